This is an optimization exercise on Yosys and OpenROAD, whose aim is a short achievable clock period and few clock cycles, not a production implementation. At most, simulation tests tie the RTL to the original design; equivalence was not proved. Runs are listed by start time; runs that overlapped did not see each other's results, and the first one shown may already differ from the original design. The series may have gaps, and a smaller design here may also do less where the tests do not look. Only the layout flow was run in runs 1 to 7, 10 and 11; the RTL was not checked for function there.

$ cat flow/run.sh
#!/bin/bash
# synth_recipe.tcl (not shown) runs the flow's synth.tcl, then flattens the netlist and writes it again
# the make line also repeats each setting of config.mk as NAME=value (left out here)
make -C /OpenROAD-flow-scripts/flow DESIGN_CONFIG=/design/flow/config.mk WORK_HOME=/design/flow/orfs CLKGATE_MAP_FILE= SYNTH_SCRIPT=/design/flow/synth_recipe.tcl finish
$ cat flow/config.mk
export PLATFORM = sky130hd
export DESIGN_NAME = cqt_decoder
export DESIGN_NICKNAME = cqt_decoder
export VERILOG_FILES = /design/flow/design.v
export SDC_FILE = /design/flow/constraint.sdc
export NUM_CORES = 4
export LEC_CHECK = 0
export ABC_CLOCK_PERIOD_IN_PS = 2800
export CAP_MARGIN = 20
export CORE_MARGIN = 2
export CORE_UTILIZATION = 40
export SETUP_SLACK_MARGIN = 3.0
export SLEW_MARGIN = 20
export TNS_END_PERCENT = 100
$ cat flow/design.v
`timescale 1ns/1ps
package cqt_state_pkg;
    typedef enum logic [2:0] {
        IDLE        = 3'd0,   
        CALC        = 3'd1,   
        SPLIT_FLAG  = 3'd2,   
        FORCE_SPLIT = 3'd3,   
        LEAF_CU     = 3'd4,   
        NEXT        = 3'd5,   
        ENDING      = 3'd6    
    } cqt_state_t;
endpackage
`timescale 1ns/1ps
package cqt_syntax_pkg;
    typedef logic [1:0] cqt_depth_t;
    typedef enum logic [1:0] {
        CTX_NONE = 2'd0,
        CTX_ONE  = 2'd1,
        CTX_BOTH = 2'd2
    } split_ctx_t;
endpackage
`timescale 1ns/1ps
module cqt_decoder (
    input  logic        clk,
    input  logic        rst_n,
    input  logic        cqt_start,
    input  logic [5:0]  ctb_x,
    input  logic [4:0]  ctb_y,
    input  logic [11:0] pic_width,
    input  logic [10:0] pic_height,
    input  logic        bin,
    input  logic        bin_vld,
    input  logic        cu_done,
    output logic        dec_run,
    output logic        ctx_addr_vld,
    output logic [9:0]  ctx_addr,
    output logic        cu_start,
    output logic [11:0] cu_x,
    output logic [10:0] cu_y,
    output logic [2:0]  cu_log2_size,
    output logic        cqt_done
);
localparam logic [2:0] M_IDLE  = 3'd0;   
localparam logic [2:0] M_PRE   = 3'd1;   
localparam logic [2:0] M_FWBIN = 3'd2;   
localparam logic [2:0] M_FWCU  = 3'd3;   
localparam logic [2:0] M_SCALC = 3'd4;   
localparam logic [2:0] M_SWBIN = 3'd5;   
localparam logic [2:0] M_SWCU  = 3'd6;   
localparam logic [2:0] M_SNEXT = 3'd7;   
function automatic logic [2:0] ctxv(input logic cl, input logic ca);
    ctxv = (cl & ca) ? 3'd4 : ((cl | ca) ? 3'd3 : 3'd2);
endfunction
logic [2:0]  mode;
logic [1:0]  d, i1, i2, i3;       
logic [1:0]  nl, na;              
logic [2:0]  ctx_r;
logic        qreq, qcu, qdone;    
logic        b1req, b1cu, b0cu;   
logic        e_req, e_cu, e_done; 
logic        newpic;
logic [1:0]  left_d  [8];
logic [1:0]  above_d [8];
logic [15:0] above_buf [64];
logic        wr_pend;
logic [5:0]  wr_idx;
logic [15:0] wr_data;
logic [5:0]  cx;
logic [4:0]  cy;
logic        cx_nz, cy_nz;
logic [5:0]  r_wf, r_colsm1;
logic [2:0]  r_wl, r_hl;
logic [4:0]  r_hf, r_rowsm1;
logic [5:0]  r_ncx;
logic [4:0]  r_ncy;
logic        r_nnew, r_nfull, r_nsame, r_ncx_nz, r_ncy_nz;
wire trig = cqt_start | cu_done;
assign dec_run      = (trig & qreq) | (bin_vld & bin & b1req) | e_req;
assign ctx_addr_vld = (trig & qreq) | (bin_vld & bin & b1req) | e_req;
assign cu_start     = (cu_done & qcu) | (bin_vld & ~bin & b0cu) | (bin_vld & bin & b1cu) | e_cu;
assign cqt_done     = (cu_done & qdone) | e_done;
assign ctx_addr     = {7'd0, ctx_r};
wire [2:0] col_n = {i1[0], i2[0], i3[0]};
wire [2:0] row_n = {i1[1], i2[1], i3[1]};
wire [2:0] sz_n  = 3'd6 - {1'b0, d};
assign cu_x = {ctb_x, col_n, 3'b000};
assign cu_y = {ctb_y, row_n, 3'b000};
assign cu_log2_size = (bin & b1cu) ? 3'd3 : sz_n;
logic        s_done, s_byp;
logic [1:0]  s_k, s_i1, s_i2, s_i3;
always_comb begin
    s_done = 1'b0;
    s_byp  = 1'b0;
    s_k    = d;
    s_i1   = i1;
    s_i2   = i2;
    s_i3   = i3;
    if (d == 2'd3 && i3 != 2'd3) begin
        s_k  = 2'd3;
        s_i3 = i3 + 2'd1;
        s_byp = ~i3[0];
    end else if (d >= 2'd2 && i2 != 2'd3) begin
        s_k  = 2'd2;
        s_i2 = i2 + 2'd1;
        s_i3 = 2'd0;
        s_byp = (d == 2'd2) & ~i2[0];
    end else if (d >= 2'd1 && i1 != 2'd3) begin
        s_k  = 2'd1;
        s_i1 = i1 + 2'd1;
        s_i2 = 2'd0;
        s_i3 = 2'd0;
        s_byp = (d == 2'd1) & ~i1[0];
    end else begin
        s_done = 1'b1;
    end
end
wire [2:0] s_col = {s_i1[0], s_i2[0], s_i3[0]};
wire [2:0] s_row = {s_i1[1], s_i2[1], s_i3[1]};
wire [1:0] s_nl = (s_byp || !((|s_col) || cx_nz)) ? 2'd0 : left_d[s_row];
wire [1:0] s_na = !((|s_row) || cy_nz) ? 2'd0 : above_d[s_col];
wire [2:0] s_ctx = ctxv(s_nl > s_k, s_na > s_k);
wire [3:0] wu = (cx == r_wf) ? {1'b0, r_wl} : 4'd8;    
wire [3:0] hu = (cy == r_hf) ? {1'b0, r_hl} : 4'd8;
wire [3:0] span_n = 4'd8 >> d;
wire outside_n = ({1'b0, col_n} >= wu) || ({1'b0, row_n} >= hu);
wire cross_n   = ({1'b0, col_n} + span_n > wu) || ({1'b0, row_n} + span_n > hu);
wire [1:0] n_nl = !((|col_n) || cx_nz) ? 2'd0 : left_d[row_n];
wire [1:0] n_na = !((|row_n) || cy_nz) ? 2'd0 : above_d[col_n];
logic [1:0] idx_n;
always_comb begin
    case (d)
        2'd1:    idx_n = i1;
        2'd2:    idx_n = i2;
        2'd3:    idx_n = i3;
        default: idx_n = 2'd0;
    endcase
end
wire [15:0] above_rd = above_buf[r_ncx];
logic [1:0] above_next [8];
always_comb
    for (int c = 0; c < 8; c++)
        above_next[c] = r_nsame ? above_d[c] : above_rd[2*c +: 2];
wire [1:0] root_nl = r_ncx_nz ? left_d[0] : 2'd0;
wire [1:0] root_na = r_ncy_nz ? above_next[0] : 2'd0;
wire full_now = (ctb_x < pic_width[11:6]) && (ctb_y < pic_height[10:6]);
wire ev_bin0   = (mode == M_FWBIN) & bin_vld & ~bin;
wire ev_bin1   = (mode == M_FWBIN) & bin_vld & bin;
wire ev_fcu    = (mode == M_FWCU) & cu_done & qcu;
wire ev_fdone  = (mode == M_FWCU) & cu_done & qdone;
wire ev_sdone  = (mode == M_SNEXT) & (d == 2'd0);
wire ev_done   = ev_fdone | ev_sdone;
wire s_cu_calc = (mode == M_SCALC) & ~outside_n & (d == 2'd3);
wire s_cu_bin  = (mode == M_SWBIN) & bin_vld & ~bin;
wire       wr_en = ev_bin0 | (ev_bin1 & (d == 2'd2)) | ev_fcu | s_cu_calc | s_cu_bin;
wire       wr_8  = (mode == M_FWBIN) & bin;
wire [1:0] wr_v  = wr_8 ? 2'd3 : d;
wire [2:0] mask_d = {d != 2'd0, d[1], d == 2'd3};
logic [7:0] hit_row, hit_col;
always_comb
    for (int u = 0; u < 8; u++) begin
        hit_row[u] = wr_8 ? (3'(u) == row_n) : (((3'(u) ^ row_n) & mask_d) == 3'd0);
        hit_col[u] = wr_8 ? (3'(u) == col_n) : (((3'(u) ^ col_n) & mask_d) == 3'd0);
    end
always_ff @(posedge clk) begin
    for (int u = 0; u < 8; u++) begin
        if (wr_en && hit_row[u]) left_d[u] <= wr_v;
        if (rst_n && ev_done) above_d[u] <= above_next[u];
        else if (wr_en && hit_col[u]) above_d[u] <= wr_v;
    end
    if (wr_pend) above_buf[wr_idx] <= wr_data;
end
always_ff @(posedge clk) begin
    if (cqt_start) begin
        cx    <= ctb_x;
        cy    <= ctb_y;
        cx_nz <= |ctb_x;
        cy_nz <= |ctb_y;
    end
    r_wf     <= pic_width[11:6];
    r_wl     <= pic_width[5:3];
    r_hf     <= pic_height[10:6];
    r_hl     <= pic_height[5:3];
    r_colsm1 <= pic_width[11:6] - 6'(pic_width[5:0] == 6'd0);
    r_rowsm1 <= pic_height[10:6] - 5'(pic_height[5:0] == 6'd0);
end
logic       lastcol, lastrow;
logic [5:0] ncx;
logic [4:0] ncy;
always_comb begin
    lastcol = (cx >= r_colsm1);
    lastrow = (cy >= r_rowsm1);
    ncx = lastcol ? 6'd0 : cx + 6'd1;
    ncy = lastcol ? (lastrow ? 5'd0 : cy + 5'd1) : cy;
end
always_ff @(posedge clk) begin
    r_ncx    <= ncx;
    r_ncy    <= ncy;
    r_nnew   <= lastcol & lastrow;
    r_nfull  <= (ncx < r_wf) && (ncy < r_hf);
    r_nsame  <= (ncx == cx);
    r_ncx_nz <= |ncx;
    r_ncy_nz <= |ncy;
end
always_ff @(posedge clk) begin
    e_req   <= 1'b0;
    e_cu    <= 1'b0;
    e_done  <= 1'b0;
    wr_pend <= 1'b0;
    if (!rst_n) begin
        mode   <= M_IDLE;
        d      <= 2'd0;
        i1     <= 2'd0;
        i2     <= 2'd0;
        i3     <= 2'd0;
        nl     <= 2'd0;
        na     <= 2'd0;
        ctx_r  <= 3'd2;
        qreq   <= 1'b0;
        qcu    <= 1'b0;
        qdone  <= 1'b0;
        b1req  <= 1'b0;
        b1cu   <= 1'b0;
        b0cu   <= 1'b0;
        newpic <= 1'b1;
    end else begin
        if ((trig & qreq) | ((mode == M_PRE) & e_req)) begin
            mode  <= M_FWBIN;
            ctx_r <= ctxv({1'b0, nl} > {1'b0, d} + 3'd1, {1'b0, na} > {1'b0, d} + 3'd1);
            b1req <= (d < 2'd2);
            b1cu  <= (d == 2'd2);
            b0cu  <= 1'b1;
            qreq  <= 1'b0;
            qcu   <= 1'b0;
            qdone <= 1'b0;
        end else if (ev_bin0 | ev_fcu) begin
            mode  <= M_FWCU;
            d     <= s_k;
            i1    <= s_i1;
            i2    <= s_i2;
            i3    <= s_i3;
            nl    <= s_nl;
            na    <= s_na;
            ctx_r <= s_ctx;
            qreq  <= ~s_done & (s_k != 2'd3);
            qcu   <= ~s_done & (s_k == 2'd3);
            qdone <= s_done;
            b1req <= 1'b0;
            b1cu  <= 1'b0;
            b0cu  <= 1'b0;
        end else if (ev_bin1) begin
            if (d != 2'd2) begin
                d     <= d + 2'd1;
                ctx_r <= ctxv({1'b0, nl} > {1'b0, d} + 3'd2, {1'b0, na} > {1'b0, d} + 3'd2);
                b1req <= (d == 2'd0);
                b1cu  <= (d == 2'd1);
            end else begin
                mode  <= M_FWCU;
                d     <= 2'd3;
                i3    <= 2'd1;
                qcu   <= 1'b1;
                b1req <= 1'b0;
                b1cu  <= 1'b0;
                b0cu  <= 1'b0;
            end
        end else if (ev_done) begin
            mode   <= M_IDLE;
            d      <= 2'd0;
            i1     <= 2'd0;
            i2     <= 2'd0;
            i3     <= 2'd0;
            nl     <= root_nl;
            na     <= root_na;
            ctx_r  <= ctxv(root_nl != 2'd0, root_na != 2'd0);
            qreq   <= ~r_nnew & r_nfull;
            qcu    <= 1'b0;
            qdone  <= 1'b0;
            newpic <= r_nnew;
            e_done <= ev_sdone;
            wr_pend <= 1'b1;
            wr_idx  <= cx;
            for (int c = 0; c < 8; c++) wr_data[2*c +: 2] <= above_d[c];
        end else begin
            case (mode)
                M_IDLE: begin
                    if (cqt_start) begin
                        mode  <= M_PRE;
                        e_req <= full_now;
                    end
                end
                M_PRE: mode <= M_SCALC;
                M_SCALC: begin
                    if (outside_n) begin
                        mode <= M_SNEXT;
                    end else if (d == 2'd3) begin
                        mode <= M_SWCU;
                        e_cu <= 1'b1;
                    end else if (cross_n) begin
                        d <= d + 2'd1;
                    end else begin
                        mode  <= M_SWBIN;
                        e_req <= 1'b1;
                        ctx_r <= ctxv(n_nl > d, n_na > d);
                    end
                end
                M_SWBIN: begin
                    if (bin_vld) begin
                        if (bin) begin
                            mode <= M_SCALC;
                            d    <= d + 2'd1;
                        end else begin
                            mode <= M_SWCU;
                            e_cu <= 1'b1;
                        end
                    end
                end
                M_SWCU: begin
                    if (cu_done) mode <= M_SNEXT;
                end
                M_SNEXT: begin
                    case (d)
                        2'd1:    i1 <= i1 + 2'd1;
                        2'd2:    i2 <= i2 + 2'd1;
                        default: i3 <= i3 + 2'd1;
                    endcase
                    if (idx_n == 2'd3) d <= d - 2'd1;
                    else               mode <= M_SCALC;
                end
                default: ;   
            endcase
        end
    end
end
endmodule
$ cat flow/constraint.sdc
create_clock -name core_clock -period 6.0 [get_ports {clk}]
set_input_delay 1.2000 -clock core_clock [delete_from_list [all_inputs] [get_ports {clk}]]
set_output_delay 1.2000 -clock core_clock [all_outputs]
set_load 0.01 [all_outputs]
==> results of run 1 <==
critical path: cells and delay by family, from the launching register on:
family / cells / cell delay (ps)
AOI/OAI and AO/OA: 7 / 1610
adders and majority gates: 3 / 630
and+or+nand+nor: 3 / 440
buffers and inverters: 3 / 360
DFF: 1 / 350
muxes: 1 / 90
what timing repair did:
action	CTS	global route
endpoints found under the setup margin	116	64
hold endpoints to repair	0	0
cloned	6	10
setup buffers	75	45
resized for setup	233	102
pin swaps	40	55
flip-flops by register name, summed over array words and instances, names as in the netlist, 2 cells and up, named ones only:
name,count
above_buf,1024
above_d,16
ctx_r,3
cx,6
cy,5
d,2
i1,2
i2,2
i3,2
left_d,16
mode,3
na,2
nl,2
r_colsm1,6
r_hf,5
r_hl,3
r_rowsm1,5
r_wf,6
r_wl,3
wr_data,16
wr_idx,6
final timing paths:
kind,endpoint,cells after the start
worst max-delay path,ctx_r[0],17
worst min-delay path,b0cu,2
worst max register to register,ctx_r[0],17
worst min register to register,b0cu,2
logic make-up (layout without fill, tap and decap cells):
kind of cell	count (synthesis)	after routing	share of synthesized area, %
other cells	1	13	0.00783
compound gates	260	262	3.90
mux	378	378	16.0
xor+xnor	28	28	0.512
buf+inv	221	591	2.06
fa+ha+maj	94	94	2.49
simple gates	383	384	3.81
flops	1158	1158	71.2
routing by layer:
layer / vias up / part of all wire [%] / wire [microns]
met1: 13600 / 42 / 50900
met4: 0 / 2.5 / 3030
met5: - / 0 / 0
li1: 10900 / - / -
met3: 184 / 6.4 / 7680
met2: 937 / 49 / 58800
layout make-up:
| class | instances | area [sq um] | area share [%] |
|---|---|---|---|
| Clock inverter | 87 | 923 | 1.61 |
| Multi-Input combinational cell | 1159 | 13900 | 24.3 |
| Clock buffer | 124 | 2890 | 5.04 |
| Tap cell | 1600 | 2000 | 3.49 |
| Sequential cell | 1158 | 34200 | 59.6 |
| Timing Repair Buffer | 306 | 3130 | 5.46 |
| Inverter | 74 | 294 | 0.513 |
metrics by stage:
stage,setup WS [ps],util [%],std cells
2_1_floorplan,2670,-,2535
4_1_cts,2510,47.5,4449
3_5_place_dp,1510,43.1,4157
3_3_place_gp,1610,43.0,4154
5_1_grt,2290,48.4,4508
6_report,2400,48.4,4508
cell usage after synthesis (all sizes together) (5+ instances only):
library cell     n
buf             86
nand2b          14
nand3           35
a311oi           6
nor3b            6
o22ai           15
a21o            24
and3             5
nand4            7
a2111oi          5
o21ai           41
edfxtp        1091
xor2             9
nand2           72
nand3b           8
nor4             8
xnor2           19
a221oi           6
and2             5
or4              5
o21a            11
mux4           308
mux2i           63
mux2             7
nor2           147
nor2b           14
ha              92
clkbuf          61
dfxtp           67
o221ai          19
or2              6
inv             71
a21oi           59
or3              8
a31oi           12
nor3            36
a211oi          16
==> metrics.md, run 1 <==
| Metric | Value |
|---|---|
| Clock transition at path regs | `60 ps` |
| Ys flop type | `edfxtp_1` |
| Chip width | `350 microns` |
| Max_cap viols | `0` |
| Measured slew at the worst slew-check pin | `1110 ps` |
| Die Height | `350 microns` |
| Outcome | `finished clean` |
| Critical-path cell list | `buf_12 > ha_2 > o21bai_4 > buf_4 > a41oi_2 > nand2_1 > o32ai_1 > or2_4 > ha_4 > inv_1 > a21oi_2 > a21oi_2 > ha_1 > a221oi_2 > o22ai_1 > nand2_1 > mux2i_1` |
| GPL Wtd Cong | `0.885` |
| Mapped cell area | `0.0479 sq mm` |
| HPWL Detailed | `70.8 mm` |
| Total GRT Usage | `19.4%` |
| Drt total wl | `120 mm` |
| Core area | `0.118 sq mm` |
| Busiest grt layer | `met2` |
| Hold_buf cts | `0` |
| Tmin final | `3600 ps` |
| Top Ports | `80` |
| Hold_ws | `468 ps` |
| Nets | `2946` |
| Syn. warnings | `4` |
| Share of the synthesized area in the top cell type | `68.4%` |
| Final period util | `60.1%` |
| Antenna Cells | `0` |
| Most frequent cells in the layout | `edfxtp_1, mux4_2, buf_4` |
| # clock sinks | `1158` |
| CTS tree | `done` |
| Vias | `25600` |
| Met2 track demand over resource | `31.9%` |
| Root Buffer | `clkbuf_16` |
| Clock tree buffer depth | `3` |
| Cell Area, Placed | `0.0510 sq mm` |
| Number of synthesized flops with an enable pin | `1091` |
| Critical path peak fanout | `10` |
| WS Path Type | `reg2reg` |
| Crit. Startpoint | `i2[0]` |
| # rows | `126` |
| Avg Cell Area, Syn | `19.0 sq um` |
| Met1 usage in global routing | `26.9%` |
| Synthesis-stage register bit count | `1158` |
| First-pass GRT wire length | `175 mm` |
| First-pass DRT Iterations | `6` |
| Worst R2R Start | `i2[0]` |
| Die Area | `0.122 sq mm` |
| Skew-Pair Late Insertion Delay | `710 ps` |
| Critical path endpoint category | `register` |
| Via density | `5.67` |
| Cells after synthesis | `2523` |
| Post-synth cell types | `86` |
| Worst path max stage delay | `400 ps` |
| Final Cell Area | `0.0573 sq mm` |
| Sequential share of the synthesized area | `71.2%` |
| Crit start category | `register` |
| Synth area leaders | `edfxtp_1, mux4_2, dfxtp_1` |
| DRC violations left | `0` |
| Filler cells | `9645` |
| Routed len/inst | `26.7 microns` |
| Fmax | `277 MHz` |
| Hold_sp | `b0cu` |
| I/O Buffers | `66` |
| Vias in the first global route | `25800` |
| Slowest cell on crit path | `o32ai_1` |
| Setup TNS Final | `0 ps` |
| Clock Skew | `37.4 ps` |
| Congestion Overflow GR | `0` |
| RSZ-0062 raised after global routing | `yes` |
| Critical Path RT | `6580 ps` |
| Worst slew margin | `26.0%` |
| Worst R2R Setup Slack | `2400 ps` |
| Initial DRC count | `2601` |
| Final setup viols | `0` |
| Fraction of layout cells with a size suffix above 1 | `31.9%` |
| Final hold violation count | `0` |
| Initial antenna violation count | `1` |
| Starting Density | `40.4%` |
| Maximum number of pins on one net before global-route repair | `65` |
| Arr. time, crit path | `4180 ps` |
| Synth-to-layout area growth | `19.7%` |
| H-tree levels | `3` |
| Async SR Flop Fraction | `0%` |
| Pins Over Slew Limit | `0` |
| Met3 track demand over resource | `3.13%` |
| Worst min-delay path class | `reg2reg` |
| Most common cell after layout, fill and taps aside | `edfxtp_1` |
| Num CTS Buffers | `113` |
| Post-DRT Antenna Nets | `0` |
| Leading area contributor after synthesis | `edfxtp_1` |
Power of run 1 is not shown: the default activity estimate is doubtful for this run.
==> run 2: changes to the inputs <==
--- a/flow/design.v
+++ b/flow/design.v
@@ -61,9 +61,8 @@
 logic        newpic;
 logic [1:0]  left_d  [8];
 logic [1:0]  above_d [8];
-logic [15:0] above_buf [64];
+logic [15:0] above_buf [64];     
 logic        wr_pend;
-logic [5:0]  wr_idx;
 logic [15:0] wr_data;
 logic [5:0]  cx;
 logic [4:0]  cy;
@@ -71,8 +70,6 @@
 logic [5:0]  r_wf, r_colsm1;
 logic [2:0]  r_wl, r_hl;
 logic [4:0]  r_hf, r_rowsm1;
-logic [5:0]  r_ncx;
-logic [4:0]  r_ncy;
 logic        r_nnew, r_nfull, r_nsame, r_ncx_nz, r_ncy_nz;
 wire trig = cqt_start | cu_done;
 assign dec_run      = (trig & qreq) | (bin_vld & bin & b1req) | e_req;
@@ -86,39 +83,26 @@
 assign cu_x = {ctb_x, col_n, 3'b000};
 assign cu_y = {ctb_y, row_n, 3'b000};
 assign cu_log2_size = (bin & b1cu) ? 3'd3 : sz_n;
-logic        s_done, s_byp;
-logic [1:0]  s_k, s_i1, s_i2, s_i3;
-always_comb begin
-    s_done = 1'b0;
-    s_byp  = 1'b0;
-    s_k    = d;
-    s_i1   = i1;
-    s_i2   = i2;
-    s_i3   = i3;
-    if (d == 2'd3 && i3 != 2'd3) begin
-        s_k  = 2'd3;
-        s_i3 = i3 + 2'd1;
-        s_byp = ~i3[0];
-    end else if (d >= 2'd2 && i2 != 2'd3) begin
-        s_k  = 2'd2;
-        s_i2 = i2 + 2'd1;
-        s_i3 = 2'd0;
-        s_byp = (d == 2'd2) & ~i2[0];
-    end else if (d >= 2'd1 && i1 != 2'd3) begin
-        s_k  = 2'd1;
-        s_i1 = i1 + 2'd1;
-        s_i2 = 2'd0;
-        s_i3 = 2'd0;
-        s_byp = (d == 2'd1) & ~i1[0];
-    end else begin
-        s_done = 1'b1;
-    end
-end
-wire [2:0] s_col = {s_i1[0], s_i2[0], s_i3[0]};
-wire [2:0] s_row = {s_i1[1], s_i2[1], s_i3[1]};
-wire [1:0] s_nl = (s_byp || !((|s_col) || cx_nz)) ? 2'd0 : left_d[s_row];
-wire [1:0] s_na = !((|s_row) || cy_nz) ? 2'd0 : above_d[s_col];
-wire [2:0] s_ctx = ctxv(s_nl > s_k, s_na > s_k);
+wire [1:0] i1n = i1 + 2'd1;
+wire [1:0] i2n = i2 + 2'd1;
+wire [1:0] i3n = i3 + 2'd1;
+wire sel3   = (d == 2'd3) & (i3 != 2'd3);
+wire sel2   = ~sel3 & d[1] & (i2 != 2'd3);
+wire sel1   = ~sel3 & ~sel2 & (d != 2'd0) & (i1 != 2'd3);
+wire s_done = ~sel3 & ~sel2 & ~sel1;
+wire [1:0] s_k  = sel3 ? 2'd3 : (sel2 ? 2'd2 : 2'd1);
+wire [1:0] s_i1 = sel1 ? i1n : i1;
+wire [1:0] s_i2 = sel2 ? i2n : (sel1 ? 2'd0 : i2);
+wire [1:0] s_i3 = sel3 ? i3n : 2'd0;
+wire [2:0] row2 = {i1[1], i2n[1], 1'b0};
+wire [2:0] col2 = {i1[0], i2n[0], 1'b0};
+wire byp2 = (d == 2'd2) & ~i2[0];
+wire cl2  = ~byp2 & ((|col2) | cx_nz) & (left_d[row2] == 2'd3);
+wire ca2  = ((|row2) | cy_nz) & (above_d[col2] == 2'd3);
+wire byp1 = (d == 2'd1) & ~i1[0];
+wire [1:0] s_nl = (byp1 | ~(i1n[0] | cx_nz)) ? 2'd0 : (i1n[1] ? left_d[4] : left_d[0]);
+wire [1:0] s_na = ~(i1n[1] | cy_nz) ? 2'd0 : (i1n[0] ? above_d[4] : above_d[0]);
+wire [2:0] s_ctx = sel2 ? ctxv(cl2, ca2) : ctxv(s_nl[1], s_na[1]);
 wire [3:0] wu = (cx == r_wf) ? {1'b0, r_wl} : 4'd8;    
 wire [3:0] hu = (cy == r_hf) ? {1'b0, r_hl} : 4'd8;
 wire [3:0] span_n = 4'd8 >> d;
@@ -135,7 +119,7 @@
         default: idx_n = 2'd0;
     endcase
 end
-wire [15:0] above_rd = above_buf[r_ncx];
+wire [15:0] above_rd = above_buf[1];
 logic [1:0] above_next [8];
 always_comb
     for (int c = 0; c < 8; c++)
@@ -167,7 +151,9 @@
         if (rst_n && ev_done) above_d[u] <= above_next[u];
         else if (wr_en && hit_col[u]) above_d[u] <= wr_v;
     end
-    if (wr_pend) above_buf[wr_idx] <= wr_data;
+    if (wr_pend)
+        for (int k = 0; k < 64; k++)
+            above_buf[k] <= (6'(k) == r_colsm1) ? wr_data : above_buf[(k + 1) % 64];
 end
 always_ff @(posedge clk) begin
     if (cqt_start) begin
@@ -193,11 +179,9 @@
     ncy = lastcol ? (lastrow ? 5'd0 : cy + 5'd1) : cy;
 end
 always_ff @(posedge clk) begin
-    r_ncx    <= ncx;
-    r_ncy    <= ncy;
     r_nnew   <= lastcol & lastrow;
     r_nfull  <= (ncx < r_wf) && (ncy < r_hf);
-    r_nsame  <= (ncx == cx);
+    r_nsame  <= (r_colsm1 == 6'd0);
     r_ncx_nz <= |ncx;
     r_ncy_nz <= |ncy;
 end
@@ -277,7 +261,6 @@
             newpic <= r_nnew;
             e_done <= ev_sdone;
             wr_pend <= 1'b1;
-            wr_idx  <= cx;
             for (int c = 0; c < 8; c++) wr_data[2*c +: 2] <= above_d[c];
         end else begin
             case (mode)
==> run 2 against run 1 <==
Against the previous run: still clean; flip-flop and latch count fell by 12; worst hold slack barely moved; cell count rose by 12%; setup slack improved by 540 ps; largest cell class unchanged.
==> metrics.md, run 2 <==
| Metric | Value |
|---|---|
| Antenna Cells | `0 (unchanged)` |
| Synthesis-stage register bit count | `1146 (was 1158)` |
| Setup TNS Final | `0 ps (unchanged)` |
| Outcome | `finished clean (unchanged)` |
| Total GRT Usage | `16.8% (was 19.4%)` |
| Worst slew margin | `29.5% (was 26.0%)` |
| Arr. time, crit path | `3540 ps (was 4180 ps)` |
| Die Height | `363 microns (was 350 microns)` |
| Largest reg by FF count | `above_buf (unchanged)` |
| Reg2reg end | `above_buf[53][14] (was ctx_r[0])` |
| Critical path endpoint category | `register (unchanged)` |
| Post-DRT Antenna Nets | `0 (unchanged)` |
| Worst R2R Setup Slack | `2930 ps (was 2400 ps)` |
| Ys flop type | `edfxtp_1 (unchanged)` |
| Leading area contributor after synthesis | `edfxtp_1 (unchanged)` |
| Post-synth cell types | `76 (was 86)` |
| I/O Buffers | `66 (unchanged)` |
| Critical Path Most Common Cell | `nand2_1` |
| Worst min-delay path class | `reg2reg (unchanged)` |
| Vias in the first global route | `27100 (was 25800)` |
| Mapped cell area | `0.0514 sq mm (was 0.0479 sq mm)` |
| Critical Path RT | `6470 ps (was 6580 ps)` |
| Cell Area, Placed | `0.0538 sq mm (was 0.0510 sq mm)` |
| Drt total wl | `111 mm (was 120 mm)` |
| Vias | `27000 (was 25600)` |
| Pins Over Slew Limit | `0 (unchanged)` |
| GPL Wtd Cong | `0.819 (was 0.885)` |
| Hold depth | `2 (unchanged)` |
| CTS tree | `done (unchanged)` |
| Measured slew at the worst slew-check pin | `1060 ps (was 1110 ps)` |
| Sequential share of the synthesized area | `65.7% (was 71.2%)` |
| Hold_sp | `ctx_r[2] (was b0cu)` |
| Cells after synthesis | `3196 (was 2523)` |
| Starting Density | `40.3% (was 40.4%)` |
| Share of the synthesized area in the top cell type | `63.4% (was 68.4%)` |
| Most common cell after layout, fill and taps aside | `edfxtp_1 (unchanged)` |
| Worst R2R Start | `r_colsm1[1] (was i2[0])` |
| Clock transition at path regs | `60 ps (about the same)` |
| Critical path peak fanout | `16 (was 10)` |
| Congestion Overflow GR | `0 (unchanged)` |
| Clock Skew | `24.9 ps (was 37.4 ps)` |
| Final setup viols | `0 (unchanged)` |
| Synth area leaders | `edfxtp_1, mux2_2, dfxtp_1 (was edfxtp_1, mux4_2, dfxtp_1)` |
| Max_cap viols | `0 (unchanged)` |
| Crit start category | `register (unchanged)` |
| Largest register FFs | `1024 (unchanged)` |
| Tmin final | `3070 ps (was 3600 ps)` |
| Fmax | `326 MHz (was 277 MHz)` |
| Final hold violation count | `0 (unchanged)` |
| First-pass GRT wire length | `170 mm (was 175 mm)` |
| RSZ-0062 raised after global routing | `yes (unchanged)` |
| Num CTS Buffers | `130 (was 113)` |
| Avg Cell Area, Syn | `16.1 sq um (was 19.0 sq um)` |
| Initial antenna violation count | `1 (unchanged)` |
| Slowest cell on crit path | `nand2_1 (was o32ai_1)` |
| Worst hold endpoint | `ctx_r[2] (was b0cu)` |
| Crit. Startpoint | `r_colsm1[1] (was i2[0])` |
| First-pass DRT Iterations | `8 (was 6)` |
| Critical-path cell list | `inv_1 > nand2_1 > nor2_1 > nand2_1 > mux2_2 (was buf_12 > ha_2 > o21bai_4 > buf_4 > a41oi_2 > nand2_1 > o32ai_1 > or2_4 > ha_4 > inv_1 > a21oi_2 > a21oi_2 > ha_1 > a221oi_2 > o22ai_1 > nand2_1 > mux2i_1)` |
| Pre-CTS WS | `1960 ps (was 1510 ps)` |
| HPWL Detailed | `63.5 mm (was 70.8 mm)` |
| Syn. warnings | `5 (was 4)` |
| # clock sinks | `1146 (was 1158)` |
| DRC violations left | `0 (unchanged)` |
| Clock tree buffer depth | `3 (unchanged)` |
| Routed len/inst | `22.0 microns (was 26.7 microns)` |
| # rows | `131 (was 126)` |
| Final Cell Area | `0.0590 sq mm (was 0.0573 sq mm)` |
| Count leader, synth | `edfxtp_1 (unchanged)` |
| Top cells by count, synth | `edfxtp_1, mux2_2, clkbuf_1 (was edfxtp_1, mux4_2, nor2_1)` |
| Worst path max stage delay | `790 ps (was 400 ps)` |
| Most frequent cells in the layout | `edfxtp_1, mux2_2, clkbuf_16 (was edfxtp_1, mux4_2, buf_4)` |
| Worst Reg-to-Reg Cells | `5 (was 17)` |
| Skew-Pair Late Insertion Delay | `740 ps (was 710 ps)` |
| Top Ports | `80 (unchanged)` |
| Fraction of layout cells with a size suffix above 1 | `43.6% (was 31.9%)` |
| H-tree levels | `4 (was 3)` |
| Hold_buf cts | `0 (unchanged)` |
| Root Buffer | `clkbuf_16 (unchanged)` |
| Post-layout util | `46.3% (was 48.4%)` |
| Async SR Flop Fraction | `0% (unchanged)` |
| Die Area | `0.131 sq mm (was 0.122 sq mm)` |
| WS Path Type | `reg2reg (unchanged)` |
| Synth-to-layout area growth | `14.8% (was 19.7%)` |
| Number of synthesized flops with an enable pin | `1085 (was 1091)` |
| Maximum number of pins on one net before global-route repair | `208 (was 65)` |
| Chip width | `363 microns (was 350 microns)` |
| Setup ws final | `2930 ps (was 2400 ps)` |
| Nets | `3410 (was 2946)` |
| Via density | `5.36 (was 5.67)` |
| Final period util | `51.1% (was 60.1%)` |
| Core area | `0.128 sq mm (was 0.118 sq mm)` |
| Initial DRC count | `2597 (was 2601)` |
==> run 2: cell count changes after synthesis, moves of 16 or more <==
cell / change
mux2_2: +1014
mux4_2: -304
clkbuf_1: +119
nor2_1: -64
mux2i_1: -47
nand2_1: +45
buf_2: -22
o21ai_0: +19
o221ai_1: -16
==> run 2: timing repair <==
| action | CTS | global route |
|---|---|---|
| gates resized for setup | 173 | 64 |
| setup buffers | 58 | 15 |
| cloned | 0 | 0 |
| endpoints found under the setup margin | 407 | 423 |
| pin swaps | 32 | 21 |
==> run 2: cell families (layout without fill, tap and decap cells) <==
logic type,count (synthesis),in the layout,share of synthesized area [%]
muxes,1047,1047,23.0
adders and majority gates,89,89,2.19
xor gates and xnor gates,22,22,0.375
and+or+nand+nor,352,352,3.26
other,1,13,0.00729
buffers and inverters,315,486,2.55
DFF,1146,1146,65.7
AOI/OAI and AO/OA,224,224,2.90
==> run 2: cell type report <==
| class | count | area [sq um] |
|---|---|---|
| fillers | 11000 | 68500 |
| flip-flops and latches | 1146 | 33800 |
| multi-input cells | 1747 | 17000 |
| clock buffers | 161 | 3460 |
| well taps | 1662 | 2080 |
| repair buffers | 187 | 1800 |
| clock inverters | 69 | 544 |
| inverters | 69 | 288 |
==> run 2: how the worst max path moves through the flow <==
| stage | endpoint | slack (ps) | depth (start not counted) |
|---|---|---|---|
| after CTS | above_buf[56][7] | 2890 | 4 |
| after global routing | r_nfull | 2770 | 16 |
| final | above_buf[53][14] | 2930 | 5 |
| after detailed placement | ctx_addr_vld | 1960 | 5 |
| after floorplan | above_buf[0][0] | -1740 | 0 |
| after global placement | cu_start | 1970 | 5 |
==> run 2: through the flow <==
| step | cells | hold slack (ps) |
|---|---|---|
| after floorplan | 3208 | 421 |
| after global placement | 4734 | 459 |
| after detailed placement | 4735 | 452 |
| after CTS | 5023 | 471 |
| after global routing | 5041 | 501 |
| final | 5041 | 468 |
==> run 2: critical path, delay by kind of cell, from the launching register on <==
family / cells / cell delay (ps)
AND/OR/NAND/NOR: 3 / 1700
multiplexers: 1 / 510
flip-flops: 1 / 370
buffers and inverters: 1 / 210
==> run 2: metal layers <==
| layer | track usage [%] | up-vias | part of all wire, % |
|---|---|---|---|
| li1 | - | 12400 | - |
| met1 | 23.6 | 13800 | 46 |
| met2 | 26.6 | 618 | 47 |
| met3 | 2.95 | 157 | 4.5 |
| met4 | 4.87 | 0 | 2.2 |
| met5 | 0 | - | 0 |
Power of run 2 is not shown: the default activity estimate is doubtful for this run.
==> run 3: changes to the inputs <==
--- a/flow/design.v
+++ b/flow/design.v
@@ -80,8 +80,8 @@
 wire [2:0] col_n = {i1[0], i2[0], i3[0]};
 wire [2:0] row_n = {i1[1], i2[1], i3[1]};
 wire [2:0] sz_n  = 3'd6 - {1'b0, d};
-assign cu_x = {ctb_x, col_n, 3'b000};
-assign cu_y = {ctb_y, row_n, 3'b000};
+assign cu_x = {cx, col_n, 3'b000};
+assign cu_y = {cy, row_n, 3'b000};
 assign cu_log2_size = (bin & b1cu) ? 3'd3 : sz_n;
 wire [1:0] i1n = i1 + 2'd1;
 wire [1:0] i2n = i2 + 2'd1;
--- a/flow/config.mk
+++ b/flow/config.mk
@@ -5,10 +5,10 @@
 export SDC_FILE = /design/flow/constraint.sdc
 export NUM_CORES = 4
 export LEC_CHECK = 0
-export ABC_CLOCK_PERIOD_IN_PS = 2800
+export ABC_CLOCK_PERIOD_IN_PS = 2500
 export CAP_MARGIN = 20
 export CORE_MARGIN = 2
 export CORE_UTILIZATION = 40
-export SETUP_SLACK_MARGIN = 3.0
+export SETUP_SLACK_MARGIN = 4.0
 export SLEW_MARGIN = 20
 export TNS_END_PERCENT = 100
==> run 3 against run 2 <==
Against the previous run: still clean; die area down 0.16%; setup slack better by 23 ps; flip-flop and latch count unchanged; cell count is 3.0% higher; sequential share of layout area is 3.0 points lower; count of clock-buffer cells in the layout is 3 higher; first-iteration DRC count fell by 5.4%; non-clock buffer count is 159 higher; fmax is 0.76% higher; synthesized area decreased by 0.16%; wire length grew 6.5%.
==> metrics.md, run 3 <==
| Metric | Value |
|---|---|
| Pins Over Slew Limit | `0 (unchanged)` |
| Compound-cell area share of the yosys netlist | `2.91% (was 2.90%)` |
| I/O Buffers | `66 (unchanged)` |
| Largest reg by FF count | `above_buf (unchanged)` |
| Critical Path RT | `4800 ps (was 6470 ps)` |
| Cells after synthesis | `3185 (was 3196)` |
| Fraction of layout cells with a size suffix above 1 | `50.4% (was 43.6%)` |
| Multi-input combinational cell area | `0.0185 sq mm (was 0.0170 sq mm)` |
| # clock sinks | `1146 (unchanged)` |
| Mapped cell area | `0.0513 sq mm (was 0.0514 sq mm)` |
| Final hold violation count | `0 (unchanged)` |
| Worst R2R Setup Slack | `3030 ps (was 2930 ps)` |
| Chip width | `362 microns (was 363 microns)` |
| Clock transition at path regs | `60 ps (about the same)` |
| Syn. warnings | `5 (unchanged)` |
| Most frequent cells in the layout | `edfxtp_1, mux2_2, buf_4 (was edfxtp_1, mux2_2, clkbuf_16)` |
| First-pass DRT Iterations | `5 (was 8)` |
| Worst R2R Start | `cx[1] (was r_colsm1[1])` |
| RSZ-0062 raised after global routing | `yes (unchanged)` |
| Count leader, synth | `edfxtp_1 (unchanged)` |
| Initial antenna violation count | `1 (unchanged)` |
| Outcome | `finished clean (unchanged)` |
| Layout Cells excl Fill | `5193 (was 5041)` |
| Tmin final | `3040 ps (was 3070 ps)` |
| Reg2reg end | `above_d[6][0] (was above_buf[53][14])` |
| XOR/XNOR share of the synthesized area | `0.375% (about the same)` |
| # rows | `131 (unchanged)` |
| Initial DRC count | `2458 (was 2597)` |
| Starting Density | `40.3% (about the same)` |
| Worst hold endpoint | `wr_data[6] (was ctx_r[2])` |
| Hold_sp | `above_d[3][0] (was ctx_r[2])` |
| Hold_buf cts | `0 (unchanged)` |
| Congestion Overflow GR | `0 (unchanged)` |
| Hold depth | `0 (was 2)` |
| Top Ports | `80 (unchanged)` |
| Nets | `3561 (was 3410)` |
| Final setup viols | `0 (unchanged)` |
| Root Buffer | `clkbuf_16 (unchanged)` |
| Clock Skew | `33.6 ps (was 24.9 ps)` |
| Avg Cell Area, Syn | `16.1 sq um (about the same)` |
| Vias in the first global route | `27900 (was 27100)` |
| Fmax | `329 MHz (was 326 MHz)` |
| Num CTS Buffers | `117 (was 130)` |
| Arr. time, crit path | `1840 ps (was 3540 ps)` |
| Post-synth cell types | `76 (unchanged)` |
| Multiplexer share of the synthesized area | `23.0% (about the same)` |
| Drt total wl | `118 mm (was 111 mm)` |
| FF+latch area | `0.0339 sq mm (was 0.0338 sq mm)` |
| Worst Reg-to-Reg Cells | `13 (was 5)` |
| Die Area | `0.131 sq mm (about the same)` |
| Worst slew margin | `32.1% (was 29.5%)` |
| Filler cells | `10700 (was 11000)` |
| WS Path Type | `in2out (was reg2reg)` |
| CTS tree | `done (unchanged)` |
| HPWL Detailed | `64.7 mm (was 63.5 mm)` |
| Critical path peak fanout | `5 (was 16)` |
| Measured slew at the worst slew-check pin | `1020 ps (was 1060 ps)` |
| Max_cap viols | `0 (unchanged)` |
| Clock tree buffer depth | `3 (unchanged)` |
| Sequential share of the synthesized area | `65.8% (was 65.7%)` |
| Crit start category | `input port (was register)` |
| Synthesis-stage register bit count | `1146 (unchanged)` |
| Synth-to-layout area growth | `21.4% (was 14.8%)` |
| H-tree levels | `3 (was 4)` |
| Largest register FFs | `1024 (unchanged)` |
| Post-synthesis adder-cell area fraction | `2.20% (was 2.19%)` |
| Leading area contributor after synthesis | `edfxtp_1 (unchanged)` |
| Async SR Flop Fraction | `0% (unchanged)` |
| GPL Wtd Cong | `0.829 (was 0.819)` |
| Via density | `5.40 (was 5.36)` |
| Total GRT Usage | `17.3% (was 16.8%)` |
| Worst min-delay path class | `reg2reg (unchanged)` |
| Top cells by count, synth | `edfxtp_1, mux2_2, clkbuf_1 (unchanged)` |
| Synth area leaders | `edfxtp_1, mux2_2, dfxtp_1 (unchanged)` |
| Share of the synthesized area in the top cell type | `63.5% (was 63.4%)` |
| Setup TNS Final | `0 ps (unchanged)` |
| Placed cells | `4741 (was 4735)` |
| Number of synthesized flops with an enable pin | `1085 (unchanged)` |
| Post-DRT Antenna Nets | `0 (unchanged)` |
| Core area | `0.128 sq mm (unchanged)` |
| Vias | `28100 (was 27000)` |
| Maximum number of pins on one net before global-route repair | `194 (was 208)` |
| Skew-Pair Late Insertion Delay | `740 ps (about the same)` |
| Antenna Cells | `0 (unchanged)` |
| Ys flop type | `edfxtp_1 (unchanged)` |
| DRC violations left | `0 (unchanged)` |
| Final period util | `50.7% (was 51.1%)` |
| Critical path endpoint category | `primary output (was register)` |
| First-pass GRT wire length | `175 mm (was 170 mm)` |
| Largest family of logic cells by synthesized area | `multiplexers (unchanged)` |
| Die Height | `362 microns (was 363 microns)` |
| Routed len/inst | `22.7 microns (was 22.0 microns)` |
| Most common cell after layout, fill and taps aside | `edfxtp_1 (unchanged)` |
| Simple-gate share of the synthesized area | `3.26% (about the same)` |
[run 3: changes by cell type after synthesis]
cell / before / now
buf_4: 27 / 16
[run 3: worst max-delay path: stages]
cell and delay (ps):
buf_12 110, nand2_4 60, o21ai_2 50, a221o_1 280, buf_2 140
[run 3: layer usage]
metal / vias to the layer above / part of all wire [%] / global-route usage (%)
li1: 12700 / - / -
met1: 14400 / 46 / 24.2
met2: 667 / 47 / 27.7
met3: 214 / 4.6 / 2.87
met4: 0 / 3.1 / 4.95
met5: - / 0 / 0
[run 3: timing repair]
| item | in CTS | in global routing |
|---|---|---|
| gates resized for setup | 501 | 256 |
| setup endpoints to repair | 1531 | 1017 |
| endpoints found under the hold margin | 0 | 0 |
| pin swaps | 101 | 71 |
| gates cloned | 5 | 15 |
| setup buffers | 174 | 40 |
[run 3: how the worst max path moves through the flow]
stage,from,endpoint,slack [ps],depth (start not counted)
after floorplan,wr_pend,above_buf[0][0],-1740,0
after global placement,cqt_start,dec_run,1800,4
after detailed placement,cqt_start,dec_run,1770,4
after CTS,bin,cu_start,2950,5
after global routing,cx[0],above_d[3][0],2900,13
final,bin,cu_start,2960,5
[run 3: metrics by stage]
stage | worst slack, ps | instance area (sq um) | utilization [%] | hold slack [ps]
2_1_floorplan | -1740 | 51700 | - | 421
3_3_place_gp | 1800 | 53800 | 42.2 | 443
3_5_place_dp | 1770 | 53900 | 42.3 | 435
4_1_cts | 2950 | 60600 | 47.5 | 449
5_1_grt | 2900 | 62300 | 48.9 | 460
6_report | 2960 | 62300 | 48.9 | 448
[run 3: cell families (layout without fill, tap and decap cells)]
family / count (synthesis) / after routing
xor+xnor: 22 / 22
other cells: 1 / 13
mux: 1047 / 1047
buf+inv: 304 / 633
flops: 1146 / 1146
simple gates: 352 / 357
compound gates: 224 / 224
fa+ha+maj: 89 / 89
[run 3: layout make-up]
cell class              count  share of cell area, %
clock buffers             164                   5.21
flip-flops and latches   1146                   54.4
clock inverters            54                  0.787
repair buffers            346                   6.08
inverters                  69                  0.468
well taps                1662                   3.34
multi-input cells        1752                   29.8
Power of run 3 is not shown: the default activity estimate is doubtful for this run.
==> run 4: changes to the inputs <==
--- a/flow/design.v
+++ b/flow/design.v
@@ -20,6 +20,34 @@
     } split_ctx_t;
 endpackage
 `timescale 1ns/1ps
+module cqt_walker (
+    input  logic       cqt_start,
+    input  logic       bin,
+    input  logic       bin_vld,
+    input  logic       cu_done,
+    input  logic       qreq,       
+    input  logic       qcu,        
+    input  logic       qdone,      
+    input  logic       b1req,      
+    input  logic       b1cu,       
+    input  logic       b0cu,       
+    input  logic       e_req,      
+    input  logic       e_cu,
+    input  logic       e_done,
+    input  logic [2:0] sz_n,       
+    output logic       dec_run,
+    output logic       ctx_addr_vld,
+    output logic       cu_start,
+    output logic [2:0] cu_log2_size,
+    output logic       cqt_done
+);
+assign dec_run      = (cqt_start & qreq) | (cu_done & qreq) | (bin_vld & bin & b1req) | e_req;
+assign ctx_addr_vld = (cqt_start & qreq) | (cu_done & qreq) | (bin_vld & bin & b1req) | e_req;
+assign cu_start     = (cu_done & qcu) | (bin_vld & ~bin & b0cu) | (bin_vld & bin & b1cu) | e_cu;
+assign cqt_done     = (cu_done & qdone) | e_done;
+assign cu_log2_size = (bin & b1cu) ? 3'd3 : sz_n;
+endmodule
+`timescale 1ns/1ps
 module cqt_decoder (
     input  logic        clk,
     input  logic        rst_n,
@@ -70,19 +98,21 @@
 logic [5:0]  r_wf, r_colsm1;
 logic [2:0]  r_wl, r_hl;
 logic [4:0]  r_hf, r_rowsm1;
+logic [63:0] r_lastsel;           
 logic        r_nnew, r_nfull, r_nsame, r_ncx_nz, r_ncy_nz;
 wire trig = cqt_start | cu_done;
-assign dec_run      = (trig & qreq) | (bin_vld & bin & b1req) | e_req;
-assign ctx_addr_vld = (trig & qreq) | (bin_vld & bin & b1req) | e_req;
-assign cu_start     = (cu_done & qcu) | (bin_vld & ~bin & b0cu) | (bin_vld & bin & b1cu) | e_cu;
-assign cqt_done     = (cu_done & qdone) | e_done;
+wire [2:0] sz_n = 3'd6 - {1'b0, d};
+cqt_walker i_pulse (
+    .cqt_start, .bin, .bin_vld, .cu_done,
+    .qreq, .qcu, .qdone, .b1req, .b1cu, .b0cu, .e_req, .e_cu, .e_done,
+    .sz_n,
+    .dec_run, .ctx_addr_vld, .cu_start, .cu_log2_size, .cqt_done
+);
 assign ctx_addr     = {7'd0, ctx_r};
 wire [2:0] col_n = {i1[0], i2[0], i3[0]};
 wire [2:0] row_n = {i1[1], i2[1], i3[1]};
-wire [2:0] sz_n  = 3'd6 - {1'b0, d};
 assign cu_x = {cx, col_n, 3'b000};
 assign cu_y = {cy, row_n, 3'b000};
-assign cu_log2_size = (bin & b1cu) ? 3'd3 : sz_n;
 wire [1:0] i1n = i1 + 2'd1;
 wire [1:0] i2n = i2 + 2'd1;
 wire [1:0] i3n = i3 + 2'd1;
@@ -153,7 +183,7 @@
     end
     if (wr_pend)
         for (int k = 0; k < 64; k++)
-            above_buf[k] <= (6'(k) == r_colsm1) ? wr_data : above_buf[(k + 1) % 64];
+            above_buf[k] <= r_lastsel[k] ? wr_data : above_buf[(k + 1) % 64];
 end
 always_ff @(posedge clk) begin
     if (cqt_start) begin
@@ -168,6 +198,7 @@
     r_hl     <= pic_height[5:3];
     r_colsm1 <= pic_width[11:6] - 6'(pic_width[5:0] == 6'd0);
     r_rowsm1 <= pic_height[10:6] - 5'(pic_height[5:0] == 6'd0);
+    for (int k = 0; k < 64; k++) r_lastsel[k] <= (r_colsm1 == 6'(k));
 end
 logic       lastcol, lastrow;
 logic [5:0] ncx;
--- a/flow/config.mk
+++ b/flow/config.mk
@@ -11,4 +11,6 @@
 export CORE_UTILIZATION = 40
 export SETUP_SLACK_MARGIN = 4.0
 export SLEW_MARGIN = 20
+export SYNTH_HIERARCHICAL = 1
+export SYNTH_MINIMUM_KEEP_SIZE = 0
 export TNS_END_PERCENT = 100
==> run 4 against run 3 <==
Against the previous run: utilization shrank 2.0 points; synthesized cell count grew 3.6%; via count shrank 2.4%; flip-flop and latch count grew 63; wire length shrank 11%; cell count grew 1.2%; still clean on timing, DRC and antenna; non-clock buffer count shrank 108; design area shrank 1.2%; worst hold slack gained 16 ps; clock skew shrank 3.5 ps; register-to-register slack lost 250 ps; global-route usage shrank 1.9 points.
==> metrics.md, run 4 <==
| Metric | Value |
|---|---|
| Fmax | `310 MHz (was 329 MHz)` |
| Cell Area, Placed | `0.0551 sq mm (was 0.0539 sq mm)` |
| Worst min-delay path class | `reg2reg (unchanged)` |
| Largest register FFs | `1024 (unchanged)` |
| Congestion Overflow GR | `0 (unchanged)` |
| Final period util | `53.7% (was 50.7%)` |
| Arr. time, crit path | `3890 ps (was 1840 ps)` |
| Worst path max stage delay | `480 ps (was 280 ps)` |
| Synth-to-layout area growth | `16.6% (was 21.4%)` |
| Top cells by count, synth | `edfxtp_1, mux2_2, clkbuf_1 (unchanged)` |
| Clock Skew | `30.1 ps (was 33.6 ps)` |
| Crit. Startpoint | `d[1] (was bin)` |
| Final setup viols | `0 (unchanged)` |
| Syn. warnings | `11 (was 5)` |
| Async SR Flop Fraction | `0% (unchanged)` |
| Critical path buffers and inverters | `4 (was 2)` |
| WS Path Type | `reg2reg (was in2out)` |
| Worst slew margin | `35.0% (was 32.1%)` |
| Top Ports | `80 (unchanged)` |
| Mapped cell area | `0.0528 sq mm (was 0.0513 sq mm)` |
| Pins Over Slew Limit | `0 (unchanged)` |
| Number of synthesized flops with an enable pin | `1085 (unchanged)` |
| Drt total wl | `105 mm (was 118 mm)` |
| Setup TNS Final | `0 ps (unchanged)` |
| Most frequent cells in the layout | `edfxtp_1, mux2_2, clkbuf_16 (was edfxtp_1, mux2_2, buf_4)` |
| H-tree levels | `4 (was 3)` |
| Fraction of layout cells with a size suffix above 1 | `45.8% (was 50.4%)` |
| CTS tree | `done (unchanged)` |
| Root Buffer | `clkbuf_16 (unchanged)` |
| Max_cap viols | `0 (unchanged)` |
| Outcome | `finished clean (unchanged)` |
| Hold depth | `1 (was 0)` |
| Maximum number of pins on one net before global-route repair | `191 (was 194)` |
| Ys flop type | `edfxtp_1 (unchanged)` |
| Number of cells on the critical path | `15 (was 5)` |
| CP top delay family | `adder cells (was compound AO/OA/AOI/OAI gates)` |
| Largest reg by FF count | `above_buf (unchanged)` |
| Core area | `0.131 sq mm (was 0.128 sq mm)` |
| # rows | `133 (was 131)` |
| Antenna Cells | `0 (unchanged)` |
| DRC violations left | `0 (unchanged)` |
| Total GRT Usage | `15.4% (was 17.3%)` |
| Share of the synthesized area in the top cell type | `61.7% (was 63.5%)` |
| Worst R2R Setup Slack | `2780 ps (was 3030 ps)` |
| Regs by FF count | `above_buf x1024, r_lastsel x64` |
| Final hold violation count | `0 (unchanged)` |
| Nets | `3523 (was 3561)` |
| Hold_buf cts | `0 (unchanged)` |
| Synthesis-stage register bit count | `1209 (was 1146)` |
| Setup ws final | `2780 ps (was 2960 ps)` |
| Measured slew at the worst slew-check pin | `974 ps (was 1020 ps)` |
| Critical Path Most Common Cell | `ha_4` |
| Final Cell Area | `0.0616 sq mm (was 0.0623 sq mm)` |
| # clock sinks | `1209 (was 1146)` |
| Die Area | `0.135 sq mm (was 0.131 sq mm)` |
| Crit start category | `register (was input port)` |
| Routed len/inst | `20.0 microns (was 22.7 microns)` |
| Chip width | `367 microns (was 362 microns)` |
| Synth area leaders | `edfxtp_1, mux2_2, dfxtp_1 (unchanged)` |
| Leading area contributor after synthesis | `edfxtp_1 (unchanged)` |
| Skew-Pair Late Insertion Delay | `730 ps (was 740 ps)` |
| Placed cells | `4876 (was 4741)` |
| Clock tree buffer depth | `3 (unchanged)` |
| Starting Density | `40.2% (was 40.3%)` |
| Pre-CTS WS | `1800 ps (was 1770 ps)` |
| Tmin final | `3220 ps (was 3040 ps)` |
| Worst R2R Start | `d[1] (was cx[1])` |
| HPWL Detailed | `58.5 mm (was 64.7 mm)` |
| Count leader, synth | `edfxtp_1 (unchanged)` |
| Hold_sp | `ctx_r[1] (was above_d[3][0])` |
| Num CTS Buffers | `132 (was 117)` |
| Initial DRC count | `2164 (was 2458)` |
| Slowest cell on crit path | `fa_1 (was a221o_1)` |
| Critical Path RT | `6660 ps (was 4800 ps)` |
| Initial antenna violation count | `0 (was 1)` |
| Die Height | `367 microns (was 362 microns)` |
| First-pass GRT wire length | `166 mm (was 175 mm)` |
| GPL Wtd Cong | `0.848 (was 0.829)` |
| Critical path endpoint category | `register (was primary output)` |
| Cells after synthesis | `3300 (was 3185)` |
| Critical-path cell list | `buf_6 > ha_4 > buf_6 > ha_4 > inv_2 > fa_1 > inv_2 > ha_4 > nor2b_4 > o211ai_1 > a21oi_2 > or2_4 > and3_4 > o311ai_4 > mux2i_1 (was buf_12 > nand2_4 > o21ai_2 > a221o_1 > buf_2)` |
| Post-synth cell types | `92 (was 76)` |
| Clock transition at path regs | `60 ps (about the same)` |
| Sequential share of the synthesized area | `66.4% (was 65.8%)` |
| I/O Buffers | `66 (unchanged)` |
| Via density | `5.21 (was 5.40)` |
| Post-DRT Antenna Nets | `0 (unchanged)` |
| Critical path peak fanout | `4 (was 5)` |
| RSZ-0062 raised after global routing | `yes (unchanged)` |
| Most common cell after layout, fill and taps aside | `edfxtp_1 (unchanged)` |
| Avg Cell Area, Syn | `16.0 sq um (was 16.1 sq um)` |
| Layout Cells excl Fill | `5253 (was 5193)` |
| Worst Reg-to-Reg Cells | `15 (was 13)` |
| First-pass DRT Iterations | `8 (was 5)` |
| Vias in the first global route | `28100 (was 27900)` |
| Vias | `27400 (was 28100)` |
==> run 4: path summary, 6_finish.rpt <==
path,to
setup / recovery,d[1]
hold / removal,ctx_r[1]
setup reg to reg,d[1]
hold reg to reg,ctx_r[1]
==> run 4: per-stage QoR <==
| stage | hold slack [ps] | util, % |
|---|---|---|
| 5_1_grt | 470 | 46.9 |
| 6_report | 464 | 46.9 |
| 3_5_place_dp | 444 | 41.9 |
| 3_3_place_gp | 443 | 41.9 |
| 4_1_cts | 464 | 46.5 |
| 2_1_floorplan | 421 | - |
==> run 4: what timing repair did <==
| item | 4_1_cts | 5_1_grt |
|---|---|---|
| pin swaps | 58 | 41 |
| cloned | 3 | 1 |
| setup buffers | 109 | 26 |
| setup endpoints to repair | 1022 | 496 |
| resized for setup | 346 | 68 |
==> run 4: Yosys stat by module, one instance, submodules excluded <==
module	flip-flops and latches	cells	area, sq um
cqt_decoder	1209	3289	52800
cqt_walker	0	11	76.3
==> run 4: cell families after synthesis <==
family,count (synthesis),synth area share (%)
flip-flops,1209,66.4
AO/OA/AOI/OAI,216,2.88
other,1,0.00710
multiplexers,1044,22.2
XOR/XNOR,23,0.381
adder cells (fa/ha/maj),89,2.14
AND/OR/NAND/NOR,358,3.17
buffers and inverters,360,2.85
==> run 4: layout make-up <==
cell class / instances / area, sq um
Sequential cell: 1209 / 35100
Clock buffer: 167 / 3620
Timing Repair Buffer: 238 / 2350
Clock inverter: 71 / 681
Inverter: 69 / 309
Multi-Input combinational cell: 1744 / 17300
Fill cell: 11100 / 69700
Tap cell: 1755 / 2200
==> run 4: routing by layer <==
metal / vias to the layer above / wire (microns) / global-route usage [%]
li1: 12600 / - / -
met1: 14000 / 48200 / 21.3
met2: 584 / 49800 / 24.4
met3: 207 / 4390 / 2.80
met4: 0 / 2730 / 5.05
met5: - / 0 / 0
Power of run 4 is not shown: the default activity estimate is doubtful for this run.
==> run 5: changes to the inputs <==
--- a/flow/design.v
+++ b/flow/design.v
@@ -20,34 +20,6 @@
     } split_ctx_t;
 endpackage
 `timescale 1ns/1ps
-module cqt_walker (
-    input  logic       cqt_start,
-    input  logic       bin,
-    input  logic       bin_vld,
-    input  logic       cu_done,
-    input  logic       qreq,       
-    input  logic       qcu,        
-    input  logic       qdone,      
-    input  logic       b1req,      
-    input  logic       b1cu,       
-    input  logic       b0cu,       
-    input  logic       e_req,      
-    input  logic       e_cu,
-    input  logic       e_done,
-    input  logic [2:0] sz_n,       
-    output logic       dec_run,
-    output logic       ctx_addr_vld,
-    output logic       cu_start,
-    output logic [2:0] cu_log2_size,
-    output logic       cqt_done
-);
-assign dec_run      = (cqt_start & qreq) | (cu_done & qreq) | (bin_vld & bin & b1req) | e_req;
-assign ctx_addr_vld = (cqt_start & qreq) | (cu_done & qreq) | (bin_vld & bin & b1req) | e_req;
-assign cu_start     = (cu_done & qcu) | (bin_vld & ~bin & b0cu) | (bin_vld & bin & b1cu) | e_cu;
-assign cqt_done     = (cu_done & qdone) | e_done;
-assign cu_log2_size = (bin & b1cu) ? 3'd3 : sz_n;
-endmodule
-`timescale 1ns/1ps
 module cqt_decoder (
     input  logic        clk,
     input  logic        rst_n,
@@ -101,18 +73,17 @@
 logic [63:0] r_lastsel;           
 logic        r_nnew, r_nfull, r_nsame, r_ncx_nz, r_ncy_nz;
 wire trig = cqt_start | cu_done;
-wire [2:0] sz_n = 3'd6 - {1'b0, d};
-cqt_walker i_pulse (
-    .cqt_start, .bin, .bin_vld, .cu_done,
-    .qreq, .qcu, .qdone, .b1req, .b1cu, .b0cu, .e_req, .e_cu, .e_done,
-    .sz_n,
-    .dec_run, .ctx_addr_vld, .cu_start, .cu_log2_size, .cqt_done
-);
+assign dec_run      = (trig & qreq) | (bin_vld & bin & b1req) | e_req;
+assign ctx_addr_vld = (trig & qreq) | (bin_vld & bin & b1req) | e_req;
+assign cu_start     = (cu_done & qcu) | (bin_vld & ~bin & b0cu) | (bin_vld & bin & b1cu) | e_cu;
+assign cqt_done     = (cu_done & qdone) | e_done;
 assign ctx_addr     = {7'd0, ctx_r};
 wire [2:0] col_n = {i1[0], i2[0], i3[0]};
 wire [2:0] row_n = {i1[1], i2[1], i3[1]};
+wire [2:0] sz_n  = 3'd6 - {1'b0, d};
 assign cu_x = {cx, col_n, 3'b000};
 assign cu_y = {cy, row_n, 3'b000};
+assign cu_log2_size = (bin & b1cu) ? 3'd3 : sz_n;
 wire [1:0] i1n = i1 + 2'd1;
 wire [1:0] i2n = i2 + 2'd1;
 wire [1:0] i3n = i3 + 2'd1;
--- a/flow/config.mk
+++ b/flow/config.mk
@@ -11,6 +11,4 @@
 export CORE_UTILIZATION = 40
 export SETUP_SLACK_MARGIN = 4.0
 export SLEW_MARGIN = 20
-export SYNTH_HIERARCHICAL = 1
-export SYNTH_MINIMUM_KEEP_SIZE = 0
 export TNS_END_PERCENT = 100
==> run 5 against run 4 <==
Against the previous run: still clean; first-iteration DRC count decreased by 7.2%; wire length decreased by 1.5%; count of clock-buffer cells in the layout increased by 16; fmax increased by 2.1%; non-clock buffer count decreased by 13; die area about the same; flip-flop and latch count unchanged; synthesized area about the same; critical path depth increased by 2; sequential share of layout area increased by 0.32 points; clock skew decreased by 3.2 ps; critical endpoint is now r_nfull.
==> metrics.md, run 5 <==
| Metric | Value |
|---|---|
| Cell Area, Placed | `0.0552 sq mm (was 0.0551 sq mm)` |
| Met3 WL | `4.44 mm (was 4.39 mm)` |
| Via density | `5.17 (was 5.21)` |
| Largest register FFs | `1024 (unchanged)` |
| Sequential share of the synthesized area | `66.4% (about the same)` |
| Fraction of layout cells with a size suffix above 1 | `45.1% (was 45.8%)` |
| Clock Skew | `26.9 ps (was 30.1 ps)` |
| Die Height | `367 microns (about the same)` |
| Post-synth cell types | `81 (was 92)` |
| Most frequent cells in the layout | `edfxtp_1, mux2_2, clkbuf_16 (unchanged)` |
| Avg Cell Area, Syn | `16.0 sq um (about the same)` |
| Fmax | `317 MHz (was 310 MHz)` |
| Skew-Pair Late Insertion Delay | `710 ps (was 730 ps)` |
| Critical path peak fanout | `7 (was 4)` |
| First-pass DRT Iterations | `5 (was 8)` |
| Vias in the first global route | `27800 (was 28100)` |
| Synth-to-layout area growth | `15.9% (was 16.6%)` |
| Nets | `3515 (was 3523)` |
| # clock sinks | `1209 (unchanged)` |
| Largest family of logic cells by synthesized area | `multiplexers (unchanged)` |
| Congestion Overflow GR | `0 (unchanged)` |
| RSZ-0062 raised after global routing | `yes (unchanged)` |
| HPWL Detailed | `58.5 mm (about the same)` |
| Synthesis-stage register bit count | `1209 (unchanged)` |
| Max_cap viols | `0 (unchanged)` |
| Share of the synthesized area in the top cell type | `61.7% (about the same)` |
| Top Ports | `80 (unchanged)` |
| Most common cell after layout, fill and taps aside | `edfxtp_1 (unchanged)` |
| Largest reg by FF count | `above_buf (unchanged)` |
| Post-DRT Antenna Nets | `0 (unchanged)` |
| Regs by FF count | `above_buf x1024, r_lastsel x64 (unchanged)` |
| Clock transition at path regs | `60 ps (about the same)` |
| Maximum number of pins on one net before global-route repair | `181 (was 191)` |
| Final period util | `52.6% (was 53.7%)` |
| Simple-gate share of the synthesized area | `3.02% (was 3.17%)` |
| Final Cell Area | `0.0612 sq mm (was 0.0616 sq mm)` |
| Setup TNS Final | `0 ps (unchanged)` |
| Final setup viols | `0 (unchanged)` |
| Worst slew margin | `30.9% (was 35.0%)` |
| Arr. time, crit path | `3810 ps (was 3890 ps)` |
| Routed len/inst | `19.7 microns (was 20.0 microns)` |
| Ys flop type | `edfxtp_1 (unchanged)` |
| Met2 Wirelength | `48.7 mm (was 49.8 mm)` |
| # rows | `133 (unchanged)` |
| DRC violations left | `0 (unchanged)` |
| I/O Buffers | `66 (unchanged)` |
| Top sig layer | `met4 (unchanged)` |
| Tmin final | `3160 ps (was 3220 ps)` |
| Outcome | `finished clean (unchanged)` |
| Mapped cell area | `0.0528 sq mm (about the same)` |
| Number of synthesized flops with an enable pin | `1085 (unchanged)` |
| Leading area contributor after synthesis | `edfxtp_1 (unchanged)` |
| Final hold violation count | `0 (unchanged)` |
| Total GRT Usage | `15.2% (was 15.4%)` |
| Initial DRC count | `2008 (was 2164)` |
| First-pass GRT wire length | `164 mm (was 166 mm)` |
| Initial antenna violation count | `1 (was 0)` |
| Critical Path RT | `6650 ps (was 6660 ps)` |
| Core area | `0.131 sq mm (unchanged)` |
| XOR/XNOR share of the synthesized area | `0.431% (was 0.381%)` |
| Starting Density | `40.2% (about the same)` |
| Clock tree buffer depth | `3 (unchanged)` |
| Top cells by count, synth | `edfxtp_1, mux2_2, clkbuf_1 (unchanged)` |
| Critical path endpoint category | `register (unchanged)` |
| Async SR Flop Fraction | `0% (unchanged)` |
| Compound-cell area share of the yosys netlist | `3.03% (was 2.88%)` |
| Worst min-delay path class | `reg2reg (unchanged)` |
| Met1 Wirelength | `48.2 mm (about the same)` |
| Cells after synthesis | `3307 (was 3300)` |
| Root Buffer | `clkbuf_16 (unchanged)` |
| Drt total wl | `104 mm (was 105 mm)` |
| Num CTS Buffers | `132 (unchanged)` |
| Measured slew at the worst slew-check pin | `1040 ps (was 974 ps)` |
| H-tree levels | `4 (unchanged)` |
| Post-synthesis adder-cell area fraction | `2.14% (about the same)` |
| GPL Wtd Cong | `0.818 (was 0.848)` |
| WS Path Type | `reg2reg (unchanged)` |
| Vias | `27100 (was 27400)` |
| Synth area leaders | `edfxtp_1, mux2_2, dfxtp_1 (unchanged)` |
| Die Area | `0.135 sq mm (about the same)` |
| CTS tree | `done (unchanged)` |
| Crit start category | `register (unchanged)` |
| Chip width | `367 microns (about the same)` |
| Syn. warnings | `5 (was 11)` |
| Count leader, synth | `edfxtp_1 (unchanged)` |
| Multiplexer share of the synthesized area | `22.3% (was 22.2%)` |
| Pins Over Slew Limit | `0 (unchanged)` |
[run 5: metrics by stage]
step           worst slack, ps  hold WS (ps)  cells  util [%]
3_5_place_dp              1800           441   4882      42.1
3_3_place_gp              1850           437   4882      42.1
6_report                  2840           449   5247      46.6
2_1_floorplan            -1740           420   3319         -
5_1_grt                   2660           467   5247      46.6
4_1_cts                   2860           454   5219      46.2
[run 5: final timing paths]
kind / start / to / slack [ps] / cells after the start
hold reg to reg: above_d[5][1] / wr_data[11] / 450 / 0
setup reg to reg: cx[0] / r_nfull / 2840 / 17
hold / removal: above_d[5][1] / wr_data[11] / 450 / 0
setup / recovery: cx[0] / r_nfull / 2840 / 17
[run 5: per-layer routing]
| metal | vias up | GRT usage [%] |
|---|---|---|
| met2 | 502 | 23.9 |
| met4 | 0 | 4.72 |
| met5 | - | 0 |
| li1 | 12600 | - |
| met3 | 150 | 2.85 |
| met1 | 13900 | 21.4 |
[run 5: cell families after synthesis]
group / Yosys count
compound gates: 231
xor+xnor: 26
buf+inv: 366
simple gates: 340
fa+ha+maj: 89
flops: 1209
other cells: 1
mux: 1045
[run 5: critical path, cell delays in order (launching register included)]
cell and delay [ps]:
edfxtp_1 410, buf_6 140, inv_4 50, ha_4 180, nand2b_4 130, a211oi_2 250
o21bai_1 120, a21o_1 250, a21o_4 270, nor2_2 110, ha_1 250, and3_4 180
o211ai_1 110, a21oi_2 60, nor4_2 220, nand3_1 120, a21oi_2 120, o31a_1 130
[run 5: repair_timing]
action | 4_1_cts | 5_1_grt
endpoints found under the setup margin | 996 | 137
gates cloned | 2 | 1
hold buffers | 0 | 0
setup buffers | 96 | 26
pin swaps | 60 | 53
gates resized for setup | 314 | 100
[run 5: final cells by class]
cell class                      count  area (sq um)
Fill cell                       11200         70100
Sequential cell                  1209         35100
Multi-Input combinational cell   1745         17400
Clock buffer                      183          3650
Timing Repair Buffer              225          2230
Tap cell                         1755          2200
Clock inverter                     56           388
Inverter                           73           294
Antenna cell                        1          2.50
Power of run 5 is not shown: the default activity estimate is doubtful for this run.
==> run 6: changes to the inputs <==
==> flow/design.v (replaced) <==
`timescale 1ns/1ps
package cqt_state_pkg;
    typedef enum logic [2:0] {
        IDLE        = 3'd0,   
        CALC        = 3'd1,   
        SPLIT_FLAG  = 3'd2,   
        FORCE_SPLIT = 3'd3,   
        LEAF_CU     = 3'd4,   
        NEXT        = 3'd5,   
        ENDING      = 3'd6    
    } cqt_state_t;
endpackage
`timescale 1ns/1ps
package cqt_syntax_pkg;
    typedef logic [1:0] cqt_depth_t;
    typedef enum logic [1:0] {
        CTX_NONE = 2'd0,
        CTX_ONE  = 2'd1,
        CTX_BOTH = 2'd2
    } split_ctx_t;
endpackage
`timescale 1ns/1ps
module cqt_walker (
    input  logic       cqt_start,
    input  logic       bin,
    input  logic       bin_vld,
    input  logic       cu_done,
    input  logic       qreq,       
    input  logic       qcu,        
    input  logic       qdone,      
    input  logic       b1req,      
    input  logic       b1cu,       
    input  logic       b0cu,       
    input  logic       e_req,      
    input  logic       e_cu,
    input  logic       e_done,
    input  logic [2:0] sz_n,       
    output logic       dec_run,
    output logic       ctx_addr_vld,
    output logic       cu_start,
    output logic [2:0] cu_log2_size,
    output logic       cqt_done
);
assign dec_run      = (cqt_start & qreq) | (cu_done & qreq) | (bin_vld & bin & b1req) | e_req;
assign ctx_addr_vld = (cqt_start & qreq) | (cu_done & qreq) | (bin_vld & bin & b1req) | e_req;
assign cu_start     = (cu_done & qcu) | (bin_vld & ~bin & b0cu) | (bin_vld & bin & b1cu) | e_cu;
assign cqt_done     = (cu_done & qdone) | e_done;
assign cu_log2_size = (bin & b1cu) ? 3'd3 : sz_n;
endmodule
`timescale 1ns/1ps
module cqt_decoder (
    input  logic        clk,
    input  logic        rst_n,
    input  logic        cqt_start,
    input  logic [5:0]  ctb_x,
    input  logic [4:0]  ctb_y,
    input  logic [11:0] pic_width,
    input  logic [10:0] pic_height,
    input  logic        bin,
    input  logic        bin_vld,
    input  logic        cu_done,
    output logic        dec_run,
    output logic        ctx_addr_vld,
    output logic [9:0]  ctx_addr,
    output logic        cu_start,
    output logic [11:0] cu_x,
    output logic [10:0] cu_y,
    output logic [2:0]  cu_log2_size,
    output logic        cqt_done
);
function automatic logic [2:0] ctxv(input logic cl, input logic ca);
    ctxv = (cl & ca) ? 3'd4 : ((cl | ca) ? 3'd3 : 3'd2);
endfunction
logic m_idle;     
logic m_pre;      
logic m_fwbin;    
logic m_fwcu;     
logic m_scalc;    
logic m_sact;     
logic m_swbin;    
logic m_swcu;     
logic m_snext;    
logic [1:0]  d, i1, i2, i3;       
logic [2:0]  ctx_r;               
logic [2:0]  ctxc1, ctxc2;        
logic        qreq, qcu, qdone;    
logic        b1req, b1cu, b0cu;   
logic        e_req, e_cu, e_done; 
logic        newpic;
logic        c_out, c_cross;      
logic [1:0]  left_d  [8];
logic [1:0]  above_d [8];
logic [15:0] above_buf [64];      
logic        wr_pend;
logic [15:0] wr_data;
logic [5:0]  cx;
logic [4:0]  cy;
logic        cx_nz, cy_nz;
logic [5:0]  r_wf, r_colsm1;
logic [2:0]  r_wl, r_hl;
logic [4:0]  r_hf, r_rowsm1;
logic [3:0]  r_wu, r_hu;          
logic [63:0] r_lastsel;           
logic        r_nnew, r_nfull, r_nsame, r_ncx_nz, r_ncy_nz;
wire [2:0] sz_n = 3'd6 - {1'b0, d};
cqt_walker i_pulse (
    .cqt_start, .bin, .bin_vld, .cu_done,
    .qreq, .qcu, .qdone, .b1req, .b1cu, .b0cu, .e_req, .e_cu, .e_done,
    .sz_n,
    .dec_run, .ctx_addr_vld, .cu_start, .cu_log2_size, .cqt_done
);
assign ctx_addr = {7'd0, ctx_r};
wire [2:0] col_n = {i1[0], i2[0], i3[0]};
wire [2:0] row_n = {i1[1], i2[1], i3[1]};
assign cu_x = {cx, col_n, 3'b000};
assign cu_y = {cy, row_n, 3'b000};
wire [1:0] i1n = i1 + 2'd1;
wire [1:0] i2n = i2 + 2'd1;
wire [1:0] i3n = i3 + 2'd1;
wire sel3   = (d == 2'd3) & (i3 != 2'd3);
wire sel2   = ~sel3 & d[1] & (i2 != 2'd3);
wire sel1   = ~sel3 & ~sel2 & (d != 2'd0) & (i1 != 2'd3);
wire s_done = ~sel3 & ~sel2 & ~sel1;
wire [1:0] s_k  = sel3 ? 2'd3 : (sel2 ? 2'd2 : 2'd1);
wire [1:0] s_i1 = sel1 ? i1n : i1;
wire [1:0] s_i2 = sel2 ? i2n : (sel1 ? 2'd0 : i2);
wire [1:0] s_i3 = sel3 ? i3n : 2'd0;
wire [2:0] row2 = {i1[1], i2n[1], 1'b0};
wire [2:0] col2 = {i1[0], i2n[0], 1'b0};
wire byp2 = (d == 2'd2) & ~i2[0];
wire cl2  = ~byp2 & ((|col2) | cx_nz) & (left_d[row2] == 2'd3);
wire ca2  = ((|row2) | cy_nz) & (above_d[col2] == 2'd3);
wire byp1 = (d == 2'd1) & ~i1[0];
wire [1:0] s_nl = (byp1 | ~(i1n[0] | cx_nz)) ? 2'd0 : (i1n[1] ? left_d[4] : left_d[0]);
wire [1:0] s_na = ~(i1n[1] | cy_nz) ? 2'd0 : (i1n[0] ? above_d[4] : above_d[0]);
wire [2:0] s_ctx  = sel2 ? ctxv(cl2, ca2) : ctxv(s_nl[1], s_na[1]);
wire [2:0] s_ctx1 = ctxv(s_nl == 2'd3, s_na == 2'd3);
wire [3:0] span_n = 4'd8 >> d;
wire [1:0] n_nl = !((|col_n) || cx_nz) ? 2'd0 : left_d[row_n];
wire [1:0] n_na = !((|row_n) || cy_nz) ? 2'd0 : above_d[col_n];
logic [1:0] idx_n;
always_comb begin
    case (d)
        2'd1:    idx_n = i1;
        2'd2:    idx_n = i2;
        2'd3:    idx_n = i3;
        default: idx_n = 2'd0;
    endcase
end
wire [15:0] above_rd = above_buf[1];
logic [1:0] above_next [8];
always_comb
    for (int c = 0; c < 8; c++)
        above_next[c] = r_nsame ? above_d[c] : above_rd[2*c +: 2];
wire [1:0] root_nl = r_ncx_nz ? left_d[0] : 2'd0;
wire [1:0] root_na = r_ncy_nz ? above_next[0] : 2'd0;
wire full_now = (ctb_x < pic_width[11:6]) && (ctb_y < pic_height[10:6]);
wire ev_qreq  = (cqt_start | cu_done) & qreq;            
wire ev_proot = m_pre & e_req;                           
wire ev_bin0  = m_fwbin & bin_vld & ~bin;                
wire ev_bin1  = m_fwbin & bin_vld & bin;                 
wire ev_fcu   = cu_done & qcu;                           
wire ev_fdone = cu_done & qdone;
wire ev_sdone = m_snext & (d == 2'd0);
wire ev_done  = ev_fdone | ev_sdone;
wire s_cu_act = m_sact & ~c_out & (d == 2'd3);
wire s_cu_bin = m_swbin & bin_vld & ~bin;
wire       wr_en = ev_bin0 | (ev_bin1 & (d == 2'd2)) | ev_fcu | s_cu_act | s_cu_bin;
wire       wr_8  = m_fwbin & bin;
wire [1:0] wr_v  = wr_8 ? 2'd3 : d;
wire [2:0] mask_d = {d != 2'd0, d[1], d == 2'd3};
logic [7:0] hit_row, hit_col;
always_comb
    for (int u = 0; u < 8; u++) begin
        hit_row[u] = wr_8 ? (3'(u) == row_n) : (((3'(u) ^ row_n) & mask_d) == 3'd0);
        hit_col[u] = wr_8 ? (3'(u) == col_n) : (((3'(u) ^ col_n) & mask_d) == 3'd0);
    end
always_ff @(posedge clk) begin
    for (int u = 0; u < 8; u++) begin
        if (wr_en && hit_row[u]) left_d[u] <= wr_v;
        if (rst_n && ev_done) above_d[u] <= above_next[u];
        else if (wr_en && hit_col[u]) above_d[u] <= wr_v;
    end
    if (wr_pend)
        for (int k = 0; k < 64; k++)
            above_buf[k] <= r_lastsel[k] ? wr_data : above_buf[(k + 1) % 64];
end
always_ff @(posedge clk) begin
    if (cqt_start) begin
        cx    <= ctb_x;
        cy    <= ctb_y;
        cx_nz <= |ctb_x;
        cy_nz <= |ctb_y;
    end
    r_wf     <= pic_width[11:6];
    r_wl     <= pic_width[5:3];
    r_hf     <= pic_height[10:6];
    r_hl     <= pic_height[5:3];
    r_colsm1 <= pic_width[11:6] - 6'(pic_width[5:0] == 6'd0);
    r_rowsm1 <= pic_height[10:6] - 5'(pic_height[5:0] == 6'd0);
    for (int k = 0; k < 64; k++) r_lastsel[k] <= (r_colsm1 == 6'(k));
    r_wu     <= (cx == r_wf) ? {1'b0, r_wl} : 4'd8;
    r_hu     <= (cy == r_hf) ? {1'b0, r_hl} : 4'd8;
end
logic       lastcol, lastrow;
logic [5:0] ncx;
logic [4:0] ncy;
always_comb begin
    lastcol = (cx >= r_colsm1);
    lastrow = (cy >= r_rowsm1);
    ncx = lastcol ? 6'd0 : cx + 6'd1;
    ncy = lastcol ? (lastrow ? 5'd0 : cy + 5'd1) : cy;
end
always_ff @(posedge clk) begin
    r_nnew   <= lastcol & lastrow;
    r_nfull  <= (ncx < r_wf) && (ncy < r_hf);
    r_nsame  <= (r_colsm1 == 6'd0);
    r_ncx_nz <= |ncx;
    r_ncy_nz <= |ncy;
end
always_ff @(posedge clk) begin
    e_req   <= 1'b0;
    e_cu    <= 1'b0;
    e_done  <= 1'b0;
    wr_pend <= 1'b0;
    if (!rst_n) begin
        m_idle  <= 1'b1;
        m_pre   <= 1'b0;
        m_fwbin <= 1'b0;
        m_fwcu  <= 1'b0;
        m_scalc <= 1'b0;
        m_sact  <= 1'b0;
        m_swbin <= 1'b0;
        m_swcu  <= 1'b0;
        m_snext <= 1'b0;
        d       <= 2'd0;
        i1      <= 2'd0;
        i2      <= 2'd0;
        i3      <= 2'd0;
        ctx_r   <= 3'd2;
        ctxc1   <= 3'd2;
        ctxc2   <= 3'd2;
        qreq    <= 1'b0;
        qcu     <= 1'b0;
        qdone   <= 1'b0;
        b1req   <= 1'b0;
        b1cu    <= 1'b0;
        b0cu    <= 1'b0;
        newpic  <= 1'b1;
    end else if (ev_qreq | ev_proot) begin
        m_idle  <= 1'b0;
        m_pre   <= 1'b0;
        m_fwcu  <= 1'b0;
        m_fwbin <= 1'b1;
        ctx_r   <= ctxc1;
        b1req   <= (d < 2'd2);
        b1cu    <= (d == 2'd2);
        b0cu    <= 1'b1;
        qreq    <= 1'b0;
    end else if (ev_bin0 | ev_fcu) begin
        m_fwbin <= 1'b0;
        m_fwcu  <= 1'b1;
        d       <= s_k;
        i1      <= s_i1;
        i2      <= s_i2;
        i3      <= s_i3;
        ctx_r   <= s_ctx;
        ctxc1   <= s_ctx1;
        qreq    <= ~s_done & ~sel3;
        qcu     <= sel3;
        qdone   <= s_done;
        b1req   <= 1'b0;
        b1cu    <= 1'b0;
        b0cu    <= 1'b0;
    end else if (ev_bin1) begin
        if (d != 2'd2) begin
            d       <= d + 2'd1;
            ctx_r   <= ctxc2;
            ctxc1   <= ctxc2;
            b1req   <= (d == 2'd0);
            b1cu    <= (d == 2'd1);
        end else begin
            m_fwbin <= 1'b0;
            m_fwcu  <= 1'b1;
            d       <= 2'd3;
            i3      <= 2'd1;
            qcu     <= 1'b1;
            b1req   <= 1'b0;
            b1cu    <= 1'b0;
            b0cu    <= 1'b0;
        end
    end else if (ev_done) begin
        m_fwcu  <= 1'b0;
        m_snext <= 1'b0;
        m_idle  <= 1'b1;
        d       <= 2'd0;
        i1      <= 2'd0;
        i2      <= 2'd0;
        i3      <= 2'd0;
        ctx_r   <= ctxv(root_nl != 2'd0, root_na != 2'd0);
        ctxc1   <= ctxv(root_nl[1], root_na[1]);
        ctxc2   <= ctxv(root_nl == 2'd3, root_na == 2'd3);
        qreq    <= ~r_nnew & r_nfull;
        qcu     <= 1'b0;
        qdone   <= 1'b0;
        newpic  <= r_nnew;
        e_done  <= ev_sdone;
        wr_pend <= 1'b1;
        for (int c = 0; c < 8; c++) wr_data[2*c +: 2] <= above_d[c];
    end else begin
        if (m_idle && cqt_start) begin
            m_idle <= 1'b0;
            m_pre  <= 1'b1;
            e_req  <= full_now;
        end
        if (m_pre) begin
            m_pre   <= 1'b0;
            m_scalc <= 1'b1;
        end
        if (m_scalc) begin
            m_scalc <= 1'b0;
            m_sact  <= 1'b1;
            c_out   <= ({1'b0, col_n} >= r_wu) || ({1'b0, row_n} >= r_hu);
            c_cross <= ({1'b0, col_n} + span_n > r_wu) || ({1'b0, row_n} + span_n > r_hu);
            ctx_r   <= ctxv(n_nl > d, n_na > d);
        end
        if (m_sact) begin
            m_sact <= 1'b0;
            if (c_out) begin
                m_snext <= 1'b1;
            end else if (d == 2'd3) begin
                m_swcu <= 1'b1;
                e_cu   <= 1'b1;
            end else if (c_cross) begin
                m_scalc <= 1'b1;
                d       <= d + 2'd1;
            end else begin
                m_swbin <= 1'b1;
                e_req   <= 1'b1;
            end
        end
        if (m_swbin && bin_vld) begin
            m_swbin <= 1'b0;
            if (bin) begin
                m_scalc <= 1'b1;
                d       <= d + 2'd1;
            end else begin
                m_swcu <= 1'b1;
                e_cu   <= 1'b1;
            end
        end
        if (m_swcu && cu_done) begin
            m_swcu  <= 1'b0;
            m_snext <= 1'b1;
        end
        if (m_snext) begin
            case (d)
                2'd1:    i1 <= i1 + 2'd1;
                2'd2:    i2 <= i2 + 2'd1;
                default: i3 <= i3 + 2'd1;
            endcase
            if (idx_n == 2'd3) begin
                d <= d - 2'd1;
            end else begin
                m_snext <= 1'b0;
                m_scalc <= 1'b1;
            end
        end
    end
end
endmodule
--- a/flow/config.mk
+++ b/flow/config.mk
@@ -11,4 +11,6 @@
 export CORE_UTILIZATION = 40
 export SETUP_SLACK_MARGIN = 4.0
 export SLEW_MARGIN = 20
+export SYNTH_HIERARCHICAL = 1
+export SYNTH_MINIMUM_KEEP_SIZE = 0
 export TNS_END_PERCENT = 100
==> run 6 against run 5 <==
Against the previous run: via count grew 1.7%; non-clock buffer count shrank 1; utilization rose by 0.45 points; first-iteration DRC count up 8.4%; sequential share of layout area is essentially flat; still clean; synthesized area increased by 0.14%; fmax shrank 2.3%; design area rose by 0.96%; largest cell class unchanged; critical path type is now in2out.
==> metrics.md, run 6 <==
| Metric | Value |
|---|---|
| Outcome | `finished clean (unchanged)` |
| Placed cells | `4892 (was 4882)` |
| Worst min-delay path class | `reg2reg (unchanged)` |
| Count leader, synth | `edfxtp_1 (unchanged)` |
| CP top delay family | `compound AO/OA/AOI/OAI gates (unchanged)` |
| Chip width | `368 microns (was 367 microns)` |
| Worst R2R Start | `d[1] (was cx[0])` |
| Largest register FFs | `1024 (unchanged)` |
| Tmin final | `3230 ps (was 3160 ps)` |
| Met2 Wirelength | `51.2 mm (was 48.7 mm)` |
| Worst Reg-to-Reg Cells | `13 (was 17)` |
| First-pass GRT wire length | `168 mm (was 164 mm)` |
| Async SR Flop Fraction | `0% (unchanged)` |
| Cell Area, Placed | `0.0552 sq mm (about the same)` |
| Post-synth cell types | `73 (was 81)` |
| Critical-path cell list | `buf_12 > mux2_4 > a221o_1 > buf_2 (was buf_6 > inv_4 > ha_4 > nand2b_4 > a211oi_2 > o21bai_1 > a21o_1 > a21o_4 > nor2_2 > ha_1 > and3_4 > o211ai_1 > a21oi_2 > nor4_2 > nand3_1 > a21oi_2 > o31a_1)` |
| Synth area leaders | `edfxtp_1, mux2_2, dfxtp_1 (unchanged)` |
| Largest reg by FF count | `above_buf (unchanged)` |
| Layout Cells excl Fill | `5261 (was 5247)` |
| Vias in the first global route | `27900 (was 27800)` |
| Critical path peak fanout | `2 (was 7)` |
| WS Path Type | `in2out (was reg2reg)` |
| Total GRT Usage | `15.8% (was 15.2%)` |
| Vias | `27600 (was 27100)` |
| Final setup viols | `0 (unchanged)` |
| Most frequent cells in the layout | `edfxtp_1, mux2_2, clkbuf_16 (unchanged)` |
| Regs by FF count | `above_buf x1024, r_lastsel x64 (unchanged)` |
| Pins Over Slew Limit | `0 (unchanged)` |
| Synthesis-stage register bit count | `1225 (was 1209)` |
| Core area | `0.131 sq mm (unchanged)` |
| Final hold violation count | `0 (unchanged)` |
| Top cells by count, synth | `edfxtp_1, mux2_2, clkbuf_1 (unchanged)` |
| Hold_buf cts | `0 (unchanged)` |
| Mapped cell area | `0.0529 sq mm (was 0.0528 sq mm)` |
| Crit. Startpoint | `bin (was cx[0])` |
| I/O Buffers | `66 (unchanged)` |
| CTS tree | `done (unchanged)` |
| Final period util | `53.9% (was 52.6%)` |
| Number of synthesized flops with an enable pin | `1087 (was 1085)` |
| HPWL Detailed | `59.7 mm (was 58.5 mm)` |
| Measured slew at the worst slew-check pin | `1000 ps (was 1040 ps)` |
| Arr. time, crit path | `2030 ps (was 3810 ps)` |
| Post-DRT Antenna Nets | `0 (unchanged)` |
| Routed len/inst | `20.7 microns (was 19.7 microns)` |
| Setup TNS Final | `0 ps (unchanged)` |
| Top Ports | `80 (unchanged)` |
| Cells after synthesis | `3313 (was 3307)` |
| Die Height | `368 microns (was 367 microns)` |
| Initial DRC count | `2177 (was 2008)` |
| Initial antenna violation count | `1 (unchanged)` |
| Fraction of layout cells with a size suffix above 1 | `45.7% (was 45.1%)` |
| Via density | `5.24 (was 5.17)` |
| DRC violations left | `0 (unchanged)` |
| Max_cap viols | `0 (unchanged)` |
| Share of the synthesized area in the top cell type | `61.7% (about the same)` |
| Worst slew margin | `33.0% (was 30.9%)` |
| Avg Cell Area, Syn | `16.0 sq um (about the same)` |
| # clock sinks | `1225 (was 1209)` |
| Skew-Pair Late Insertion Delay | `750 ps (was 710 ps)` |
| # rows | `133 (unchanged)` |
| Starting Density | `40.3% (was 40.2%)` |
| Antenna Cells | `0 (was 1)` |
| Top sig layer | `met4 (unchanged)` |
| Number of cells on the critical path | `4 (was 17)` |
| Hold_sp | `r_wl[1] (was above_d[5][1])` |
| Nets | `3519 (was 3515)` |
| H-tree levels | `4 (unchanged)` |
| Hold depth | `1 (was 0)` |
| Critical Path RT | `4800 ps (was 6650 ps)` |
| Crit start category | `input port (was register)` |
| Congestion Overflow GR | `0 (unchanged)` |
| Synth-to-layout area growth | `16.9% (was 15.9%)` |
| Num CTS Buffers | `133 (was 132)` |
| Fmax | `309 MHz (was 317 MHz)` |
| Worst path max stage delay | `300 ps (was 410 ps)` |
| Maximum number of pins on one net before global-route repair | `170 (was 181)` |
| RSZ-0062 raised after global routing | `yes (unchanged)` |
| Die Area | `0.135 sq mm (about the same)` |
| Clock transition at path regs | `60 ps (about the same)` |
| Final Cell Area | `0.0618 sq mm (was 0.0612 sq mm)` |
| Clock Skew | `25.6 ps (was 26.9 ps)` |
| Leading area contributor after synthesis | `edfxtp_1 (unchanged)` |
| Sequential share of the synthesized area | `66.9% (was 66.4%)` |
| Drt total wl | `109 mm (was 104 mm)` |
| Root Buffer | `clkbuf_16 (unchanged)` |
| Most common cell after layout, fill and taps aside | `edfxtp_1 (unchanged)` |
| Critical path endpoint category | `primary output (was register)` |
| Ys flop type | `edfxtp_1 (unchanged)` |
| Syn. warnings | `11 (was 5)` |
| Met1 Wirelength | `50.0 mm (was 48.2 mm)` |
| Post-layout util | `47.1% (was 46.6%)` |
| First-pass DRT Iterations | `5 (unchanged)` |
| Critical path buffers and inverters | `2 (unchanged)` |
| GPL Wtd Cong | `0.816 (was 0.818)` |
| Met3 WL | `4.91 mm (was 4.44 mm)` |
| Slowest cell on crit path | `a221o_1 (was edfxtp_1)` |
| Clock tree buffer depth | `3 (unchanged)` |
[run 6: cell count changes after synthesis, moves of 8 or more]
cell,change
buf_1,+8
o21a_1,-8
o21ai_0,+20
dfxtp_1,+14
inv_1,-10
a21oi_1,+8
nand3_1,+13
nor2_1,+16
buf_2,-8
[run 6: final timing paths]
kind / to / slack (ps)
setup / recovery: cu_start / 2770
setup reg to reg: c_cross / 3230
hold / removal: r_wu[1] / 430
hold reg to reg: r_wu[1] / 430
[run 6: final cells by class]
class	instances	area, sq um
fill	11200	69500
sequential	1225	35400
multi-input combinational	1746	17200
clock buffer	181	3630
inverter	67	304
timing repair buffer	224	2360
clock inverter	63	656
tap	1755	2200
[run 6: kinds of logic (layout without fill, tap and decap cells)]
| group | after synthesis | after routing | synth area share (%) |
|---|---|---|---|
| AO/OA/AOI/OAI | 226 | 226 | 2.72 |
| XOR/XNOR | 26 | 26 | 0.430 |
| adder cells (fa/ha/maj) | 82 | 82 | 1.97 |
| buffers and inverters | 354 | 535 | 2.65 |
| flip-flops | 1225 | 1225 | 66.9 |
| multiplexers | 1048 | 1048 | 22.3 |
| other | 1 | 13 | 0.00709 |
| AND/OR/NAND/NOR | 351 | 351 | 3.03 |
[run 6: per-module statistics from Yosys (local to each module, per instance)]
module | area, sq um | flops+latches | cells inside
cqt_decoder | 52800 | 1225 | 3302
cqt_walker | 76.3 | 0 | 11
[run 6: worst reg2reg max path, stage by stage (launching register included)]
cell	delay (ps)
dfxtp_4	350
buf_4	140
buf_12	120
buf_12	140
ha_4	190
ha_4	170
fa_1	450
ha_1	300
nor2b_1	130
o21ai_1	110
nand2b_1	90
a21oi_2	130
a41o_1	130
nand2_1	70
[run 6: routing by layer]
layer	GRT usage, %	vias to the layer above
li1	-	12600
met1	22.1	14200
met2	24.9	602
met3	2.90	211
met4	5.39	0
met5	0	-
[run 6: stage by stage]
stage          hold slack, ps  setup WS [ps]
4_1_cts                   435           2770
6_report                  430           2770
2_1_floorplan             406          -1740
3_3_place_gp              416           1730
3_5_place_dp              421           1710
5_1_grt                   446           2750
[run 6: timing repair]
| item | 4_1_cts | 5_1_grt |
|---|---|---|
| resized for setup | 381 | 119 |
| pin swaps | 53 | 48 |
| endpoints found under the setup margin | 1025 | 635 |
| gates cloned | 3 | 0 |
| setup buffers | 97 | 25 |
Power of run 6 is not shown: the default activity estimate is doubtful for this run.
==> run 7: changes to the inputs <==
--- a/flow/design.v
+++ b/flow/design.v
@@ -20,6 +20,21 @@
     } split_ctx_t;
 endpackage
 `timescale 1ns/1ps
+module cqt_nand2 (input logic a, input logic b, output logic y);
+assign y = ~(a & b);
+endmodule
+module cqt_nand3 (input logic a, input logic b, input logic c, output logic y);
+assign y = ~(a & b & c);
+endmodule
+module cqt_nand3b (input logic a_n, input logic b, input logic c, output logic y);
+assign y = ~(~a_n & b & c);
+endmodule
+module cqt_nand4 (input logic a, input logic b, input logic c, input logic d, output logic y);
+assign y = ~(a & b & c & d);
+endmodule
+module cqt_a21oi (input logic a1, input logic a2, input logic b1, output logic y);
+assign y = ~((a1 & a2) | b1);
+endmodule
 module cqt_walker (
     input  logic       cqt_start,
     input  logic       bin,
@@ -31,21 +46,32 @@
     input  logic       b1req,      
     input  logic       b1cu,       
     input  logic       b0cu,       
-    input  logic       e_req,      
-    input  logic       e_cu,
-    input  logic       e_done,
-    input  logic [2:0] sz_n,       
+    input  logic       e_req_n,    
+    input  logic       e_cu_n,
+    input  logic       e_done_n,
+    input  logic [2:0] sz_n_n,     
     output logic       dec_run,
     output logic       ctx_addr_vld,
     output logic       cu_start,
     output logic [2:0] cu_log2_size,
     output logic       cqt_done
 );
-assign dec_run      = (cqt_start & qreq) | (cu_done & qreq) | (bin_vld & bin & b1req) | e_req;
-assign ctx_addr_vld = (cqt_start & qreq) | (cu_done & qreq) | (bin_vld & bin & b1req) | e_req;
-assign cu_start     = (cu_done & qcu) | (bin_vld & ~bin & b0cu) | (bin_vld & bin & b1cu) | e_cu;
-assign cqt_done     = (cu_done & qdone) | e_done;
-assign cu_log2_size = (bin & b1cu) ? 3'd3 : sz_n;
+logic r_start, r_cu, r_bin, c_cu, c_bin1, c_bin0, d_cu, s_bin;
+cqt_nand2 i_r_start (.a(cqt_start), .b(qreq), .y(r_start));
+cqt_nand2 i_r_cu    (.a(cu_done), .b(qreq), .y(r_cu));
+cqt_nand3 i_r_bin   (.a(bin_vld), .b(bin), .c(b1req), .y(r_bin));
+cqt_nand4 i_r_out   (.a(r_start), .b(r_cu), .c(r_bin), .d(e_req_n), .y(dec_run));
+assign ctx_addr_vld = dec_run;
+cqt_nand2  i_c_cu   (.a(cu_done), .b(qcu), .y(c_cu));
+cqt_nand3  i_c_bin1 (.a(bin_vld), .b(bin), .c(b1cu), .y(c_bin1));
+cqt_nand3b i_c_bin0 (.a_n(bin), .b(bin_vld), .c(b0cu), .y(c_bin0));
+cqt_nand4  i_c_out  (.a(c_cu), .b(c_bin1), .c(c_bin0), .d(e_cu_n), .y(cu_start));
+cqt_nand2 i_d_cu  (.a(cu_done), .b(qdone), .y(d_cu));
+cqt_nand2 i_d_out (.a(d_cu), .b(e_done_n), .y(cqt_done));
+cqt_nand2 i_s_bin (.a(bin), .b(b1cu), .y(s_bin));
+cqt_a21oi i_s2    (.a1(bin), .a2(b1cu), .b1(sz_n_n[2]), .y(cu_log2_size[2]));
+cqt_nand2 i_s1    (.a(s_bin), .b(sz_n_n[1]), .y(cu_log2_size[1]));
+cqt_nand2 i_s0    (.a(s_bin), .b(sz_n_n[0]), .y(cu_log2_size[0]));
 endmodule
 `timescale 1ns/1ps
 module cqt_decoder (
@@ -105,8 +131,9 @@
 wire [2:0] sz_n = 3'd6 - {1'b0, d};
 cqt_walker i_pulse (
     .cqt_start, .bin, .bin_vld, .cu_done,
-    .qreq, .qcu, .qdone, .b1req, .b1cu, .b0cu, .e_req, .e_cu, .e_done,
-    .sz_n,
+    .qreq, .qcu, .qdone, .b1req, .b1cu, .b0cu,
+    .e_req_n(~e_req), .e_cu_n(~e_cu), .e_done_n(~e_done),
+    .sz_n_n(~sz_n),
     .dec_run, .ctx_addr_vld, .cu_start, .cu_log2_size, .cqt_done
 );
 assign ctx_addr = {7'd0, ctx_r};
==> run 7 against run 6 <==
Against the previous run: still clean on timing, DRC and antenna; design area rose by 0.14%; first-iteration DRC count rose by 5.9%; clock skew rose by 15 ps; register-to-register slack barely moved; setup slack improved by 260 ps; fmax rose by 8.7%; wire length rose by 1.6%; synthesized cell count fell by 0.27%; global-route usage rose by 0.11 points; largest cell class unchanged.
==> metrics.md, run 7 <==
| Metric | Value |
|---|---|
| Avg Cell Area, Syn | `16.0 sq um (about the same)` |
| Final hold violation count | `0 (unchanged)` |
| Via density | `5.21 (was 5.24)` |
| Share of the synthesized area in the top cell type | `61.7% (about the same)` |
| Cell Area, Placed | `0.0551 sq mm (was 0.0552 sq mm)` |
| Multi-input combinational cell area | `0.0173 sq mm (was 0.0172 sq mm)` |
| Maximum number of pins on one net before global-route repair | `148 (was 170)` |
| Clock Skew | `40.6 ps (was 25.6 ps)` |
| Die Height | `368 microns (about the same)` |
| Critical path endpoint category | `primary output (unchanged)` |
| Clock transition at path regs | `70 ps (was 60 ps)` |
| Largest register FFs | `1024 (unchanged)` |
| Worst min-delay path class | `reg2reg (unchanged)` |
| Sequential share of the synthesized area | `67.0% (was 66.9%)` |
| Multiplexer share of the synthesized area | `22.2% (was 22.3%)` |
| Core area | `0.131 sq mm (unchanged)` |
| Congestion Overflow GR | `0 (unchanged)` |
| Fraction of layout cells with a size suffix above 1 | `46.6% (was 45.7%)` |
| Final period util | `49.6% (was 53.9%)` |
| RSZ-0062 raised after global routing | `yes (unchanged)` |
| Nets | `3520 (was 3519)` |
| Tmin final | `2970 ps (was 3230 ps)` |
| Leading area contributor after synthesis | `edfxtp_1 (unchanged)` |
| Starting Density | `40.3% (about the same)` |
| Vias in the first global route | `27700 (was 27900)` |
| Critical Path RT | `4800 ps (about the same)` |
| Chip width | `368 microns (about the same)` |
| Top Ports | `80 (unchanged)` |
| Ys flop type | `edfxtp_1 (unchanged)` |
| Syn. warnings | `11 (unchanged)` |
| Initial antenna violation count | `0 (was 1)` |
| Synth-to-layout area growth | `17.1% (was 16.9%)` |
| Crit start category | `register (was input port)` |
| Largest reg by FF count | `above_buf (unchanged)` |
| Number of synthesized flops with an enable pin | `1087 (unchanged)` |
| Critical path peak fanout | `2 (unchanged)` |
| Mapped cell area | `0.0529 sq mm (about the same)` |
| Synthesis-stage register bit count | `1225 (unchanged)` |
| XOR/XNOR share of the synthesized area | `0.431% (was 0.430%)` |
| Simple-gate share of the synthesized area | `2.98% (was 3.03%)` |
| Initial DRC count | `2306 (was 2177)` |
| Measured slew at the worst slew-check pin | `979 ps (was 1000 ps)` |
| Pins Over Slew Limit | `0 (unchanged)` |
| # clock sinks | `1225 (unchanged)` |
| # rows | `133 (unchanged)` |
| Count leader, synth | `edfxtp_1 (unchanged)` |
| Final Cell Area | `0.0619 sq mm (was 0.0618 sq mm)` |
| Root Buffer | `clkbuf_16 (unchanged)` |
| Vias | `27400 (was 27600)` |
| Clock tree buffer depth | `3 (unchanged)` |
| Synth area leaders | `edfxtp_1, mux2_2, dfxtp_1 (unchanged)` |
| CTS tree | `done (unchanged)` |
| Drt total wl | `111 mm (was 109 mm)` |
| Outcome | `finished clean (unchanged)` |
| HPWL Detailed | `60.3 mm (was 59.7 mm)` |
| FF+latch area | `0.0355 sq mm (was 0.0354 sq mm)` |
| Post-synth cell types | `77 (was 73)` |
| Fmax | `336 MHz (was 309 MHz)` |
| Layout Cells excl Fill | `5260 (was 5261)` |
| Placed cells | `4880 (was 4892)` |
| Arr. time, crit path | `1770 ps (was 2030 ps)` |
| Filler cells | `11100 (was 11200)` |
| Final setup viols | `0 (unchanged)` |
| H-tree levels | `3 (was 4)` |
| Regs by FF count | `above_buf x1024, r_lastsel x64 (unchanged)` |
| Most frequent cells in the layout | `edfxtp_1, mux2_2, clkbuf_16 (unchanged)` |
| I/O Buffers | `66 (unchanged)` |
| Total GRT Usage | `16.0% (was 15.8%)` |
| First-pass DRT Iterations | `7 (was 5)` |
| Num CTS Buffers | `121 (was 133)` |
| Antenna Cells | `0 (unchanged)` |
| Largest family of logic cells by synthesized area | `multiplexers (unchanged)` |
| Post-synthesis adder-cell area fraction | `1.95% (was 1.97%)` |
| GPL Wtd Cong | `0.859 (was 0.816)` |
| Routed len/inst | `21.0 microns (was 20.7 microns)` |
| First-pass GRT wire length | `170 mm (was 168 mm)` |
| Die Area | `0.135 sq mm (about the same)` |
| Max_cap viols | `0 (unchanged)` |
| Top cells by count, synth | `edfxtp_1, mux2_2, clkbuf_1 (unchanged)` |
| Cells after synthesis | `3304 (was 3313)` |
| Most common cell after layout, fill and taps aside | `edfxtp_1 (unchanged)` |
| Async SR Flop Fraction | `0% (unchanged)` |
| Compound-cell area share of the yosys netlist | `2.78% (was 2.72%)` |
| DRC violations left | `0 (unchanged)` |
| Skew-Pair Late Insertion Delay | `740 ps (was 750 ps)` |
| Worst slew margin | `34.6% (was 33.0%)` |
| WS Path Type | `reg2out (was in2out)` |
| Post-DRT Antenna Nets | `0 (unchanged)` |
-- run 7: through the flow --
step	worst slack, ps	hold slack, ps	utilization, %	TNS [ps]
floorplan	-1740	406	-	-1776680
global placement	1750	415	42.0	0
detailed placement	1750	411	42.0	0
CTS	2970	426	46.2	0
global route	3000	433	47.2	0
finish	3030	428	47.2	0
-- run 7: final cells by class --
class	instances	share of cell area, %
clock buffers	162	5.45
clock inverters	67	1.28
inverters	69	0.471
multi-input cells	1737	27.9
flip-flops and latches	1225	57.3
well taps	1755	3.55
repair buffers	245	4.13
-- run 7: timing repair --
item	in CTS	in global routing
endpoints found under the setup margin	862	289
gates resized for setup	338	172
cloned	3	4
setup buffers	81	63
hold buffers	0	0
pin swaps	37	77
-- run 7: modules after synthesis (local to each module, per instance) --
module / times used / area (sq um) / cells
cqt_nand3b: 1 / 7.51 / 1
cqt_walker: 1 / 7.51 / 1
cqt_decoder: 1 / 52800 / 3289
cqt_nand4: 2 / 6.26 / 1
cqt_nand3: 2 / 5.00 / 1
cqt_a21oi: 1 / 8.76 / 1
cqt_nand2: 8 / 3.75 / 1
-- run 7: final timing paths --
path,startpoint,endpoint,slack [ps],cells past startpoint
worst max-delay path,d[1],cu_log2_size[1],3030,4
worst min register to register,r_wl[0],r_wu[0],430,1
worst max register to register,d[1],c_cross,3230,12
worst min-delay path,r_wl[0],r_wu[0],430,1
-- run 7: kinds of logic (layout without fill, tap and decap cells) --
family | after synthesis | after routing
other cells | 1 | 13
fa+ha+maj | 81 | 81
compound gates | 224 | 224
simple gates | 347 | 348
flops | 1225 | 1225
xor+xnor | 26 | 26
mux | 1045 | 1045
buf+inv | 355 | 543
-- run 7: worst max-delay path, stage by stage, from the launching register on --
cell,delay (ps)
dfxtp_4,390
clkinvlp_4,170
ha_4,320
nand2_2,50
buf_6,110
-- run 7: per-layer routing --
| metal | wire length, microns | part of all wire, % | global-route usage, % | vias to the layer above |
|---|---|---|---|---|
| li1 | - | - | - | 12600 |
| met1 | 51700 | 47 | 22.7 | 14100 |
| met4 | 3270 | 3.0 | 4.86 | 0 |
| met3 | 4370 | 3.9 | 2.54 | 188 |
| met5 | 0 | 0 | 0 | - |
| met2 | 51400 | 46 | 25.1 | 506 |
Power of run 7 is not shown: the default activity estimate is doubtful for this run.
==> run 8: changes to the inputs <==
--- a/flow/design.v
+++ b/flow/design.v
@@ -108,6 +108,7 @@
 logic m_snext;    
 logic [1:0]  d, i1, i2, i3;       
 logic [2:0]  ctx_r;               
+logic [2:0]  szn_r;               
 logic [2:0]  ctxc1, ctxc2;        
 logic        qreq, qcu, qdone;    
 logic        b1req, b1cu, b0cu;   
@@ -128,12 +129,11 @@
 logic [3:0]  r_wu, r_hu;          
 logic [63:0] r_lastsel;           
 logic        r_nnew, r_nfull, r_nsame, r_ncx_nz, r_ncy_nz;
-wire [2:0] sz_n = 3'd6 - {1'b0, d};
 cqt_walker i_pulse (
     .cqt_start, .bin, .bin_vld, .cu_done,
     .qreq, .qcu, .qdone, .b1req, .b1cu, .b0cu,
     .e_req_n(~e_req), .e_cu_n(~e_cu), .e_done_n(~e_done),
-    .sz_n_n(~sz_n),
+    .sz_n_n(szn_r),
     .dec_run, .ctx_addr_vld, .cu_start, .cu_log2_size, .cqt_done
 );
 assign ctx_addr = {7'd0, ctx_r};
@@ -162,7 +162,7 @@
 wire [1:0] s_na = ~(i1n[1] | cy_nz) ? 2'd0 : (i1n[0] ? above_d[4] : above_d[0]);
 wire [2:0] s_ctx  = sel2 ? ctxv(cl2, ca2) : ctxv(s_nl[1], s_na[1]);
 wire [2:0] s_ctx1 = ctxv(s_nl == 2'd3, s_na == 2'd3);
-wire [3:0] span_n = 4'd8 >> d;
+wire [2:0] low_n = 3'd7 >> d;    
 wire [1:0] n_nl = !((|col_n) || cx_nz) ? 2'd0 : left_d[row_n];
 wire [1:0] n_na = !((|row_n) || cy_nz) ? 2'd0 : above_d[col_n];
 logic [1:0] idx_n;
@@ -240,7 +240,8 @@
 end
 always_ff @(posedge clk) begin
     r_nnew   <= lastcol & lastrow;
-    r_nfull  <= (ncx < r_wf) && (ncy < r_hf);
+    r_nfull  <= lastcol ? ((r_wf != 6'd0) && (lastrow ? (r_hf != 5'd0) : (cy + 5'd1 < r_hf)))
+                        : ((cx + 6'd1 < r_wf) && (cy < r_hf));
     r_nsame  <= (r_colsm1 == 6'd0);
     r_ncx_nz <= |ncx;
     r_ncy_nz <= |ncy;
@@ -261,6 +262,7 @@
         m_swcu  <= 1'b0;
         m_snext <= 1'b0;
         d       <= 2'd0;
+        szn_r   <= ~(3'd6 - {1'b0, 2'd0});
         i1      <= 2'd0;
         i2      <= 2'd0;
         i3      <= 2'd0;
@@ -288,6 +290,7 @@
         m_fwbin <= 1'b0;
         m_fwcu  <= 1'b1;
         d       <= s_k;
+        szn_r   <= ~(3'd6 - {1'b0, s_k});
         i1      <= s_i1;
         i2      <= s_i2;
         i3      <= s_i3;
@@ -302,6 +305,7 @@
     end else if (ev_bin1) begin
         if (d != 2'd2) begin
             d       <= d + 2'd1;
+            szn_r   <= ~(3'd6 - {1'b0, d + 2'd1});
             ctx_r   <= ctxc2;
             ctxc1   <= ctxc2;
             b1req   <= (d == 2'd0);
@@ -310,6 +314,7 @@
             m_fwbin <= 1'b0;
             m_fwcu  <= 1'b1;
             d       <= 2'd3;
+            szn_r   <= ~(3'd6 - {1'b0, 2'd3});
             i3      <= 2'd1;
             qcu     <= 1'b1;
             b1req   <= 1'b0;
@@ -321,6 +326,7 @@
         m_snext <= 1'b0;
         m_idle  <= 1'b1;
         d       <= 2'd0;
+        szn_r   <= ~(3'd6 - {1'b0, 2'd0});
         i1      <= 2'd0;
         i2      <= 2'd0;
         i3      <= 2'd0;
@@ -348,7 +354,7 @@
             m_scalc <= 1'b0;
             m_sact  <= 1'b1;
             c_out   <= ({1'b0, col_n} >= r_wu) || ({1'b0, row_n} >= r_hu);
-            c_cross <= ({1'b0, col_n} + span_n > r_wu) || ({1'b0, row_n} + span_n > r_hu);
+            c_cross <= ({1'b0, col_n | low_n} >= r_wu) || ({1'b0, row_n | low_n} >= r_hu);
             ctx_r   <= ctxv(n_nl > d, n_na > d);
         end
         if (m_sact) begin
@@ -361,6 +367,7 @@
             end else if (c_cross) begin
                 m_scalc <= 1'b1;
                 d       <= d + 2'd1;
+                szn_r   <= ~(3'd6 - {1'b0, d + 2'd1});
             end else begin
                 m_swbin <= 1'b1;
                 e_req   <= 1'b1;
@@ -371,6 +378,7 @@
             if (bin) begin
                 m_scalc <= 1'b1;
                 d       <= d + 2'd1;
+                szn_r   <= ~(3'd6 - {1'b0, d + 2'd1});
             end else begin
                 m_swcu <= 1'b1;
                 e_cu   <= 1'b1;
@@ -388,6 +396,7 @@
             endcase
             if (idx_n == 2'd3) begin
                 d <= d - 2'd1;
+                szn_r   <= ~(3'd6 - {1'b0, d - 2'd1});
             end else begin
                 m_snext <= 1'b0;
                 m_scalc <= 1'b1;
==> run 8 against run 7 <==
Against the previous run: still clean on timing, DRC and antenna; die area hardly changed; utilization is 0.49 points lower; design area is 0.92% lower; fmax is 4.2% higher; worst hold slack worse by 1.5 ps; flip-flop and latch count is 3 higher; global-route usage is 0.12 points higher; synthesized area hardly changed; register-to-register slack hardly changed; count of clock-buffer cells in the layout is 21 higher; via count hardly changed.
==> metrics.md, run 8 <==
| Metric | Value |
|---|---|
| Compound-cell area share of the yosys netlist | `2.86% (was 2.78%)` |
| Skew-Pair Late Insertion Delay | `750 ps (was 740 ps)` |
| Most common cell after layout, fill and taps aside | `edfxtp_1 (unchanged)` |
| Final period util | `47.6% (was 49.6%)` |
| Pins Over Slew Limit | `0 (unchanged)` |
| Initial DRC count | `2162 (was 2306)` |
| Outcome | `finished clean (unchanged)` |
| HPWL Detailed | `60.4 mm (was 60.3 mm)` |
| Leading area contributor after synthesis | `edfxtp_1 (unchanged)` |
| Maximum number of pins on one net before global-route repair | `153 (was 148)` |
| CP top delay family | `buffers and inverters (was flip-flops)` |
| Final setup viols | `0 (unchanged)` |
| Starting Density | `40.3% (about the same)` |
| Critical path endpoint category | `primary output (unchanged)` |
| RSZ-0062 raised after global routing | `yes (unchanged)` |
| Largest register FFs | `1024 (unchanged)` |
| GPL Wtd Cong | `0.824 (was 0.859)` |
| Setup ws final | `3140 ps (was 3030 ps)` |
| Max_cap viols | `0 (unchanged)` |
| Root Buffer | `clkbuf_16 (unchanged)` |
| Post-synthesis adder-cell area fraction | `1.82% (was 1.95%)` |
| Pre-CTS WS | `1880 ps (was 1750 ps)` |
| Setup TNS Final | `0 ps (unchanged)` |
| Syn. warnings | `11 (unchanged)` |
| Crit start category | `input port (was register)` |
| Antenna Cells | `0 (unchanged)` |
| Layout Cells excl Fill | `5218 (was 5260)` |
| Number of synthesized flops with an enable pin | `1087 (unchanged)` |
| Placed cells | `4876 (was 4880)` |
| Critical path buffers and inverters | `2 (unchanged)` |
| Fmax | `350 MHz (was 336 MHz)` |
| Chip width | `368 microns (about the same)` |
| First-pass DRT Iterations | `5 (was 7)` |
| Worst slew margin | `36.5% (was 34.6%)` |
| Most frequent cells in the layout | `edfxtp_1, mux2_2, clkbuf_16 (unchanged)` |
| Synth area leaders | `edfxtp_1, mux2_2, dfxtp_1 (unchanged)` |
| Via density | `5.25 (was 5.21)` |
| Critical Path RT | `4800 ps (about the same)` |
| Largest family of logic cells by synthesized area | `multiplexers (unchanged)` |
| Worst min-delay path class | `reg2reg (unchanged)` |
| # rows | `133 (unchanged)` |
| First-pass GRT wire length | `170 mm (about the same)` |
| Post-synth cell types | `69 (was 77)` |
| Measured slew at the worst slew-check pin | `952 ps (was 979 ps)` |
| Worst path max stage delay | `140 ps (was 390 ps)` |
| Slowest cell on crit path | `nand3b_1 (was dfxtp_4)` |
| Fraction of layout cells with a size suffix above 1 | `44.6% (was 46.6%)` |
| H-tree levels | `4 (was 3)` |
| Die Area | `0.135 sq mm (about the same)` |
| Nets | `3479 (was 3520)` |
| Congestion Overflow GR | `0 (unchanged)` |
| Post-DRT Antenna Nets | `0 (unchanged)` |
| Total GRT Usage | `16.1% (was 16.0%)` |
| Initial antenna violation count | `1 (was 0)` |
| Top cells by count, synth | `edfxtp_1, mux2_2, clkbuf_1 (unchanged)` |
| Tmin final | `2860 ps (was 2970 ps)` |
| Synthesis-stage register bit count | `1228 (was 1225)` |
| I/O Buffers | `66 (unchanged)` |
| Vias | `27400 (about the same)` |
| # clock sinks | `1228 (was 1225)` |
| Final hold violation count | `0 (unchanged)` |
| Critical-path cell list | `buf_12 > nand3b_1 > nand4_1 > buf_2 (was clkinvlp_4 > ha_4 > nand2_2 > buf_6)` |
| Async SR Flop Fraction | `0% (unchanged)` |
| Clock transition at path regs | `60 ps (was 70 ps)` |
| Drt total wl | `109 mm (was 111 mm)` |
| DRC violations left | `0 (unchanged)` |
| Clock tree buffer depth | `3 (unchanged)` |
| Cells after synthesis | `3304 (unchanged)` |
| Sequential share of the synthesized area | `67.0% (about the same)` |
| Avg Cell Area, Syn | `16.0 sq um (about the same)` |
| WS Path Type | `in2out (was reg2out)` |
| Routed len/inst | `21.0 microns (about the same)` |
| CTS tree | `done (unchanged)` |
| Top Ports | `80 (unchanged)` |
| Synth-to-layout area growth | `15.9% (was 17.1%)` |
| Largest reg by FF count | `above_buf (unchanged)` |
| Multiplexer share of the synthesized area | `22.2% (about the same)` |
| Simple-gate share of the synthesized area | `3.12% (was 2.98%)` |
| Vias in the first global route | `28200 (was 27700)` |
| Clock Skew | `25.2 ps (was 40.6 ps)` |
| Die Height | `368 microns (about the same)` |
| Arr. time, crit path | `1660 ps (was 1770 ps)` |
| Ys flop type | `edfxtp_1 (unchanged)` |
| Num CTS Buffers | `134 (was 121)` |
| Count leader, synth | `edfxtp_1 (unchanged)` |
| Regs by FF count | `above_buf x1024, r_lastsel x64 (unchanged)` |
| Hold_buf cts | `0 (unchanged)` |
| XOR/XNOR share of the synthesized area | `0.331% (was 0.431%)` |
| Mapped cell area | `0.0529 sq mm (about the same)` |
| Share of the synthesized area in the top cell type | `61.7% (about the same)` |
| Core area | `0.131 sq mm (about the same)` |
| Critical path peak fanout | `6 (was 2)` |
## run 8: cell types whose count changed after synthesis, sizes merged, moves of 6 or more
cell	delta
a21oi	-9
nor4	+6
nand2	+6
o21ai	-10
nor3	+10
nor2	-21
## run 8: path summary, 6_finish.rpt
check | from | end | slack (ps) | depth (start not counted)
worst max-delay path | bin | cu_start | 3140 | 4
worst min-delay path | r_wl[2] | r_wu[2] | 430 | 1
worst min register to register | r_wl[2] | r_wu[2] | 430 | 1
worst max register to register | i3[0] | ctx_r[0] | 3230 | 13
## run 8: routing by layer
layer  part of all wire, %  global-route usage, %  routed length [microns]
met2                    47                   24.9                    50900
met4                   2.2                   4.68                     2400
met1                    47                   22.9                    51200
met5                     0                      0                        0
met3                   4.5                   3.23                     4920
## run 8: kinds of logic (layout without fill, tap and decap cells)
kind of cell,count (synthesis),count (layout)
adder cells (fa/ha/maj),77,77
XOR/XNOR,20,20
other,1,13
buffers and inverters,355,501
flip-flops,1228,1228
AND/OR/NAND/NOR,351,351
multiplexers,1043,1043
AO/OA/AOI/OAI,229,230
## run 8: layout make-up
cell class,count,area (sq um)
Multi-Input combinational cell,1734,17100
Fill cell,11300,70100
Inverter,63,249
Clock buffer,183,3750
Clock inverter,54,500
Sequential cell,1228,35500
Tap cell,1755,2200
Timing Repair Buffer,201,2080
## run 8: repair_timing
action,in CTS,in global routing
setup endpoints to repair,1048,452
gates resized for setup,341,69
setup buffers,74,25
cloned,4,2
pin swaps,67,38
## run 8: metrics by stage
| stage | hold slack (ps) | area, sq um | utilization (%) |
|---|---|---|---|
| floorplan | 406 | 53200 | - |
| global placement | 412 | 55100 | 41.9 |
| detailed placement | 416 | 55100 | 41.9 |
| CTS | 431 | 60700 | 46.2 |
| global route | 455 | 61300 | 46.7 |
| finish | 426 | 61300 | 46.7 |
## run 8: per-module statistics from Yosys, one instance, submodules excluded
| module | area [sq um] | times used | flip-flops and latches | cells inside |
|---|---|---|---|---|
| cqt_a21oi | 8.76 | 1 | 0 | 1 |
| cqt_decoder | 52800 | 1 | 1228 | 3289 |
| cqt_nand2 | 3.75 | 8 | 0 | 1 |
| cqt_nand3 | 5.00 | 2 | 0 | 1 |
| cqt_nand3b | 7.51 | 1 | 0 | 1 |
| cqt_nand4 | 6.26 | 2 | 0 | 1 |
| cqt_walker | 7.51 | 1 | 0 | 1 |
Testbench counts for the RTL of run 8, summed over its fixed seeds: cycles 8,561.
Power of run 8 is not shown: the default activity estimate is doubtful for this run.
==> run 9: changes to the inputs <==
--- a/flow/config.mk
+++ b/flow/config.mk
@@ -8,7 +8,7 @@
 export ABC_CLOCK_PERIOD_IN_PS = 2500
 export CAP_MARGIN = 20
 export CORE_MARGIN = 2
-export CORE_UTILIZATION = 40
+export CORE_UTILIZATION = 65
 export SETUP_SLACK_MARGIN = 4.0
 export SLEW_MARGIN = 20
 export SYNTH_HIERARCHICAL = 1
==> run 9 against run 8 <==
Against the previous run: still clean on timing, DRC and antenna; non-clock buffer count increased by 7; fmax down 0.49%; clock skew is 3.8 ps lower; register-to-register slack improved by 20 ps; global-route usage grew 11 points.
==> metrics.md, run 9 <==
| Metric | Value |
|---|---|
| Die Height | `289 microns (was 368 microns)` |
| Top Ports | `80 (unchanged)` |
| Critical path peak fanout | `5 (was 6)` |
| # clock sinks | `1228 (unchanged)` |
| H-tree levels | `3 (was 4)` |
| Most frequent cells in the layout | `edfxtp_1, mux2_2, dfxtp_1 (was edfxtp_1, mux2_2, clkbuf_16)` |
| Regs by FF count | `above_buf x1024, r_lastsel x64 (unchanged)` |
| Congestion Overflow GR | `0 (unchanged)` |
| Critical Path RT | `4800 ps (about the same)` |
| Cells after synthesis | `3304 (unchanged)` |
| First-pass GRT wire length | `170 mm (about the same)` |
| Via density | `6.23 (was 5.25)` |
| Share of the synthesized area in the top cell type | `61.7% (unchanged)` |
| DRC violations left | `0 (unchanged)` |
| Top cells by count, synth | `edfxtp_1, mux2_2, clkbuf_1 (unchanged)` |
| RSZ-0062 raised after global routing | `yes (unchanged)` |
| Routed len/inst | `25.2 microns (was 21.0 microns)` |
| Vias | `28200 (was 27400)` |
| Crit start category | `input port (unchanged)` |
| Synth area leaders | `edfxtp_1, mux2_2, dfxtp_1 (unchanged)` |
| Initial antenna violation count | `1 (unchanged)` |
| Leading area contributor after synthesis | `edfxtp_1 (unchanged)` |
| Die Area | `0.0837 sq mm (was 0.135 sq mm)` |
| WS Path Type | `in2out (unchanged)` |
| Initial DRC count | `2273 (was 2162)` |
| Core area | `0.0805 sq mm (was 0.131 sq mm)` |
| Number of synthesized flops with an enable pin | `1087 (unchanged)` |
| Critical path endpoint category | `primary output (unchanged)` |
| Fraction of layout cells with a size suffix above 1 | `45.1% (was 44.6%)` |
| Count leader, synth | `edfxtp_1 (unchanged)` |
| Sequential share of the synthesized area | `67.0% (unchanged)` |
| I/O Buffers | `66 (unchanged)` |
| Syn. warnings | `11 (unchanged)` |
| Pre-CTS WS | `1670 ps (was 1880 ps)` |
| Root Buffer | `clkbuf_16 (unchanged)` |
| Maximum number of pins on one net before global-route repair | `211 (was 153)` |
| Tmin final | `2870 ps (was 2860 ps)` |
| Ys flop type | `edfxtp_1 (unchanged)` |
| Largest reg by FF count | `above_buf (unchanged)` |
| Synth-to-layout area growth | `14.3% (was 15.9%)` |
| GPL Wtd Cong | `0.883 (was 0.824)` |
| Mapped cell area | `0.0529 sq mm (unchanged)` |
| Filler cells | `4672 (was 11300)` |
| Arr. time, crit path | `1670 ps (was 1660 ps)` |
| Pins Over Slew Limit | `0 (unchanged)` |
| Antenna Cells | `0 (unchanged)` |
| Starting Density | `65.7% (was 40.3%)` |
| Most common cell after layout, fill and taps aside | `edfxtp_1 (unchanged)` |
| Clock transition at path regs | `60 ps (about the same)` |
| Post-DRT Antenna Nets | `0 (unchanged)` |
| Worst slew margin | `35.2% (was 36.5%)` |
| Skew-Pair Late Insertion Delay | `690 ps (was 750 ps)` |
| Num CTS Buffers | `120 (was 134)` |
| Post-synth cell types | `69 (unchanged)` |
| First-pass DRT Iterations | `6 (was 5)` |
| Final period util | `47.8% (was 47.6%)` |
| Drt total wl | `114 mm (was 109 mm)` |
| Clock tree buffer depth | `3 (unchanged)` |
| Clock Skew | `21.4 ps (was 25.2 ps)` |
| Chip width | `289 microns (was 368 microns)` |
| Hold_buf cts | `0 (unchanged)` |
| HPWL Detailed | `63.0 mm (was 60.4 mm)` |
| CTS tree | `done (unchanged)` |
| Fmax | `348 MHz (was 350 MHz)` |
| # rows | `104 (was 133)` |
| Synthesis-stage register bit count | `1228 (unchanged)` |
| Avg Cell Area, Syn | `16.0 sq um (unchanged)` |
| Vias in the first global route | `28400 (was 28200)` |
| Async SR Flop Fraction | `0% (unchanged)` |
| Outcome | `finished clean (unchanged)` |
| Largest register FFs | `1024 (unchanged)` |
| Measured slew at the worst slew-check pin | `970 ps (was 952 ps)` |
| Max_cap viols | `0 (unchanged)` |
| Total GRT Usage | `26.8% (was 16.1%)` |
| Worst min-delay path class | `reg2reg (unchanged)` |
| Nets | `3471 (was 3479)` |
| Final setup viols | `0 (unchanged)` |
| Final hold violation count | `0 (unchanged)` |
| Setup ws final | `3130 ps (was 3140 ps)` |
-- run 9: cell counts after synthesis --
Identical to the previous run, type by type.
-- run 9: cells by family after synthesis --
kind of cell	Yosys count	synth area share, %
buffers and inverters	355	2.66
AO/OA/AOI/OAI	229	2.86
adder cells (fa/ha/maj)	77	1.82
flip-flops	1228	67.0
AND/OR/NAND/NOR	351	3.12
XOR/XNOR	20	0.331
multiplexers	1043	22.2
other	1	0.00709
-- run 9: final timing paths --
kind,end,slack (ps),start,cells past startpoint
hold reg to reg,r_wu[2],430,r_wl[2],1
setup / recovery,dec_run,3130,cu_done,4
setup reg to reg,ctx_r[0],3250,i3[1],15
hold / removal,r_wu[2],430,r_wl[2],1
-- run 9: cell type report --
| cell class | count | area (sq um) | share of cell area (%) |
|---|---|---|---|
| timing repair buffer | 208 | 2300 | 3.80 |
| sequential | 1228 | 35500 | 58.7 |
| clock inverter | 68 | 654 | 1.08 |
| multi-input combinational | 1733 | 17100 | 28.3 |
| clock buffer | 160 | 3340 | 5.52 |
| inverter | 63 | 260 | 0.430 |
| tap | 1060 | 1330 | 2.19 |
-- run 9: through the flow --
step	TNS (ps)	instance area [sq um]	cells	hold slack (ps)	util, %
floorplan	-1776680	53200	3316	406	-
global placement	0	54200	4181	418	67.3
detailed placement	0	54300	4183	415	67.4
CTS	0	59700	4489	429	74.1
global route	0	60500	4520	443	75.1
finish	0	60500	4520	427	75.1
-- run 9: routing by layer --
layer	track usage [%]	vias up	part of all wire, %
met5	0	-	0.0079
met4	7.56	2	2.7
met3	4.78	205	5.7
met2	42.4	812	48
met1	38.7	14600	44
li1	-	12600	-
-- run 9: what timing repair did --
action                                 CTS  global route
cloned                                   4             2
endpoints found under the hold margin    0             0
pin swaps                               53            32
setup endpoints to repair              913           629
setup buffers                           74            29
resized for setup                      348           108
-- run 9: modules after synthesis (local to each module, per instance) --
module | times used | flops+latches | area, sq um | cells
cqt_decoder | 1 | 1228 | 52800 | 3289
cqt_nand4 | 2 | 0 | 6.26 | 1
cqt_nand2 | 8 | 0 | 3.75 | 1
cqt_nand3b | 1 | 0 | 7.51 | 1
cqt_nand3 | 2 | 0 | 5.00 | 1
cqt_walker | 1 | 0 | 7.51 | 1
cqt_a21oi | 1 | 0 | 8.76 | 1
-- run 9: worst max-delay path, stage by stage --
cell     delay (ps)
buf_12          110
nand2_4          50
nand4_1         130
buf_2           170
Power of run 9 is not shown: the default activity estimate is doubtful for this run.
==> run 10: changes to the inputs <==
--- a/flow/design.v
+++ b/flow/design.v
@@ -29,9 +29,6 @@
 module cqt_nand3b (input logic a_n, input logic b, input logic c, output logic y);
 assign y = ~(~a_n & b & c);
 endmodule
-module cqt_nand4 (input logic a, input logic b, input logic c, input logic d, output logic y);
-assign y = ~(a & b & c & d);
-endmodule
 module cqt_a21oi (input logic a1, input logic a2, input logic b1, output logic y);
 assign y = ~((a1 & a2) | b1);
 endmodule
@@ -58,14 +55,14 @@
 );
 logic r_start, r_cu, r_bin, c_cu, c_bin1, c_bin0, d_cu, s_bin;
 cqt_nand2 i_r_start (.a(cqt_start), .b(qreq), .y(r_start));
-cqt_nand2 i_r_cu    (.a(cu_done), .b(qreq), .y(r_cu));
+cqt_a21oi i_r_cu    (.a1(cu_done), .a2(qreq), .b1(~e_req_n), .y(r_cu));
 cqt_nand3 i_r_bin   (.a(bin_vld), .b(bin), .c(b1req), .y(r_bin));
-cqt_nand4 i_r_out   (.a(r_start), .b(r_cu), .c(r_bin), .d(e_req_n), .y(dec_run));
+cqt_nand3 i_r_out   (.a(r_start), .b(r_cu), .c(r_bin), .y(dec_run));
 assign ctx_addr_vld = dec_run;
-cqt_nand2  i_c_cu   (.a(cu_done), .b(qcu), .y(c_cu));
+cqt_a21oi  i_c_cu   (.a1(cu_done), .a2(qcu), .b1(~e_cu_n), .y(c_cu));
 cqt_nand3  i_c_bin1 (.a(bin_vld), .b(bin), .c(b1cu), .y(c_bin1));
 cqt_nand3b i_c_bin0 (.a_n(bin), .b(bin_vld), .c(b0cu), .y(c_bin0));
-cqt_nand4  i_c_out  (.a(c_cu), .b(c_bin1), .c(c_bin0), .d(e_cu_n), .y(cu_start));
+cqt_nand3  i_c_out  (.a(c_cu), .b(c_bin1), .c(c_bin0), .y(cu_start));
 cqt_nand2 i_d_cu  (.a(cu_done), .b(qdone), .y(d_cu));
 cqt_nand2 i_d_out (.a(d_cu), .b(e_done_n), .y(cqt_done));
 cqt_nand2 i_s_bin (.a(bin), .b(b1cu), .y(s_bin));
==> flow/config.mk (replaced) <==
export PLATFORM = sky130hd
export DESIGN_NAME = cqt_decoder
export DESIGN_NICKNAME = cqt_decoder
export VERILOG_FILES = /design/flow/design.v
export SDC_FILE = /design/flow/constraint.sdc
export NUM_CORES = 4
export LEC_CHECK = 0
export ABC_CLOCK_PERIOD_IN_PS = 1500
export CAP_MARGIN = 20
export CORE_MARGIN = 2
export CORE_UTILIZATION = 40
export GPL_TIMING_DRIVEN = 1
export SETUP_SLACK_MARGIN = 5.0
export SLEW_MARGIN = 20
export SYNTH_HIERARCHICAL = 1
export SYNTH_MINIMUM_KEEP_SIZE = 0
export TNS_END_PERCENT = 100
==> run 10 against run 9 <==
Against the previous run: still clean on timing, DRC and antenna; wire length rose by 61%; sequential share of layout area is 13 points lower; register-to-register slack lost 70 ps; non-clock buffer count up 609; synthesized area hardly changed; critical path depth rose by 1.
==> metrics.md, run 10 <==
| Metric | Value |
|---|---|
| Vias in the first global route | `32000 (was 28400)` |
| HPWL Detailed | `60.8 mm (was 63.0 mm)` |
| Die Height | `368 microns (was 289 microns)` |
| Mapped cell area | `0.0529 sq mm (about the same)` |
| # clock sinks | `1228 (unchanged)` |
| Hold_ws | `427 ps (about the same)` |
| Filler cells | `9125 (was 4672)` |
| Synth-to-layout area growth | `48.6% (was 14.3%)` |
| Crit start category | `input port (unchanged)` |
| Sequential share of the synthesized area | `67.0% (about the same)` |
| Vias | `33800 (was 28200)` |
| Largest reg by FF count | `above_buf (unchanged)` |
| Worst hold endpoint | `r_hu[2] (was r_wu[2])` |
| Number of cells on the critical path | `5 (was 4)` |
| Initial antenna violation count | `7 (was 1)` |
| Routed len/inst | `31.4 microns (was 25.2 microns)` |
| Cells after synthesis | `3306 (was 3304)` |
| Root Buffer | `clkbuf_16 (unchanged)` |
| Critical path peak fanout | `2 (was 5)` |
| Skew-Pair Late Insertion Delay | `770 ps (was 690 ps)` |
| Critical Path RT | `4800 ps (about the same)` |
| Largest register FFs | `1024 (unchanged)` |
| Drt total wl | `183 mm (was 114 mm)` |
| Worst min-delay path class | `reg2reg (unchanged)` |
| Fmax | `348 MHz (about the same)` |
| Critical Path Most Common Cell | `buf_6` |
| Ys flop type | `edfxtp_1 (unchanged)` |
| Outcome | `finished clean (unchanged)` |
| Hold_sp | `r_hl[2] (was r_wl[2])` |
| CTS tree | `done (unchanged)` |
| Tmin final | `2870 ps (about the same)` |
| Pins Over Slew Limit | `0 (unchanged)` |
| Worst R2R Start | `i2[0] (was i3[1])` |
| Synthesis-stage register bit count | `1228 (unchanged)` |
| Measured slew at the worst slew-check pin | `867 ps (was 970 ps)` |
| Fraction of layout cells with a size suffix above 1 | `59.6% (was 45.1%)` |
| Clock transition at path regs | `50 ps (was 60 ps)` |
| Congestion Overflow GR | `0 (unchanged)` |
| Final setup viols | `0 (unchanged)` |
| Top cells by count, synth | `edfxtp_1, mux2_2, clkbuf_1 (unchanged)` |
| Core area | `0.131 sq mm (was 0.0805 sq mm)` |
| Clock Skew | `31.2 ps (was 21.4 ps)` |
| Reg2reg end | `ctx_r[0] (unchanged)` |
| Worst path max stage delay | `120 ps (was 170 ps)` |
| Leading area contributor after synthesis | `edfxtp_1 (unchanged)` |
| Post-synth cell types | `69 (unchanged)` |
| Hold depth | `1 (unchanged)` |
| Max_cap viols | `0 (unchanged)` |
| Syn. warnings | `11 (unchanged)` |
| Final period util | `47.9% (was 47.8%)` |
| Worst R2R Setup Slack | `3180 ps (was 3250 ps)` |
| Critical path endpoint category | `primary output (unchanged)` |
| Number of synthesized flops with an enable pin | `1087 (unchanged)` |
| Maximum number of pins on one net before global-route repair | `65 (was 211)` |
| Count leader, synth | `edfxtp_1 (unchanged)` |
| Chip width | `368 microns (was 289 microns)` |
| Nets | `4097 (was 3471)` |
| Regs by FF count | `above_buf x1024, r_lastsel x64 (unchanged)` |
| Initial DRC count | `3849 (was 2273)` |
| First-pass DRT Iterations | `6 (unchanged)` |
| Most common cell after layout, fill and taps aside | `edfxtp_1 (unchanged)` |
| Starting Density | `40.3% (was 65.7%)` |
| DRC violations left | `0 (unchanged)` |
| Slowest cell on crit path | `buf_12 (was buf_2)` |
| Async SR Flop Fraction | `0% (unchanged)` |
| Worst slew margin | `41.8% (was 35.2%)` |
| Final hold violation count | `0 (unchanged)` |
| Most frequent cells in the layout | `edfxtp_1, mux2_4, buf_16 (was edfxtp_1, mux2_2, dfxtp_1)` |
| Die Area | `0.135 sq mm (was 0.0837 sq mm)` |
| I/O Buffers | `66 (unchanged)` |
| Synth area leaders | `edfxtp_1, mux2_2, dfxtp_1 (unchanged)` |
| Num CTS Buffers | `134 (was 120)` |
| Arr. time, crit path | `1670 ps (about the same)` |
| H-tree levels | `4 (was 3)` |
| Total GRT Usage | `22.5% (was 26.8%)` |
| First-pass GRT wire length | `225 mm (was 170 mm)` |
| Critical-path cell list | `buf_6 > buf_12 > nand2_4 > nand3_4 > buf_6 (was buf_12 > nand2_4 > nand4_1 > buf_2)` |
| # rows | `133 (was 104)` |
| Avg Cell Area, Syn | `16.0 sq um (about the same)` |
| Post-DRT Antenna Nets | `0 (unchanged)` |
| Critical path buffers and inverters | `3 (was 2)` |
| Cell Area, Placed | `0.0551 sq mm (was 0.0543 sq mm)` |
| Via density | `5.80 (was 6.23)` |
| Worst Reg-to-Reg Cells | `9 (was 15)` |
| RSZ-0062 raised after global routing | `yes (unchanged)` |
| Top Ports | `80 (unchanged)` |
| CP top delay family | `buffers and inverters (unchanged)` |
| Final Cell Area | `0.0787 sq mm (was 0.0605 sq mm)` |
| Hold_buf cts | `0 (unchanged)` |
| Share of the synthesized area in the top cell type | `61.7% (about the same)` |
| WS Path Type | `in2out (unchanged)` |
| GPL Wtd Cong | `0.827 (was 0.883)` |
| Clock tree buffer depth | `3 (unchanged)` |
==> run 10: per-module statistics from Yosys (local to each module, per instance) <==
module       cells inside  flops+latches  copies in the design
cqt_decoder          3289           1228                     1
cqt_walker              3              0                     1
cqt_a21oi               1              0                     3
cqt_nand3b              1              0                     1
cqt_nand3               1              0                     4
cqt_nand2               1              0                     6
==> run 10: worst reg2reg max path, cell delays in order, from the launching register on <==
cell	delay [ps]
dfxtp_4	390
buf_12	130
buf_6	160
ha_2	310
nor3_1	470
a211oi_1	200
ha_1	340
mux2_2	270
o211ai_1	300
a31oi_1	130
==> run 10: timing repair <==
action,in CTS,in global routing
gates cloned,208,64
endpoints found under the setup margin,2316,2299
pin swaps,147,99
setup buffers,339,105
gates resized for setup,1660,875
==> run 10: cell type report <==
type	count	area, sq um	share of cell area, %
antenna	1	2.50	0.00318
clock inverter	53	442	0.562
clock buffer	178	3740	4.75
multi-input combinational	1734	21600	27.5
tap	1755	2200	2.79
timing repair buffer	817	14600	18.6
inverter	65	273	0.347
sequential	1228	35800	45.5
==> run 10: cells by family after synthesis <==
kind of cell             synth area share (%)
flip-flops                               67.0
multiplexers                             22.2
buffers and inverters                    2.68
AND/OR/NAND/NOR                          3.10
AO/OA/AOI/OAI                            2.89
adder cells (fa/ha/maj)                  1.82
XOR/XNOR                                0.331
other                                 0.00708
==> run 10: layer usage <==
| layer | vias to the layer above | global-route usage, % | routed length, microns | share of wire (%) |
|---|---|---|---|---|
| li1 | 13900 | - | - | - |
| met3 | 375 | 4.10 | 17400 | 9.5 |
| met5 | - | 0 | 0 | 0 |
| met4 | 0 | 6.51 | 8200 | 4.5 |
| met2 | 1641 | 35.8 | 83800 | 46 |
| met1 | 17900 | 31.4 | 73900 | 40 |
==> run 10: worst max path at each step <==
stage                     startpoint         endpoint  slack (ps)
after global placement           bin          dec_run        1910
after global routing       cqt_start     ctx_addr_vld        3110
final                      cqt_start     ctx_addr_vld        3130
after CTS                  cqt_start     ctx_addr_vld        3120
after detailed placement         bin     ctx_addr_vld        1900
after floorplan              wr_pend  above_buf[0][0]       -1740
==> run 10: through the flow <==
step	utilization [%]	setup WS, ps	cells	setup TNS, ps
finish	59.8	3130	5831	0
detailed placement	42.0	1900	4883	0
global route	59.8	3110	5830	0
global placement	42.0	1910	4883	0
CTS	55.6	3120	5661	0
floorplan	-	-1740	3318	-1776680
Power of run 10 is not shown: the default activity estimate is doubtful for this run.
==> run 11: changes to the inputs <==
==> flow/config.mk (replaced) <==
export PLATFORM = sky130hd
export DESIGN_NAME = cqt_decoder
export DESIGN_NICKNAME = cqt_decoder
export VERILOG_FILES = /design/flow/design.v
export SDC_FILE = /design/flow/constraint.sdc
export NUM_CORES = 4
export LEC_CHECK = 0
export ABC_CLOCK_PERIOD_IN_PS = 2500
export CAP_MARGIN = 20
export CORE_MARGIN = 2
export CORE_UTILIZATION = 40
export SETUP_SLACK_MARGIN = 4.0
export SLEW_MARGIN = 20
export SYNTH_HIERARCHICAL = 1
export SYNTH_MINIMUM_KEEP_SIZE = 0
export TNS_END_PERCENT = 100
==> run 11 against run 10 <==
Against the previous run: highest routed layer unchanged; wire length down 40%; global-route usage down 6.4 points; fmax down 0.18%; worst hold slack about the same; cell count down 9.8%; synthesized cell count unchanged.
==> metrics.md, run 11 <==
| Metric | Value |
|---|---|
| Outcome | `finished clean (unchanged)` |
| # rows | `133 (unchanged)` |
| Filler cells | `11300 (was 9125)` |
| RSZ-0062 raised after global routing | `yes (unchanged)` |
| FF+latch area | `0.0355 sq mm (was 0.0358 sq mm)` |
| Critical path peak fanout | `2 (unchanged)` |
| Syn. warnings | `11 (unchanged)` |
| Setup ws final | `3120 ps (was 3130 ps)` |
| Synthesis-stage register bit count | `1228 (unchanged)` |
| Maximum number of pins on one net before global-route repair | `181 (was 65)` |
| Tmin final | `2880 ps (was 2870 ps)` |
| DRC violations left | `0 (unchanged)` |
| Num CTS Buffers | `134 (unchanged)` |
| Drt total wl | `110 mm (was 183 mm)` |
| Initial antenna violation count | `1 (was 7)` |
| Worst slew margin | `23.4% (was 41.8%)` |
| Skew-Pair Late Insertion Delay | `740 ps (was 770 ps)` |
| Vias in the first global route | `28000 (was 32000)` |
| Synth area leaders | `edfxtp_1, mux2_2, dfxtp_1 (unchanged)` |
| Die Height | `368 microns (unchanged)` |
| Final period util | `48.0% (was 47.9%)` |
| Ys flop type | `edfxtp_1 (unchanged)` |
| Nets | `3524 (was 4097)` |
| Critical Path RT | `4800 ps (about the same)` |
| Post-layout util | `47.2% (was 59.8%)` |
| Congestion Overflow GR | `0 (unchanged)` |
| Die Area | `0.135 sq mm (unchanged)` |
| Async SR Flop Fraction | `0% (unchanged)` |
| Setup TNS Final | `0 ps (unchanged)` |
| Root Buffer | `clkbuf_16 (unchanged)` |
| First-pass GRT wire length | `171 mm (was 225 mm)` |
| Count leader, synth | `edfxtp_1 (unchanged)` |
| Avg Cell Area, Syn | `16.0 sq um (unchanged)` |
| Pins Over Slew Limit | `0 (unchanged)` |
| Arr. time, crit path | `1680 ps (was 1670 ps)` |
| GPL Wtd Cong | `0.827 (unchanged)` |
| Pre-CTS WS | `1900 ps (unchanged)` |
| Chip width | `368 microns (unchanged)` |
| Mapped cell area | `0.0529 sq mm (unchanged)` |
| Largest reg by FF count | `above_buf (unchanged)` |
| Worst path max stage delay | `120 ps (about the same)` |
| Number of synthesized flops with an enable pin | `1087 (unchanged)` |
| Cells after synthesis | `3306 (unchanged)` |
| Final hold violation count | `0 (unchanged)` |
| Most common cell after layout, fill and taps aside | `edfxtp_1 (unchanged)` |
| Via density | `5.25 (was 5.80)` |
| WS Path Type | `in2out (unchanged)` |
| # clock sinks | `1228 (unchanged)` |
| Crit start category | `input port (unchanged)` |
| Post-DRT Antenna Nets | `0 (unchanged)` |
| Leading area contributor after synthesis | `edfxtp_1 (unchanged)` |
| Initial DRC count | `2203 (was 3849)` |
| Critical-path cell list | `buf_6 > buf_12 > nand2_4 > nand3_4 > buf_6 (unchanged)` |
| Clock transition at path regs | `50 ps (about the same)` |
| Largest register FFs | `1024 (unchanged)` |
| Synth-to-layout area growth | `17.2% (was 48.6%)` |
| Clock tree buffer depth | `3 (unchanged)` |
| Starting Density | `40.3% (unchanged)` |
| Routed len/inst | `21.0 microns (was 31.4 microns)` |
| Final setup viols | `0 (unchanged)` |
| I/O Buffers | `66 (unchanged)` |
| H-tree levels | `4 (unchanged)` |
| Multi-input combinational cell area | `0.0174 sq mm (was 0.0216 sq mm)` |
| First-pass DRT Iterations | `6 (unchanged)` |
| Share of the synthesized area in the top cell type | `61.7% (unchanged)` |
| Regs by FF count | `above_buf x1024, r_lastsel x64 (unchanged)` |
| Top Ports | `80 (unchanged)` |
| Most frequent cells in the layout | `edfxtp_1, mux2_2, clkbuf_16 (was edfxtp_1, mux2_4, buf_16)` |
| Critical Path Most Common Cell | `buf_6 (unchanged)` |
| Total GRT Usage | `16.1% (was 22.5%)` |
| HPWL Detailed | `60.8 mm (unchanged)` |
| Worst R2R Setup Slack | `3260 ps (was 3180 ps)` |
| Antenna Cells | `0 (was 1)` |
| Vias | `27600 (was 33800)` |
| Measured slew at the worst slew-check pin | `1150 ps (was 867 ps)` |
| Clock Skew | `23.9 ps (was 31.2 ps)` |
| Critical path endpoint category | `primary output (unchanged)` |
| Fmax | `347 MHz (was 348 MHz)` |
| Top cells by count, synth | `edfxtp_1, mux2_2, clkbuf_1 (unchanged)` |
| Worst min-delay path class | `reg2reg (unchanged)` |
| Core area | `0.131 sq mm (unchanged)` |
| CTS tree | `done (unchanged)` |
| Hold_buf cts | `0 (unchanged)` |
| Post-synth cell types | `69 (unchanged)` |
| Fraction of layout cells with a size suffix above 1 | `47.0% (was 59.6%)` |
| Slowest cell on crit path | `buf_12 (unchanged)` |
| Max_cap viols | `0 (unchanged)` |
| Sequential share of the synthesized area | `67.0% (unchanged)` |
[run 11: changes by cell type in the layout (fill, tap and decap cells not counted), moves of 31 or more]
cell       delta
buf_8        -46
nor2_1       +57
buf_16      -236
dfxtp_1      +69
mux2_4      -873
nor2_4       -31
buf_6       -120
dfxtp_4      -70
clkbuf_16    -41
mux2_2      +873
buf_12      -136
[run 11: layout make-up]
class	instances	area share, %
inverters	65	0.427
flip-flops and latches	1228	57.2
clock inverters	53	0.712
repair buffers	245	3.96
clock buffers	178	6.02
well taps	1755	3.54
multi-input cells	1733	28.1
[run 11: metrics by stage]
step / cells / hold WS (ps) / instance area (sq um)
after detailed placement: 4883 / 417 / 55100
after CTS: 5210 / 430 / 60900
after global placement: 4883 / 412 / 55100
after global routing: 5257 / 450 / 62000
final: 5257 / 427 / 62000
after floorplan: 3318 / 406 / 53200
[run 11: cell families after synthesis]
| logic type | count (synthesis) | synth area share (%) |
|---|---|---|
| adder cells (fa/ha/maj) | 77 | 1.82 |
| AND/OR/NAND/NOR | 349 | 3.10 |
| other | 1 | 0.00708 |
| buffers and inverters | 357 | 2.68 |
| multiplexers | 1043 | 22.2 |
| flip-flops | 1228 | 67.0 |
| AO/OA/AOI/OAI | 231 | 2.89 |
| XOR/XNOR | 20 | 0.331 |
[run 11: worst paths after layout]
check	from	cells past startpoint	endpoint
min reg2reg	r_hl[2]	1	r_hu[2]
min	r_hl[2]	1	r_hu[2]
max	cqt_start	5	ctx_addr_vld
max reg2reg	i3[1]	14	ctx_r[0]
[run 11: worst max-delay path, delay by kind of cell]
kind                   cells  cell delay, ps
buffers and inverters      3             340
and+or+nand+nor            2             140
[run 11: modules after synthesis, one instance, submodules excluded]
module | copies in the design | cells inside | flip-flops and latches | area, sq um
cqt_decoder | 1 | 3289 | 1228 | 52800
cqt_walker | 1 | 3 | 0 | 15.0
cqt_a21oi | 3 | 1 | 0 | 8.76
cqt_nand3b | 1 | 1 | 0 | 7.51
cqt_nand3 | 4 | 1 | 0 | 5.00
cqt_nand2 | 6 | 1 | 0 | 3.75
[run 11: repair_timing]
action	CTS	global route
hold endpoints to repair	0	0
endpoints found under the setup margin	929	578
pin swaps	75	73
gates cloned	2	1
gates resized for setup	389	156
setup buffers	94	46
[run 11: metal layers]
layer  part of all wire [%]  track usage (%)  wire (microns)  vias up
li1                       -                -               -    12600
met1                     47             22.8           51400    14200
met2                     46             25.2           51200      565
met3                    4.9             3.13            5370      190
met4                    2.1             4.56            2360        0
met5                      0                0               0        -
Power of run 11 is not shown: the default activity estimate is doubtful for this run.
==> run 12: changes to the inputs <==
--- a/flow/design.v
+++ b/flow/design.v
@@ -26,8 +26,8 @@
 module cqt_nand3 (input logic a, input logic b, input logic c, output logic y);
 assign y = ~(a & b & c);
 endmodule
-module cqt_nand3b (input logic a_n, input logic b, input logic c, output logic y);
-assign y = ~(~a_n & b & c);
+module cqt_o211ai (input logic a1, input logic a2, input logic b1, input logic c1, output logic y);
+assign y = ~((a1 | a2) & b1 & c1);
 endmodule
 module cqt_a21oi (input logic a1, input logic a2, input logic b1, output logic y);
 assign y = ~((a1 & a2) | b1);
@@ -61,8 +61,8 @@
 assign ctx_addr_vld = dec_run;
 cqt_a21oi  i_c_cu   (.a1(cu_done), .a2(qcu), .b1(~e_cu_n), .y(c_cu));
 cqt_nand3  i_c_bin1 (.a(bin_vld), .b(bin), .c(b1cu), .y(c_bin1));
-cqt_nand3b i_c_bin0 (.a_n(bin), .b(bin_vld), .c(b0cu), .y(c_bin0));
-cqt_nand3  i_c_out  (.a(c_cu), .b(c_bin1), .c(c_bin0), .y(cu_start));
+cqt_nand2  i_c_bin0 (.a(bin_vld), .b(b0cu), .y(c_bin0));
+cqt_o211ai i_c_out  (.a1(bin), .a2(c_bin0), .b1(c_cu), .c1(c_bin1), .y(cu_start));
 cqt_nand2 i_d_cu  (.a(cu_done), .b(qdone), .y(d_cu));
 cqt_nand2 i_d_out (.a(d_cu), .b(e_done_n), .y(cqt_done));
 cqt_nand2 i_s_bin (.a(bin), .b(b1cu), .y(s_bin));
@@ -210,7 +210,7 @@
             above_buf[k] <= r_lastsel[k] ? wr_data : above_buf[(k + 1) % 64];
 end
 always_ff @(posedge clk) begin
-    if (cqt_start) begin
+    if (m_idle) begin
         cx    <= ctb_x;
         cy    <= ctb_y;
         cx_nz <= |ctb_x;
==> run 12 against run 11 <==
Against the previous run: still clean on timing, DRC and antenna; via count is 0.54% higher; global-route usage is 0.11 points lower; fmax grew 1.1%; setup slack better by 30 ps; largest cell class unchanged.
==> metrics.md, run 12 <==
| Metric | Value |
|---|---|
| Setup TNS Final | `0 ps (unchanged)` |
| Number of cells on the critical path | `4 (was 5)` |
| Total GRT Usage | `16.0% (was 16.1%)` |
| # rows | `133 (unchanged)` |
| Layout Cells excl Fill | `5249 (was 5257)` |
| Nets | `3504 (was 3524)` |
| Leading area contributor after synthesis | `edfxtp_1 (unchanged)` |
| Synth area leaders | `edfxtp_1, mux2_2, dfxtp_1 (unchanged)` |
| Synthesis-stage register bit count | `1228 (unchanged)` |
| Worst path max stage delay | `140 ps (was 120 ps)` |
| Die Height | `368 microns (about the same)` |
| First-pass GRT wire length | `169 mm (was 171 mm)` |
| Initial antenna violation count | `6 (was 1)` |
| Clock Skew | `29.5 ps (was 23.9 ps)` |
| CP top delay family | `buffers and inverters (unchanged)` |
| Multi-input combinational cell area | `0.0172 sq mm (was 0.0174 sq mm)` |
| Critical path endpoint category | `primary output (unchanged)` |
| Largest reg by FF count | `above_buf (unchanged)` |
| Reg2reg end | `ctx_r[0] (unchanged)` |
| Most common cell after layout, fill and taps aside | `edfxtp_1 (unchanged)` |
| Hold_buf cts | `0 (unchanged)` |
| Chip width | `368 microns (about the same)` |
| Die Area | `0.135 sq mm (about the same)` |
| Crit start category | `input port (unchanged)` |
| Filler cells | `11400 (was 11300)` |
| Routed len/inst | `20.9 microns (was 21.0 microns)` |
| Critical path buffers and inverters | `2 (was 3)` |
| Tmin final | `2850 ps (was 2880 ps)` |
| Max_cap viols | `0 (unchanged)` |
| CTS tree | `done (unchanged)` |
| Vias | `27800 (was 27600)` |
| Worst min-delay path class | `reg2reg (unchanged)` |
| I/O Buffers | `66 (unchanged)` |
| Number of synthesized flops with an enable pin | `1087 (unchanged)` |
| Critical Path RT | `4800 ps (about the same)` |
| Most frequent cells in the layout | `edfxtp_1, mux2_2, clkbuf_16 (unchanged)` |
| DRC violations left | `0 (unchanged)` |
| Arr. time, crit path | `1650 ps (was 1680 ps)` |
| CP endpoint | `cu_start (was ctx_addr_vld)` |
| Async SR Flop Fraction | `0% (unchanged)` |
| RSZ-0062 raised after global routing | `yes (unchanged)` |
| Pins Over Slew Limit | `0 (unchanged)` |
| FF+latch area | `0.0355 sq mm (about the same)` |
| GPL Wtd Cong | `0.838 (was 0.827)` |
| Critical-path cell list | `buf_12 > nand2_4 > o211ai_2 > buf_2 (was buf_6 > buf_12 > nand2_4 > nand3_4 > buf_6)` |
| Core area | `0.131 sq mm (unchanged)` |
| Drt total wl | `110 mm (about the same)` |
| Share of the synthesized area in the top cell type | `61.7% (about the same)` |
| Worst R2R Start | `i3[0] (was i3[1])` |
| Regs by FF count | `above_buf x1024, r_lastsel x64 (unchanged)` |
| Outcome | `finished clean (unchanged)` |
| Post-synth cell types | `70 (was 69)` |
| Largest register FFs | `1024 (unchanged)` |
| First-pass DRT Iterations | `6 (unchanged)` |
| Worst slew margin | `29.4% (was 23.4%)` |
| HPWL Detailed | `60.6 mm (was 60.8 mm)` |
| Sequential share of the synthesized area | `67.0% (about the same)` |
| Congestion Overflow GR | `0 (unchanged)` |
| Skew-Pair Late Insertion Delay | `760 ps (was 740 ps)` |
| Critical path peak fanout | `13 (was 2)` |
| Fraction of layout cells with a size suffix above 1 | `45.5% (was 47.0%)` |
| Placed cells | `4881 (was 4883)` |
| Top Ports | `80 (unchanged)` |
| # clock sinks | `1228 (unchanged)` |
| Avg Cell Area, Syn | `16.0 sq um (about the same)` |
| Synth-to-layout area growth | `16.3% (was 17.2%)` |
| Final setup viols | `0 (unchanged)` |
| Worst Reg-to-Reg Cells | `13 (was 14)` |
| Maximum number of pins on one net before global-route repair | `154 (was 181)` |
| Mapped cell area | `0.0529 sq mm (about the same)` |
| Pre-CTS WS | `1860 ps (was 1900 ps)` |
| Syn. warnings | `11 (unchanged)` |
| Vias in the first global route | `27900 (was 28000)` |
| Measured slew at the worst slew-check pin | `1060 ps (was 1150 ps)` |
| Via density | `5.29 (was 5.25)` |
| Starting Density | `40.3% (about the same)` |
| Initial DRC count | `2264 (was 2203)` |
| H-tree levels | `4 (unchanged)` |
| Final hold violation count | `0 (unchanged)` |
| Slowest cell on crit path | `buf_2 (was buf_12)` |
| Ys flop type | `edfxtp_1 (unchanged)` |
| Setup ws final | `3150 ps (was 3120 ps)` |
| WS Path Type | `in2out (unchanged)` |
| Fmax | `351 MHz (was 347 MHz)` |
| Post-DRT Antenna Nets | `0 (unchanged)` |
| Root Buffer | `clkbuf_16 (unchanged)` |
| Clock tree buffer depth | `3 (unchanged)` |
| Crit. Startpoint | `bin_vld (was cqt_start)` |
| Num CTS Buffers | `136 (was 134)` |
| Count leader, synth | `edfxtp_1 (unchanged)` |
| Cells after synthesis | `3306 (unchanged)` |
| Worst R2R Setup Slack | `3190 ps (was 3260 ps)` |
| Final period util | `47.5% (was 48.0%)` |
| Top cells by count, synth | `edfxtp_1, mux2_2, clkbuf_1 (unchanged)` |
| Clock transition at path regs | `60 ps (was 50 ps)` |
==> run 12: cell types whose count changed after synthesis, sizes merged <==
cell,delta
nand2,+1
nand3b,-1
nand3,-1
o211ai,+1
==> run 12: modules after synthesis (local to each module, per instance) <==
module / cells inside / flops+latches / copies in the design
cqt_decoder: 3289 / 1228 / 1
cqt_walker: 3 / 0 / 1
cqt_nand3: 1 / 0 / 3
cqt_o211ai: 1 / 0 / 1
cqt_nand2: 1 / 0 / 7
cqt_a21oi: 1 / 0 / 3
==> run 12: worst register-to-register path, stage by stage (launching register included) <==
cell,delay [ps]
dfxtp_4,400
buf_8,130
mux2i_2,220
o21ai_2,90
a221oi_4,350
nor2_1,80
ha_1,310
a21oi_2,210
a21oi_4,70
ha_4,260
nand2_2,40
a32oi_1,190
o211ai_1,170
a31oi_1,210
==> run 12: how the worst min path moves through the flow <==
stage	from	to	slack, ps	cells past startpoint
final	r_wl[1]	r_wu[1]	430	1
after floorplan	r_hl[0]	r_hu[0]	410	1
after global routing	r_wl[2]	r_wu[2]	440	1
after detailed placement	r_wl[1]	r_wu[1]	410	1
after CTS	r_wl[1]	r_wu[1]	430	1
after global placement	r_wl[2]	r_wu[2]	410	1
==> run 12: layout make-up <==
| type | instances | area share, % |
|---|---|---|
| timing repair buffer | 223 | 3.58 |
| sequential | 1228 | 57.7 |
| clock buffer | 193 | 5.99 |
| antenna | 1 | 0.00406 |
| clock inverter | 51 | 0.843 |
| multi-input combinational | 1733 | 27.9 |
| tap | 1755 | 3.57 |
| inverter | 65 | 0.425 |
==> run 12: cells by family (layout without fill, tap and decap cells) <==
kind of cell	after synthesis	in the layout	share of synthesized area, %
AND/OR/NAND/NOR	348	348	3.08
buffers and inverters	357	532	2.68
AO/OA/AOI/OAI	232	232	2.91
multiplexers	1043	1043	22.2
XOR/XNOR	20	20	0.331
other	1	14	0.00708
adder cells (fa/ha/maj)	77	77	1.82
flip-flops	1228	1228	67.0
==> run 12: timing repair <==
action / 4_1_cts / 5_1_grt
setup buffers: 80 / 39
resized for setup: 338 / 127
endpoints found under the hold margin: 0 / 0
gates cloned: 3 / 1
pin swaps: 68 / 72
endpoints found under the setup margin: 895 / 238
==> run 12: metrics by stage <==
step,hold WS (ps),cell area (sq um),utilization (%)
finish,426,61600,46.8
global route,441,61600,46.8
CTS,425,60700,46.2
detailed placement,412,55200,42.0
global placement,410,55200,42.0
floorplan,406,53300,-
==> run 12: routing by layer <==
metal | GRT usage, % | wire, microns | up-vias
met5 | 0 | 0 | -
met4 | 5.10 | 2610 | 0
met3 | 3.47 | 6190 | 182
met2 | 24.3 | 50200 | 677
met1 | 22.8 | 50600 | 14300
li1 | - | - | 12600
Testbench counts for the RTL of run 12, summed over its fixed seeds: cycles 8,561.
Power of run 12 is not shown: the default activity estimate is doubtful for this run.
==> run 13: changes to the inputs <==
--- a/flow/design.v
+++ b/flow/design.v
@@ -23,6 +23,9 @@
 module cqt_nand2 (input logic a, input logic b, output logic y);
 assign y = ~(a & b);
 endmodule
+module cqt_and2 (input logic a, input logic b, output logic y);
+assign y = a & b;
+endmodule
 module cqt_nand3 (input logic a, input logic b, input logic c, output logic y);
 assign y = ~(a & b & c);
 endmodule
@@ -58,7 +61,7 @@
 cqt_a21oi i_r_cu    (.a1(cu_done), .a2(qreq), .b1(~e_req_n), .y(r_cu));
 cqt_nand3 i_r_bin   (.a(bin_vld), .b(bin), .c(b1req), .y(r_bin));
 cqt_nand3 i_r_out   (.a(r_start), .b(r_cu), .c(r_bin), .y(dec_run));
-assign ctx_addr_vld = dec_run;
+cqt_nand3 i_v_out   (.a(r_start), .b(r_cu), .c(r_bin), .y(ctx_addr_vld));
 cqt_a21oi  i_c_cu   (.a1(cu_done), .a2(qcu), .b1(~e_cu_n), .y(c_cu));
 cqt_nand3  i_c_bin1 (.a(bin_vld), .b(bin), .c(b1cu), .y(c_bin1));
 cqt_nand2  i_c_bin0 (.a(bin_vld), .b(b0cu), .y(c_bin0));
@@ -179,18 +182,23 @@
 wire [1:0] root_nl = r_ncx_nz ? left_d[0] : 2'd0;
 wire [1:0] root_na = r_ncy_nz ? above_next[0] : 2'd0;
 wire full_now = (ctb_x < pic_width[11:6]) && (ctb_y < pic_height[10:6]);
-wire ev_qreq  = (cqt_start | cu_done) & qreq;            
+logic c_start, c_bin, c_vld, c_done;
+cqt_and2 i_g_start (.a(cqt_start), .b(m_idle), .y(c_start));
+cqt_and2 i_g_bin   (.a(bin), .b(m_fwbin | m_swbin), .y(c_bin));
+cqt_and2 i_g_vld   (.a(bin_vld), .b(m_fwbin | m_swbin), .y(c_vld));
+cqt_and2 i_g_done  (.a(cu_done), .b(m_fwcu | m_swcu), .y(c_done));
+wire ev_qreq  = (c_start | c_done) & qreq;            
 wire ev_proot = m_pre & e_req;                           
-wire ev_bin0  = m_fwbin & bin_vld & ~bin;                
-wire ev_bin1  = m_fwbin & bin_vld & bin;                 
-wire ev_fcu   = cu_done & qcu;                           
-wire ev_fdone = cu_done & qdone;
+wire ev_bin0  = m_fwbin & c_vld & ~c_bin;                
+wire ev_bin1  = m_fwbin & c_vld & c_bin;                 
+wire ev_fcu   = c_done & qcu;                           
+wire ev_fdone = c_done & qdone;
 wire ev_sdone = m_snext & (d == 2'd0);
 wire ev_done  = ev_fdone | ev_sdone;
 wire s_cu_act = m_sact & ~c_out & (d == 2'd3);
-wire s_cu_bin = m_swbin & bin_vld & ~bin;
+wire s_cu_bin = m_swbin & c_vld & ~c_bin;
 wire       wr_en = ev_bin0 | (ev_bin1 & (d == 2'd2)) | ev_fcu | s_cu_act | s_cu_bin;
-wire       wr_8  = m_fwbin & bin;
+wire       wr_8  = m_fwbin & c_bin;
 wire [1:0] wr_v  = wr_8 ? 2'd3 : d;
 wire [2:0] mask_d = {d != 2'd0, d[1], d == 2'd3};
 logic [7:0] hit_row, hit_col;
@@ -338,7 +346,7 @@
         wr_pend <= 1'b1;
         for (int c = 0; c < 8; c++) wr_data[2*c +: 2] <= above_d[c];
     end else begin
-        if (m_idle && cqt_start) begin
+        if (m_idle && c_start) begin
             m_idle <= 1'b0;
             m_pre  <= 1'b1;
             e_req  <= full_now;
@@ -370,9 +378,9 @@
                 e_req   <= 1'b1;
             end
         end
-        if (m_swbin && bin_vld) begin
+        if (m_swbin && c_vld) begin
             m_swbin <= 1'b0;
-            if (bin) begin
+            if (c_bin) begin
                 m_scalc <= 1'b1;
                 d       <= d + 2'd1;
                 szn_r   <= ~(3'd6 - {1'b0, d + 2'd1});
@@ -381,7 +389,7 @@
                 e_cu   <= 1'b1;
             end
         end
-        if (m_swcu && cu_done) begin
+        if (m_swcu && c_done) begin
             m_swcu  <= 1'b0;
             m_snext <= 1'b1;
         end
==> run 13 against run 12 <==
Against the previous run: still clean; design area up 1.8%; setup slack about the same; flip-flop and latch count rose by 1; fmax about the same; sequential share of layout area down 0.99 points; synthesized area up 0.21%; non-clock buffer count up 36; register-to-register slack hardly changed; worst hold slack better by 24 ps; via count up 0.21%; largest cell class unchanged.
==> metrics.md, run 13 <==
| Metric | Value |
|---|---|
| Top cells by count, synth | `edfxtp_1, mux2_2, clkbuf_1 (unchanged)` |
| Total GRT Usage | `16.2% (was 16.0%)` |
| First-pass GRT wire length | `173 mm (was 169 mm)` |
| XOR/XNOR share of the synthesized area | `0.330% (was 0.331%)` |
| Post-synth cell types | `71 (was 70)` |
| Avg Cell Area, Syn | `16.0 sq um (about the same)` |
| Largest reg by FF count | `above_buf (unchanged)` |
| Maximum number of pins on one net before global-route repair | `107 (was 154)` |
| Hold_buf cts | `0 (unchanged)` |
| Cells after synthesis | `3323 (was 3306)` |
| Final period util | `47.5% (about the same)` |
| Clock tree buffer depth | `3 (unchanged)` |
| Skew-Pair Late Insertion Delay | `750 ps (was 760 ps)` |
| Most frequent cells in the layout | `edfxtp_1, mux2_2, clkbuf_16 (unchanged)` |
| Fmax | `351 MHz (about the same)` |
| Final setup viols | `0 (unchanged)` |
| Initial DRC count | `2395 (was 2264)` |
| # rows | `133 (unchanged)` |
| Outcome | `finished clean (unchanged)` |
| Sequential share of the synthesized area | `66.9% (was 67.0%)` |
| Post-synthesis adder-cell area fraction | `1.82% (about the same)` |
| Synth area leaders | `edfxtp_1, mux2_2, dfxtp_1 (unchanged)` |
| Nets | `3554 (was 3504)` |
| Compound-cell area share of the yosys netlist | `2.93% (was 2.91%)` |
| Simple-gate share of the synthesized area | `3.15% (was 3.08%)` |
| Clock Skew | `22.9 ps (was 29.5 ps)` |
| Largest register FFs | `1024 (unchanged)` |
| Synthesis-stage register bit count | `1229 (was 1228)` |
| Critical path peak fanout | `4 (was 13)` |
| Critical path endpoint category | `primary output (unchanged)` |
| HPWL Detailed | `61.3 mm (was 60.6 mm)` |
| WS Path Type | `in2out (unchanged)` |
| Vias in the first global route | `28500 (was 27900)` |
| Worst slew margin | `40.2% (was 29.4%)` |
| Async SR Flop Fraction | `0% (unchanged)` |
| Multiplexer share of the synthesized area | `22.1% (was 22.2%)` |
| Vias | `27800 (about the same)` |
| Arr. time, crit path | `1650 ps (about the same)` |
| Die Area | `0.136 sq mm (was 0.135 sq mm)` |
| Syn. warnings | `11 (unchanged)` |
| # clock sinks | `1229 (was 1228)` |
| Congestion Overflow GR | `0 (unchanged)` |
| Hold_ws | `449 ps (was 426 ps)` |
| CTS tree | `done (unchanged)` |
| Number of synthesized flops with an enable pin | `1087 (unchanged)` |
| Die Height | `368 microns (about the same)` |
| Final hold violation count | `0 (unchanged)` |
| Most common cell after layout, fill and taps aside | `edfxtp_1 (unchanged)` |
| Filler cells | `11100 (was 11400)` |
| RSZ-0062 raised after global routing | `yes (unchanged)` |
| Crit start category | `input port (unchanged)` |
| DRC violations left | `0 (unchanged)` |
| Post-DRT Antenna Nets | `0 (unchanged)` |
| Num CTS Buffers | `134 (was 136)` |
| Ys flop type | `edfxtp_1 (unchanged)` |
| I/O Buffers | `66 (unchanged)` |
| Share of the synthesized area in the top cell type | `61.5% (was 61.7%)` |
| Max_cap viols | `0 (unchanged)` |
| Chip width | `368 microns (about the same)` |
| Mapped cell area | `0.0530 sq mm (was 0.0529 sq mm)` |
| First-pass DRT Iterations | `6 (unchanged)` |
| Count leader, synth | `edfxtp_1 (unchanged)` |
| Leading area contributor after synthesis | `edfxtp_1 (unchanged)` |
| H-tree levels | `4 (unchanged)` |
| Tmin final | `2850 ps (about the same)` |
| Post-layout util | `47.6% (was 46.8%)` |
| Largest family of logic cells by synthesized area | `multiplexers (unchanged)` |
| GPL Wtd Cong | `0.852 (was 0.838)` |
| Drt total wl | `111 mm (was 110 mm)` |
| Core area | `0.132 sq mm (was 0.131 sq mm)` |
| Fraction of layout cells with a size suffix above 1 | `47.9% (was 45.5%)` |
| Critical Path RT | `4800 ps (about the same)` |
| Synth-to-layout area growth | `18.1% (was 16.3%)` |
| Root Buffer | `clkbuf_16 (unchanged)` |
| Regs by FF count | `above_buf x1024, r_lastsel x64 (unchanged)` |
| Initial antenna violation count | `2 (was 6)` |
| Routed len/inst | `20.9 microns (about the same)` |
| Antenna Cells | `0 (was 1)` |
| Via density | `5.25 (was 5.29)` |
| Top Ports | `80 (unchanged)` |
| Clock transition at path regs | `60 ps (about the same)` |
| Pins Over Slew Limit | `0 (unchanged)` |
| Worst min-delay path class | `reg2reg (unchanged)` |
| Starting Density | `40.3% (about the same)` |
| Measured slew at the worst slew-check pin | `896 ps (was 1060 ps)` |
==> run 13: cell count changes in the layout (fill, tap and decap cells not counted), moves of 7 or more <==
| cell | delta |
|---|---|
| clkbuf_1 | -26 |
| buf_4 | +23 |
| clkinv_2 | +19 |
| clkdlybuf4s50_1 | +13 |
| buf_6 | +10 |
| nor2b_1 | -10 |
| a21oi_4 | +9 |
| nand2_1 | -9 |
| nand3_4 | +9 |
| buf_2 | -8 |
| a21oi_1 | -7 |
| clkbuf_8 | +7 |
| nand2_4 | +7 |
==> run 13: kinds of logic (layout without fill, tap and decap cells) <==
kind of cell	Yosys count	count (layout)
fa+ha+maj	77	77
buf+inv	362	569
simple gates	358	360
mux	1043	1043
flops	1229	1229
xor+xnor	20	20
other cells	1	13
compound gates	233	234
==> run 13: cell type report <==
class | count | area, sq um | area share (%)
timing repair buffer | 259 | 2640 | 4.22
clock inverter | 68 | 632 | 1.01
clock buffer | 176 | 3740 | 5.96
sequential | 1229 | 35500 | 56.7
tap | 1755 | 2200 | 3.50
multi-input combinational | 1747 | 17700 | 28.2
inverter | 66 | 273 | 0.435
==> run 13: repair_timing <==
item	4_1_cts	5_1_grt
setup endpoints to repair	1025	417
gates resized for setup	402	122
pin swaps	87	75
cloned	8	0
setup buffers	112	42
==> run 13: final timing paths <==
| kind | startpoint | to | cells past startpoint | slack [ps] |
|---|---|---|---|---|
| setup / recovery | cu_done | ctx_addr_vld | 4 | 3150 |
| hold / removal | r_hl[1] | r_hu[1] | 1 | 450 |
| setup reg to reg | i3[1] | ctx_r[0] | 13 | 3200 |
| hold reg to reg | r_hl[1] | r_hu[1] | 1 | 450 |
==> run 13: worst max-delay path: stages <==
cell	delay, ps
buf_12	110
a21oi_4	130
nand3_2	80
buf_6	120
==> run 13: per-module statistics from Yosys (local to each module, per instance) <==
module       flops+latches  cells  area (sq um)
cqt_a21oi                0      1          8.76
cqt_o211ai               0      1          12.5
cqt_and2                 0      1          6.26
cqt_nand2                0      1          3.75
cqt_walker               0      2          7.51
cqt_nand3                0      1          5.00
cqt_decoder           1229   3302         52900
==> run 13: routing by layer <==
metal / global-route usage (%) / part of all wire (%) / vias to the layer above
met1: 22.5 / 47 / 14300
met4: 5.82 / 2.8 / 2
met3: 2.86 / 4.2 / 203
met5: 0 / 0.012 / -
li1: - / - / 12700
met2: 25.7 / 46 / 582
==> run 13: through the flow <==
step	setup WS, ps	TNS, ps	cell area [sq um]	instances
after global placement	2160	0	55300	4892
after global routing	3090	0	62700	5300
final	3150	0	62700	5300
after floorplan	-1740	-1776680	53400	3335
after CTS	3110	0	61700	5257
after detailed placement	2130	0	55300	4893
Testbench counts for the RTL of run 13, summed over its fixed seeds: cycles 8,561.
Power of run 13 is not shown: the default activity estimate is doubtful for this run.

## static timing again, ports no longer ideal
Ports are ideal in the flow. The routed layouts listed here were re-timed in OpenROAD. Step 1 (the two cells are an assumption about what drives the block):
set clk [get_ports {clk}]
set_driving_cell -lib_cell sky130_fd_sc_hd__clkbuf_16 $clk
set_driving_cell -lib_cell sky130_fd_sc_hd__buf_2 [delete_from_list [all_inputs] $clk]
Step 2 adds t to the input delays and takes it off the output delays; t is the mean of the earliest and latest rising clock arrival at the registers after step 1. Input paths then give back, and output paths get back, about the clock's delay inside the block. a / b / c = ideal ports / drivers / drivers and shift; a / b = the first two.
| run | shift t [ns] | setup slack, ns | worst setup path after step 2 |
|---|---|---|---|
| run 1 | 0.766 | 2.396 / 2.396 / 2.220 | input to register |
| run 2 | 0.805 | 2.935 / 2.897 / 2.515 | input to register |
| run 3 | 0.795 | 2.958 / 2.909 / 2.653 | input to register |
| run 4 | 0.791 | 2.775 / 2.741 / 2.741 | input to register |
| run 5 | 0.778 | 2.842 / 2.842 / 2.452 | input to register |
| run 6 | 0.819 | 2.766 / 2.717 / 2.717 | input to output |
| run 7 | 0.795 | 3.025 / 2.949 / 2.887 | input to register |
| run 8 | 0.812 | 3.144 / 3.090 / 2.856 | input to register |
| run 9 | 0.745 | 3.130 / 3.079 / 2.742 | input to register |
| run 10 | 0.835 | 3.126 / 3.092 / 2.783 | input to register |
| run 11 | 0.800 | 3.121 / 3.079 / 2.991 | input to register |
| run 12 | 0.810 | 3.151 / 3.086 / 3.086 | input to output |
| run 13 | 0.808 | 3.152 / 3.106 / 3.041 | input to register |
After both steps every run listed still meets setup and hold. For run 2, which loses most, drivers alone change the setup slack by -0.038 ns; drivers and shift together by -0.420 ns.
